Source: an optimization exercise on an open RTL-to-GDS flow (aim: small area, a short achievable clock period and few clock cycles per item). Production flows keep margins and buffers that such runs may drop. Only simulation tests tie the RTL to the original design; equivalence was not proved. The runs stand in the order in which they began. Some may have run side by side, so a run need not build on the results above it, and the first need not be the original design. The series may have gaps, and a smaller design here may also do less where the tests do not look. No activity file was given, so power comes from the tool's default toggle rates.

===== run.sh =====
#!/bin/bash
# synth_recipe.tcl (not shown) runs the flow's synth.tcl, then flattens the netlist and writes it again
# the make line also repeats each setting of config.mk as NAME=value (left out here)
make -C /OpenROAD-flow-scripts/flow DESIGN_CONFIG=/design/flow/config.mk WORK_HOME=/design/flow/orfs CLKGATE_MAP_FILE= SYNTH_SCRIPT=/design/flow/synth_recipe.tcl finish

===== config.mk =====
export PLATFORM = sky130hd
export DESIGN_NAME = lstm_cell_top
export DESIGN_NICKNAME = lstm_cell_top
export VERILOG_FILES = /design/flow/design.v
export SDC_FILE = /design/flow/constraint.sdc
export NUM_CORES = 4
export LEC_CHECK = 0
export CAP_MARGIN = 20
export CORE_MARGIN = 2
export CORE_UTILIZATION = 50
export SLEW_MARGIN = 20

===== constraint.sdc =====
create_clock -name core_clock -period 20.0 [get_ports {clk}]
set_input_delay 4.0000 -clock core_clock [delete_from_list [all_inputs] [get_ports {clk}]]
set_output_delay 4.0000 -clock core_clock [all_outputs]
set_load 0.01 [all_outputs]

===== design.v =====
package lstm_pkg;
  typedef logic signed [15:0] sample_t;
  typedef logic signed [15:0] weight_t;
  typedef logic signed [31:0] acc_t;
  typedef logic signed [17:0] preact_t;
  typedef logic [63:0] gate_row_t;
  typedef logic [$clog2(4)-1:0] unit_idx_t;   
  typedef logic [$clog2(8)-1:0]   term_idx_t;   
endpackage
module lstm_weight_bank (
  input  logic                      clk,
  input  logic                      rst_n,
  input  logic                      cfg_we_i,
  input  logic [6-1:0]   cfg_addr_i,
  input  lstm_pkg::gate_row_t       cfg_wdata_i,
  input  logic [31:0]               wsel_i,      
  input  logic [3:0]                b_sel_i,     
  output logic [255:0]              w_rows_o,    
  output lstm_pkg::gate_row_t       b_row_o
);
  localparam int AW   = 6;
  localparam int ROWS = 36;
  lstm_pkg::gate_row_t mem [ROWS];
  logic                we_q, clr_q;
  logic [AW-1:0]       addr_q;
  lstm_pkg::gate_row_t wdata_q;
  always_ff @(posedge clk)
  begin
    we_q    <= cfg_we_i && rst_n;
    clr_q   <= !rst_n;
    addr_q  <= cfg_addr_i;
    wdata_q <= rst_n ? cfg_wdata_i : '0;
  end
  always_ff @(posedge clk)
  begin
    for (int r = 0; r < ROWS; r++)
    begin
      if (clr_q || (we_q && addr_q == AW'(r)))
      begin
        mem[r] <= wdata_q;
      end
    end
  end
  always_comb
  begin
    w_rows_o = '0;
    for (int j = 0; j < 4; j++)
    begin
      for (int t = 0; t < 8; t++)
      begin
        if (wsel_i[8*j + t])
        begin
          w_rows_o[64*j +: 64] = w_rows_o[64*j +: 64] | mem[8*j + t];
        end
      end
    end
    b_row_o = '0;
    for (int j = 0; j < 4; j++)
    begin
      if (b_sel_i[j])
      begin
        b_row_o = b_row_o | mem[32 + j];
      end
    end
  end
endmodule
module lstm_sequencer (
  input  logic                      clk,
  input  logic                      rst_n,
  input  logic                      din_vld_i,
  input  lstm_pkg::sample_t         din_i,
  input  logic [55:0]               h_i,         
  output logic                      busy_o,
  output logic [63:0]               op_o,        
  output logic [31:0]               wsel_o,      
  output logic [3:0]                close_o      
);
  lstm_pkg::sample_t   x_q;           
  logic [2:0]          t0, t0_nx;     
  logic                take_nx, vld_nx;
  logic                osel_x;        
  logic [3:0]          osel_h;        
  lstm_pkg::sample_t   op0;
  lstm_pkg::sample_t   op_q   [1:3];
  logic [7:0]          wsel_q [0:3];
  always_comb
  begin
    take_nx = din_vld_i && !busy_o;
    if (t0[2] || wsel_q[0] != '0)
      t0_nx = t0 + 3'd1;
    else
      t0_nx = t0;
    vld_nx = t0_nx[2] || take_nx;
    op0 = osel_x ? x_q : '0;
    for (int m = 0; m < 4; m++)
    begin
      if (osel_h[m])
        op0 = op0 | {{2{h_i[14*m + 13]}}, h_i[14*m +: 14]};
    end
  end
  always_ff @(posedge clk)
  begin
    x_q <= din_i;
  end
  always_ff @(posedge clk)
  begin
    if (!rst_n)
    begin
      t0        <= '0;
      busy_o    <= 1'b0;
      close_o   <= '0;
      wsel_q[0] <= '0;
      osel_x    <= 1'b1;
      osel_h    <= '0;
    end
    else
    begin
      t0 <= t0_nx;
      if (t0_nx[2])
        busy_o <= (t0_nx != 3'd7);
      else
        busy_o <= (t0_nx == 3'd3) && take_nx;
      close_o <= {close_o[2:0], (t0 == 3'd7)};
      for (int t = 0; t < 8; t++)
      begin
        wsel_q[0][t] <= vld_nx && (t0_nx == 3'(t));
      end
      osel_x <= !t0_nx[2];
      for (int m = 0; m < 4; m++)
      begin
        osel_h[m] <= t0_nx[2] && (t0_nx[1:0] == 2'(m));
      end
    end
  end
  always_ff @(posedge clk)
  begin
    op_q[1]   <= op0;
    op_q[2]   <= op_q[1];
    op_q[3]   <= op_q[2];
    wsel_q[1] <= wsel_q[0];
    wsel_q[2] <= wsel_q[1];
    wsel_q[3] <= wsel_q[2];
  end
  assign op_o   = {op_q[3], op_q[2], op_q[1], op0};
  assign wsel_o = {wsel_q[3], wsel_q[2], wsel_q[1], wsel_q[0]};
endmodule
module lstm_gate_mac (
  input  logic        clk,
  input  logic        first_i,
  input  logic [15:0] a_i,
  input  logic [15:0] w_i,
  output logic [31:0] acc_s_o,
  output logic [31:0] acc_c_o
);
  wire [31:0] sg = first_i ? 32'd0 : acc_s_o;
  wire [31:0] cg = first_i ? 32'd0 : acc_c_o;
  wire s0 = sg[11] ^ cg[11];
  wire c0 = sg[11] & cg[11];
  wire s1 = (sg[12]) ^ (cg[12]) ^ ((a_i[0] & w_i[12]));
  wire c1 = ((sg[12]) & (cg[12])) | (((a_i[0] & w_i[12])) & ((sg[12]) ^ (cg[12])));
  wire s2 = (a_i[1] & w_i[11]) ^ (a_i[2] & w_i[10]);
  wire c2 = (a_i[1] & w_i[11]) & (a_i[2] & w_i[10]);
  wire s3 = (sg[13]) ^ (cg[13]) ^ ((a_i[0] & w_i[13]));
  wire c3 = ((sg[13]) & (cg[13])) | (((a_i[0] & w_i[13])) & ((sg[13]) ^ (cg[13])));
  wire s4 = ((a_i[1] & w_i[12])) ^ ((a_i[2] & w_i[11])) ^ ((a_i[3] & w_i[10]));
  wire c4 = (((a_i[1] & w_i[12])) & ((a_i[2] & w_i[11]))) | (((a_i[3] & w_i[10])) & (((a_i[1] & w_i[12])) ^ ((a_i[2] & w_i[11]))));
  wire s5 = (a_i[4] & w_i[9]) ^ (a_i[5] & w_i[8]);
  wire c5 = (a_i[4] & w_i[9]) & (a_i[5] & w_i[8]);
  wire s6 = (sg[14]) ^ (cg[14]) ^ ((a_i[0] & w_i[14]));
  wire c6 = ((sg[14]) & (cg[14])) | (((a_i[0] & w_i[14])) & ((sg[14]) ^ (cg[14])));
  wire s7 = ((a_i[1] & w_i[13])) ^ ((a_i[2] & w_i[12])) ^ ((a_i[3] & w_i[11]));
  wire c7 = (((a_i[1] & w_i[13])) & ((a_i[2] & w_i[12]))) | (((a_i[3] & w_i[11])) & (((a_i[1] & w_i[13])) ^ ((a_i[2] & w_i[12]))));
  wire s8 = ((a_i[4] & w_i[10])) ^ ((a_i[5] & w_i[9])) ^ ((a_i[6] & w_i[8]));
  wire c8 = (((a_i[4] & w_i[10])) & ((a_i[5] & w_i[9]))) | (((a_i[6] & w_i[8])) & (((a_i[4] & w_i[10])) ^ ((a_i[5] & w_i[9]))));
  wire s9 = (a_i[7] & w_i[7]) ^ (a_i[8] & w_i[6]);
  wire c9 = (a_i[7] & w_i[7]) & (a_i[8] & w_i[6]);
  wire s10 = (sg[15]) ^ (cg[15]) ^ (~(a_i[0] & w_i[15]));
  wire c10 = ((sg[15]) & (cg[15])) | ((~(a_i[0] & w_i[15])) & ((sg[15]) ^ (cg[15])));
  wire s11 = ((a_i[1] & w_i[14])) ^ ((a_i[2] & w_i[13])) ^ ((a_i[3] & w_i[12]));
  wire c11 = (((a_i[1] & w_i[14])) & ((a_i[2] & w_i[13]))) | (((a_i[3] & w_i[12])) & (((a_i[1] & w_i[14])) ^ ((a_i[2] & w_i[13]))));
  wire s12 = ((a_i[4] & w_i[11])) ^ ((a_i[5] & w_i[10])) ^ ((a_i[6] & w_i[9]));
  wire c12 = (((a_i[4] & w_i[11])) & ((a_i[5] & w_i[10]))) | (((a_i[6] & w_i[9])) & (((a_i[4] & w_i[11])) ^ ((a_i[5] & w_i[10]))));
  wire s13 = ((a_i[7] & w_i[8])) ^ ((a_i[8] & w_i[7])) ^ ((a_i[9] & w_i[6]));
  wire c13 = (((a_i[7] & w_i[8])) & ((a_i[8] & w_i[7]))) | (((a_i[9] & w_i[6])) & (((a_i[7] & w_i[8])) ^ ((a_i[8] & w_i[7]))));
  wire s14 = (a_i[10] & w_i[5]) ^ (a_i[11] & w_i[4]);
  wire c14 = (a_i[10] & w_i[5]) & (a_i[11] & w_i[4]);
  wire s15 = (sg[16]) ^ (cg[16]) ^ (~(a_i[1] & w_i[15]));
  wire c15 = ((sg[16]) & (cg[16])) | ((~(a_i[1] & w_i[15])) & ((sg[16]) ^ (cg[16])));
  wire s16 = ((a_i[2] & w_i[14])) ^ ((a_i[3] & w_i[13])) ^ ((a_i[4] & w_i[12]));
  wire c16 = (((a_i[2] & w_i[14])) & ((a_i[3] & w_i[13]))) | (((a_i[4] & w_i[12])) & (((a_i[2] & w_i[14])) ^ ((a_i[3] & w_i[13]))));
  wire s17 = ((a_i[5] & w_i[11])) ^ ((a_i[6] & w_i[10])) ^ ((a_i[7] & w_i[9]));
  wire c17 = (((a_i[5] & w_i[11])) & ((a_i[6] & w_i[10]))) | (((a_i[7] & w_i[9])) & (((a_i[5] & w_i[11])) ^ ((a_i[6] & w_i[10]))));
  wire s18 = ((a_i[8] & w_i[8])) ^ ((a_i[9] & w_i[7])) ^ ((a_i[10] & w_i[6]));
  wire c18 = (((a_i[8] & w_i[8])) & ((a_i[9] & w_i[7]))) | (((a_i[10] & w_i[6])) & (((a_i[8] & w_i[8])) ^ ((a_i[9] & w_i[7]))));
  wire s19 = ((a_i[11] & w_i[5])) ^ ((a_i[12] & w_i[4])) ^ ((a_i[13] & w_i[3]));
  wire c19 = (((a_i[11] & w_i[5])) & ((a_i[12] & w_i[4]))) | (((a_i[13] & w_i[3])) & (((a_i[11] & w_i[5])) ^ ((a_i[12] & w_i[4]))));
  wire s20 = (sg[17]) ^ (cg[17]) ^ (~(a_i[2] & w_i[15]));
  wire c20 = ((sg[17]) & (cg[17])) | ((~(a_i[2] & w_i[15])) & ((sg[17]) ^ (cg[17])));
  wire s21 = ((a_i[3] & w_i[14])) ^ ((a_i[4] & w_i[13])) ^ ((a_i[5] & w_i[12]));
  wire c21 = (((a_i[3] & w_i[14])) & ((a_i[4] & w_i[13]))) | (((a_i[5] & w_i[12])) & (((a_i[3] & w_i[14])) ^ ((a_i[4] & w_i[13]))));
  wire s22 = ((a_i[6] & w_i[11])) ^ ((a_i[7] & w_i[10])) ^ ((a_i[8] & w_i[9]));
  wire c22 = (((a_i[6] & w_i[11])) & ((a_i[7] & w_i[10]))) | (((a_i[8] & w_i[9])) & (((a_i[6] & w_i[11])) ^ ((a_i[7] & w_i[10]))));
  wire s23 = ((a_i[9] & w_i[8])) ^ ((a_i[10] & w_i[7])) ^ ((a_i[11] & w_i[6]));
  wire c23 = (((a_i[9] & w_i[8])) & ((a_i[10] & w_i[7]))) | (((a_i[11] & w_i[6])) & (((a_i[9] & w_i[8])) ^ ((a_i[10] & w_i[7]))));
  wire s24 = (sg[18]) ^ (cg[18]) ^ (~(a_i[3] & w_i[15]));
  wire c24 = ((sg[18]) & (cg[18])) | ((~(a_i[3] & w_i[15])) & ((sg[18]) ^ (cg[18])));
  wire s25 = ((a_i[4] & w_i[14])) ^ ((a_i[5] & w_i[13])) ^ ((a_i[6] & w_i[12]));
  wire c25 = (((a_i[4] & w_i[14])) & ((a_i[5] & w_i[13]))) | (((a_i[6] & w_i[12])) & (((a_i[4] & w_i[14])) ^ ((a_i[5] & w_i[13]))));
  wire s26 = ((a_i[7] & w_i[11])) ^ ((a_i[8] & w_i[10])) ^ ((a_i[9] & w_i[9]));
  wire c26 = (((a_i[7] & w_i[11])) & ((a_i[8] & w_i[10]))) | (((a_i[9] & w_i[9])) & (((a_i[7] & w_i[11])) ^ ((a_i[8] & w_i[10]))));
  wire s27 = (sg[19]) ^ (cg[19]) ^ (~(a_i[4] & w_i[15]));
  wire c27 = ((sg[19]) & (cg[19])) | ((~(a_i[4] & w_i[15])) & ((sg[19]) ^ (cg[19])));
  wire s28 = ((a_i[5] & w_i[14])) ^ ((a_i[6] & w_i[13])) ^ ((a_i[7] & w_i[12]));
  wire c28 = (((a_i[5] & w_i[14])) & ((a_i[6] & w_i[13]))) | (((a_i[7] & w_i[12])) & (((a_i[5] & w_i[14])) ^ ((a_i[6] & w_i[13]))));
  wire s29 = (sg[20]) ^ (cg[20]) ^ (~(a_i[5] & w_i[15]));
  wire c29 = ((sg[20]) & (cg[20])) | ((~(a_i[5] & w_i[15])) & ((sg[20]) ^ (cg[20])));
  wire s30 = sg[7] ^ cg[7];
  wire c30 = sg[7] & cg[7];
  wire s31 = (sg[8]) ^ (cg[8]) ^ ((a_i[0] & w_i[8]));
  wire c31 = ((sg[8]) & (cg[8])) | (((a_i[0] & w_i[8])) & ((sg[8]) ^ (cg[8])));
  wire s32 = (a_i[1] & w_i[7]) ^ (a_i[2] & w_i[6]);
  wire c32 = (a_i[1] & w_i[7]) & (a_i[2] & w_i[6]);
  wire s33 = (sg[9]) ^ (cg[9]) ^ ((a_i[0] & w_i[9]));
  wire c33 = ((sg[9]) & (cg[9])) | (((a_i[0] & w_i[9])) & ((sg[9]) ^ (cg[9])));
  wire s34 = ((a_i[1] & w_i[8])) ^ ((a_i[2] & w_i[7])) ^ ((a_i[3] & w_i[6]));
  wire c34 = (((a_i[1] & w_i[8])) & ((a_i[2] & w_i[7]))) | (((a_i[3] & w_i[6])) & (((a_i[1] & w_i[8])) ^ ((a_i[2] & w_i[7]))));
  wire s35 = (a_i[4] & w_i[5]) ^ (a_i[5] & w_i[4]);
  wire c35 = (a_i[4] & w_i[5]) & (a_i[5] & w_i[4]);
  wire s36 = (sg[10]) ^ (cg[10]) ^ ((a_i[0] & w_i[10]));
  wire c36 = ((sg[10]) & (cg[10])) | (((a_i[0] & w_i[10])) & ((sg[10]) ^ (cg[10])));
  wire s37 = ((a_i[1] & w_i[9])) ^ ((a_i[2] & w_i[8])) ^ ((a_i[3] & w_i[7]));
  wire c37 = (((a_i[1] & w_i[9])) & ((a_i[2] & w_i[8]))) | (((a_i[3] & w_i[7])) & (((a_i[1] & w_i[9])) ^ ((a_i[2] & w_i[8]))));
  wire s38 = ((a_i[4] & w_i[6])) ^ ((a_i[5] & w_i[5])) ^ ((a_i[6] & w_i[4]));
  wire c38 = (((a_i[4] & w_i[6])) & ((a_i[5] & w_i[5]))) | (((a_i[6] & w_i[4])) & (((a_i[4] & w_i[6])) ^ ((a_i[5] & w_i[5]))));
  wire s39 = (a_i[7] & w_i[3]) ^ (a_i[8] & w_i[2]);
  wire c39 = (a_i[7] & w_i[3]) & (a_i[8] & w_i[2]);
  wire s40 = (s0) ^ ((a_i[0] & w_i[11])) ^ ((a_i[1] & w_i[10]));
  wire c40 = ((s0) & ((a_i[0] & w_i[11]))) | (((a_i[1] & w_i[10])) & ((s0) ^ ((a_i[0] & w_i[11]))));
  wire s41 = ((a_i[2] & w_i[9])) ^ ((a_i[3] & w_i[8])) ^ ((a_i[4] & w_i[7]));
  wire c41 = (((a_i[2] & w_i[9])) & ((a_i[3] & w_i[8]))) | (((a_i[4] & w_i[7])) & (((a_i[2] & w_i[9])) ^ ((a_i[3] & w_i[8]))));
  wire s42 = ((a_i[5] & w_i[6])) ^ ((a_i[6] & w_i[5])) ^ ((a_i[7] & w_i[4]));
  wire c42 = (((a_i[5] & w_i[6])) & ((a_i[6] & w_i[5]))) | (((a_i[7] & w_i[4])) & (((a_i[5] & w_i[6])) ^ ((a_i[6] & w_i[5]))));
  wire s43 = ((a_i[8] & w_i[3])) ^ ((a_i[9] & w_i[2])) ^ ((a_i[10] & w_i[1]));
  wire c43 = (((a_i[8] & w_i[3])) & ((a_i[9] & w_i[2]))) | (((a_i[10] & w_i[1])) & (((a_i[8] & w_i[3])) ^ ((a_i[9] & w_i[2]))));
  wire s44 = (s1) ^ (s2) ^ ((a_i[3] & w_i[9]));
  wire c44 = ((s1) & (s2)) | (((a_i[3] & w_i[9])) & ((s1) ^ (s2)));
  wire s45 = ((a_i[4] & w_i[8])) ^ ((a_i[5] & w_i[7])) ^ ((a_i[6] & w_i[6]));
  wire c45 = (((a_i[4] & w_i[8])) & ((a_i[5] & w_i[7]))) | (((a_i[6] & w_i[6])) & (((a_i[4] & w_i[8])) ^ ((a_i[5] & w_i[7]))));
  wire s46 = ((a_i[7] & w_i[5])) ^ ((a_i[8] & w_i[4])) ^ ((a_i[9] & w_i[3]));
  wire c46 = (((a_i[7] & w_i[5])) & ((a_i[8] & w_i[4]))) | (((a_i[9] & w_i[3])) & (((a_i[7] & w_i[5])) ^ ((a_i[8] & w_i[4]))));
  wire s47 = ((a_i[10] & w_i[2])) ^ ((a_i[11] & w_i[1])) ^ ((a_i[12] & w_i[0]));
  wire c47 = (((a_i[10] & w_i[2])) & ((a_i[11] & w_i[1]))) | (((a_i[12] & w_i[0])) & (((a_i[10] & w_i[2])) ^ ((a_i[11] & w_i[1]))));
  wire s48 = (s3) ^ (s4) ^ (s5);
  wire c48 = ((s3) & (s4)) | ((s5) & ((s3) ^ (s4)));
  wire s49 = ((a_i[6] & w_i[7])) ^ ((a_i[7] & w_i[6])) ^ ((a_i[8] & w_i[5]));
  wire c49 = (((a_i[6] & w_i[7])) & ((a_i[7] & w_i[6]))) | (((a_i[8] & w_i[5])) & (((a_i[6] & w_i[7])) ^ ((a_i[7] & w_i[6]))));
  wire s50 = ((a_i[9] & w_i[4])) ^ ((a_i[10] & w_i[3])) ^ ((a_i[11] & w_i[2]));
  wire c50 = (((a_i[9] & w_i[4])) & ((a_i[10] & w_i[3]))) | (((a_i[11] & w_i[2])) & (((a_i[9] & w_i[4])) ^ ((a_i[10] & w_i[3]))));
  wire s51 = ((a_i[12] & w_i[1])) ^ ((a_i[13] & w_i[0])) ^ (c1);
  wire c51 = (((a_i[12] & w_i[1])) & ((a_i[13] & w_i[0]))) | ((c1) & (((a_i[12] & w_i[1])) ^ ((a_i[13] & w_i[0]))));
  wire s52 = (s6) ^ (s7) ^ (s8);
  wire c52 = ((s6) & (s7)) | ((s8) & ((s6) ^ (s7)));
  wire s53 = (s9) ^ ((a_i[9] & w_i[5])) ^ ((a_i[10] & w_i[4]));
  wire c53 = ((s9) & ((a_i[9] & w_i[5]))) | (((a_i[10] & w_i[4])) & ((s9) ^ ((a_i[9] & w_i[5]))));
  wire s54 = ((a_i[11] & w_i[3])) ^ ((a_i[12] & w_i[2])) ^ ((a_i[13] & w_i[1]));
  wire c54 = (((a_i[11] & w_i[3])) & ((a_i[12] & w_i[2]))) | (((a_i[13] & w_i[1])) & (((a_i[11] & w_i[3])) ^ ((a_i[12] & w_i[2]))));
  wire s55 = ((a_i[14] & w_i[0])) ^ (c3) ^ (c4);
  wire c55 = (((a_i[14] & w_i[0])) & (c3)) | ((c4) & (((a_i[14] & w_i[0])) ^ (c3)));
  wire s56 = (s10) ^ (s11) ^ (s12);
  wire c56 = ((s10) & (s11)) | ((s12) & ((s10) ^ (s11)));
  wire s57 = (s13) ^ (s14) ^ ((a_i[12] & w_i[3]));
  wire c57 = ((s13) & (s14)) | (((a_i[12] & w_i[3])) & ((s13) ^ (s14)));
  wire s58 = ((a_i[13] & w_i[2])) ^ ((a_i[14] & w_i[1])) ^ (~(a_i[15] & w_i[0]));
  wire c58 = (((a_i[13] & w_i[2])) & ((a_i[14] & w_i[1]))) | ((~(a_i[15] & w_i[0])) & (((a_i[13] & w_i[2])) ^ ((a_i[14] & w_i[1]))));
  wire s59 = (c6) ^ (c7) ^ (c8);
  wire c59 = ((c6) & (c7)) | ((c8) & ((c6) ^ (c7)));
  wire s60 = (s15) ^ (s16) ^ (s17);
  wire c60 = ((s15) & (s16)) | ((s17) & ((s15) ^ (s16)));
  wire s61 = (s18) ^ (s19) ^ ((a_i[14] & w_i[2]));
  wire c61 = ((s18) & (s19)) | (((a_i[14] & w_i[2])) & ((s18) ^ (s19)));
  wire s62 = (~(a_i[15] & w_i[1])) ^ (1'b1) ^ (c10);
  wire c62 = ((~(a_i[15] & w_i[1])) & (1'b1)) | ((c10) & ((~(a_i[15] & w_i[1])) ^ (1'b1)));
  wire s63 = (c11) ^ (c12) ^ (c13);
  wire c63 = ((c11) & (c12)) | ((c13) & ((c11) ^ (c12)));
  wire s64 = (s20) ^ (s21) ^ (s22);
  wire c64 = ((s20) & (s21)) | ((s22) & ((s20) ^ (s21)));
  wire s65 = (s23) ^ ((a_i[12] & w_i[5])) ^ ((a_i[13] & w_i[4]));
  wire c65 = ((s23) & ((a_i[12] & w_i[5]))) | (((a_i[13] & w_i[4])) & ((s23) ^ ((a_i[12] & w_i[5]))));
  wire s66 = ((a_i[14] & w_i[3])) ^ (~(a_i[15] & w_i[2])) ^ (c15);
  wire c66 = (((a_i[14] & w_i[3])) & (~(a_i[15] & w_i[2]))) | ((c15) & (((a_i[14] & w_i[3])) ^ (~(a_i[15] & w_i[2]))));
  wire s67 = (c16) ^ (c17) ^ (c18);
  wire c67 = ((c16) & (c17)) | ((c18) & ((c16) ^ (c17)));
  wire s68 = (s24) ^ (s25) ^ (s26);
  wire c68 = ((s24) & (s25)) | ((s26) & ((s24) ^ (s25)));
  wire s69 = ((a_i[10] & w_i[8])) ^ ((a_i[11] & w_i[7])) ^ ((a_i[12] & w_i[6]));
  wire c69 = (((a_i[10] & w_i[8])) & ((a_i[11] & w_i[7]))) | (((a_i[12] & w_i[6])) & (((a_i[10] & w_i[8])) ^ ((a_i[11] & w_i[7]))));
  wire s70 = ((a_i[13] & w_i[5])) ^ ((a_i[14] & w_i[4])) ^ (~(a_i[15] & w_i[3]));
  wire c70 = (((a_i[13] & w_i[5])) & ((a_i[14] & w_i[4]))) | ((~(a_i[15] & w_i[3])) & (((a_i[13] & w_i[5])) ^ ((a_i[14] & w_i[4]))));
  wire s71 = (c20) ^ (c21) ^ (c22);
  wire c71 = ((c20) & (c21)) | ((c22) & ((c20) ^ (c21)));
  wire s72 = (s27) ^ (s28) ^ ((a_i[8] & w_i[11]));
  wire c72 = ((s27) & (s28)) | (((a_i[8] & w_i[11])) & ((s27) ^ (s28)));
  wire s73 = ((a_i[9] & w_i[10])) ^ ((a_i[10] & w_i[9])) ^ ((a_i[11] & w_i[8]));
  wire c73 = (((a_i[9] & w_i[10])) & ((a_i[10] & w_i[9]))) | (((a_i[11] & w_i[8])) & (((a_i[9] & w_i[10])) ^ ((a_i[10] & w_i[9]))));
  wire s74 = ((a_i[12] & w_i[7])) ^ ((a_i[13] & w_i[6])) ^ ((a_i[14] & w_i[5]));
  wire c74 = (((a_i[12] & w_i[7])) & ((a_i[13] & w_i[6]))) | (((a_i[14] & w_i[5])) & (((a_i[12] & w_i[7])) ^ ((a_i[13] & w_i[6]))));
  wire s75 = (~(a_i[15] & w_i[4])) ^ (c24) ^ (c25);
  wire c75 = ((~(a_i[15] & w_i[4])) & (c24)) | ((c25) & ((~(a_i[15] & w_i[4])) ^ (c24)));
  wire s76 = (s29) ^ ((a_i[6] & w_i[14])) ^ ((a_i[7] & w_i[13]));
  wire c76 = ((s29) & ((a_i[6] & w_i[14]))) | (((a_i[7] & w_i[13])) & ((s29) ^ ((a_i[6] & w_i[14]))));
  wire s77 = ((a_i[8] & w_i[12])) ^ ((a_i[9] & w_i[11])) ^ ((a_i[10] & w_i[10]));
  wire c77 = (((a_i[8] & w_i[12])) & ((a_i[9] & w_i[11]))) | (((a_i[10] & w_i[10])) & (((a_i[8] & w_i[12])) ^ ((a_i[9] & w_i[11]))));
  wire s78 = ((a_i[11] & w_i[9])) ^ ((a_i[12] & w_i[8])) ^ ((a_i[13] & w_i[7]));
  wire c78 = (((a_i[11] & w_i[9])) & ((a_i[12] & w_i[8]))) | (((a_i[13] & w_i[7])) & (((a_i[11] & w_i[9])) ^ ((a_i[12] & w_i[8]))));
  wire s79 = ((a_i[14] & w_i[6])) ^ (~(a_i[15] & w_i[5])) ^ (c27);
  wire c79 = (((a_i[14] & w_i[6])) & (~(a_i[15] & w_i[5]))) | ((c27) & (((a_i[14] & w_i[6])) ^ (~(a_i[15] & w_i[5]))));
  wire s80 = (sg[21]) ^ (cg[21]) ^ (~(a_i[6] & w_i[15]));
  wire c80 = ((sg[21]) & (cg[21])) | ((~(a_i[6] & w_i[15])) & ((sg[21]) ^ (cg[21])));
  wire s81 = ((a_i[7] & w_i[14])) ^ ((a_i[8] & w_i[13])) ^ ((a_i[9] & w_i[12]));
  wire c81 = (((a_i[7] & w_i[14])) & ((a_i[8] & w_i[13]))) | (((a_i[9] & w_i[12])) & (((a_i[7] & w_i[14])) ^ ((a_i[8] & w_i[13]))));
  wire s82 = ((a_i[10] & w_i[11])) ^ ((a_i[11] & w_i[10])) ^ ((a_i[12] & w_i[9]));
  wire c82 = (((a_i[10] & w_i[11])) & ((a_i[11] & w_i[10]))) | (((a_i[12] & w_i[9])) & (((a_i[10] & w_i[11])) ^ ((a_i[11] & w_i[10]))));
  wire s83 = ((a_i[13] & w_i[8])) ^ ((a_i[14] & w_i[7])) ^ (~(a_i[15] & w_i[6]));
  wire c83 = (((a_i[13] & w_i[8])) & ((a_i[14] & w_i[7]))) | ((~(a_i[15] & w_i[6])) & (((a_i[13] & w_i[8])) ^ ((a_i[14] & w_i[7]))));
  wire s84 = (sg[22]) ^ (cg[22]) ^ (~(a_i[7] & w_i[15]));
  wire c84 = ((sg[22]) & (cg[22])) | ((~(a_i[7] & w_i[15])) & ((sg[22]) ^ (cg[22])));
  wire s85 = ((a_i[8] & w_i[14])) ^ ((a_i[9] & w_i[13])) ^ ((a_i[10] & w_i[12]));
  wire c85 = (((a_i[8] & w_i[14])) & ((a_i[9] & w_i[13]))) | (((a_i[10] & w_i[12])) & (((a_i[8] & w_i[14])) ^ ((a_i[9] & w_i[13]))));
  wire s86 = ((a_i[11] & w_i[11])) ^ ((a_i[12] & w_i[10])) ^ ((a_i[13] & w_i[9]));
  wire c86 = (((a_i[11] & w_i[11])) & ((a_i[12] & w_i[10]))) | (((a_i[13] & w_i[9])) & (((a_i[11] & w_i[11])) ^ ((a_i[12] & w_i[10]))));
  wire s87 = (sg[23]) ^ (cg[23]) ^ (~(a_i[8] & w_i[15]));
  wire c87 = ((sg[23]) & (cg[23])) | ((~(a_i[8] & w_i[15])) & ((sg[23]) ^ (cg[23])));
  wire s88 = ((a_i[9] & w_i[14])) ^ ((a_i[10] & w_i[13])) ^ ((a_i[11] & w_i[12]));
  wire c88 = (((a_i[9] & w_i[14])) & ((a_i[10] & w_i[13]))) | (((a_i[11] & w_i[12])) & (((a_i[9] & w_i[14])) ^ ((a_i[10] & w_i[13]))));
  wire s89 = (sg[24]) ^ (cg[24]) ^ (~(a_i[9] & w_i[15]));
  wire c89 = ((sg[24]) & (cg[24])) | ((~(a_i[9] & w_i[15])) & ((sg[24]) ^ (cg[24])));
  wire s90 = sg[4] ^ cg[4];
  wire c90 = sg[4] & cg[4];
  wire s91 = (sg[5]) ^ (cg[5]) ^ ((a_i[0] & w_i[5]));
  wire c91 = ((sg[5]) & (cg[5])) | (((a_i[0] & w_i[5])) & ((sg[5]) ^ (cg[5])));
  wire s92 = (a_i[1] & w_i[4]) ^ (a_i[2] & w_i[3]);
  wire c92 = (a_i[1] & w_i[4]) & (a_i[2] & w_i[3]);
  wire s93 = (sg[6]) ^ (cg[6]) ^ ((a_i[0] & w_i[6]));
  wire c93 = ((sg[6]) & (cg[6])) | (((a_i[0] & w_i[6])) & ((sg[6]) ^ (cg[6])));
  wire s94 = ((a_i[1] & w_i[5])) ^ ((a_i[2] & w_i[4])) ^ ((a_i[3] & w_i[3]));
  wire c94 = (((a_i[1] & w_i[5])) & ((a_i[2] & w_i[4]))) | (((a_i[3] & w_i[3])) & (((a_i[1] & w_i[5])) ^ ((a_i[2] & w_i[4]))));
  wire s95 = (a_i[4] & w_i[2]) ^ (a_i[5] & w_i[1]);
  wire c95 = (a_i[4] & w_i[2]) & (a_i[5] & w_i[1]);
  wire s96 = (s30) ^ ((a_i[0] & w_i[7])) ^ ((a_i[1] & w_i[6]));
  wire c96 = ((s30) & ((a_i[0] & w_i[7]))) | (((a_i[1] & w_i[6])) & ((s30) ^ ((a_i[0] & w_i[7]))));
  wire s97 = ((a_i[2] & w_i[5])) ^ ((a_i[3] & w_i[4])) ^ ((a_i[4] & w_i[3]));
  wire c97 = (((a_i[2] & w_i[5])) & ((a_i[3] & w_i[4]))) | (((a_i[4] & w_i[3])) & (((a_i[2] & w_i[5])) ^ ((a_i[3] & w_i[4]))));
  wire s98 = ((a_i[5] & w_i[2])) ^ ((a_i[6] & w_i[1])) ^ ((a_i[7] & w_i[0]));
  wire c98 = (((a_i[5] & w_i[2])) & ((a_i[6] & w_i[1]))) | (((a_i[7] & w_i[0])) & (((a_i[5] & w_i[2])) ^ ((a_i[6] & w_i[1]))));
  wire s99 = (s31) ^ (s32) ^ ((a_i[3] & w_i[5]));
  wire c99 = ((s31) & (s32)) | (((a_i[3] & w_i[5])) & ((s31) ^ (s32)));
  wire s100 = ((a_i[4] & w_i[4])) ^ ((a_i[5] & w_i[3])) ^ ((a_i[6] & w_i[2]));
  wire c100 = (((a_i[4] & w_i[4])) & ((a_i[5] & w_i[3]))) | (((a_i[6] & w_i[2])) & (((a_i[4] & w_i[4])) ^ ((a_i[5] & w_i[3]))));
  wire s101 = ((a_i[7] & w_i[1])) ^ ((a_i[8] & w_i[0])) ^ (c30);
  wire c101 = (((a_i[7] & w_i[1])) & ((a_i[8] & w_i[0]))) | ((c30) & (((a_i[7] & w_i[1])) ^ ((a_i[8] & w_i[0]))));
  wire s102 = (s33) ^ (s34) ^ (s35);
  wire c102 = ((s33) & (s34)) | ((s35) & ((s33) ^ (s34)));
  wire s103 = ((a_i[6] & w_i[3])) ^ ((a_i[7] & w_i[2])) ^ ((a_i[8] & w_i[1]));
  wire c103 = (((a_i[6] & w_i[3])) & ((a_i[7] & w_i[2]))) | (((a_i[8] & w_i[1])) & (((a_i[6] & w_i[3])) ^ ((a_i[7] & w_i[2]))));
  wire s104 = ((a_i[9] & w_i[0])) ^ (c31) ^ (c32);
  wire c104 = (((a_i[9] & w_i[0])) & (c31)) | ((c32) & (((a_i[9] & w_i[0])) ^ (c31)));
  wire s105 = (s36) ^ (s37) ^ (s38);
  wire c105 = ((s36) & (s37)) | ((s38) & ((s36) ^ (s37)));
  wire s106 = (s39) ^ ((a_i[9] & w_i[1])) ^ ((a_i[10] & w_i[0]));
  wire c106 = ((s39) & ((a_i[9] & w_i[1]))) | (((a_i[10] & w_i[0])) & ((s39) ^ ((a_i[9] & w_i[1]))));
  wire s107 = (c33) ^ (c34) ^ (c35);
  wire c107 = ((c33) & (c34)) | ((c35) & ((c33) ^ (c34)));
  wire s108 = (s40) ^ (s41) ^ (s42);
  wire c108 = ((s40) & (s41)) | ((s42) & ((s40) ^ (s41)));
  wire s109 = (s43) ^ ((a_i[11] & w_i[0])) ^ (c36);
  wire c109 = ((s43) & ((a_i[11] & w_i[0]))) | ((c36) & ((s43) ^ ((a_i[11] & w_i[0]))));
  wire s110 = (c37) ^ (c38) ^ (c39);
  wire c110 = ((c37) & (c38)) | ((c39) & ((c37) ^ (c38)));
  wire s111 = (s44) ^ (s45) ^ (s46);
  wire c111 = ((s44) & (s45)) | ((s46) & ((s44) ^ (s45)));
  wire s112 = (s47) ^ (c0) ^ (c40);
  wire c112 = ((s47) & (c0)) | ((c40) & ((s47) ^ (c0)));
  wire s113 = (c41) ^ (c42) ^ (c43);
  wire c113 = ((c41) & (c42)) | ((c43) & ((c41) ^ (c42)));
  wire s114 = (s48) ^ (s49) ^ (s50);
  wire c114 = ((s48) & (s49)) | ((s50) & ((s48) ^ (s49)));
  wire s115 = (s51) ^ (c2) ^ (c44);
  wire c115 = ((s51) & (c2)) | ((c44) & ((s51) ^ (c2)));
  wire s116 = (c45) ^ (c46) ^ (c47);
  wire c116 = ((c45) & (c46)) | ((c47) & ((c45) ^ (c46)));
  wire s117 = (s52) ^ (s53) ^ (s54);
  wire c117 = ((s52) & (s53)) | ((s54) & ((s52) ^ (s53)));
  wire s118 = (s55) ^ (c5) ^ (c48);
  wire c118 = ((s55) & (c5)) | ((c48) & ((s55) ^ (c5)));
  wire s119 = (c49) ^ (c50) ^ (c51);
  wire c119 = ((c49) & (c50)) | ((c51) & ((c49) ^ (c50)));
  wire s120 = (s56) ^ (s57) ^ (s58);
  wire c120 = ((s56) & (s57)) | ((s58) & ((s56) ^ (s57)));
  wire s121 = (s59) ^ (c9) ^ (c52);
  wire c121 = ((s59) & (c9)) | ((c52) & ((s59) ^ (c9)));
  wire s122 = (c53) ^ (c54) ^ (c55);
  wire c122 = ((c53) & (c54)) | ((c55) & ((c53) ^ (c54)));
  wire s123 = (s60) ^ (s61) ^ (s62);
  wire c123 = ((s60) & (s61)) | ((s62) & ((s60) ^ (s61)));
  wire s124 = (s63) ^ (c14) ^ (c56);
  wire c124 = ((s63) & (c14)) | ((c56) & ((s63) ^ (c14)));
  wire s125 = (c57) ^ (c58) ^ (c59);
  wire c125 = ((c57) & (c58)) | ((c59) & ((c57) ^ (c58)));
  wire s126 = (s64) ^ (s65) ^ (s66);
  wire c126 = ((s64) & (s65)) | ((s66) & ((s64) ^ (s65)));
  wire s127 = (s67) ^ (c19) ^ (c60);
  wire c127 = ((s67) & (c19)) | ((c60) & ((s67) ^ (c19)));
  wire s128 = (c61) ^ (c62) ^ (c63);
  wire c128 = ((c61) & (c62)) | ((c63) & ((c61) ^ (c62)));
  wire s129 = (s68) ^ (s69) ^ (s70);
  wire c129 = ((s68) & (s69)) | ((s70) & ((s68) ^ (s69)));
  wire s130 = (s71) ^ (c23) ^ (c64);
  wire c130 = ((s71) & (c23)) | ((c64) & ((s71) ^ (c23)));
  wire s131 = (c65) ^ (c66) ^ (c67);
  wire c131 = ((c65) & (c66)) | ((c67) & ((c65) ^ (c66)));
  wire s132 = (s72) ^ (s73) ^ (s74);
  wire c132 = ((s72) & (s73)) | ((s74) & ((s72) ^ (s73)));
  wire s133 = (s75) ^ (c26) ^ (c68);
  wire c133 = ((s75) & (c26)) | ((c68) & ((s75) ^ (c26)));
  wire s134 = (c69) ^ (c70) ^ (c71);
  wire c134 = ((c69) & (c70)) | ((c71) & ((c69) ^ (c70)));
  wire s135 = (s76) ^ (s77) ^ (s78);
  wire c135 = ((s76) & (s77)) | ((s78) & ((s76) ^ (s77)));
  wire s136 = (s79) ^ (c28) ^ (c72);
  wire c136 = ((s79) & (c28)) | ((c72) & ((s79) ^ (c28)));
  wire s137 = (c73) ^ (c74) ^ (c75);
  wire c137 = ((c73) & (c74)) | ((c75) & ((c73) ^ (c74)));
  wire s138 = (s80) ^ (s81) ^ (s82);
  wire c138 = ((s80) & (s81)) | ((s82) & ((s80) ^ (s81)));
  wire s139 = (s83) ^ (c29) ^ (c76);
  wire c139 = ((s83) & (c29)) | ((c76) & ((s83) ^ (c29)));
  wire s140 = (c77) ^ (c78) ^ (c79);
  wire c140 = ((c77) & (c78)) | ((c79) & ((c77) ^ (c78)));
  wire s141 = (s84) ^ (s85) ^ (s86);
  wire c141 = ((s84) & (s85)) | ((s86) & ((s84) ^ (s85)));
  wire s142 = ((a_i[14] & w_i[8])) ^ (~(a_i[15] & w_i[7])) ^ (c80);
  wire c142 = (((a_i[14] & w_i[8])) & (~(a_i[15] & w_i[7]))) | ((c80) & (((a_i[14] & w_i[8])) ^ (~(a_i[15] & w_i[7]))));
  wire s143 = (c81) ^ (c82) ^ (c83);
  wire c143 = ((c81) & (c82)) | ((c83) & ((c81) ^ (c82)));
  wire s144 = (s87) ^ (s88) ^ ((a_i[12] & w_i[11]));
  wire c144 = ((s87) & (s88)) | (((a_i[12] & w_i[11])) & ((s87) ^ (s88)));
  wire s145 = ((a_i[13] & w_i[10])) ^ ((a_i[14] & w_i[9])) ^ (~(a_i[15] & w_i[8]));
  wire c145 = (((a_i[13] & w_i[10])) & ((a_i[14] & w_i[9]))) | ((~(a_i[15] & w_i[8])) & (((a_i[13] & w_i[10])) ^ ((a_i[14] & w_i[9]))));
  wire s146 = (c84) ^ (c85) ^ (c86);
  wire c146 = ((c84) & (c85)) | ((c86) & ((c84) ^ (c85)));
  wire s147 = (s89) ^ ((a_i[10] & w_i[14])) ^ ((a_i[11] & w_i[13]));
  wire c147 = ((s89) & ((a_i[10] & w_i[14]))) | (((a_i[11] & w_i[13])) & ((s89) ^ ((a_i[10] & w_i[14]))));
  wire s148 = ((a_i[12] & w_i[12])) ^ ((a_i[13] & w_i[11])) ^ ((a_i[14] & w_i[10]));
  wire c148 = (((a_i[12] & w_i[12])) & ((a_i[13] & w_i[11]))) | (((a_i[14] & w_i[10])) & (((a_i[12] & w_i[12])) ^ ((a_i[13] & w_i[11]))));
  wire s149 = (~(a_i[15] & w_i[9])) ^ (c87) ^ (c88);
  wire c149 = ((~(a_i[15] & w_i[9])) & (c87)) | ((c88) & ((~(a_i[15] & w_i[9])) ^ (c87)));
  wire s150 = (sg[25]) ^ (cg[25]) ^ (~(a_i[10] & w_i[15]));
  wire c150 = ((sg[25]) & (cg[25])) | ((~(a_i[10] & w_i[15])) & ((sg[25]) ^ (cg[25])));
  wire s151 = ((a_i[11] & w_i[14])) ^ ((a_i[12] & w_i[13])) ^ ((a_i[13] & w_i[12]));
  wire c151 = (((a_i[11] & w_i[14])) & ((a_i[12] & w_i[13]))) | (((a_i[13] & w_i[12])) & (((a_i[11] & w_i[14])) ^ ((a_i[12] & w_i[13]))));
  wire s152 = ((a_i[14] & w_i[11])) ^ (~(a_i[15] & w_i[10])) ^ (c89);
  wire c152 = (((a_i[14] & w_i[11])) & (~(a_i[15] & w_i[10]))) | ((c89) & (((a_i[14] & w_i[11])) ^ (~(a_i[15] & w_i[10]))));
  wire s153 = (sg[26]) ^ (cg[26]) ^ (~(a_i[11] & w_i[15]));
  wire c153 = ((sg[26]) & (cg[26])) | ((~(a_i[11] & w_i[15])) & ((sg[26]) ^ (cg[26])));
  wire s154 = ((a_i[12] & w_i[14])) ^ ((a_i[13] & w_i[13])) ^ ((a_i[14] & w_i[12]));
  wire c154 = (((a_i[12] & w_i[14])) & ((a_i[13] & w_i[13]))) | (((a_i[14] & w_i[12])) & (((a_i[12] & w_i[14])) ^ ((a_i[13] & w_i[13]))));
  wire s155 = (sg[27]) ^ (cg[27]) ^ (~(a_i[12] & w_i[15]));
  wire c155 = ((sg[27]) & (cg[27])) | ((~(a_i[12] & w_i[15])) & ((sg[27]) ^ (cg[27])));
  wire s156 = sg[2] ^ cg[2];
  wire c156 = sg[2] & cg[2];
  wire s157 = (sg[3]) ^ (cg[3]) ^ ((a_i[0] & w_i[3]));
  wire c157 = ((sg[3]) & (cg[3])) | (((a_i[0] & w_i[3])) & ((sg[3]) ^ (cg[3])));
  wire s158 = (a_i[1] & w_i[2]) ^ (a_i[2] & w_i[1]);
  wire c158 = (a_i[1] & w_i[2]) & (a_i[2] & w_i[1]);
  wire s159 = (s90) ^ ((a_i[0] & w_i[4])) ^ ((a_i[1] & w_i[3]));
  wire c159 = ((s90) & ((a_i[0] & w_i[4]))) | (((a_i[1] & w_i[3])) & ((s90) ^ ((a_i[0] & w_i[4]))));
  wire s160 = ((a_i[2] & w_i[2])) ^ ((a_i[3] & w_i[1])) ^ ((a_i[4] & w_i[0]));
  wire c160 = (((a_i[2] & w_i[2])) & ((a_i[3] & w_i[1]))) | (((a_i[4] & w_i[0])) & (((a_i[2] & w_i[2])) ^ ((a_i[3] & w_i[1]))));
  wire s161 = (s91) ^ (s92) ^ ((a_i[3] & w_i[2]));
  wire c161 = ((s91) & (s92)) | (((a_i[3] & w_i[2])) & ((s91) ^ (s92)));
  wire s162 = ((a_i[4] & w_i[1])) ^ ((a_i[5] & w_i[0])) ^ (c90);
  wire c162 = (((a_i[4] & w_i[1])) & ((a_i[5] & w_i[0]))) | ((c90) & (((a_i[4] & w_i[1])) ^ ((a_i[5] & w_i[0]))));
  wire s163 = (s93) ^ (s94) ^ (s95);
  wire c163 = ((s93) & (s94)) | ((s95) & ((s93) ^ (s94)));
  wire s164 = ((a_i[6] & w_i[0])) ^ (c91) ^ (c92);
  wire c164 = (((a_i[6] & w_i[0])) & (c91)) | ((c92) & (((a_i[6] & w_i[0])) ^ (c91)));
  wire s165 = (s96) ^ (s97) ^ (s98);
  wire c165 = ((s96) & (s97)) | ((s98) & ((s96) ^ (s97)));
  wire s166 = (c93) ^ (c94) ^ (c95);
  wire c166 = ((c93) & (c94)) | ((c95) & ((c93) ^ (c94)));
  wire s167 = (s99) ^ (s100) ^ (s101);
  wire c167 = ((s99) & (s100)) | ((s101) & ((s99) ^ (s100)));
  wire s168 = (c96) ^ (c97) ^ (c98);
  wire c168 = ((c96) & (c97)) | ((c98) & ((c96) ^ (c97)));
  wire s169 = (s102) ^ (s103) ^ (s104);
  wire c169 = ((s102) & (s103)) | ((s104) & ((s102) ^ (s103)));
  wire s170 = (c99) ^ (c100) ^ (c101);
  wire c170 = ((c99) & (c100)) | ((c101) & ((c99) ^ (c100)));
  wire s171 = (s105) ^ (s106) ^ (s107);
  wire c171 = ((s105) & (s106)) | ((s107) & ((s105) ^ (s106)));
  wire s172 = (c102) ^ (c103) ^ (c104);
  wire c172 = ((c102) & (c103)) | ((c104) & ((c102) ^ (c103)));
  wire s173 = (s108) ^ (s109) ^ (s110);
  wire c173 = ((s108) & (s109)) | ((s110) & ((s108) ^ (s109)));
  wire s174 = (c105) ^ (c106) ^ (c107);
  wire c174 = ((c105) & (c106)) | ((c107) & ((c105) ^ (c106)));
  wire s175 = (s111) ^ (s112) ^ (s113);
  wire c175 = ((s111) & (s112)) | ((s113) & ((s111) ^ (s112)));
  wire s176 = (c108) ^ (c109) ^ (c110);
  wire c176 = ((c108) & (c109)) | ((c110) & ((c108) ^ (c109)));
  wire s177 = (s114) ^ (s115) ^ (s116);
  wire c177 = ((s114) & (s115)) | ((s116) & ((s114) ^ (s115)));
  wire s178 = (c111) ^ (c112) ^ (c113);
  wire c178 = ((c111) & (c112)) | ((c113) & ((c111) ^ (c112)));
  wire s179 = (s117) ^ (s118) ^ (s119);
  wire c179 = ((s117) & (s118)) | ((s119) & ((s117) ^ (s118)));
  wire s180 = (c114) ^ (c115) ^ (c116);
  wire c180 = ((c114) & (c115)) | ((c116) & ((c114) ^ (c115)));
  wire s181 = (s120) ^ (s121) ^ (s122);
  wire c181 = ((s120) & (s121)) | ((s122) & ((s120) ^ (s121)));
  wire s182 = (c117) ^ (c118) ^ (c119);
  wire c182 = ((c117) & (c118)) | ((c119) & ((c117) ^ (c118)));
  wire s183 = (s123) ^ (s124) ^ (s125);
  wire c183 = ((s123) & (s124)) | ((s125) & ((s123) ^ (s124)));
  wire s184 = (c120) ^ (c121) ^ (c122);
  wire c184 = ((c120) & (c121)) | ((c122) & ((c120) ^ (c121)));
  wire s185 = (s126) ^ (s127) ^ (s128);
  wire c185 = ((s126) & (s127)) | ((s128) & ((s126) ^ (s127)));
  wire s186 = (c123) ^ (c124) ^ (c125);
  wire c186 = ((c123) & (c124)) | ((c125) & ((c123) ^ (c124)));
  wire s187 = (s129) ^ (s130) ^ (s131);
  wire c187 = ((s129) & (s130)) | ((s131) & ((s129) ^ (s130)));
  wire s188 = (c126) ^ (c127) ^ (c128);
  wire c188 = ((c126) & (c127)) | ((c128) & ((c126) ^ (c127)));
  wire s189 = (s132) ^ (s133) ^ (s134);
  wire c189 = ((s132) & (s133)) | ((s134) & ((s132) ^ (s133)));
  wire s190 = (c129) ^ (c130) ^ (c131);
  wire c190 = ((c129) & (c130)) | ((c131) & ((c129) ^ (c130)));
  wire s191 = (s135) ^ (s136) ^ (s137);
  wire c191 = ((s135) & (s136)) | ((s137) & ((s135) ^ (s136)));
  wire s192 = (c132) ^ (c133) ^ (c134);
  wire c192 = ((c132) & (c133)) | ((c134) & ((c132) ^ (c133)));
  wire s193 = (s138) ^ (s139) ^ (s140);
  wire c193 = ((s138) & (s139)) | ((s140) & ((s138) ^ (s139)));
  wire s194 = (c135) ^ (c136) ^ (c137);
  wire c194 = ((c135) & (c136)) | ((c137) & ((c135) ^ (c136)));
  wire s195 = (s141) ^ (s142) ^ (s143);
  wire c195 = ((s141) & (s142)) | ((s143) & ((s141) ^ (s142)));
  wire s196 = (c138) ^ (c139) ^ (c140);
  wire c196 = ((c138) & (c139)) | ((c140) & ((c138) ^ (c139)));
  wire s197 = (s144) ^ (s145) ^ (s146);
  wire c197 = ((s144) & (s145)) | ((s146) & ((s144) ^ (s145)));
  wire s198 = (c141) ^ (c142) ^ (c143);
  wire c198 = ((c141) & (c142)) | ((c143) & ((c141) ^ (c142)));
  wire s199 = (s147) ^ (s148) ^ (s149);
  wire c199 = ((s147) & (s148)) | ((s149) & ((s147) ^ (s148)));
  wire s200 = (c144) ^ (c145) ^ (c146);
  wire c200 = ((c144) & (c145)) | ((c146) & ((c144) ^ (c145)));
  wire s201 = (s150) ^ (s151) ^ (s152);
  wire c201 = ((s150) & (s151)) | ((s152) & ((s150) ^ (s151)));
  wire s202 = (c147) ^ (c148) ^ (c149);
  wire c202 = ((c147) & (c148)) | ((c149) & ((c147) ^ (c148)));
  wire s203 = (s153) ^ (s154) ^ (~(a_i[15] & w_i[11]));
  wire c203 = ((s153) & (s154)) | ((~(a_i[15] & w_i[11])) & ((s153) ^ (s154)));
  wire s204 = (c150) ^ (c151) ^ (c152);
  wire c204 = ((c150) & (c151)) | ((c152) & ((c150) ^ (c151)));
  wire s205 = (s155) ^ ((a_i[13] & w_i[14])) ^ ((a_i[14] & w_i[13]));
  wire c205 = ((s155) & ((a_i[13] & w_i[14]))) | (((a_i[14] & w_i[13])) & ((s155) ^ ((a_i[13] & w_i[14]))));
  wire s206 = (~(a_i[15] & w_i[12])) ^ (c153) ^ (c154);
  wire c206 = ((~(a_i[15] & w_i[12])) & (c153)) | ((c154) & ((~(a_i[15] & w_i[12])) ^ (c153)));
  wire s207 = (sg[28]) ^ (cg[28]) ^ (~(a_i[13] & w_i[15]));
  wire c207 = ((sg[28]) & (cg[28])) | ((~(a_i[13] & w_i[15])) & ((sg[28]) ^ (cg[28])));
  wire s208 = ((a_i[14] & w_i[14])) ^ (~(a_i[15] & w_i[13])) ^ (c155);
  wire c208 = (((a_i[14] & w_i[14])) & (~(a_i[15] & w_i[13]))) | ((c155) & (((a_i[14] & w_i[14])) ^ (~(a_i[15] & w_i[13]))));
  wire s209 = (sg[29]) ^ (cg[29]) ^ (~(a_i[14] & w_i[15]));
  wire c209 = ((sg[29]) & (cg[29])) | ((~(a_i[14] & w_i[15])) & ((sg[29]) ^ (cg[29])));
  wire s210 = sg[1] ^ cg[1];
  wire c210 = sg[1] & cg[1];
  wire s211 = (s156) ^ ((a_i[0] & w_i[2])) ^ ((a_i[1] & w_i[1]));
  wire c211 = ((s156) & ((a_i[0] & w_i[2]))) | (((a_i[1] & w_i[1])) & ((s156) ^ ((a_i[0] & w_i[2]))));
  wire s212 = (s157) ^ (s158) ^ ((a_i[3] & w_i[0]));
  wire c212 = ((s157) & (s158)) | (((a_i[3] & w_i[0])) & ((s157) ^ (s158)));
  wire s213 = (s159) ^ (s160) ^ (c157);
  wire c213 = ((s159) & (s160)) | ((c157) & ((s159) ^ (s160)));
  wire s214 = (s161) ^ (s162) ^ (c159);
  wire c214 = ((s161) & (s162)) | ((c159) & ((s161) ^ (s162)));
  wire s215 = (s163) ^ (s164) ^ (c161);
  wire c215 = ((s163) & (s164)) | ((c161) & ((s163) ^ (s164)));
  wire s216 = (s165) ^ (s166) ^ (c163);
  wire c216 = ((s165) & (s166)) | ((c163) & ((s165) ^ (s166)));
  wire s217 = (s167) ^ (s168) ^ (c165);
  wire c217 = ((s167) & (s168)) | ((c165) & ((s167) ^ (s168)));
  wire s218 = (s169) ^ (s170) ^ (c167);
  wire c218 = ((s169) & (s170)) | ((c167) & ((s169) ^ (s170)));
  wire s219 = (s171) ^ (s172) ^ (c169);
  wire c219 = ((s171) & (s172)) | ((c169) & ((s171) ^ (s172)));
  wire s220 = (s173) ^ (s174) ^ (c171);
  wire c220 = ((s173) & (s174)) | ((c171) & ((s173) ^ (s174)));
  wire s221 = (s175) ^ (s176) ^ (c173);
  wire c221 = ((s175) & (s176)) | ((c173) & ((s175) ^ (s176)));
  wire s222 = (s177) ^ (s178) ^ (c175);
  wire c222 = ((s177) & (s178)) | ((c175) & ((s177) ^ (s178)));
  wire s223 = (s179) ^ (s180) ^ (c177);
  wire c223 = ((s179) & (s180)) | ((c177) & ((s179) ^ (s180)));
  wire s224 = (s181) ^ (s182) ^ (c179);
  wire c224 = ((s181) & (s182)) | ((c179) & ((s181) ^ (s182)));
  wire s225 = (s183) ^ (s184) ^ (c181);
  wire c225 = ((s183) & (s184)) | ((c181) & ((s183) ^ (s184)));
  wire s226 = (s185) ^ (s186) ^ (c183);
  wire c226 = ((s185) & (s186)) | ((c183) & ((s185) ^ (s186)));
  wire s227 = (s187) ^ (s188) ^ (c185);
  wire c227 = ((s187) & (s188)) | ((c185) & ((s187) ^ (s188)));
  wire s228 = (s189) ^ (s190) ^ (c187);
  wire c228 = ((s189) & (s190)) | ((c187) & ((s189) ^ (s190)));
  wire s229 = (s191) ^ (s192) ^ (c189);
  wire c229 = ((s191) & (s192)) | ((c189) & ((s191) ^ (s192)));
  wire s230 = (s193) ^ (s194) ^ (c191);
  wire c230 = ((s193) & (s194)) | ((c191) & ((s193) ^ (s194)));
  wire s231 = (s195) ^ (s196) ^ (c193);
  wire c231 = ((s195) & (s196)) | ((c193) & ((s195) ^ (s196)));
  wire s232 = (s197) ^ (s198) ^ (c195);
  wire c232 = ((s197) & (s198)) | ((c195) & ((s197) ^ (s198)));
  wire s233 = (s199) ^ (s200) ^ (c197);
  wire c233 = ((s199) & (s200)) | ((c197) & ((s199) ^ (s200)));
  wire s234 = (s201) ^ (s202) ^ (c199);
  wire c234 = ((s201) & (s202)) | ((c199) & ((s201) ^ (s202)));
  wire s235 = (s203) ^ (s204) ^ (c201);
  wire c235 = ((s203) & (s204)) | ((c201) & ((s203) ^ (s204)));
  wire s236 = (s205) ^ (s206) ^ (c203);
  wire c236 = ((s205) & (s206)) | ((c203) & ((s205) ^ (s206)));
  wire s237 = (s207) ^ (s208) ^ (c205);
  wire c237 = ((s207) & (s208)) | ((c205) & ((s207) ^ (s208)));
  wire s238 = (s209) ^ (~(a_i[15] & w_i[14])) ^ (c207);
  wire c238 = ((s209) & (~(a_i[15] & w_i[14]))) | ((c207) & ((s209) ^ (~(a_i[15] & w_i[14]))));
  wire s239 = (sg[30]) ^ (cg[30]) ^ ((a_i[15] & w_i[15]));
  wire c239 = ((sg[30]) & (cg[30])) | (((a_i[15] & w_i[15])) & ((sg[30]) ^ (cg[30])));
  wire s240 = sg[31] ^ cg[31];
  wire c240 = sg[31] & cg[31];
  wire s241 = sg[0] ^ cg[0];
  wire c241 = sg[0] & cg[0];
  wire s242 = (s210) ^ ((a_i[0] & w_i[1])) ^ ((a_i[1] & w_i[0]));
  wire c242 = ((s210) & ((a_i[0] & w_i[1]))) | (((a_i[1] & w_i[0])) & ((s210) ^ ((a_i[0] & w_i[1]))));
  wire s243 = (s211) ^ ((a_i[2] & w_i[0])) ^ (c210);
  wire c243 = ((s211) & ((a_i[2] & w_i[0]))) | ((c210) & ((s211) ^ ((a_i[2] & w_i[0]))));
  wire s244 = (s212) ^ (c156) ^ (c211);
  wire c244 = ((s212) & (c156)) | ((c211) & ((s212) ^ (c156)));
  wire s245 = (s213) ^ (c158) ^ (c212);
  wire c245 = ((s213) & (c158)) | ((c212) & ((s213) ^ (c158)));
  wire s246 = (s214) ^ (c160) ^ (c213);
  wire c246 = ((s214) & (c160)) | ((c213) & ((s214) ^ (c160)));
  wire s247 = (s215) ^ (c162) ^ (c214);
  wire c247 = ((s215) & (c162)) | ((c214) & ((s215) ^ (c162)));
  wire s248 = (s216) ^ (c164) ^ (c215);
  wire c248 = ((s216) & (c164)) | ((c215) & ((s216) ^ (c164)));
  wire s249 = (s217) ^ (c166) ^ (c216);
  wire c249 = ((s217) & (c166)) | ((c216) & ((s217) ^ (c166)));
  wire s250 = (s218) ^ (c168) ^ (c217);
  wire c250 = ((s218) & (c168)) | ((c217) & ((s218) ^ (c168)));
  wire s251 = (s219) ^ (c170) ^ (c218);
  wire c251 = ((s219) & (c170)) | ((c218) & ((s219) ^ (c170)));
  wire s252 = (s220) ^ (c172) ^ (c219);
  wire c252 = ((s220) & (c172)) | ((c219) & ((s220) ^ (c172)));
  wire s253 = (s221) ^ (c174) ^ (c220);
  wire c253 = ((s221) & (c174)) | ((c220) & ((s221) ^ (c174)));
  wire s254 = (s222) ^ (c176) ^ (c221);
  wire c254 = ((s222) & (c176)) | ((c221) & ((s222) ^ (c176)));
  wire s255 = (s223) ^ (c178) ^ (c222);
  wire c255 = ((s223) & (c178)) | ((c222) & ((s223) ^ (c178)));
  wire s256 = (s224) ^ (c180) ^ (c223);
  wire c256 = ((s224) & (c180)) | ((c223) & ((s224) ^ (c180)));
  wire s257 = (s225) ^ (c182) ^ (c224);
  wire c257 = ((s225) & (c182)) | ((c224) & ((s225) ^ (c182)));
  wire s258 = (s226) ^ (c184) ^ (c225);
  wire c258 = ((s226) & (c184)) | ((c225) & ((s226) ^ (c184)));
  wire s259 = (s227) ^ (c186) ^ (c226);
  wire c259 = ((s227) & (c186)) | ((c226) & ((s227) ^ (c186)));
  wire s260 = (s228) ^ (c188) ^ (c227);
  wire c260 = ((s228) & (c188)) | ((c227) & ((s228) ^ (c188)));
  wire s261 = (s229) ^ (c190) ^ (c228);
  wire c261 = ((s229) & (c190)) | ((c228) & ((s229) ^ (c190)));
  wire s262 = (s230) ^ (c192) ^ (c229);
  wire c262 = ((s230) & (c192)) | ((c229) & ((s230) ^ (c192)));
  wire s263 = (s231) ^ (c194) ^ (c230);
  wire c263 = ((s231) & (c194)) | ((c230) & ((s231) ^ (c194)));
  wire s264 = (s232) ^ (c196) ^ (c231);
  wire c264 = ((s232) & (c196)) | ((c231) & ((s232) ^ (c196)));
  wire s265 = (s233) ^ (c198) ^ (c232);
  wire c265 = ((s233) & (c198)) | ((c232) & ((s233) ^ (c198)));
  wire s266 = (s234) ^ (c200) ^ (c233);
  wire c266 = ((s234) & (c200)) | ((c233) & ((s234) ^ (c200)));
  wire s267 = (s235) ^ (c202) ^ (c234);
  wire c267 = ((s235) & (c202)) | ((c234) & ((s235) ^ (c202)));
  wire s268 = (s236) ^ (c204) ^ (c235);
  wire c268 = ((s236) & (c204)) | ((c235) & ((s236) ^ (c204)));
  wire s269 = (s237) ^ (c206) ^ (c236);
  wire c269 = ((s237) & (c206)) | ((c236) & ((s237) ^ (c206)));
  wire s270 = (s238) ^ (c208) ^ (c237);
  wire c270 = ((s238) & (c208)) | ((c237) & ((s238) ^ (c208)));
  wire s271 = (s239) ^ (c209) ^ (c238);
  wire c271 = ((s239) & (c209)) | ((c238) & ((s239) ^ (c209)));
  wire s272 = (s240) ^ (1'b1) ^ (c239);
  wire c272 = ((s240) & (1'b1)) | ((c239) & ((s240) ^ (1'b1)));
  always_ff @(posedge clk)
  begin
    acc_s_o <= {s272, s271, s270, s269, s268, s267, s266, s265, s264, s263, s262, s261, s260, s259, s258, s257, s256, s255, s254, s253, s252, s251, s250, s249, s248, s247, s246, s245, s244, s243, s242, s241};
    acc_c_o <= {c271, c270, c269, c268, c267, c266, c265, c264, c263, c262, c261, c260, c259, c258, c257, c256, c255, c254, c253, c252, c251, c250, c249, c248, c247, c246, c245, c244, c243, c242, c241, (a_i[0] & w_i[0])};
  end
endmodule
module lstm_activation (
  input  logic          clk,
  input  logic          rst_n,
  input  logic          vld_i,
  input  logic [1:0]    unit_i,
  input  logic [127:0]  sum_s_i,    
  input  logic [127:0]  sum_c_i,
  input  logic [63:0]   b_row_i,
  output logic          vld_o,
  output logic [1:0]    unit_o,
  output logic [12:0]   gate_i_o,
  output logic [12:0]   gate_f_o,
  output logic [13:0]   gate_g_o,
  output logic [12:0]   gate_o_o
);
  localparam int ONE = 4096;
  logic [31:0]        acc [4];
  logic [31:0]        z   [4];
  logic [3:0]         ovf, neg;
  logic signed [18:0] zh  [4];
  always_comb
  begin
    for (int q = 0; q < 4; q++)
    begin
      acc[q] = sum_s_i[32*(3-q) +: 32] + sum_c_i[32*(3-q) +: 32];
      z[q]   = sum_s_i[32*(3-q) +: 32] + sum_c_i[32*(3-q) +: 32]
             + {{3{b_row_i[16*(3-q) + 15]}}, b_row_i[16*(3-q) +: 16], 13'd0};
      zh[q]  = z[q][31:13];
      ovf[q] = (acc[q][31] == b_row_i[16*(3-q) + 15]) && (z[q][31] != acc[q][31]);
      neg[q] = acc[q][31];
    end
  end
  function automatic logic [12:0] hard_sigmoid(input logic signed [18:0] x,
                                               input logic ov, input logic ng);
    logic signed [18:0] t;
    t = (x >>> 2) + 19'sd2048;
    if (ov)
      hard_sigmoid = ng ? 13'd0 : 13'(ONE);
    else if (t < 0)
      hard_sigmoid = '0;
    else if (t > ONE)
      hard_sigmoid = 13'(ONE);
    else
      hard_sigmoid = t[12:0];
  endfunction
  function automatic logic [13:0] hard_tanh(input logic signed [18:0] x,
                                            input logic ov, input logic ng);
    if (ov)
      hard_tanh = ng ? 14'(-ONE) : 14'(ONE);
    else if (x > ONE)
      hard_tanh = 14'(ONE);
    else if (x < -ONE)
      hard_tanh = 14'(-ONE);
    else
      hard_tanh = x[13:0];
  endfunction
  always_ff @(posedge clk)
  begin
    if (!rst_n)
      vld_o <= 1'b0;
    else
      vld_o <= vld_i;
  end
  always_ff @(posedge clk)
  begin
    unit_o   <= unit_i;
    gate_i_o <= hard_sigmoid(zh[0], ovf[0], neg[0]);
    gate_f_o <= hard_sigmoid(zh[1], ovf[1], neg[1]);
    gate_g_o <= hard_tanh(zh[2], ovf[2], neg[2]);
    gate_o_o <= hard_sigmoid(zh[3], ovf[3], neg[3]);
  end
endmodule
module lstm_state_update (
  input  logic                 clk,
  input  logic                 rst_n,
  input  logic                 clr_i,       
  input  logic [3:0]           pre_sel_i,   
  input  logic                 vld_i,
  input  logic [1:0]           unit_i,
  input  logic [12:0]          gate_i_i,
  input  logic [12:0]          gate_f_i,
  input  logic [13:0]          gate_g_i,
  input  logic [12:0]          gate_o_i,
  output logic [55:0]          h_o,         
  output logic                 dout_vld_o,
  output lstm_pkg::unit_idx_t  dout_idx_o,
  output lstm_pkg::sample_t    dout_o
);
  localparam int DF   = 12;
  localparam int ONE  = 4096;
  localparam int SMAX = 32767;
  localparam int SMIN = -32768;
  logic signed [15:0] c_mem [4];
  logic signed [13:0] h_mem [4];
  logic signed [15:0] c_old, c_new, c_pre;
  logic               p_vld;
  logic [1:0]         p_unit;
  logic [12:0]        p_o;
  logic signed [29:0] p_fc;
  logic signed [27:0] p_ig;
  logic signed [13:0] c_tanh;
  logic signed [13:0] f_s, i_s, o_s;      
  logic signed [13:0] g_s;
  logic signed [29:0] fc_p;
  logic signed [27:0] ig_p;
  logic signed [17:0] c_sum;
  logic               s3_vld;
  logic [1:0]         s3_unit;
  logic signed [13:0] s3_tanh;
  logic [12:0]        s3_o;
  logic signed [27:0] h_p;
  logic signed [13:0] h_new;
  always_comb
  begin
    c_pre = '0;
    for (int k = 0; k < 4; k++)
    begin
      if (pre_sel_i[k])
        c_pre = c_pre | c_mem[k];
    end
  end
  always_ff @(posedge clk)
  begin
    c_old <= c_pre;
  end
  always_comb
  begin
    f_s   = {1'b0, gate_f_i};
    i_s   = {1'b0, gate_i_i};
    g_s   = gate_g_i;
    fc_p  = f_s * c_old;
    ig_p  = i_s * g_s;
  end
  always_ff @(posedge clk)
  begin
    if (!rst_n)
      p_vld <= 1'b0;
    else
      p_vld <= vld_i;
  end
  always_ff @(posedge clk)
  begin
    p_unit <= unit_i;
    p_o    <= gate_o_i;
    p_fc   <= fc_p;
    p_ig   <= ig_p;
  end
  always_comb
  begin
    c_sum = 18'(p_fc >>> DF) + 18'(p_ig >>> DF);
    if (c_sum > SMAX)
      c_new = 16'(SMAX);
    else if (c_sum < SMIN)
      c_new = 16'(SMIN);
    else
      c_new = c_sum[15:0];
    if (c_new > ONE)
      c_tanh = 14'(ONE);
    else if (c_new < -ONE)
      c_tanh = 14'(-ONE);
    else
      c_tanh = c_new[13:0];
  end
  always_ff @(posedge clk)
  begin
    if (!rst_n)
      s3_vld <= 1'b0;
    else
      s3_vld <= p_vld;
  end
  always_ff @(posedge clk)
  begin
    s3_unit <= p_unit;
    s3_tanh <= c_tanh;
    s3_o    <= p_o;
  end
  always_comb
  begin
    o_s   = {1'b0, s3_o};
    h_p   = o_s * s3_tanh;
    h_new = h_p[DF +: 14];    
  end
  always_ff @(posedge clk)
  begin
    if (clr_i)
    begin
      for (int k = 0; k < 4; k++)
      begin
        c_mem[k] <= '0;
        h_mem[k] <= '0;
      end
    end
    else
    begin
      if (p_vld)
        c_mem[p_unit] <= c_new;
      if (s3_vld)
        h_mem[s3_unit] <= h_new;
    end
  end
  always_ff @(posedge clk)
  begin
    if (!rst_n)
      dout_vld_o <= 1'b0;
    else
      dout_vld_o <= s3_vld;
  end
  always_ff @(posedge clk)
  begin
    dout_idx_o <= s3_unit;
    dout_o     <= {{2{h_new[13]}}, h_new};
  end
  always_comb
  begin
    for (int k = 0; k < 4; k++)
    begin
      h_o[14*k +: 14] = h_mem[k];
    end
  end
endmodule
module lstm_cell_top (
  input  logic                      clk,
  input  logic                      rst_n,
  input  logic                      cfg_we_i,
  input  logic [6-1:0]   cfg_addr_i,
  input  lstm_pkg::gate_row_t       cfg_wdata_i,
  input  logic                      clear_state_i,
  input  logic                      din_vld_i,
  input  lstm_pkg::sample_t         din_i,
  output logic                      dout_vld_o,
  output lstm_pkg::unit_idx_t       dout_idx_o,
  output lstm_pkg::sample_t         dout_o,
  output logic                      busy_o
);
  logic [63:0]  op;
  logic [31:0]  wsel;
  logic [3:0]   close;
  logic [255:0] w_rows;
  logic [63:0]  b_row;
  logic [55:0]  h_vec;
  logic [31:0]  acc_s [16];
  logic [31:0]  acc_c [16];
  logic [127:0] sum_s, sum_c;
  logic [1:0]   close_unit;
  logic         clr_q;
  logic         a_vld;
  logic [1:0]   a_unit;
  logic [12:0]  g_i, g_f, g_o;
  logic [13:0]  g_g;
  lstm_weight_bank u_bank (
    .clk, .rst_n, .cfg_we_i, .cfg_addr_i, .cfg_wdata_i,
    .wsel_i (wsel), .b_sel_i (close), .w_rows_o (w_rows), .b_row_o (b_row)
  );
  lstm_sequencer u_seq (
    .clk, .rst_n, .din_vld_i, .din_i, .h_i (h_vec), .busy_o,
    .op_o (op), .wsel_o (wsel), .close_o (close)
  );
  for (genvar j = 0; j < 4; j++)
  begin : g_unit
    for (genvar q = 0; q < 4; q++)
    begin : g_gate
      lstm_gate_mac u_mac (
        .clk,
        .first_i (wsel[8*j]),
        .a_i     (op[16*j +: 16]),
        .w_i     (w_rows[64*j + 16*(3-q) +: 16]),
        .acc_s_o (acc_s[4*j+q]),
        .acc_c_o (acc_c[4*j+q])
      );
    end
  end
  always_comb
  begin
    sum_s = '0;
    sum_c = '0;
    for (int j = 0; j < 4; j++)
    begin
      for (int q = 0; q < 4; q++)
      begin
        if (close[j])
        begin
          sum_s[32*(3-q) +: 32] = sum_s[32*(3-q) +: 32] | acc_s[4*j+q];
          sum_c[32*(3-q) +: 32] = sum_c[32*(3-q) +: 32] | acc_c[4*j+q];
        end
      end
    end
    close_unit = {close[3] | close[2], close[3] | close[1]};
  end
  lstm_activation u_act (
    .clk, .rst_n, .vld_i (|close), .unit_i (close_unit),
    .sum_s_i (sum_s), .sum_c_i (sum_c), .b_row_i (b_row),
    .vld_o (a_vld), .unit_o (a_unit),
    .gate_i_o (g_i), .gate_f_o (g_f), .gate_g_o (g_g), .gate_o_o (g_o)
  );
  always_ff @(posedge clk)
  begin
    clr_q <= clear_state_i || !rst_n;
  end
  lstm_state_update u_state (
    .clk, .rst_n, .clr_i (clr_q), .pre_sel_i (close), .vld_i (a_vld), .unit_i (a_unit),
    .gate_i_i (g_i), .gate_f_i (g_f), .gate_g_i (g_g), .gate_o_i (g_o),
    .h_o (h_vec), .dout_vld_o, .dout_idx_o, .dout_o
  );
endmodule

==> impl_metrics.ini, run 1 <==
[outcome]
status = timing/DRC/antenna clean

[power]
peakVddDrop_mv = 0.183
power.density_mw_per_mm2 = 201
p_leak_nw = 119

[global_route]
grt.overflow.total = 0
grt_pass1_wl_um = 1360000
antenna_found_initial = 127
grt_pass1_vias = 192000
track_usage_pct = 34.4
grt_max_degree = 149

[clock_network]
cts.clk_slew.worst_paths_ps = 60
cts_tree = built
htree_levels = 5
clock_latency_ps = 1100
cts_resized = 0
cts.sinks = 3799
cts_made_buffers = 416
post_cts_buffers = 0
cts_hold_buf = 0
cts_root_buf = clkbuf_16
clk_path_buf_depth = 4

[setup_path]
rrSetupSlack_ps = 10180
critPathKind = reg2reg
crit_path_end_kind = flop
cp-startpoint = u_seq.close_o[1]$_SDFF_PN0_
reg2reg_from = u_seq.close_o[1]$_SDFF_PN0_
worst_setup_path_start_kind = flop
required_ps = 20930
critPathMaxFanout = 148
crit_top_cell = o21ai_0
crit_arrival_ps = 10750
rr_worst_depth = 28
r2r_end = u_act.gate_f_o[10]$_SDFF_PP0_
max_stage_delay_ps = 940
critical_path.slowest_cell = dfxtp_4
crit_end = u_act.gate_f_o[10]$_SDFF_PP0_

[logic_synthesis]
netlist_top_cells_area = fa_1 33%, edfxtp_1 27%, dfxtp_1 10%
netlist_area_mm2 = 0.271
yosysTopAreaCell = fa_1
synth_top_area_share_pct = 33.4
avgSynthCellArea_um2 = 11.6
ys_warn_count = 14
synth_edf_count = 2424
synth_most_common_cell = fa_1
ys_seq_area_share_pct = 37.0
synth_commonest_cells = 4525 x fa_1, 3587 x nand2_1, 3374 x inv_1
async_flop_share_pct = 0
syn-num-nets = 28700
ys_types = 97
synthFlopType = edfxtp_1
synth_cells = 23400
ys_ff_latch = 3799

[sta]
maxSlewViolCount = 0
slew_headroom_pct = 16.8
setup-violations-final = 0
worst_pin_slew_ps = 1240
final.period_utilization_pct = 49.1
clock_skew_ps = 107
finalHoldViolCount = 0
fmax_ghz = 0.102
period_needed_ps = 9820
tns_ps = 0
rsz0062_at_grt = no

[cells_and_area]
area_delta_synth_final_pct = 9.02
layout.nets = 28500
final_util_pct = 54.7
drive_gt1_share_pct = 6.05

[job]
drv_cap = 0

[floorplan]
num_rows = 270
start_util_pct = 50.2
coreArea_mm2 = 0.541
io_pins = 111
dieArea_mm2 = 0.548
die_y_um = 740
dieWidth_um = 740

[placed_design]
globalplace.congestion = 0.940
hpwl_um = 669000
port_buffers = 110

[route]
drc = 0
viasPerCell = 5.94
drt_first_iter_violations = 20700
wl_um = 936000
post_drt_wl_per_cell_um = 30.4
vias = 183000
drtPass1Iterations = 6
antenna_left = 0

[worst_hold_path]
hp-class = reg2reg
## cells by family (layout without fill, tap and decap cells)
group,Yosys count,count (layout),synth area share [%]
buffers and inverters,4700,4836,6.52
flip-flops,3799,3799,37.0
adder cells (fa/ha/maj),5280,5280,36.9
AO/OA/AOI/OAI,2243,2243,6.10
multiplexers,6,6,0.0222
XOR/XNOR,218,218,0.709
other,0,78,0
AND/OR/NAND/NOR,7122,7122,12.8
## worst min-delay path by stage
stage | start | endpoint | slack, ps | cells past startpoint
finish | u_act.unit_o[1]$_DFF_P_ | u_state.p_unit[1]$_DFF_P_ | 320 | 0
global route | u_act.unit_o[1]$_DFF_P_ | u_state.p_unit[1]$_DFF_P_ | 330 | 0
CTS | u_act.unit_o[1]$_DFF_P_ | u_state.p_unit[1]$_DFF_P_ | 330 | 0
detailed placement | u_act.unit_o[1]$_DFF_P_ | u_state.p_unit[1]$_DFF_P_ | 310 | 0
global placement | u_act.unit_o[1]$_DFF_P_ | u_state.p_unit[1]$_DFF_P_ | 310 | 0
floorplan | u_act.gate_o_o[0]$_SDFF_PP0_ | u_state.p_o[0]$_DFF_P_ | 310 | 0
## power by group
part / switching (mW) / internal, mW / total (mW) / leakage [nW]
Combinational: 22.9 / 16.4 / 39.3 / 77.5
Clock: 3.47 / 4.55 / 8.02 / 6.81
Sequential: 1.24 / 10.8 / 12.1 / 35.0
## critical path: cells and delay by family (launching register included)
| family | cells | cell delay, ps |
|---|---|---|
| flip-flops | 1 | 940 |
| AO/OA/AOI/OAI | 19 | 5270 |
| XOR/XNOR | 1 | 160 |
| buffers and inverters | 2 | 1350 |
| AND/OR/NAND/NOR | 4 | 1150 |
| adder cells (fa/ha/maj) | 2 | 780 |
## layout make-up
type | instances | area (um2)
tap | 7208 | 9020
antenna | 78 | 195
multi-input combinational | 14900 | 153000
inverter | 3380 | 12700
timing repair buffer | 674 | 5470
clock buffer | 535 | 11300
sequential | 3799 | 101000
fill | 46000 | 245000
clock inverter | 247 | 2730
## through the flow
step | instances | hold WS [ps] | setup WS [ps] | instance area (um2) | power (mW)
after floorplan | 23400 | 310 | 12560 | 271000 | 38.5
after global placement | 29900 | 312 | 10420 | 281000 | 50.5
after detailed placement | 29900 | 312 | 10440 | 281000 | 51.1
after CTS | 30700 | 325 | 10330 | 295000 | 59.6
after global routing | 30700 | 331 | 9650 | 295000 | 65.8
final | 30800 | 325 | 10180 | 296000 | 59.4
## cells in the final DEF, fill, tap and decap left out, types with 38 or more instances in the layout
cell type        synthesis  final
clkbuf_1              1171     80
inv_1                 3374   3364
clkinv_2                 0     68
diode_2                  0     78
fa_1                  4525   4525
o21a_1                  38     38
nand2b_1               570    570
nor2_1                 428    428
xor2_1                  78     78
and2_1                1481   1481
dfxtp_1               1375   1268
clkinv_1                 6     69
bufinv_16                0     40
a21oi_1                146    143
clkdlybuf4s50_1          0    109
nand3_1                 42     42
edfxtp_1              2424   2424
a22oi_1               1698   1698
o21ai_0                 62     62
xnor2_1                139    139
ha_1                   752    752
clkbuf_16                0    425
nor3_1                  72     72
nand4_1                269    269
a21o_1                  85     61
buf_4                    4    552
dfxtp_4                  0     82
nand2_1               3587   3587
nor2b_1                517    517
## flip-flops by register name, indices dropped and copies added (netlist names), 6 cells and up
| signal | flops |
|---|---|
| u_state.s3_o | 13 |
| u_bank.addr_q | 6 |
| u_seq.op_q | 48 |
| u_state.dout_o | 14 |
| u_state.s3_tanh | 14 |
| u_bank.mem | 2304 |
| u_state.p_o | 13 |
| u_state.p_fc | 18 |
| u_act.gate_i_o | 13 |
| g_unit.g_gate.u_mac.acc_c_o | 512 |
| u_state.c_mem | 64 |
| u_seq.x_q | 16 |
| u_act.gate_o_o | 13 |
| g_unit.g_gate.u_mac.acc_s_o | 512 |
| u_act.gate_f_o | 13 |
| u_bank.wdata_q | 64 |
| u_state.h_mem | 56 |
| u_seq.wsel_q | 32 |
| u_state.p_ig | 16 |
| u_state.c_old | 16 |
| u_act.gate_g_o | 14 |
## per-layer routing
metal / vias up / global-route usage [%] / wire length, um
met5: - / 0 / 570
met4: 40 / 13.1 / 40400
met3: 2026 / 10.6 / 119000
met2: 10800 / 52.5 / 416000
met1: 96000 / 46.6 / 360000
li1: 74000 / - / -
Testbench counts, summed over its fixed seeds: cycles 1,096, steps 128.
==> run 2: too many edits to list; what changed since run 1 <==
design.v: 1012 -> 1959 lines; modules unchanged: 3
  lstm_gate_mac: edited, 562 -> 562 lines
  lstm_mul_c: new, 635 lines, shown in part
  lstm_mul_h: new, 297 lines, not shown
  lstm_activation: edited, 72 -> 82 lines
  lstm_state_update: edited, 148 -> 153 lines
==> module lstm_gate_mac, changes in run 2 <==
@@ -10,8 +10,8 @@
   wire [31:0] cg = first_i ? 32'd0 : acc_c_o;
-  wire s0 = sg[11] ^ cg[11];
-  wire c0 = sg[11] & cg[11];
+  wire s0 = (sg[11]) ^ (cg[11]);
+  wire c0 = (sg[11]) & (cg[11]);
   wire s1 = (sg[12]) ^ (cg[12]) ^ ((a_i[0] & w_i[12]));
   wire c1 = ((sg[12]) & (cg[12])) | (((a_i[0] & w_i[12])) & ((sg[12]) ^ (cg[12])));
-  wire s2 = (a_i[1] & w_i[11]) ^ (a_i[2] & w_i[10]);
-  wire c2 = (a_i[1] & w_i[11]) & (a_i[2] & w_i[10]);
+  wire s2 = ((a_i[1] & w_i[11])) ^ ((a_i[2] & w_i[10]));
+  wire c2 = ((a_i[1] & w_i[11])) & ((a_i[2] & w_i[10]));
   wire s3 = (sg[13]) ^ (cg[13]) ^ ((a_i[0] & w_i[13]));
@@ -20,4 +20,4 @@
   wire c4 = (((a_i[1] & w_i[12])) & ((a_i[2] & w_i[11]))) | (((a_i[3] & w_i[10])) & (((a_i[1] & w_i[12])) ^ ((a_i[2] & w_i[11]))));
-  wire s5 = (a_i[4] & w_i[9]) ^ (a_i[5] & w_i[8]);
-  wire c5 = (a_i[4] & w_i[9]) & (a_i[5] & w_i[8]);
+  wire s5 = ((a_i[4] & w_i[9])) ^ ((a_i[5] & w_i[8]));
+  wire c5 = ((a_i[4] & w_i[9])) & ((a_i[5] & w_i[8]));
   wire s6 = (sg[14]) ^ (cg[14]) ^ ((a_i[0] & w_i[14]));
@@ -28,4 +28,4 @@
   wire c8 = (((a_i[4] & w_i[10])) & ((a_i[5] & w_i[9]))) | (((a_i[6] & w_i[8])) & (((a_i[4] & w_i[10])) ^ ((a_i[5] & w_i[9]))));
-  wire s9 = (a_i[7] & w_i[7]) ^ (a_i[8] & w_i[6]);
-  wire c9 = (a_i[7] & w_i[7]) & (a_i[8] & w_i[6]);
+  wire s9 = ((a_i[7] & w_i[7])) ^ ((a_i[8] & w_i[6]));
+  wire c9 = ((a_i[7] & w_i[7])) & ((a_i[8] & w_i[6]));
   wire s10 = (sg[15]) ^ (cg[15]) ^ (~(a_i[0] & w_i[15]));
@@ -38,4 +38,4 @@
   wire c13 = (((a_i[7] & w_i[8])) & ((a_i[8] & w_i[7]))) | (((a_i[9] & w_i[6])) & (((a_i[7] & w_i[8])) ^ ((a_i[8] & w_i[7]))));
-  wire s14 = (a_i[10] & w_i[5]) ^ (a_i[11] & w_i[4]);
-  wire c14 = (a_i[10] & w_i[5]) & (a_i[11] & w_i[4]);
+  wire s14 = ((a_i[10] & w_i[5])) ^ ((a_i[11] & w_i[4]));
+  wire c14 = ((a_i[10] & w_i[5])) & ((a_i[11] & w_i[4]));
   wire s15 = (sg[16]) ^ (cg[16]) ^ (~(a_i[1] & w_i[15]));
@@ -70,8 +70,8 @@
   wire c29 = ((sg[20]) & (cg[20])) | ((~(a_i[5] & w_i[15])) & ((sg[20]) ^ (cg[20])));
-  wire s30 = sg[7] ^ cg[7];
-  wire c30 = sg[7] & cg[7];
+  wire s30 = (sg[7]) ^ (cg[7]);
+  wire c30 = (sg[7]) & (cg[7]);
   wire s31 = (sg[8]) ^ (cg[8]) ^ ((a_i[0] & w_i[8]));
   wire c31 = ((sg[8]) & (cg[8])) | (((a_i[0] & w_i[8])) & ((sg[8]) ^ (cg[8])));
-  wire s32 = (a_i[1] & w_i[7]) ^ (a_i[2] & w_i[6]);
-  wire c32 = (a_i[1] & w_i[7]) & (a_i[2] & w_i[6]);
+  wire s32 = ((a_i[1] & w_i[7])) ^ ((a_i[2] & w_i[6]));
+  wire c32 = ((a_i[1] & w_i[7])) & ((a_i[2] & w_i[6]));
   wire s33 = (sg[9]) ^ (cg[9]) ^ ((a_i[0] & w_i[9]));
@@ -80,4 +80,4 @@
   wire c34 = (((a_i[1] & w_i[8])) & ((a_i[2] & w_i[7]))) | (((a_i[3] & w_i[6])) & (((a_i[1] & w_i[8])) ^ ((a_i[2] & w_i[7]))));
-  wire s35 = (a_i[4] & w_i[5]) ^ (a_i[5] & w_i[4]);
-  wire c35 = (a_i[4] & w_i[5]) & (a_i[5] & w_i[4]);
+  wire s35 = ((a_i[4] & w_i[5])) ^ ((a_i[5] & w_i[4]));
+  wire c35 = ((a_i[4] & w_i[5])) & ((a_i[5] & w_i[4]));
   wire s36 = (sg[10]) ^ (cg[10]) ^ ((a_i[0] & w_i[10]));
@@ -88,4 +88,4 @@
   wire c38 = (((a_i[4] & w_i[6])) & ((a_i[5] & w_i[5]))) | (((a_i[6] & w_i[4])) & (((a_i[4] & w_i[6])) ^ ((a_i[5] & w_i[5]))));
-  wire s39 = (a_i[7] & w_i[3]) ^ (a_i[8] & w_i[2]);
-  wire c39 = (a_i[7] & w_i[3]) & (a_i[8] & w_i[2]);
+  wire s39 = ((a_i[7] & w_i[3])) ^ ((a_i[8] & w_i[2]));
+  wire c39 = ((a_i[7] & w_i[3])) & ((a_i[8] & w_i[2]));
   wire s40 = (s0) ^ ((a_i[0] & w_i[11])) ^ ((a_i[1] & w_i[10]));
@@ -190,8 +190,8 @@
   wire c89 = ((sg[24]) & (cg[24])) | ((~(a_i[9] & w_i[15])) & ((sg[24]) ^ (cg[24])));
-  wire s90 = sg[4] ^ cg[4];
-  wire c90 = sg[4] & cg[4];
+  wire s90 = (sg[4]) ^ (cg[4]);
+  wire c90 = (sg[4]) & (cg[4]);
   wire s91 = (sg[5]) ^ (cg[5]) ^ ((a_i[0] & w_i[5]));
   wire c91 = ((sg[5]) & (cg[5])) | (((a_i[0] & w_i[5])) & ((sg[5]) ^ (cg[5])));
-  wire s92 = (a_i[1] & w_i[4]) ^ (a_i[2] & w_i[3]);
-  wire c92 = (a_i[1] & w_i[4]) & (a_i[2] & w_i[3]);
+  wire s92 = ((a_i[1] & w_i[4])) ^ ((a_i[2] & w_i[3]));
+  wire c92 = ((a_i[1] & w_i[4])) & ((a_i[2] & w_i[3]));
   wire s93 = (sg[6]) ^ (cg[6]) ^ ((a_i[0] & w_i[6]));
@@ -200,4 +200,4 @@
   wire c94 = (((a_i[1] & w_i[5])) & ((a_i[2] & w_i[4]))) | (((a_i[3] & w_i[3])) & (((a_i[1] & w_i[5])) ^ ((a_i[2] & w_i[4]))));
-  wire s95 = (a_i[4] & w_i[2]) ^ (a_i[5] & w_i[1]);
-  wire c95 = (a_i[4] & w_i[2]) & (a_i[5] & w_i[1]);
+  wire s95 = ((a_i[4] & w_i[2])) ^ ((a_i[5] & w_i[1]));
+  wire c95 = ((a_i[4] & w_i[2])) & ((a_i[5] & w_i[1]));
   wire s96 = (s30) ^ ((a_i[0] & w_i[7])) ^ ((a_i[1] & w_i[6]));
@@ -322,8 +322,8 @@
   wire c155 = ((sg[27]) & (cg[27])) | ((~(a_i[12] & w_i[15])) & ((sg[27]) ^ (cg[27])));
-  wire s156 = sg[2] ^ cg[2];
-  wire c156 = sg[2] & cg[2];
+  wire s156 = (sg[2]) ^ (cg[2]);
+  wire c156 = (sg[2]) & (cg[2]);
   wire s157 = (sg[3]) ^ (cg[3]) ^ ((a_i[0] & w_i[3]));
   wire c157 = ((sg[3]) & (cg[3])) | (((a_i[0] & w_i[3])) & ((sg[3]) ^ (cg[3])));
-  wire s158 = (a_i[1] & w_i[2]) ^ (a_i[2] & w_i[1]);
-  wire c158 = (a_i[1] & w_i[2]) & (a_i[2] & w_i[1]);
+  wire s158 = ((a_i[1] & w_i[2])) ^ ((a_i[2] & w_i[1]));
+  wire c158 = ((a_i[1] & w_i[2])) & ((a_i[2] & w_i[1]));
   wire s159 = (s90) ^ ((a_i[0] & w_i[4])) ^ ((a_i[1] & w_i[3]));
@@ -430,4 +430,4 @@
   wire c209 = ((sg[29]) & (cg[29])) | ((~(a_i[14] & w_i[15])) & ((sg[29]) ^ (cg[29])));
-  wire s210 = sg[1] ^ cg[1];
-  wire c210 = sg[1] & cg[1];
+  wire s210 = (sg[1]) ^ (cg[1]);
+  wire c210 = (sg[1]) & (cg[1]);
   wire s211 = (s156) ^ ((a_i[0] & w_i[2])) ^ ((a_i[1] & w_i[1]));
@@ -490,6 +490,6 @@
   wire c239 = ((sg[30]) & (cg[30])) | (((a_i[15] & w_i[15])) & ((sg[30]) ^ (cg[30])));
-  wire s240 = sg[31] ^ cg[31];
-  wire c240 = sg[31] & cg[31];
-  wire s241 = sg[0] ^ cg[0];
-  wire c241 = sg[0] & cg[0];
+  wire s240 = (sg[31]) ^ (cg[31]);
+  wire c240 = (sg[31]) & (cg[31]);
+  wire s241 = (sg[0]) ^ (cg[0]);
+  wire c241 = (sg[0]) & (cg[0]);
   wire s242 = (s210) ^ ((a_i[0] & w_i[1])) ^ ((a_i[1] & w_i[0]));
==> module lstm_mul_c as of run 2, first 28 of 635 lines <==
module lstm_mul_c (
  input  logic [12:0] f_i,
  input  logic [15:0] c_i,
  input  logic [12:0] i_i,
  input  logic [13:0] g_i,
  output logic [29:0] fc_s_o,
  output logic [29:0] fc_c_o,
  output logic [29:0] ig_s_o,
  output logic [29:0] ig_c_o
);
  wire fs0 = (~(f_i[0] & c_i[15])) ^ ((f_i[1] & c_i[14]));
  wire fc0 = (~(f_i[0] & c_i[15])) & ((f_i[1] & c_i[14]));
  wire fs1 = ((f_i[0] & c_i[9])) ^ ((f_i[1] & c_i[8]));
  wire fc1 = ((f_i[0] & c_i[9])) & ((f_i[1] & c_i[8]));
  wire fs2 = ((f_i[0] & c_i[10])) ^ ((f_i[1] & c_i[9])) ^ ((f_i[2] & c_i[8]));
  wire fc2 = (((f_i[0] & c_i[10])) & ((f_i[1] & c_i[9]))) | (((f_i[2] & c_i[8])) & (((f_i[0] & c_i[10])) ^ ((f_i[1] & c_i[9]))));
  wire fs3 = ((f_i[3] & c_i[7])) ^ ((f_i[4] & c_i[6]));
  wire fc3 = ((f_i[3] & c_i[7])) & ((f_i[4] & c_i[6]));
  wire fs4 = ((f_i[0] & c_i[11])) ^ ((f_i[1] & c_i[10])) ^ ((f_i[2] & c_i[9]));
  wire fc4 = (((f_i[0] & c_i[11])) & ((f_i[1] & c_i[10]))) | (((f_i[2] & c_i[9])) & (((f_i[0] & c_i[11])) ^ ((f_i[1] & c_i[10]))));
  wire fs5 = ((f_i[3] & c_i[8])) ^ ((f_i[4] & c_i[7])) ^ ((f_i[5] & c_i[6]));
  wire fc5 = (((f_i[3] & c_i[8])) & ((f_i[4] & c_i[7]))) | (((f_i[5] & c_i[6])) & (((f_i[3] & c_i[8])) ^ ((f_i[4] & c_i[7]))));
  wire fs6 = ((f_i[6] & c_i[5])) ^ ((f_i[7] & c_i[4]));
  wire fc6 = ((f_i[6] & c_i[5])) & ((f_i[7] & c_i[4]));
  wire fs7 = ((f_i[0] & c_i[12])) ^ ((f_i[1] & c_i[11])) ^ ((f_i[2] & c_i[10]));
  wire fc7 = (((f_i[0] & c_i[12])) & ((f_i[1] & c_i[11]))) | (((f_i[2] & c_i[10])) & (((f_i[0] & c_i[12])) ^ ((f_i[1] & c_i[11]))));
  wire fs8 = ((f_i[3] & c_i[9])) ^ ((f_i[4] & c_i[8])) ^ ((f_i[5] & c_i[7]));
  wire fc8 = (((f_i[3] & c_i[9])) & ((f_i[4] & c_i[8]))) | (((f_i[5] & c_i[7])) & (((f_i[3] & c_i[9])) ^ ((f_i[4] & c_i[8]))));
==> module lstm_activation as of run 2 <==
module lstm_activation (
  input  logic          clk,
  input  logic          rst_n,
  input  logic          vld_i,
  input  logic [1:0]    unit_i,
  input  logic [127:0]  sum_s_i,    
  input  logic [127:0]  sum_c_i,
  input  logic [63:0]   b_row_i,
  output logic          vld_o,
  output logic [1:0]    unit_o,
  output logic [12:0]   gate_i_o,
  output logic [12:0]   gate_f_o,
  output logic [13:0]   gate_g_o,
  output logic [12:0]   gate_o_o
);
  localparam int ONE = 4096;
  logic [31:0]        acc [4];
  logic [31:0]        z   [4];
  logic [3:0]         ovf, neg;
  logic [31:0]        bs  [4];
  logic [31:0]        zs  [4];
  logic [31:0]        zc  [4];
  logic [18:0]        zh  [4];
  always_comb
  begin
    for (int q = 0; q < 4; q++)
    begin
      acc[q] = sum_s_i[32*(3-q) +: 32] + sum_c_i[32*(3-q) +: 32];
      bs[q]  = {{3{b_row_i[16*(3-q) + 15]}}, b_row_i[16*(3-q) +: 16], 13'd0};
      zs[q]  = sum_s_i[32*(3-q) +: 32] ^ sum_c_i[32*(3-q) +: 32] ^ bs[q];
      zc[q]  = {(sum_s_i[32*(3-q) +: 31] & sum_c_i[32*(3-q) +: 31])
              | (bs[q][30:0] & (sum_s_i[32*(3-q) +: 31] ^ sum_c_i[32*(3-q) +: 31])), 1'b0};
      z[q]   = zs[q] + zc[q];
      zh[q]  = z[q][31:13];
      ovf[q] = (acc[q][31] == b_row_i[16*(3-q) + 15]) && (z[q][31] != acc[q][31]);
      neg[q] = acc[q][31];
    end
  end
  function automatic logic [12:0] hard_sigmoid(input logic [18:0] x,
                                               input logic ov, input logic ng);
    logic hi, lo;
    hi = !x[18] && (x[17:13] != '0);           
    lo = x[18] && (x[17:13] != '1);            
    if (ov)
      hard_sigmoid = ng ? 13'd0 : 13'(ONE);
    else if (hi)
      hard_sigmoid = 13'(ONE);
    else if (lo)
      hard_sigmoid = '0;
    else
      hard_sigmoid = {1'b0, !x[13], x[12:2]};
  endfunction
  function automatic logic [13:0] hard_tanh(input logic [18:0] x,
                                            input logic ov, input logic ng);
    logic hi, lo;
    hi = !x[18] && ((x[17:13] != '0) || (x[12] && x[11:0] != '0));   
    lo = x[18] && (x[17:12] != '1);                                   
    if (ov)
      hard_tanh = ng ? 14'(-ONE) : 14'(ONE);
    else if (hi)
      hard_tanh = 14'(ONE);
    else if (lo)
      hard_tanh = 14'(-ONE);
    else
      hard_tanh = x[13:0];
  endfunction
  always_ff @(posedge clk)
  begin
    if (!rst_n)
      vld_o <= 1'b0;
    else
      vld_o <= vld_i;
  end
  always_ff @(posedge clk)
  begin
    unit_o   <= unit_i;
    gate_i_o <= hard_sigmoid(zh[0], ovf[0], neg[0]);
    gate_f_o <= hard_sigmoid(zh[1], ovf[1], neg[1]);
    gate_g_o <= hard_tanh(zh[2], ovf[2], neg[2]);
    gate_o_o <= hard_sigmoid(zh[3], ovf[3], neg[3]);
  end
endmodule
==> module lstm_state_update as of run 2 <==
module lstm_state_update (
  input  logic                 clk,
  input  logic                 rst_n,
  input  logic                 clr_i,       
  input  logic [3:0]           pre_sel_i,   
  input  logic                 vld_i,
  input  logic [1:0]           unit_i,
  input  logic [12:0]          gate_i_i,
  input  logic [12:0]          gate_f_i,
  input  logic [13:0]          gate_g_i,
  input  logic [12:0]          gate_o_i,
  output logic [55:0]          h_o,         
  output logic                 dout_vld_o,
  output lstm_pkg::unit_idx_t  dout_idx_o,
  output lstm_pkg::sample_t    dout_o
);
  localparam int DF   = 12;
  localparam int ONE  = 4096;
  localparam int SMAX = 32767;
  localparam int SMIN = -32768;
  logic signed [15:0] c_mem [4];
  logic signed [13:0] h_mem [4];
  logic signed [15:0] c_old, c_new, c_pre;
  logic [29:0]        fc_s, fc_c, ig_s, ig_c;
  logic               p_vld;
  logic [1:0]         p_unit;
  logic [12:0]        p_o;
  logic [29:0]        p_fc_s, p_fc_c, p_ig_s, p_ig_c;
  logic               cy_f, cy_i;
  logic [12:0]        lo_f, lo_i;
  logic [17:0]        s1, c1, s2, c2;
  logic [17:0]        c_sum;
  logic signed [13:0] c_tanh;
  logic               s3_vld;
  logic [1:0]         s3_unit;
  logic [13:0]        s3_tanh;
  logic [12:0]        s3_o;
  logic [27:0]        h_s, h_c, h_p;
  logic signed [13:0] h_new;
  always_comb
  begin
    c_pre = '0;
    for (int k = 0; k < 4; k++)
    begin
      if (pre_sel_i[k])
        c_pre = c_pre | c_mem[k];
    end
  end
  always_ff @(posedge clk)
  begin
    c_old <= c_pre;
  end
  lstm_mul_c u_mul_c (
    .f_i (gate_f_i), .c_i (c_old), .i_i (gate_i_i), .g_i (gate_g_i),
    .fc_s_o (fc_s), .fc_c_o (fc_c), .ig_s_o (ig_s), .ig_c_o (ig_c)
  );
  always_ff @(posedge clk)
  begin
    if (!rst_n)
      p_vld <= 1'b0;
    else
      p_vld <= vld_i;
  end
  always_ff @(posedge clk)
  begin
    p_unit <= unit_i;
    p_o    <= gate_o_i;
    p_fc_s <= fc_s;
    p_fc_c <= fc_c;
    p_ig_s <= ig_s;
    p_ig_c <= ig_c;
  end
  always_comb
  begin
    lo_f  = {1'b0, p_fc_s[11:0]} + {1'b0, p_fc_c[11:0]};
    lo_i  = {1'b0, p_ig_s[11:0]} + {1'b0, p_ig_c[11:0]};
    cy_f  = lo_f[12];
    cy_i  = lo_i[12];
    s1    = p_fc_s[29:12] ^ p_fc_c[29:12] ^ p_ig_s[29:12];
    c1    = {(p_fc_s[28:12] & p_fc_c[28:12]) | (p_ig_s[28:12] & (p_fc_s[28:12] ^ p_fc_c[28:12])), cy_f};
    s2    = s1 ^ c1 ^ p_ig_c[29:12];
    c2    = {(s1[16:0] & c1[16:0]) | (p_ig_c[28:12] & (s1[16:0] ^ c1[16:0])), cy_i};
    c_sum = s2 + c2;
    if (!c_sum[17] && c_sum[16:15] != 2'b00)
      c_new = 16'(SMAX);
    else if (c_sum[17] && c_sum[16:15] != 2'b11)
      c_new = 16'(SMIN);
    else
      c_new = c_sum[15:0];
    if (!c_sum[17] && (c_sum[16:13] != '0 || (c_sum[12] && c_sum[11:0] != '0)))
      c_tanh = 14'(ONE);
    else if (c_sum[17] && c_sum[16:12] != '1)
      c_tanh = 14'(-ONE);
    else
      c_tanh = c_sum[13:0];
  end
  always_ff @(posedge clk)
  begin
    if (!rst_n)
      s3_vld <= 1'b0;
    else
      s3_vld <= p_vld;
  end
  always_ff @(posedge clk)
  begin
    s3_unit <= p_unit;
    s3_tanh <= c_tanh;
    s3_o    <= p_o;
  end
  lstm_mul_h u_mul_h (.o_i (s3_o), .t_i (s3_tanh), .p_s_o (h_s), .p_c_o (h_c));
  always_comb
  begin
    h_p   = h_s + h_c;
    h_new = h_p[DF +: 14];    
  end
  always_ff @(posedge clk)
  begin
    if (clr_i)
    begin
      for (int k = 0; k < 4; k++)
      begin
        c_mem[k] <= '0;
        h_mem[k] <= '0;
      end
    end
    else
    begin
      if (p_vld)
        c_mem[p_unit] <= c_new;
      if (s3_vld)
        h_mem[s3_unit] <= h_new;
    end
  end
  always_ff @(posedge clk)
  begin
    if (!rst_n)
      dout_vld_o <= 1'b0;
    else
      dout_vld_o <= s3_vld;
  end
  always_ff @(posedge clk)
  begin
    dout_idx_o <= s3_unit;
    dout_o     <= {{2{h_new[13]}}, h_new};
  end
  always_comb
  begin
    for (int k = 0; k < 4; k++)
    begin
      h_o[14*k +: 14] = h_mem[k];
    end
  end
endmodule
==> impl_metrics.ini, run 2 <==
[placed_design]
globalplace.congestion = 0.973
port_buffers = 110
place_area_mm2 = 0.289
placed_cells = 31100
hpwl_um = 668000
dp_slack_ps = 12380

[setup_path]
critical_path.slowest_cell = dfxtp_4
cp-startpoint = u_seq.close_o[0]$_SDFF_PN0_
crit_end = u_act.gate_f_o[1]$_SDFF_PP0_
critPathMaxFanout = 66
reg2reg_from = u_seq.close_o[0]$_SDFF_PN0_
required_ps = 20840
crit_top_cell = buf_4
rr_worst_depth = 18
max_stage_delay_ps = 900
critPathKind = reg2reg
crit_arrival_ps = 8640
crit_path_end_kind = flop
rrSetupSlack_ps = 12200
worst_setup_path_start_kind = flop
r2r_end = u_act.gate_f_o[1]$_SDFF_PP0_
worstPathCellList = buf_4, buf_4, buf_4, a22oi_1, and2_1, fa_1, inv_1, ha_1, a21o_1, a21o_1, a21oi_1, o311ai_0, a211oi_1, o31ai_1, xnor2_1, nor4b_1, a32oi_1, nor2_1

[job]
drv_cap = 0

[power]
peakVddDrop_mv = 0.182
p_leak_nw = 127
clkPwrFrac_pct = 13.8
power.switching_mw = 27.9
pwr-share-comb_pct = 65.7
switching_share_pct = 46.5
p_int_mw = 32.1
power_frac_seq_pct = 20.5
finalPower_mw = 60.0
power.density_mw_per_mm2 = 197

[clock_network]
cts_root_buf = clkbuf_16
clock_latency_ps = 1130
cts_tree = built
cts.clk_slew.worst_paths_ps = 60
post_cts_buffers = 0
cts_made_buffers = 427
cts_hold_buf = 0
cts_resized = 0
cts.sinks = 3869
clk_path_buf_depth = 4
htree_levels = 5

[sta]
final.period_utilization_pct = 39.0
period_needed_ps = 7800
finalHoldViolCount = 0
tns_ps = 0
hold_slack_ps = 327
setup_ws_ps = 12200
clock_skew_ps = 147
fmax_ghz = 0.128
slew_headroom_pct = 13.0
rsz0062_at_grt = no
maxSlewViolCount = 0
setup-violations-final = 0
worst_pin_slew_ps = 1310

[floorplan]
start_util_pct = 50.1
die_y_um = 750
coreArea_mm2 = 0.556
io_pins = 111
num_rows = 274
dieWidth_um = 750
dieArea_mm2 = 0.563

[route]
post_drt_wl_per_cell_um = 29.9
viasPerCell = 5.82
drtPass1Iterations = 6
wl_um = 957000
drt_first_iter_violations = 21200
vias = 186000
drc = 0
antenna_left = 0

[cells_and_area]
area_delta_synth_final_pct = 9.06
reg_top3 = u_bank.mem x2304, g_unit.g_gate.u_mac.acc_c_o x512, g_unit.g_gate.u_mac.acc_s_o x512
final_cell_mix = 4604 x fa_1, 4458 x inv_1, 2511 x and2_1
finalInstanceArea_mm2 = 0.304
fin_cells = 32000
fill_cells = 47700
layout.nets = 29400
regMostFlops = u_bank.mem
layout_commonest_cell = fa_1
final_util_pct = 54.6
largest_reg_flops = 2304
drive_gt1_share_pct = 6.33

[logic_synthesis]
ys_warn_count = 17
synth_top_area_share_pct = 33.1
ys_seq_area_share_pct = 36.5
synthFlopType = edfxtp_1
synth_edf_count = 2424
synth_cells = 24300
yosysTopAreaCell = fa_1
ys_ff_latch = 3869
netlist_area_mm2 = 0.278
ys_types = 85
synth_commonest_cells = 4604 x fa_1, 4460 x inv_1, 2511 x and2_1
async_flop_share_pct = 0
netlist_top_cells_area = fa_1 33%, edfxtp_1 26%, dfxtp_1 10%
synth_most_common_cell = fa_1
syn-num-nets = 29600
avgSynthCellArea_um2 = 11.5

[outcome]
status = timing/DRC/antenna clean

[global_route]
grt.overflow.total = 0
grt_pass1_wl_um = 1390000
grt_max_degree = 164
grt_pass1_vias = 196000
antenna_found_initial = 119
track_usage_pct = 34.4

[worst_hold_path]
hp-class = reg2reg
run 2: power groups by stage:
stage	clock network, mW	logic, mW	registers (mW)
floorplan	0	28.4	11.5
finish	8.28	39.4	12.3
global route	8.63	46.0	12.4
CTS	8.35	39.9	12.2
detailed placement	0	39.2	12.4
global placement	0	38.3	12.4
run 2: kinds of logic (layout without fill, tap and decap cells):
family / count (synthesis) / after routing / synth area share (%)
and+or+nand+nor: 6991 / 6991 / 13.3
buffers and inverters: 5815 / 5940 / 7.85
DFF: 3869 / 3869 / 36.5
xor gates and xnor gates: 120 / 120 / 0.378
other: 0 / 85 / 0
adders and majority gates: 5220 / 5220 / 35.9
AOI/OAI and AO/OA: 2286 / 2286 / 6.07
muxes: 9 / 9 / 0.0351
run 2: layer usage:
metal | track usage, % | wire length (um)
met1 | 47.2 | 377000
met2 | 50.4 | 410000
met3 | 12.6 | 130000
met4 | 12.1 | 39000
met5 | 0.187 | 223
run 2: final cells by class:
| type | instances | area [um2] | area share, % |
|---|---|---|---|
| diodes | 85 | 213 | 0.0701 |
| flip-flops and latches | 3869 | 102000 | 33.6 |
| multi-input cells | 14600 | 155000 | 51.1 |
| clock inverters | 271 | 3030 | 0.998 |
| repair buffers | 665 | 5450 | 1.80 |
| well taps | 7452 | 9320 | 3.07 |
| clock buffers | 536 | 11500 | 3.80 |
| inverters | 4468 | 16800 | 5.52 |
run 2: worst max-delay path: cells and delay by family, from the launching register on:
family	cells	cell delay, ps
XOR/XNOR	1	280
flip-flops	1	900
AND/OR/NAND/NOR	3	480
AO/OA/AOI/OAI	8	2520
adder cells (fa/ha/maj)	2	910
buffers and inverters	4	2290
run 2: how the worst min path moves through the flow:
stage                           endpoint  depth (start not counted)                    startpoint  slack, ps
2_1_floorplan     u_state.p_o[0]$_DFF_P_                          0  u_act.gate_o_o[0]$_SDFF_PP0_        310
3_3_place_gp   u_state.p_unit[0]$_DFF_P_                          0       u_act.unit_o[0]$_DFF_P_        310
3_5_place_dp     u_state.s3_o[0]$_DFF_P_                          0        u_state.p_o[0]$_DFF_P_        310
4_1_cts          u_state.s3_o[6]$_DFF_P_                          0        u_state.p_o[6]$_DFF_P_        330
5_1_grt          u_state.s3_o[9]$_DFF_P_                          0        u_state.p_o[9]$_DFF_P_        330
6_report         u_state.s3_o[5]$_DFF_P_                          0        u_state.p_o[5]$_DFF_P_        330
Testbench counts for the RTL of run 2, summed over its fixed seeds: cycles 1,096, steps 128.
==> run 3: changes to the inputs <==
--- a/design.v
+++ b/design.v
@@ -23,5 +23,5 @@
   lstm_pkg::gate_row_t mem [ROWS];
-  logic                we_q, clr_q;
+  logic                we_q, rst_q;
   logic [AW-1:0]       addr_q;
-  lstm_pkg::gate_row_t wdata_q;
+  lstm_pkg::gate_row_t wdata_q, wd;
   always_ff @(posedge clk)
@@ -29,6 +29,7 @@
     we_q    <= cfg_we_i && rst_n;
-    clr_q   <= !rst_n;
+    rst_q   <= rst_n;
     addr_q  <= cfg_addr_i;
-    wdata_q <= rst_n ? cfg_wdata_i : '0;
+    wdata_q <= cfg_wdata_i;
   end
+  assign wd = rst_q ? wdata_q : '0;
   always_ff @(posedge clk)
@@ -37,5 +38,5 @@
     begin
-      if (clr_q || (we_q && addr_q == AW'(r)))
+      if (!rst_q || (we_q && addr_q == AW'(r)))
       begin
-        mem[r] <= wdata_q;
+        mem[r] <= wd;
       end
@@ -56,2 +57,6 @@
     end
+    if (!rst_q || (we_q && addr_q[5:3] == '0 && wsel_i[addr_q[2:0]]))
+    begin
+      w_rows_o[63:0] = wd;
+    end
     b_row_o = '0;
@@ -75,2 +80,3 @@
   output logic [31:0]               wsel_o,      
+  output logic [31:0]               rsel_o,      
   output logic [3:0]                close_o      
@@ -80,2 +86,4 @@
   logic                take_nx, vld_nx;
+  logic                x_v;           
+  logic [7:0]          rsel0;
   logic                osel_x;        
@@ -88,3 +96,3 @@
     take_nx = din_vld_i && !busy_o;
-    if (t0[2] || wsel_q[0] != '0)
+    if (t0[2] || x_v)
       t0_nx = t0 + 3'd1;
@@ -93,3 +101,7 @@
     vld_nx = t0_nx[2] || take_nx;
-    op0 = osel_x ? x_q : '0;
+    for (int t = 0; t < 8; t++)
+    begin
+      rsel0[t] = (t0_nx == 3'(t));
+    end
+    op0 = (osel_x && x_v) ? x_q : '0;
     for (int m = 0; m < 4; m++)
@@ -109,2 +121,3 @@
       t0        <= '0;
+      x_v       <= 1'b0;
       busy_o    <= 1'b0;
@@ -117,3 +130,4 @@
     begin
-      t0 <= t0_nx;
+      t0  <= t0_nx;
+      x_v <= take_nx;
       if (t0_nx[2])
@@ -145,2 +159,3 @@
   assign wsel_o = {wsel_q[3], wsel_q[2], wsel_q[1], wsel_q[0]};
+  assign rsel_o = {wsel_q[2], wsel_q[1], wsel_q[0], rsel0};
 endmodule
@@ -151,125 +166,126 @@
   input  logic [15:0] w_i,
-  output logic [31:0] acc_s_o,
-  output logic [31:0] acc_c_o
+  output logic [31:0] nxt_s_o,
+  output logic [31:0] nxt_c_o
 );
-  wire [31:0] sg = first_i ? 32'd0 : acc_s_o;
-  wire [31:0] cg = first_i ? 32'd0 : acc_c_o;
-  wire s0 = (sg[11]) ^ (cg[11]);
-  wire c0 = (sg[11]) & (cg[11]);
-  wire s1 = (sg[12]) ^ (cg[12]) ^ ((a_i[0] & w_i[12]));
-  wire c1 = ((sg[12]) & (cg[12])) | (((a_i[0] & w_i[12])) & ((sg[12]) ^ (cg[12])));
-  wire s2 = ((a_i[1] & w_i[11])) ^ ((a_i[2] & w_i[10]));
-  wire c2 = ((a_i[1] & w_i[11])) & ((a_i[2] & w_i[10]));
-  wire s3 = (sg[13]) ^ (cg[13]) ^ ((a_i[0] & w_i[13]));
-  wire c3 = ((sg[13]) & (cg[13])) | (((a_i[0] & w_i[13])) & ((sg[13]) ^ (cg[13])));
-  wire s4 = ((a_i[1] & w_i[12])) ^ ((a_i[2] & w_i[11])) ^ ((a_i[3] & w_i[10]));
-  wire c4 = (((a_i[1] & w_i[12])) & ((a_i[2] & w_i[11]))) | (((a_i[3] & w_i[10])) & (((a_i[1] & w_i[12])) ^ ((a_i[2] & w_i[11]))));
-  wire s5 = ((a_i[4] & w_i[9])) ^ ((a_i[5] & w_i[8]));
-  wire c5 = ((a_i[4] & w_i[9])) & ((a_i[5] & w_i[8]));
-  wire s6 = (sg[14]) ^ (cg[14]) ^ ((a_i[0] & w_i[14]));
-  wire c6 = ((sg[14]) & (cg[14])) | (((a_i[0] & w_i[14])) & ((sg[14]) ^ (cg[14])));
-  wire s7 = ((a_i[1] & w_i[13])) ^ ((a_i[2] & w_i[12])) ^ ((a_i[3] & w_i[11]));
-  wire c7 = (((a_i[1] & w_i[13])) & ((a_i[2] & w_i[12]))) | (((a_i[3] & w_i[11])) & (((a_i[1] & w_i[13])) ^ ((a_i[2] & w_i[12]))));
-  wire s8 = ((a_i[4] & w_i[10])) ^ ((a_i[5] & w_i[9])) ^ ((a_i[6] & w_i[8]));
-  wire c8 = (((a_i[4] & w_i[10])) & ((a_i[5] & w_i[9]))) | (((a_i[6] & w_i[8])) & (((a_i[4] & w_i[10])) ^ ((a_i[5] & w_i[9]))));
-  wire s9 = ((a_i[7] & w_i[7])) ^ ((a_i[8] & w_i[6]));
-  wire c9 = ((a_i[7] & w_i[7])) & ((a_i[8] & w_i[6]));
-  wire s10 = (sg[15]) ^ (cg[15]) ^ (~(a_i[0] & w_i[15]));
-  wire c10 = ((sg[15]) & (cg[15])) | ((~(a_i[0] & w_i[15])) & ((sg[15]) ^ (cg[15])));
-  wire s11 = ((a_i[1] & w_i[14])) ^ ((a_i[2] & w_i[13])) ^ ((a_i[3] & w_i[12]));
-  wire c11 = (((a_i[1] & w_i[14])) & ((a_i[2] & w_i[13]))) | (((a_i[3] & w_i[12])) & (((a_i[1] & w_i[14])) ^ ((a_i[2] & w_i[13]))));
-  wire s12 = ((a_i[4] & w_i[11])) ^ ((a_i[5] & w_i[10])) ^ ((a_i[6] & w_i[9]));
-  wire c12 = (((a_i[4] & w_i[11])) & ((a_i[5] & w_i[10]))) | (((a_i[6] & w_i[9])) & (((a_i[4] & w_i[11])) ^ ((a_i[5] & w_i[10]))));
-  wire s13 = ((a_i[7] & w_i[8])) ^ ((a_i[8] & w_i[7])) ^ ((a_i[9] & w_i[6]));
-  wire c13 = (((a_i[7] & w_i[8])) & ((a_i[8] & w_i[7]))) | (((a_i[9] & w_i[6])) & (((a_i[7] & w_i[8])) ^ ((a_i[8] & w_i[7]))));
-  wire s14 = ((a_i[10] & w_i[5])) ^ ((a_i[11] & w_i[4]));
-  wire c14 = ((a_i[10] & w_i[5])) & ((a_i[11] & w_i[4]));
-  wire s15 = (sg[16]) ^ (cg[16]) ^ (~(a_i[1] & w_i[15]));
-  wire c15 = ((sg[16]) & (cg[16])) | ((~(a_i[1] & w_i[15])) & ((sg[16]) ^ (cg[16])));
-  wire s16 = ((a_i[2] & w_i[14])) ^ ((a_i[3] & w_i[13])) ^ ((a_i[4] & w_i[12]));
-  wire c16 = (((a_i[2] & w_i[14])) & ((a_i[3] & w_i[13]))) | (((a_i[4] & w_i[12])) & (((a_i[2] & w_i[14])) ^ ((a_i[3] & w_i[13]))));
-  wire s17 = ((a_i[5] & w_i[11])) ^ ((a_i[6] & w_i[10])) ^ ((a_i[7] & w_i[9]));
-  wire c17 = (((a_i[5] & w_i[11])) & ((a_i[6] & w_i[10]))) | (((a_i[7] & w_i[9])) & (((a_i[5] & w_i[11])) ^ ((a_i[6] & w_i[10]))));
-  wire s18 = ((a_i[8] & w_i[8])) ^ ((a_i[9] & w_i[7])) ^ ((a_i[10] & w_i[6]));
-  wire c18 = (((a_i[8] & w_i[8])) & ((a_i[9] & w_i[7]))) | (((a_i[10] & w_i[6])) & (((a_i[8] & w_i[8])) ^ ((a_i[9] & w_i[7]))));
-  wire s19 = ((a_i[11] & w_i[5])) ^ ((a_i[12] & w_i[4])) ^ ((a_i[13] & w_i[3]));
-  wire c19 = (((a_i[11] & w_i[5])) & ((a_i[12] & w_i[4]))) | (((a_i[13] & w_i[3])) & (((a_i[11] & w_i[5])) ^ ((a_i[12] & w_i[4]))));
-  wire s20 = (sg[17]) ^ (cg[17]) ^ (~(a_i[2] & w_i[15]));
-  wire c20 = ((sg[17]) & (cg[17])) | ((~(a_i[2] & w_i[15])) & ((sg[17]) ^ (cg[17])));
-  wire s21 = ((a_i[3] & w_i[14])) ^ ((a_i[4] & w_i[13])) ^ ((a_i[5] & w_i[12]));
-  wire c21 = (((a_i[3] & w_i[14])) & ((a_i[4] & w_i[13]))) | (((a_i[5] & w_i[12])) & (((a_i[3] & w_i[14])) ^ ((a_i[4] & w_i[13]))));
-  wire s22 = ((a_i[6] & w_i[11])) ^ ((a_i[7] & w_i[10])) ^ ((a_i[8] & w_i[9]));
-  wire c22 = (((a_i[6] & w_i[11])) & ((a_i[7] & w_i[10]))) | (((a_i[8] & w_i[9])) & (((a_i[6] & w_i[11])) ^ ((a_i[7] & w_i[10]))));
-  wire s23 = ((a_i[9] & w_i[8])) ^ ((a_i[10] & w_i[7])) ^ ((a_i[11] & w_i[6]));
-  wire c23 = (((a_i[9] & w_i[8])) & ((a_i[10] & w_i[7]))) | (((a_i[11] & w_i[6])) & (((a_i[9] & w_i[8])) ^ ((a_i[10] & w_i[7]))));
-  wire s24 = (sg[18]) ^ (cg[18]) ^ (~(a_i[3] & w_i[15]));
-  wire c24 = ((sg[18]) & (cg[18])) | ((~(a_i[3] & w_i[15])) & ((sg[18]) ^ (cg[18])));
-  wire s25 = ((a_i[4] & w_i[14])) ^ ((a_i[5] & w_i[13])) ^ ((a_i[6] & w_i[12]));
-  wire c25 = (((a_i[4] & w_i[14])) & ((a_i[5] & w_i[13]))) | (((a_i[6] & w_i[12])) & (((a_i[4] & w_i[14])) ^ ((a_i[5] & w_i[13]))));
-  wire s26 = ((a_i[7] & w_i[11])) ^ ((a_i[8] & w_i[10])) ^ ((a_i[9] & w_i[9]));
-  wire c26 = (((a_i[7] & w_i[11])) & ((a_i[8] & w_i[10]))) | (((a_i[9] & w_i[9])) & (((a_i[7] & w_i[11])) ^ ((a_i[8] & w_i[10]))));
-  wire s27 = (sg[19]) ^ (cg[19]) ^ (~(a_i[4] & w_i[15]));
-  wire c27 = ((sg[19]) & (cg[19])) | ((~(a_i[4] & w_i[15])) & ((sg[19]) ^ (cg[19])));
-  wire s28 = ((a_i[5] & w_i[14])) ^ ((a_i[6] & w_i[13])) ^ ((a_i[7] & w_i[12]));
-  wire c28 = (((a_i[5] & w_i[14])) & ((a_i[6] & w_i[13]))) | (((a_i[7] & w_i[12])) & (((a_i[5] & w_i[14])) ^ ((a_i[6] & w_i[13]))));
-  wire s29 = (sg[20]) ^ (cg[20]) ^ (~(a_i[5] & w_i[15]));
-  wire c29 = ((sg[20]) & (cg[20])) | ((~(a_i[5] & w_i[15])) & ((sg[20]) ^ (cg[20])));
-  wire s30 = (sg[7]) ^ (cg[7]);
-  wire c30 = (sg[7]) & (cg[7]);
-  wire s31 = (sg[8]) ^ (cg[8]) ^ ((a_i[0] & w_i[8]));
-  wire c31 = ((sg[8]) & (cg[8])) | (((a_i[0] & w_i[8])) & ((sg[8]) ^ (cg[8])));
-  wire s32 = ((a_i[1] & w_i[7])) ^ ((a_i[2] & w_i[6]));
-  wire c32 = ((a_i[1] & w_i[7])) & ((a_i[2] & w_i[6]));
-  wire s33 = (sg[9]) ^ (cg[9]) ^ ((a_i[0] & w_i[9]));
-  wire c33 = ((sg[9]) & (cg[9])) | (((a_i[0] & w_i[9])) & ((sg[9]) ^ (cg[9])));
-  wire s34 = ((a_i[1] & w_i[8])) ^ ((a_i[2] & w_i[7])) ^ ((a_i[3] & w_i[6]));
-  wire c34 = (((a_i[1] & w_i[8])) & ((a_i[2] & w_i[7]))) | (((a_i[3] & w_i[6])) & (((a_i[1] & w_i[8])) ^ ((a_i[2] & w_i[7]))));
-  wire s35 = ((a_i[4] & w_i[5])) ^ ((a_i[5] & w_i[4]));
-  wire c35 = ((a_i[4] & w_i[5])) & ((a_i[5] & w_i[4]));
-  wire s36 = (sg[10]) ^ (cg[10]) ^ ((a_i[0] & w_i[10]));
-  wire c36 = ((sg[10]) & (cg[10])) | (((a_i[0] & w_i[10])) & ((sg[10]) ^ (cg[10])));
-  wire s37 = ((a_i[1] & w_i[9])) ^ ((a_i[2] & w_i[8])) ^ ((a_i[3] & w_i[7]));
-  wire c37 = (((a_i[1] & w_i[9])) & ((a_i[2] & w_i[8]))) | (((a_i[3] & w_i[7])) & (((a_i[1] & w_i[9])) ^ ((a_i[2] & w_i[8]))));
-  wire s38 = ((a_i[4] & w_i[6])) ^ ((a_i[5] & w_i[5])) ^ ((a_i[6] & w_i[4]));
-  wire c38 = (((a_i[4] & w_i[6])) & ((a_i[5] & w_i[5]))) | (((a_i[6] & w_i[4])) & (((a_i[4] & w_i[6])) ^ ((a_i[5] & w_i[5]))));
-  wire s39 = ((a_i[7] & w_i[3])) ^ ((a_i[8] & w_i[2]));
-  wire c39 = ((a_i[7] & w_i[3])) & ((a_i[8] & w_i[2]));
-  wire s40 = (s0) ^ ((a_i[0] & w_i[11])) ^ ((a_i[1] & w_i[10]));
-  wire c40 = ((s0) & ((a_i[0] & w_i[11]))) | (((a_i[1] & w_i[10])) & ((s0) ^ ((a_i[0] & w_i[11]))));
-  wire s41 = ((a_i[2] & w_i[9])) ^ ((a_i[3] & w_i[8])) ^ ((a_i[4] & w_i[7]));
-  wire c41 = (((a_i[2] & w_i[9])) & ((a_i[3] & w_i[8]))) | (((a_i[4] & w_i[7])) & (((a_i[2] & w_i[9])) ^ ((a_i[3] & w_i[8]))));
-  wire s42 = ((a_i[5] & w_i[6])) ^ ((a_i[6] & w_i[5])) ^ ((a_i[7] & w_i[4]));
-  wire c42 = (((a_i[5] & w_i[6])) & ((a_i[6] & w_i[5]))) | (((a_i[7] & w_i[4])) & (((a_i[5] & w_i[6])) ^ ((a_i[6] & w_i[5]))));
-  wire s43 = ((a_i[8] & w_i[3])) ^ ((a_i[9] & w_i[2])) ^ ((a_i[10] & w_i[1]));
-  wire c43 = (((a_i[8] & w_i[3])) & ((a_i[9] & w_i[2]))) | (((a_i[10] & w_i[1])) & (((a_i[8] & w_i[3])) ^ ((a_i[9] & w_i[2]))));
-  wire s44 = (s1) ^ (s2) ^ ((a_i[3] & w_i[9]));
-  wire c44 = ((s1) & (s2)) | (((a_i[3] & w_i[9])) & ((s1) ^ (s2)));
-  wire s45 = ((a_i[4] & w_i[8])) ^ ((a_i[5] & w_i[7])) ^ ((a_i[6] & w_i[6]));
-  wire c45 = (((a_i[4] & w_i[8])) & ((a_i[5] & w_i[7]))) | (((a_i[6] & w_i[6])) & (((a_i[4] & w_i[8])) ^ ((a_i[5] & w_i[7]))));
-  wire s46 = ((a_i[7] & w_i[5])) ^ ((a_i[8] & w_i[4])) ^ ((a_i[9] & w_i[3]));
-  wire c46 = (((a_i[7] & w_i[5])) & ((a_i[8] & w_i[4]))) | (((a_i[9] & w_i[3])) & (((a_i[7] & w_i[5])) ^ ((a_i[8] & w_i[4]))));
-  wire s47 = ((a_i[10] & w_i[2])) ^ ((a_i[11] & w_i[1])) ^ ((a_i[12] & w_i[0]));
-  wire c47 = (((a_i[10] & w_i[2])) & ((a_i[11] & w_i[1]))) | (((a_i[12] & w_i[0])) & (((a_i[10] & w_i[2])) ^ ((a_i[11] & w_i[1]))));
+  logic [31:0] acc_s, acc_c;
+  wire [31:0] sg = first_i ? 32'd0 : acc_s;
+  wire [31:0] cg = first_i ? 32'd0 : acc_c;
+  wire s0 = ((a_i[0] & w_i[11])) ^ ((a_i[1] & w_i[10]));
+  wire c0 = ((a_i[0] & w_i[11])) & ((a_i[1] & w_i[10]));
+  wire s1 = ((a_i[0] & w_i[12])) ^ ((a_i[1] & w_i[11])) ^ ((a_i[2] & w_i[10]));
+  wire c1 = (((a_i[0] & w_i[12])) & ((a_i[1] & w_i[11]))) | (((a_i[2] & w_i[10])) & (((a_i[0] & w_i[12])) ^ ((a_i[1] & w_i[11]))));
+  wire s2 = ((a_i[3] & w_i[9])) ^ ((a_i[4] & w_i[8]));
+  wire c2 = ((a_i[3] & w_i[9])) & ((a_i[4] & w_i[8]));
+  wire s3 = ((a_i[0] & w_i[13])) ^ ((a_i[1] & w_i[12])) ^ ((a_i[2] & w_i[11]));
+  wire c3 = (((a_i[0] & w_i[13])) & ((a_i[1] & w_i[12]))) | (((a_i[2] & w_i[11])) & (((a_i[0] & w_i[13])) ^ ((a_i[1] & w_i[12]))));
+  wire s4 = ((a_i[3] & w_i[10])) ^ ((a_i[4] & w_i[9])) ^ ((a_i[5] & w_i[8]));
+  wire c4 = (((a_i[3] & w_i[10])) & ((a_i[4] & w_i[9]))) | (((a_i[5] & w_i[8])) & (((a_i[3] & w_i[10])) ^ ((a_i[4] & w_i[9]))));
+  wire s5 = ((a_i[6] & w_i[7])) ^ ((a_i[7] & w_i[6]));
+  wire c5 = ((a_i[6] & w_i[7])) & ((a_i[7] & w_i[6]));
+  wire s6 = ((a_i[0] & w_i[14])) ^ ((a_i[1] & w_i[13])) ^ ((a_i[2] & w_i[12]));
+  wire c6 = (((a_i[0] & w_i[14])) & ((a_i[1] & w_i[13]))) | (((a_i[2] & w_i[12])) & (((a_i[0] & w_i[14])) ^ ((a_i[1] & w_i[13]))));
+  wire s7 = ((a_i[3] & w_i[11])) ^ ((a_i[4] & w_i[10])) ^ ((a_i[5] & w_i[9]));
+  wire c7 = (((a_i[3] & w_i[11])) & ((a_i[4] & w_i[10]))) | (((a_i[5] & w_i[9])) & (((a_i[3] & w_i[11])) ^ ((a_i[4] & w_i[10]))));
+  wire s8 = ((a_i[6] & w_i[8])) ^ ((a_i[7] & w_i[7])) ^ ((a_i[8] & w_i[6]));
+  wire c8 = (((a_i[6] & w_i[8])) & ((a_i[7] & w_i[7]))) | (((a_i[8] & w_i[6])) & (((a_i[6] & w_i[8])) ^ ((a_i[7] & w_i[7]))));
+  wire s9 = ((a_i[9] & w_i[5])) ^ ((a_i[10] & w_i[4]));
+  wire c9 = ((a_i[9] & w_i[5])) & ((a_i[10] & w_i[4]));
+  wire s10 = (~(a_i[0] & w_i[15])) ^ ((a_i[1] & w_i[14])) ^ ((a_i[2] & w_i[13]));
+  wire c10 = ((~(a_i[0] & w_i[15])) & ((a_i[1] & w_i[14]))) | (((a_i[2] & w_i[13])) & ((~(a_i[0] & w_i[15])) ^ ((a_i[1] & w_i[14]))));
+  wire s11 = ((a_i[3] & w_i[12])) ^ ((a_i[4] & w_i[11])) ^ ((a_i[5] & w_i[10]));
+  wire c11 = (((a_i[3] & w_i[12])) & ((a_i[4] & w_i[11]))) | (((a_i[5] & w_i[10])) & (((a_i[3] & w_i[12])) ^ ((a_i[4] & w_i[11]))));
+  wire s12 = ((a_i[6] & w_i[9])) ^ ((a_i[7] & w_i[8])) ^ ((a_i[8] & w_i[7]));
+  wire c12 = (((a_i[6] & w_i[9])) & ((a_i[7] & w_i[8]))) | (((a_i[8] & w_i[7])) & (((a_i[6] & w_i[9])) ^ ((a_i[7] & w_i[8]))));
+  wire s13 = ((a_i[9] & w_i[6])) ^ ((a_i[10] & w_i[5])) ^ ((a_i[11] & w_i[4]));
+  wire c13 = (((a_i[9] & w_i[6])) & ((a_i[10] & w_i[5]))) | (((a_i[11] & w_i[4])) & (((a_i[9] & w_i[6])) ^ ((a_i[10] & w_i[5]))));
+  wire s14 = ((a_i[12] & w_i[3])) ^ ((a_i[13] & w_i[2]));
+  wire c14 = ((a_i[12] & w_i[3])) & ((a_i[13] & w_i[2]));
+  wire s15 = (~(a_i[1] & w_i[15])) ^ ((a_i[2] & w_i[14])) ^ ((a_i[3] & w_i[13]));
+  wire c15 = ((~(a_i[1] & w_i[15])) & ((a_i[2] & w_i[14]))) | (((a_i[3] & w_i[13])) & ((~(a_i[1] & w_i[15])) ^ ((a_i[2] & w_i[14]))));
+  wire s16 = ((a_i[4] & w_i[12])) ^ ((a_i[5] & w_i[11])) ^ ((a_i[6] & w_i[10]));
+  wire c16 = (((a_i[4] & w_i[12])) & ((a_i[5] & w_i[11]))) | (((a_i[6] & w_i[10])) & (((a_i[4] & w_i[12])) ^ ((a_i[5] & w_i[11]))));
+  wire s17 = ((a_i[7] & w_i[9])) ^ ((a_i[8] & w_i[8])) ^ ((a_i[9] & w_i[7]));
+  wire c17 = (((a_i[7] & w_i[9])) & ((a_i[8] & w_i[8]))) | (((a_i[9] & w_i[7])) & (((a_i[7] & w_i[9])) ^ ((a_i[8] & w_i[8]))));
+  wire s18 = ((a_i[10] & w_i[6])) ^ ((a_i[11] & w_i[5])) ^ ((a_i[12] & w_i[4]));
+  wire c18 = (((a_i[10] & w_i[6])) & ((a_i[11] & w_i[5]))) | (((a_i[12] & w_i[4])) & (((a_i[10] & w_i[6])) ^ ((a_i[11] & w_i[5]))));
+  wire s19 = ((a_i[13] & w_i[3])) ^ ((a_i[14] & w_i[2])) ^ (~(a_i[15] & w_i[1]));
+  wire c19 = (((a_i[13] & w_i[3])) & ((a_i[14] & w_i[2]))) | ((~(a_i[15] & w_i[1])) & (((a_i[13] & w_i[3])) ^ ((a_i[14] & w_i[2]))));
+  wire s20 = (~(a_i[2] & w_i[15])) ^ ((a_i[3] & w_i[14])) ^ ((a_i[4] & w_i[13]));
+  wire c20 = ((~(a_i[2] & w_i[15])) & ((a_i[3] & w_i[14]))) | (((a_i[4] & w_i[13])) & ((~(a_i[2] & w_i[15])) ^ ((a_i[3] & w_i[14]))));
+  wire s21 = ((a_i[5] & w_i[12])) ^ ((a_i[6] & w_i[11])) ^ ((a_i[7] & w_i[10]));
+  wire c21 = (((a_i[5] & w_i[12])) & ((a_i[6] & w_i[11]))) | (((a_i[7] & w_i[10])) & (((a_i[5] & w_i[12])) ^ ((a_i[6] & w_i[11]))));
+  wire s22 = ((a_i[8] & w_i[9])) ^ ((a_i[9] & w_i[8])) ^ ((a_i[10] & w_i[7]));
+  wire c22 = (((a_i[8] & w_i[9])) & ((a_i[9] & w_i[8]))) | (((a_i[10] & w_i[7])) & (((a_i[8] & w_i[9])) ^ ((a_i[9] & w_i[8]))));
+  wire s23 = ((a_i[11] & w_i[6])) ^ ((a_i[12] & w_i[5])) ^ ((a_i[13] & w_i[4]));
+  wire c23 = (((a_i[11] & w_i[6])) & ((a_i[12] & w_i[5]))) | (((a_i[13] & w_i[4])) & (((a_i[11] & w_i[6])) ^ ((a_i[12] & w_i[5]))));
+  wire s24 = (~(a_i[3] & w_i[15])) ^ ((a_i[4] & w_i[14])) ^ ((a_i[5] & w_i[13]));
+  wire c24 = ((~(a_i[3] & w_i[15])) & ((a_i[4] & w_i[14]))) | (((a_i[5] & w_i[13])) & ((~(a_i[3] & w_i[15])) ^ ((a_i[4] & w_i[14]))));
+  wire s25 = ((a_i[6] & w_i[12])) ^ ((a_i[7] & w_i[11])) ^ ((a_i[8] & w_i[10]));
+  wire c25 = (((a_i[6] & w_i[12])) & ((a_i[7] & w_i[11]))) | (((a_i[8] & w_i[10])) & (((a_i[6] & w_i[12])) ^ ((a_i[7] & w_i[11]))));
+  wire s26 = ((a_i[9] & w_i[9])) ^ ((a_i[10] & w_i[8])) ^ ((a_i[11] & w_i[7]));
+  wire c26 = (((a_i[9] & w_i[9])) & ((a_i[10] & w_i[8]))) | (((a_i[11] & w_i[7])) & (((a_i[9] & w_i[9])) ^ ((a_i[10] & w_i[8]))));
+  wire s27 = (~(a_i[4] & w_i[15])) ^ ((a_i[5] & w_i[14])) ^ ((a_i[6] & w_i[13]));
+  wire c27 = ((~(a_i[4] & w_i[15])) & ((a_i[5] & w_i[14]))) | (((a_i[6] & w_i[13])) & ((~(a_i[4] & w_i[15])) ^ ((a_i[5] & w_i[14]))));
+  wire s28 = ((a_i[7] & w_i[12])) ^ ((a_i[8] & w_i[11])) ^ ((a_i[9] & w_i[10]));
+  wire c28 = (((a_i[7] & w_i[12])) & ((a_i[8] & w_i[11]))) | (((a_i[9] & w_i[10])) & (((a_i[7] & w_i[12])) ^ ((a_i[8] & w_i[11]))));
+  wire s29 = (~(a_i[5] & w_i[15])) ^ ((a_i[6] & w_i[14])) ^ ((a_i[7] & w_i[13]));
+  wire c29 = ((~(a_i[5] & w_i[15])) & ((a_i[6] & w_i[14]))) | (((a_i[7] & w_i[13])) & ((~(a_i[5] & w_i[15])) ^ ((a_i[6] & w_i[14]))));
+  wire s30 = ((a_i[0] & w_i[7])) ^ ((a_i[1] & w_i[6]));
+  wire c30 = ((a_i[0] & w_i[7])) & ((a_i[1] & w_i[6]));
+  wire s31 = ((a_i[0] & w_i[8])) ^ ((a_i[1] & w_i[7])) ^ ((a_i[2] & w_i[6]));
+  wire c31 = (((a_i[0] & w_i[8])) & ((a_i[1] & w_i[7]))) | (((a_i[2] & w_i[6])) & (((a_i[0] & w_i[8])) ^ ((a_i[1] & w_i[7]))));
+  wire s32 = ((a_i[3] & w_i[5])) ^ ((a_i[4] & w_i[4]));
+  wire c32 = ((a_i[3] & w_i[5])) & ((a_i[4] & w_i[4]));
+  wire s33 = ((a_i[0] & w_i[9])) ^ ((a_i[1] & w_i[8])) ^ ((a_i[2] & w_i[7]));
+  wire c33 = (((a_i[0] & w_i[9])) & ((a_i[1] & w_i[8]))) | (((a_i[2] & w_i[7])) & (((a_i[0] & w_i[9])) ^ ((a_i[1] & w_i[8]))));
+  wire s34 = ((a_i[3] & w_i[6])) ^ ((a_i[4] & w_i[5])) ^ ((a_i[5] & w_i[4]));
+  wire c34 = (((a_i[3] & w_i[6])) & ((a_i[4] & w_i[5]))) | (((a_i[5] & w_i[4])) & (((a_i[3] & w_i[6])) ^ ((a_i[4] & w_i[5]))));
+  wire s35 = ((a_i[6] & w_i[3])) ^ ((a_i[7] & w_i[2]));
+  wire c35 = ((a_i[6] & w_i[3])) & ((a_i[7] & w_i[2]));
+  wire s36 = ((a_i[0] & w_i[10])) ^ ((a_i[1] & w_i[9])) ^ ((a_i[2] & w_i[8]));
+  wire c36 = (((a_i[0] & w_i[10])) & ((a_i[1] & w_i[9]))) | (((a_i[2] & w_i[8])) & (((a_i[0] & w_i[10])) ^ ((a_i[1] & w_i[9]))));
+  wire s37 = ((a_i[3] & w_i[7])) ^ ((a_i[4] & w_i[6])) ^ ((a_i[5] & w_i[5]));
+  wire c37 = (((a_i[3] & w_i[7])) & ((a_i[4] & w_i[6]))) | (((a_i[5] & w_i[5])) & (((a_i[3] & w_i[7])) ^ ((a_i[4] & w_i[6]))));
+  wire s38 = ((a_i[6] & w_i[4])) ^ ((a_i[7] & w_i[3])) ^ ((a_i[8] & w_i[2]));
+  wire c38 = (((a_i[6] & w_i[4])) & ((a_i[7] & w_i[3]))) | (((a_i[8] & w_i[2])) & (((a_i[6] & w_i[4])) ^ ((a_i[7] & w_i[3]))));
+  wire s39 = ((a_i[9] & w_i[1])) ^ ((a_i[10] & w_i[0]));
+  wire c39 = ((a_i[9] & w_i[1])) & ((a_i[10] & w_i[0]));
+  wire s40 = (s0) ^ ((a_i[2] & w_i[9])) ^ ((a_i[3] & w_i[8]));
+  wire c40 = ((s0) & ((a_i[2] & w_i[9]))) | (((a_i[3] & w_i[8])) & ((s0) ^ ((a_i[2] & w_i[9]))));
+  wire s41 = ((a_i[4] & w_i[7])) ^ ((a_i[5] & w_i[6])) ^ ((a_i[6] & w_i[5]));
+  wire c41 = (((a_i[4] & w_i[7])) & ((a_i[5] & w_i[6]))) | (((a_i[6] & w_i[5])) & (((a_i[4] & w_i[7])) ^ ((a_i[5] & w_i[6]))));
+  wire s42 = ((a_i[7] & w_i[4])) ^ ((a_i[8] & w_i[3])) ^ ((a_i[9] & w_i[2]));
+  wire c42 = (((a_i[7] & w_i[4])) & ((a_i[8] & w_i[3]))) | (((a_i[9] & w_i[2])) & (((a_i[7] & w_i[4])) ^ ((a_i[8] & w_i[3]))));
+  wire s43 = ((a_i[10] & w_i[1])) ^ ((a_i[11] & w_i[0])) ^ (sg[11]);
+  wire c43 = (((a_i[10] & w_i[1])) & ((a_i[11] & w_i[0]))) | ((sg[11]) & (((a_i[10] & w_i[1])) ^ ((a_i[11] & w_i[0]))));
+  wire s44 = (s1) ^ (s2) ^ ((a_i[5] & w_i[7]));
+  wire c44 = ((s1) & (s2)) | (((a_i[5] & w_i[7])) & ((s1) ^ (s2)));
+  wire s45 = ((a_i[6] & w_i[6])) ^ ((a_i[7] & w_i[5])) ^ ((a_i[8] & w_i[4]));
+  wire c45 = (((a_i[6] & w_i[6])) & ((a_i[7] & w_i[5]))) | (((a_i[8] & w_i[4])) & (((a_i[6] & w_i[6])) ^ ((a_i[7] & w_i[5]))));
+  wire s46 = ((a_i[9] & w_i[3])) ^ ((a_i[10] & w_i[2])) ^ ((a_i[11] & w_i[1]));
+  wire c46 = (((a_i[9] & w_i[3])) & ((a_i[10] & w_i[2]))) | (((a_i[11] & w_i[1])) & (((a_i[9] & w_i[3])) ^ ((a_i[10] & w_i[2]))));
+  wire s47 = ((a_i[12] & w_i[0])) ^ (sg[12]) ^ (cg[12]);
+  wire c47 = (((a_i[12] & w_i[0])) & (sg[12])) | ((cg[12]) & (((a_i[12] & w_i[0])) ^ (sg[12])));
   wire s48 = (s3) ^ (s4) ^ (s5);
   wire c48 = ((s3) & (s4)) | ((s5) & ((s3) ^ (s4)));
-  wire s49 = ((a_i[6] & w_i[7])) ^ ((a_i[7] & w_i[6])) ^ ((a_i[8] & w_i[5]));
-  wire c49 = (((a_i[6] & w_i[7])) & ((a_i[7] & w_i[6]))) | (((a_i[8] & w_i[5])) & (((a_i[6] & w_i[7])) ^ ((a_i[7] & w_i[6]))));
-  wire s50 = ((a_i[9] & w_i[4])) ^ ((a_i[10] & w_i[3])) ^ ((a_i[11] & w_i[2]));
-  wire c50 = (((a_i[9] & w_i[4])) & ((a_i[10] & w_i[3]))) | (((a_i[11] & w_i[2])) & (((a_i[9] & w_i[4])) ^ ((a_i[10] & w_i[3]))));
-  wire s51 = ((a_i[12] & w_i[1])) ^ ((a_i[13] & w_i[0])) ^ (c1);
-  wire c51 = (((a_i[12] & w_i[1])) & ((a_i[13] & w_i[0]))) | ((c1) & (((a_i[12] & w_i[1])) ^ ((a_i[13] & w_i[0]))));
+  wire s49 = ((a_i[8] & w_i[5])) ^ ((a_i[9] & w_i[4])) ^ ((a_i[10] & w_i[3]));
+  wire c49 = (((a_i[8] & w_i[5])) & ((a_i[9] & w_i[4]))) | (((a_i[10] & w_i[3])) & (((a_i[8] & w_i[5])) ^ ((a_i[9] & w_i[4]))));
+  wire s50 = ((a_i[11] & w_i[2])) ^ ((a_i[12] & w_i[1])) ^ ((a_i[13] & w_i[0]));
+  wire c50 = (((a_i[11] & w_i[2])) & ((a_i[12] & w_i[1]))) | (((a_i[13] & w_i[0])) & (((a_i[11] & w_i[2])) ^ ((a_i[12] & w_i[1]))));
+  wire s51 = (sg[13]) ^ (cg[13]) ^ (c1);
+  wire c51 = ((sg[13]) & (cg[13])) | ((c1) & ((sg[13]) ^ (cg[13])));
   wire s52 = (s6) ^ (s7) ^ (s8);
   wire c52 = ((s6) & (s7)) | ((s8) & ((s6) ^ (s7)));
-  wire s53 = (s9) ^ ((a_i[9] & w_i[5])) ^ ((a_i[10] & w_i[4]));
-  wire c53 = ((s9) & ((a_i[9] & w_i[5]))) | (((a_i[10] & w_i[4])) & ((s9) ^ ((a_i[9] & w_i[5]))));
-  wire s54 = ((a_i[11] & w_i[3])) ^ ((a_i[12] & w_i[2])) ^ ((a_i[13] & w_i[1]));
-  wire c54 = (((a_i[11] & w_i[3])) & ((a_i[12] & w_i[2]))) | (((a_i[13] & w_i[1])) & (((a_i[11] & w_i[3])) ^ ((a_i[12] & w_i[2]))));
-  wire s55 = ((a_i[14] & w_i[0])) ^ (c3) ^ (c4);
-  wire c55 = (((a_i[14] & w_i[0])) & (c3)) | ((c4) & (((a_i[14] & w_i[0])) ^ (c3)));
+  wire s53 = (s9) ^ ((a_i[11] & w_i[3])) ^ ((a_i[12] & w_i[2]));
+  wire c53 = ((s9) & ((a_i[11] & w_i[3]))) | (((a_i[12] & w_i[2])) & ((s9) ^ ((a_i[11] & w_i[3]))));
+  wire s54 = ((a_i[13] & w_i[1])) ^ ((a_i[14] & w_i[0])) ^ (sg[14]);
+  wire c54 = (((a_i[13] & w_i[1])) & ((a_i[14] & w_i[0]))) | ((sg[14]) & (((a_i[13] & w_i[1])) ^ ((a_i[14] & w_i[0]))));
+  wire s55 = (cg[14]) ^ (c3) ^ (c4);
+  wire c55 = ((cg[14]) & (c3)) | ((c4) & ((cg[14]) ^ (c3)));
   wire s56 = (s10) ^ (s11) ^ (s12);
   wire c56 = ((s10) & (s11)) | ((s12) & ((s10) ^ (s11)));
-  wire s57 = (s13) ^ (s14) ^ ((a_i[12] & w_i[3]));
-  wire c57 = ((s13) & (s14)) | (((a_i[12] & w_i[3])) & ((s13) ^ (s14)));
-  wire s58 = ((a_i[13] & w_i[2])) ^ ((a_i[14] & w_i[1])) ^ (~(a_i[15] & w_i[0]));
-  wire c58 = (((a_i[13] & w_i[2])) & ((a_i[14] & w_i[1]))) | ((~(a_i[15] & w_i[0])) & (((a_i[13] & w_i[2])) ^ ((a_i[14] & w_i[1]))));
+  wire s57 = (s13) ^ (s14) ^ ((a_i[14] & w_i[1]));
+  wire c57 = ((s13) & (s14)) | (((a_i[14] & w_i[1])) & ((s13) ^ (s14)));
+  wire s58 = (~(a_i[15] & w_i[0])) ^ (sg[15]) ^ (cg[15]);
+  wire c58 = ((~(a_i[15] & w_i[0])) & (sg[15])) | ((cg[15]) & ((~(a_i[15] & w_i[0])) ^ (sg[15])));
   wire s59 = (c6) ^ (c7) ^ (c8);
@@ -278,6 +294,6 @@
   wire c60 = ((s15) & (s16)) | ((s17) & ((s15) ^ (s16)));
-  wire s61 = (s18) ^ (s19) ^ ((a_i[14] & w_i[2]));
-  wire c61 = ((s18) & (s19)) | (((a_i[14] & w_i[2])) & ((s18) ^ (s19)));
-  wire s62 = (~(a_i[15] & w_i[1])) ^ (1'b1) ^ (c10);
-  wire c62 = ((~(a_i[15] & w_i[1])) & (1'b1)) | ((c10) & ((~(a_i[15] & w_i[1])) ^ (1'b1)));
+  wire s61 = (s18) ^ (s19) ^ (sg[16]);
+  wire c61 = ((s18) & (s19)) | ((sg[16]) & ((s18) ^ (s19)));
+  wire s62 = (cg[16]) ^ (1'b1) ^ (c10);
+  wire c62 = ((cg[16]) & (1'b1)) | ((c10) & ((cg[16]) ^ (1'b1)));
   wire s63 = (c11) ^ (c12) ^ (c13);
@@ -286,6 +302,6 @@
   wire c64 = ((s20) & (s21)) | ((s22) & ((s20) ^ (s21)));
-  wire s65 = (s23) ^ ((a_i[12] & w_i[5])) ^ ((a_i[13] & w_i[4]));
-  wire c65 = ((s23) & ((a_i[12] & w_i[5]))) | (((a_i[13] & w_i[4])) & ((s23) ^ ((a_i[12] & w_i[5]))));
-  wire s66 = ((a_i[14] & w_i[3])) ^ (~(a_i[15] & w_i[2])) ^ (c15);
-  wire c66 = (((a_i[14] & w_i[3])) & (~(a_i[15] & w_i[2]))) | ((c15) & (((a_i[14] & w_i[3])) ^ (~(a_i[15] & w_i[2]))));
+  wire s65 = (s23) ^ ((a_i[14] & w_i[3])) ^ (~(a_i[15] & w_i[2]));
+  wire c65 = ((s23) & ((a_i[14] & w_i[3]))) | ((~(a_i[15] & w_i[2])) & ((s23) ^ ((a_i[14] & w_i[3]))));
+  wire s66 = (sg[17]) ^ (cg[17]) ^ (c15);
+  wire c66 = ((sg[17]) & (cg[17])) | ((c15) & ((sg[17]) ^ (cg[17])));
   wire s67 = (c16) ^ (c17) ^ (c18);
@@ -294,78 +310,78 @@
   wire c68 = ((s24) & (s25)) | ((s26) & ((s24) ^ (s25)));
-  wire s69 = ((a_i[10] & w_i[8])) ^ ((a_i[11] & w_i[7])) ^ ((a_i[12] & w_i[6]));
-  wire c69 = (((a_i[10] & w_i[8])) & ((a_i[11] & w_i[7]))) | (((a_i[12] & w_i[6])) & (((a_i[10] & w_i[8])) ^ ((a_i[11] & w_i[7]))));
-  wire s70 = ((a_i[13] & w_i[5])) ^ ((a_i[14] & w_i[4])) ^ (~(a_i[15] & w_i[3]));
-  wire c70 = (((a_i[13] & w_i[5])) & ((a_i[14] & w_i[4]))) | ((~(a_i[15] & w_i[3])) & (((a_i[13] & w_i[5])) ^ ((a_i[14] & w_i[4]))));
+  wire s69 = ((a_i[12] & w_i[6])) ^ ((a_i[13] & w_i[5])) ^ ((a_i[14] & w_i[4]));
+  wire c69 = (((a_i[12] & w_i[6])) & ((a_i[13] & w_i[5]))) | (((a_i[14] & w_i[4])) & (((a_i[12] & w_i[6])) ^ ((a_i[13] & w_i[5]))));
+  wire s70 = (~(a_i[15] & w_i[3])) ^ (sg[18]) ^ (cg[18]);
+  wire c70 = ((~(a_i[15] & w_i[3])) & (sg[18])) | ((cg[18]) & ((~(a_i[15] & w_i[3])) ^ (sg[18])));
   wire s71 = (c20) ^ (c21) ^ (c22);
   wire c71 = ((c20) & (c21)) | ((c22) & ((c20) ^ (c21)));
-  wire s72 = (s27) ^ (s28) ^ ((a_i[8] & w_i[11]));
-  wire c72 = ((s27) & (s28)) | (((a_i[8] & w_i[11])) & ((s27) ^ (s28)));
-  wire s73 = ((a_i[9] & w_i[10])) ^ ((a_i[10] & w_i[9])) ^ ((a_i[11] & w_i[8]));
-  wire c73 = (((a_i[9] & w_i[10])) & ((a_i[10] & w_i[9]))) | (((a_i[11] & w_i[8])) & (((a_i[9] & w_i[10])) ^ ((a_i[10] & w_i[9]))));
-  wire s74 = ((a_i[12] & w_i[7])) ^ ((a_i[13] & w_i[6])) ^ ((a_i[14] & w_i[5]));
-  wire c74 = (((a_i[12] & w_i[7])) & ((a_i[13] & w_i[6]))) | (((a_i[14] & w_i[5])) & (((a_i[12] & w_i[7])) ^ ((a_i[13] & w_i[6]))));
-  wire s75 = (~(a_i[15] & w_i[4])) ^ (c24) ^ (c25);
-  wire c75 = ((~(a_i[15] & w_i[4])) & (c24)) | ((c25) & ((~(a_i[15] & w_i[4])) ^ (c24)));
-  wire s76 = (s29) ^ ((a_i[6] & w_i[14])) ^ ((a_i[7] & w_i[13]));
-  wire c76 = ((s29) & ((a_i[6] & w_i[14]))) | (((a_i[7] & w_i[13])) & ((s29) ^ ((a_i[6] & w_i[14]))));
-  wire s77 = ((a_i[8] & w_i[12])) ^ ((a_i[9] & w_i[11])) ^ ((a_i[10] & w_i[10]));
-  wire c77 = (((a_i[8] & w_i[12])) & ((a_i[9] & w_i[11]))) | (((a_i[10] & w_i[10])) & (((a_i[8] & w_i[12])) ^ ((a_i[9] & w_i[11]))));
-  wire s78 = ((a_i[11] & w_i[9])) ^ ((a_i[12] & w_i[8])) ^ ((a_i[13] & w_i[7]));
-  wire c78 = (((a_i[11] & w_i[9])) & ((a_i[12] & w_i[8]))) | (((a_i[13] & w_i[7])) & (((a_i[11] & w_i[9])) ^ ((a_i[12] & w_i[8]))));
-  wire s79 = ((a_i[14] & w_i[6])) ^ (~(a_i[15] & w_i[5])) ^ (c27);
-  wire c79 = (((a_i[14] & w_i[6])) & (~(a_i[15] & w_i[5]))) | ((c27) & (((a_i[14] & w_i[6])) ^ (~(a_i[15] & w_i[5]))));
-  wire s80 = (sg[21]) ^ (cg[21]) ^ (~(a_i[6] & w_i[15]));
-  wire c80 = ((sg[21]) & (cg[21])) | ((~(a_i[6] & w_i[15])) & ((sg[21]) ^ (cg[21])));
-  wire s81 = ((a_i[7] & w_i[14])) ^ ((a_i[8] & w_i[13])) ^ ((a_i[9] & w_i[12]));
-  wire c81 = (((a_i[7] & w_i[14])) & ((a_i[8] & w_i[13]))) | (((a_i[9] & w_i[12])) & (((a_i[7] & w_i[14])) ^ ((a_i[8] & w_i[13]))));
-  wire s82 = ((a_i[10] & w_i[11])) ^ ((a_i[11] & w_i[10])) ^ ((a_i[12] & w_i[9]));
-  wire c82 = (((a_i[10] & w_i[11])) & ((a_i[11] & w_i[10]))) | (((a_i[12] & w_i[9])) & (((a_i[10] & w_i[11])) ^ ((a_i[11] & w_i[10]))));
-  wire s83 = ((a_i[13] & w_i[8])) ^ ((a_i[14] & w_i[7])) ^ (~(a_i[15] & w_i[6]));
-  wire c83 = (((a_i[13] & w_i[8])) & ((a_i[14] & w_i[7]))) | ((~(a_i[15] & w_i[6])) & (((a_i[13] & w_i[8])) ^ ((a_i[14] & w_i[7]))));
-  wire s84 = (sg[22]) ^ (cg[22]) ^ (~(a_i[7] & w_i[15]));
-  wire c84 = ((sg[22]) & (cg[22])) | ((~(a_i[7] & w_i[15])) & ((sg[22]) ^ (cg[22])));
-  wire s85 = ((a_i[8] & w_i[14])) ^ ((a_i[9] & w_i[13])) ^ ((a_i[10] & w_i[12]));
-  wire c85 = (((a_i[8] & w_i[14])) & ((a_i[9] & w_i[13]))) | (((a_i[10] & w_i[12])) & (((a_i[8] & w_i[14])) ^ ((a_i[9] & w_i[13]))));
-  wire s86 = ((a_i[11] & w_i[11])) ^ ((a_i[12] & w_i[10])) ^ ((a_i[13] & w_i[9]));
-  wire c86 = (((a_i[11] & w_i[11])) & ((a_i[12] & w_i[10]))) | (((a_i[13] & w_i[9])) & (((a_i[11] & w_i[11])) ^ ((a_i[12] & w_i[10]))));
-  wire s87 = (sg[23]) ^ (cg[23]) ^ (~(a_i[8] & w_i[15]));
-  wire c87 = ((sg[23]) & (cg[23])) | ((~(a_i[8] & w_i[15])) & ((sg[23]) ^ (cg[23])));
-  wire s88 = ((a_i[9] & w_i[14])) ^ ((a_i[10] & w_i[13])) ^ ((a_i[11] & w_i[12]));
-  wire c88 = (((a_i[9] & w_i[14])) & ((a_i[10] & w_i[13]))) | (((a_i[11] & w_i[12])) & (((a_i[9] & w_i[14])) ^ ((a_i[10] & w_i[13]))));
-  wire s89 = (sg[24]) ^ (cg[24]) ^ (~(a_i[9] & w_i[15]));
-  wire c89 = ((sg[24]) & (cg[24])) | ((~(a_i[9] & w_i[15])) & ((sg[24]) ^ (cg[24])));
-  wire s90 = (sg[4]) ^ (cg[4]);
-  wire c90 = (sg[4]) & (cg[4]);
-  wire s91 = (sg[5]) ^ (cg[5]) ^ ((a_i[0] & w_i[5]));
-  wire c91 = ((sg[5]) & (cg[5])) | (((a_i[0] & w_i[5])) & ((sg[5]) ^ (cg[5])));
-  wire s92 = ((a_i[1] & w_i[4])) ^ ((a_i[2] & w_i[3]));
-  wire c92 = ((a_i[1] & w_i[4])) & ((a_i[2] & w_i[3]));
-  wire s93 = (sg[6]) ^ (cg[6]) ^ ((a_i[0] & w_i[6]));
-  wire c93 = ((sg[6]) & (cg[6])) | (((a_i[0] & w_i[6])) & ((sg[6]) ^ (cg[6])));
-  wire s94 = ((a_i[1] & w_i[5])) ^ ((a_i[2] & w_i[4])) ^ ((a_i[3] & w_i[3]));
-  wire c94 = (((a_i[1] & w_i[5])) & ((a_i[2] & w_i[4]))) | (((a_i[3] & w_i[3])) & (((a_i[1] & w_i[5])) ^ ((a_i[2] & w_i[4]))));
-  wire s95 = ((a_i[4] & w_i[2])) ^ ((a_i[5] & w_i[1]));
-  wire c95 = ((a_i[4] & w_i[2])) & ((a_i[5] & w_i[1]));
-  wire s96 = (s30) ^ ((a_i[0] & w_i[7])) ^ ((a_i[1] & w_i[6]));
-  wire c96 = ((s30) & ((a_i[0] & w_i[7]))) | (((a_i[1] & w_i[6])) & ((s30) ^ ((a_i[0] & w_i[7]))));
-  wire s97 = ((a_i[2] & w_i[5])) ^ ((a_i[3] & w_i[4])) ^ ((a_i[4] & w_i[3]));
-  wire c97 = (((a_i[2] & w_i[5])) & ((a_i[3] & w_i[4]))) | (((a_i[4] & w_i[3])) & (((a_i[2] & w_i[5])) ^ ((a_i[3] & w_i[4]))));
-  wire s98 = ((a_i[5] & w_i[2])) ^ ((a_i[6] & w_i[1])) ^ ((a_i[7] & w_i[0]));
-  wire c98 = (((a_i[5] & w_i[2])) & ((a_i[6] & w_i[1]))) | (((a_i[7] & w_i[0])) & (((a_i[5] & w_i[2])) ^ ((a_i[6] & w_i[1]))));
-  wire s99 = (s31) ^ (s32) ^ ((a_i[3] & w_i[5]));
-  wire c99 = ((s31) & (s32)) | (((a_i[3] & w_i[5])) & ((s31) ^ (s32)));
-  wire s100 = ((a_i[4] & w_i[4])) ^ ((a_i[5] & w_i[3])) ^ ((a_i[6] & w_i[2]));
-  wire c100 = (((a_i[4] & w_i[4])) & ((a_i[5] & w_i[3]))) | (((a_i[6] & w_i[2])) & (((a_i[4] & w_i[4])) ^ ((a_i[5] & w_i[3]))));
-  wire s101 = ((a_i[7] & w_i[1])) ^ ((a_i[8] & w_i[0])) ^ (c30);
-  wire c101 = (((a_i[7] & w_i[1])) & ((a_i[8] & w_i[0]))) | ((c30) & (((a_i[7] & w_i[1])) ^ ((a_i[8] & w_i[0]))));
+  wire s72 = (s27) ^ (s28) ^ ((a_i[10] & w_i[9]));
+  wire c72 = ((s27) & (s28)) | (((a_i[10] & w_i[9])) & ((s27) ^ (s28)));
+  wire s73 = ((a_i[11] & w_i[8])) ^ ((a_i[12] & w_i[7])) ^ ((a_i[13] & w_i[6]));
+  wire c73 = (((a_i[11] & w_i[8])) & ((a_i[12] & w_i[7]))) | (((a_i[13] & w_i[6])) & (((a_i[11] & w_i[8])) ^ ((a_i[12] & w_i[7]))));
+  wire s74 = ((a_i[14] & w_i[5])) ^ (~(a_i[15] & w_i[4])) ^ (sg[19]);
+  wire c74 = (((a_i[14] & w_i[5])) & (~(a_i[15] & w_i[4]))) | ((sg[19]) & (((a_i[14] & w_i[5])) ^ (~(a_i[15] & w_i[4]))));
+  wire s75 = (cg[19]) ^ (c24) ^ (c25);
+  wire c75 = ((cg[19]) & (c24)) | ((c25) & ((cg[19]) ^ (c24)));
+  wire s76 = (s29) ^ ((a_i[8] & w_i[12])) ^ ((a_i[9] & w_i[11]));
+  wire c76 = ((s29) & ((a_i[8] & w_i[12]))) | (((a_i[9] & w_i[11])) & ((s29) ^ ((a_i[8] & w_i[12]))));
+  wire s77 = ((a_i[10] & w_i[10])) ^ ((a_i[11] & w_i[9])) ^ ((a_i[12] & w_i[8]));
+  wire c77 = (((a_i[10] & w_i[10])) & ((a_i[11] & w_i[9]))) | (((a_i[12] & w_i[8])) & (((a_i[10] & w_i[10])) ^ ((a_i[11] & w_i[9]))));
+  wire s78 = ((a_i[13] & w_i[7])) ^ ((a_i[14] & w_i[6])) ^ (~(a_i[15] & w_i[5]));
+  wire c78 = (((a_i[13] & w_i[7])) & ((a_i[14] & w_i[6]))) | ((~(a_i[15] & w_i[5])) & (((a_i[13] & w_i[7])) ^ ((a_i[14] & w_i[6]))));
+  wire s79 = (sg[20]) ^ (cg[20]) ^ (c27);
+  wire c79 = ((sg[20]) & (cg[20])) | ((c27) & ((sg[20]) ^ (cg[20])));
+  wire s80 = (~(a_i[6] & w_i[15])) ^ ((a_i[7] & w_i[14])) ^ ((a_i[8] & w_i[13]));
+  wire c80 = ((~(a_i[6] & w_i[15])) & ((a_i[7] & w_i[14]))) | (((a_i[8] & w_i[13])) & ((~(a_i[6] & w_i[15])) ^ ((a_i[7] & w_i[14]))));
+  wire s81 = ((a_i[9] & w_i[12])) ^ ((a_i[10] & w_i[11])) ^ ((a_i[11] & w_i[10]));
+  wire c81 = (((a_i[9] & w_i[12])) & ((a_i[10] & w_i[11]))) | (((a_i[11] & w_i[10])) & (((a_i[9] & w_i[12])) ^ ((a_i[10] & w_i[11]))));
+  wire s82 = ((a_i[12] & w_i[9])) ^ ((a_i[13] & w_i[8])) ^ ((a_i[14] & w_i[7]));
+  wire c82 = (((a_i[12] & w_i[9])) & ((a_i[13] & w_i[8]))) | (((a_i[14] & w_i[7])) & (((a_i[12] & w_i[9])) ^ ((a_i[13] & w_i[8]))));
+  wire s83 = (~(a_i[15] & w_i[6])) ^ (sg[21]) ^ (cg[21]);
+  wire c83 = ((~(a_i[15] & w_i[6])) & (sg[21])) | ((cg[21]) & ((~(a_i[15] & w_i[6])) ^ (sg[21])));
+  wire s84 = (~(a_i[7] & w_i[15])) ^ ((a_i[8] & w_i[14])) ^ ((a_i[9] & w_i[13]));
+  wire c84 = ((~(a_i[7] & w_i[15])) & ((a_i[8] & w_i[14]))) | (((a_i[9] & w_i[13])) & ((~(a_i[7] & w_i[15])) ^ ((a_i[8] & w_i[14]))));
+  wire s85 = ((a_i[10] & w_i[12])) ^ ((a_i[11] & w_i[11])) ^ ((a_i[12] & w_i[10]));
+  wire c85 = (((a_i[10] & w_i[12])) & ((a_i[11] & w_i[11]))) | (((a_i[12] & w_i[10])) & (((a_i[10] & w_i[12])) ^ ((a_i[11] & w_i[11]))));
+  wire s86 = ((a_i[13] & w_i[9])) ^ ((a_i[14] & w_i[8])) ^ (~(a_i[15] & w_i[7]));
+  wire c86 = (((a_i[13] & w_i[9])) & ((a_i[14] & w_i[8]))) | ((~(a_i[15] & w_i[7])) & (((a_i[13] & w_i[9])) ^ ((a_i[14] & w_i[8]))));
+  wire s87 = (~(a_i[8] & w_i[15])) ^ ((a_i[9] & w_i[14])) ^ ((a_i[10] & w_i[13]));
+  wire c87 = ((~(a_i[8] & w_i[15])) & ((a_i[9] & w_i[14]))) | (((a_i[10] & w_i[13])) & ((~(a_i[8] & w_i[15])) ^ ((a_i[9] & w_i[14]))));
+  wire s88 = ((a_i[11] & w_i[12])) ^ ((a_i[12] & w_i[11])) ^ ((a_i[13] & w_i[10]));
+  wire c88 = (((a_i[11] & w_i[12])) & ((a_i[12] & w_i[11]))) | (((a_i[13] & w_i[10])) & (((a_i[11] & w_i[12])) ^ ((a_i[12] & w_i[11]))));
+  wire s89 = (~(a_i[9] & w_i[15])) ^ ((a_i[10] & w_i[14])) ^ ((a_i[11] & w_i[13]));
+  wire c89 = ((~(a_i[9] & w_i[15])) & ((a_i[10] & w_i[14]))) | (((a_i[11] & w_i[13])) & ((~(a_i[9] & w_i[15])) ^ ((a_i[10] & w_i[14]))));
+  wire s90 = ((a_i[0] & w_i[4])) ^ ((a_i[1] & w_i[3]));
+  wire c90 = ((a_i[0] & w_i[4])) & ((a_i[1] & w_i[3]));
+  wire s91 = ((a_i[0] & w_i[5])) ^ ((a_i[1] & w_i[4])) ^ ((a_i[2] & w_i[3]));
+  wire c91 = (((a_i[0] & w_i[5])) & ((a_i[1] & w_i[4]))) | (((a_i[2] & w_i[3])) & (((a_i[0] & w_i[5])) ^ ((a_i[1] & w_i[4]))));
+  wire s92 = ((a_i[3] & w_i[2])) ^ ((a_i[4] & w_i[1]));
+  wire c92 = ((a_i[3] & w_i[2])) & ((a_i[4] & w_i[1]));
+  wire s93 = ((a_i[0] & w_i[6])) ^ ((a_i[1] & w_i[5])) ^ ((a_i[2] & w_i[4]));
+  wire c93 = (((a_i[0] & w_i[6])) & ((a_i[1] & w_i[5]))) | (((a_i[2] & w_i[4])) & (((a_i[0] & w_i[6])) ^ ((a_i[1] & w_i[5]))));
+  wire s94 = ((a_i[3] & w_i[3])) ^ ((a_i[4] & w_i[2])) ^ ((a_i[5] & w_i[1]));
+  wire c94 = (((a_i[3] & w_i[3])) & ((a_i[4] & w_i[2]))) | (((a_i[5] & w_i[1])) & (((a_i[3] & w_i[3])) ^ ((a_i[4] & w_i[2]))));
+  wire s95 = ((a_i[6] & w_i[0])) ^ (sg[6]);
+  wire c95 = ((a_i[6] & w_i[0])) & (sg[6]);
+  wire s96 = (s30) ^ ((a_i[2] & w_i[5])) ^ ((a_i[3] & w_i[4]));
+  wire c96 = ((s30) & ((a_i[2] & w_i[5]))) | (((a_i[3] & w_i[4])) & ((s30) ^ ((a_i[2] & w_i[5]))));
+  wire s97 = ((a_i[4] & w_i[3])) ^ ((a_i[5] & w_i[2])) ^ ((a_i[6] & w_i[1]));
+  wire c97 = (((a_i[4] & w_i[3])) & ((a_i[5] & w_i[2]))) | (((a_i[6] & w_i[1])) & (((a_i[4] & w_i[3])) ^ ((a_i[5] & w_i[2]))));
+  wire s98 = ((a_i[7] & w_i[0])) ^ (sg[7]) ^ (cg[7]);
+  wire c98 = (((a_i[7] & w_i[0])) & (sg[7])) | ((cg[7]) & (((a_i[7] & w_i[0])) ^ (sg[7])));
+  wire s99 = (s31) ^ (s32) ^ ((a_i[5] & w_i[3]));
+  wire c99 = ((s31) & (s32)) | (((a_i[5] & w_i[3])) & ((s31) ^ (s32)));
+  wire s100 = ((a_i[6] & w_i[2])) ^ ((a_i[7] & w_i[1])) ^ ((a_i[8] & w_i[0]));
+  wire c100 = (((a_i[6] & w_i[2])) & ((a_i[7] & w_i[1]))) | (((a_i[8] & w_i[0])) & (((a_i[6] & w_i[2])) ^ ((a_i[7] & w_i[1]))));
+  wire s101 = (sg[8]) ^ (cg[8]) ^ (c30);
+  wire c101 = ((sg[8]) & (cg[8])) | ((c30) & ((sg[8]) ^ (cg[8])));
   wire s102 = (s33) ^ (s34) ^ (s35);
   wire c102 = ((s33) & (s34)) | ((s35) & ((s33) ^ (s34)));
-  wire s103 = ((a_i[6] & w_i[3])) ^ ((a_i[7] & w_i[2])) ^ ((a_i[8] & w_i[1]));
-  wire c103 = (((a_i[6] & w_i[3])) & ((a_i[7] & w_i[2]))) | (((a_i[8] & w_i[1])) & (((a_i[6] & w_i[3])) ^ ((a_i[7] & w_i[2]))));
-  wire s104 = ((a_i[9] & w_i[0])) ^ (c31) ^ (c32);
-  wire c104 = (((a_i[9] & w_i[0])) & (c31)) | ((c32) & (((a_i[9] & w_i[0])) ^ (c31)));
+  wire s103 = ((a_i[8] & w_i[1])) ^ ((a_i[9] & w_i[0])) ^ (sg[9]);
+  wire c103 = (((a_i[8] & w_i[1])) & ((a_i[9] & w_i[0]))) | ((sg[9]) & (((a_i[8] & w_i[1])) ^ ((a_i[9] & w_i[0]))));
+  wire s104 = (cg[9]) ^ (c31) ^ (c32);
+  wire c104 = ((cg[9]) & (c31)) | ((c32) & ((cg[9]) ^ (c31)));
   wire s105 = (s36) ^ (s37) ^ (s38);
   wire c105 = ((s36) & (s37)) | ((s38) & ((s36) ^ (s37)));
-  wire s106 = (s39) ^ ((a_i[9] & w_i[1])) ^ ((a_i[10] & w_i[0]));
-  wire c106 = ((s39) & ((a_i[9] & w_i[1]))) | (((a_i[10] & w_i[0])) & ((s39) ^ ((a_i[9] & w_i[1]))));
+  wire s106 = (s39) ^ (sg[10]) ^ (cg[10]);
+  wire c106 = ((s39) & (sg[10])) | ((cg[10]) & ((s39) ^ (sg[10])));
   wire s107 = (c33) ^ (c34) ^ (c35);
@@ -374,4 +390,4 @@
   wire c108 = ((s40) & (s41)) | ((s42) & ((s40) ^ (s41)));
-  wire s109 = (s43) ^ ((a_i[11] & w_i[0])) ^ (c36);
-  wire c109 = ((s43) & ((a_i[11] & w_i[0]))) | ((c36) & ((s43) ^ ((a_i[11] & w_i[0]))));
+  wire s109 = (s43) ^ (cg[11]) ^ (c36);
+  wire c109 = ((s43) & (cg[11])) | ((c36) & ((s43) ^ (cg[11])));
   wire s110 = (c37) ^ (c38) ^ (c39);
@@ -440,48 +456,48 @@
   wire c141 = ((s84) & (s85)) | ((s86) & ((s84) ^ (s85)));
-  wire s142 = ((a_i[14] & w_i[8])) ^ (~(a_i[15] & w_i[7])) ^ (c80);
-  wire c142 = (((a_i[14] & w_i[8])) & (~(a_i[15] & w_i[7]))) | ((c80) & (((a_i[14] & w_i[8])) ^ (~(a_i[15] & w_i[7]))));
+  wire s142 = (sg[22]) ^ (cg[22]) ^ (c80);
+  wire c142 = ((sg[22]) & (cg[22])) | ((c80) & ((sg[22]) ^ (cg[22])));
   wire s143 = (c81) ^ (c82) ^ (c83);
   wire c143 = ((c81) & (c82)) | ((c83) & ((c81) ^ (c82)));
-  wire s144 = (s87) ^ (s88) ^ ((a_i[12] & w_i[11]));
-  wire c144 = ((s87) & (s88)) | (((a_i[12] & w_i[11])) & ((s87) ^ (s88)));
-  wire s145 = ((a_i[13] & w_i[10])) ^ ((a_i[14] & w_i[9])) ^ (~(a_i[15] & w_i[8]));
-  wire c145 = (((a_i[13] & w_i[10])) & ((a_i[14] & w_i[9]))) | ((~(a_i[15] & w_i[8])) & (((a_i[13] & w_i[10])) ^ ((a_i[14] & w_i[9]))));
+  wire s144 = (s87) ^ (s88) ^ ((a_i[14] & w_i[9]));
+  wire c144 = ((s87) & (s88)) | (((a_i[14] & w_i[9])) & ((s87) ^ (s88)));
+  wire s145 = (~(a_i[15] & w_i[8])) ^ (sg[23]) ^ (cg[23]);
+  wire c145 = ((~(a_i[15] & w_i[8])) & (sg[23])) | ((cg[23]) & ((~(a_i[15] & w_i[8])) ^ (sg[23])));
   wire s146 = (c84) ^ (c85) ^ (c86);
   wire c146 = ((c84) & (c85)) | ((c86) & ((c84) ^ (c85)));
-  wire s147 = (s89) ^ ((a_i[10] & w_i[14])) ^ ((a_i[11] & w_i[13]));
-  wire c147 = ((s89) & ((a_i[10] & w_i[14]))) | (((a_i[11] & w_i[13])) & ((s89) ^ ((a_i[10] & w_i[14]))));
-  wire s148 = ((a_i[12] & w_i[12])) ^ ((a_i[13] & w_i[11])) ^ ((a_i[14] & w_i[10]));
-  wire c148 = (((a_i[12] & w_i[12])) & ((a_i[13] & w_i[11]))) | (((a_i[14] & w_i[10])) & (((a_i[12] & w_i[12])) ^ ((a_i[13] & w_i[11]))));
-  wire s149 = (~(a_i[15] & w_i[9])) ^ (c87) ^ (c88);
-  wire c149 = ((~(a_i[15] & w_i[9])) & (c87)) | ((c88) & ((~(a_i[15] & w_i[9])) ^ (c87)));
-  wire s150 = (sg[25]) ^ (cg[25]) ^ (~(a_i[10] & w_i[15]));
-  wire c150 = ((sg[25]) & (cg[25])) | ((~(a_i[10] & w_i[15])) & ((sg[25]) ^ (cg[25])));
-  wire s151 = ((a_i[11] & w_i[14])) ^ ((a_i[12] & w_i[13])) ^ ((a_i[13] & w_i[12]));
-  wire c151 = (((a_i[11] & w_i[14])) & ((a_i[12] & w_i[13]))) | (((a_i[13] & w_i[12])) & (((a_i[11] & w_i[14])) ^ ((a_i[12] & w_i[13]))));
-  wire s152 = ((a_i[14] & w_i[11])) ^ (~(a_i[15] & w_i[10])) ^ (c89);
-  wire c152 = (((a_i[14] & w_i[11])) & (~(a_i[15] & w_i[10]))) | ((c89) & (((a_i[14] & w_i[11])) ^ (~(a_i[15] & w_i[10]))));
-  wire s153 = (sg[26]) ^ (cg[26]) ^ (~(a_i[11] & w_i[15]));
-  wire c153 = ((sg[26]) & (cg[26])) | ((~(a_i[11] & w_i[15])) & ((sg[26]) ^ (cg[26])));
-  wire s154 = ((a_i[12] & w_i[14])) ^ ((a_i[13] & w_i[13])) ^ ((a_i[14] & w_i[12]));
-  wire c154 = (((a_i[12] & w_i[14])) & ((a_i[13] & w_i[13]))) | (((a_i[14] & w_i[12])) & (((a_i[12] & w_i[14])) ^ ((a_i[13] & w_i[13]))));
-  wire s155 = (sg[27]) ^ (cg[27]) ^ (~(a_i[12] & w_i[15]));
-  wire c155 = ((sg[27]) & (cg[27])) | ((~(a_i[12] & w_i[15])) & ((sg[27]) ^ (cg[27])));
-  wire s156 = (sg[2]) ^ (cg[2]);
-  wire c156 = (sg[2]) & (cg[2]);
-  wire s157 = (sg[3]) ^ (cg[3]) ^ ((a_i[0] & w_i[3]));
-  wire c157 = ((sg[3]) & (cg[3])) | (((a_i[0] & w_i[3])) & ((sg[3]) ^ (cg[3])));
-  wire s158 = ((a_i[1] & w_i[2])) ^ ((a_i[2] & w_i[1]));
-  wire c158 = ((a_i[1] & w_i[2])) & ((a_i[2] & w_i[1]));
-  wire s159 = (s90) ^ ((a_i[0] & w_i[4])) ^ ((a_i[1] & w_i[3]));
-  wire c159 = ((s90) & ((a_i[0] & w_i[4]))) | (((a_i[1] & w_i[3])) & ((s90) ^ ((a_i[0] & w_i[4]))));
-  wire s160 = ((a_i[2] & w_i[2])) ^ ((a_i[3] & w_i[1])) ^ ((a_i[4] & w_i[0]));
-  wire c160 = (((a_i[2] & w_i[2])) & ((a_i[3] & w_i[1]))) | (((a_i[4] & w_i[0])) & (((a_i[2] & w_i[2])) ^ ((a_i[3] & w_i[1]))));
-  wire s161 = (s91) ^ (s92) ^ ((a_i[3] & w_i[2]));
-  wire c161 = ((s91) & (s92)) | (((a_i[3] & w_i[2])) & ((s91) ^ (s92)));
-  wire s162 = ((a_i[4] & w_i[1])) ^ ((a_i[5] & w_i[0])) ^ (c90);
-  wire c162 = (((a_i[4] & w_i[1])) & ((a_i[5] & w_i[0]))) | ((c90) & (((a_i[4] & w_i[1])) ^ ((a_i[5] & w_i[0]))));
+  wire s147 = (s89) ^ ((a_i[12] & w_i[12])) ^ ((a_i[13] & w_i[11]));
+  wire c147 = ((s89) & ((a_i[12] & w_i[12]))) | (((a_i[13] & w_i[11])) & ((s89) ^ ((a_i[12] & w_i[12]))));
+  wire s148 = ((a_i[14] & w_i[10])) ^ (~(a_i[15] & w_i[9])) ^ (sg[24]);
+  wire c148 = (((a_i[14] & w_i[10])) & (~(a_i[15] & w_i[9]))) | ((sg[24]) & (((a_i[14] & w_i[10])) ^ (~(a_i[15] & w_i[9]))));
+  wire s149 = (cg[24]) ^ (c87) ^ (c88);
+  wire c149 = ((cg[24]) & (c87)) | ((c88) & ((cg[24]) ^ (c87)));
+  wire s150 = (~(a_i[10] & w_i[15])) ^ ((a_i[11] & w_i[14])) ^ ((a_i[12] & w_i[13]));
+  wire c150 = ((~(a_i[10] & w_i[15])) & ((a_i[11] & w_i[14]))) | (((a_i[12] & w_i[13])) & ((~(a_i[10] & w_i[15])) ^ ((a_i[11] & w_i[14]))));
+  wire s151 = ((a_i[13] & w_i[12])) ^ ((a_i[14] & w_i[11])) ^ (~(a_i[15] & w_i[10]));
+  wire c151 = (((a_i[13] & w_i[12])) & ((a_i[14] & w_i[11]))) | ((~(a_i[15] & w_i[10])) & (((a_i[13] & w_i[12])) ^ ((a_i[14] & w_i[11]))));
+  wire s152 = (sg[25]) ^ (cg[25]) ^ (c89);
+  wire c152 = ((sg[25]) & (cg[25])) | ((c89) & ((sg[25]) ^ (cg[25])));
+  wire s153 = (~(a_i[11] & w_i[15])) ^ ((a_i[12] & w_i[14])) ^ ((a_i[13] & w_i[13]));
+  wire c153 = ((~(a_i[11] & w_i[15])) & ((a_i[12] & w_i[14]))) | (((a_i[13] & w_i[13])) & ((~(a_i[11] & w_i[15])) ^ ((a_i[12] & w_i[14]))));
+  wire s154 = ((a_i[14] & w_i[12])) ^ (~(a_i[15] & w_i[11])) ^ (sg[26]);
+  wire c154 = (((a_i[14] & w_i[12])) & (~(a_i[15] & w_i[11]))) | ((sg[26]) & (((a_i[14] & w_i[12])) ^ (~(a_i[15] & w_i[11]))));
+  wire s155 = (~(a_i[12] & w_i[15])) ^ ((a_i[13] & w_i[14])) ^ ((a_i[14] & w_i[13]));
+  wire c155 = ((~(a_i[12] & w_i[15])) & ((a_i[13] & w_i[14]))) | (((a_i[14] & w_i[13])) & ((~(a_i[12] & w_i[15])) ^ ((a_i[13] & w_i[14]))));
+  wire s156 = ((a_i[0] & w_i[2])) ^ ((a_i[1] & w_i[1]));
+  wire c156 = ((a_i[0] & w_i[2])) & ((a_i[1] & w_i[1]));
+  wire s157 = ((a_i[0] & w_i[3])) ^ ((a_i[1] & w_i[2])) ^ ((a_i[2] & w_i[1]));
+  wire c157 = (((a_i[0] & w_i[3])) & ((a_i[1] & w_i[2]))) | (((a_i[2] & w_i[1])) & (((a_i[0] & w_i[3])) ^ ((a_i[1] & w_i[2]))));
+  wire s158 = ((a_i[3] & w_i[0])) ^ (sg[3]);
+  wire c158 = ((a_i[3] & w_i[0])) & (sg[3]);
+  wire s159 = (s90) ^ ((a_i[2] & w_i[2])) ^ ((a_i[3] & w_i[1]));
+  wire c159 = ((s90) & ((a_i[2] & w_i[2]))) | (((a_i[3] & w_i[1])) & ((s90) ^ ((a_i[2] & w_i[2]))));
+  wire s160 = ((a_i[4] & w_i[0])) ^ (sg[4]) ^ (cg[4]);
+  wire c160 = (((a_i[4] & w_i[0])) & (sg[4])) | ((cg[4]) & (((a_i[4] & w_i[0])) ^ (sg[4])));
+  wire s161 = (s91) ^ (s92) ^ ((a_i[5] & w_i[0]));
+  wire c161 = ((s91) & (s92)) | (((a_i[5] & w_i[0])) & ((s91) ^ (s92)));
+  wire s162 = (sg[5]) ^ (cg[5]) ^ (c90);
+  wire c162 = ((sg[5]) & (cg[5])) | ((c90) & ((sg[5]) ^ (cg[5])));
   wire s163 = (s93) ^ (s94) ^ (s95);
   wire c163 = ((s93) & (s94)) | ((s95) & ((s93) ^ (s94)));
-  wire s164 = ((a_i[6] & w_i[0])) ^ (c91) ^ (c92);
-  wire c164 = (((a_i[6] & w_i[0])) & (c91)) | ((c92) & (((a_i[6] & w_i[0])) ^ (c91)));
+  wire s164 = (cg[6]) ^ (c91) ^ (c92);
+  wire c164 = ((cg[6]) & (c91)) | ((c92) & ((cg[6]) ^ (c91)));
   wire s165 = (s96) ^ (s97) ^ (s98);
@@ -562,22 +578,22 @@
   wire c202 = ((c147) & (c148)) | ((c149) & ((c147) ^ (c148)));
-  wire s203 = (s153) ^ (s154) ^ (~(a_i[15] & w_i[11]));
-  wire c203 = ((s153) & (s154)) | ((~(a_i[15] & w_i[11])) & ((s153) ^ (s154)));
+  wire s203 = (s153) ^ (s154) ^ (cg[26]);
+  wire c203 = ((s153) & (s154)) | ((cg[26]) & ((s153) ^ (s154)));
   wire s204 = (c150) ^ (c151) ^ (c152);
   wire c204 = ((c150) & (c151)) | ((c152) & ((c150) ^ (c151)));
-  wire s205 = (s155) ^ ((a_i[13] & w_i[14])) ^ ((a_i[14] & w_i[13]));
-  wire c205 = ((s155) & ((a_i[13] & w_i[14]))) | (((a_i[14] & w_i[13])) & ((s155) ^ ((a_i[13] & w_i[14]))));
-  wire s206 = (~(a_i[15] & w_i[12])) ^ (c153) ^ (c154);
-  wire c206 = ((~(a_i[15] & w_i[12])) & (c153)) | ((c154) & ((~(a_i[15] & w_i[12])) ^ (c153)));
-  wire s207 = (sg[28]) ^ (cg[28]) ^ (~(a_i[13] & w_i[15]));
-  wire c207 = ((sg[28]) & (cg[28])) | ((~(a_i[13] & w_i[15])) & ((sg[28]) ^ (cg[28])));
-  wire s208 = ((a_i[14] & w_i[14])) ^ (~(a_i[15] & w_i[13])) ^ (c155);
-  wire c208 = (((a_i[14] & w_i[14])) & (~(a_i[15] & w_i[13]))) | ((c155) & (((a_i[14] & w_i[14])) ^ (~(a_i[15] & w_i[13]))));
-  wire s209 = (sg[29]) ^ (cg[29]) ^ (~(a_i[14] & w_i[15]));
-  wire c209 = ((sg[29]) & (cg[29])) | ((~(a_i[14] & w_i[15])) & ((sg[29]) ^ (cg[29])));
-  wire s210 = (sg[1]) ^ (cg[1]);
-  wire c210 = (sg[1]) & (cg[1]);
-  wire s211 = (s156) ^ ((a_i[0] & w_i[2])) ^ ((a_i[1] & w_i[1]));
-  wire c211 = ((s156) & ((a_i[0] & w_i[2]))) | (((a_i[1] & w_i[1])) & ((s156) ^ ((a_i[0] & w_i[2]))));
-  wire s212 = (s157) ^ (s158) ^ ((a_i[3] & w_i[0]));
-  wire c212 = ((s157) & (s158)) | (((a_i[3] & w_i[0])) & ((s157) ^ (s158)));
+  wire s205 = (s155) ^ (~(a_i[15] & w_i[12])) ^ (sg[27]);
+  wire c205 = ((s155) & (~(a_i[15] & w_i[12]))) | ((sg[27]) & ((s155) ^ (~(a_i[15] & w_i[12]))));
+  wire s206 = (cg[27]) ^ (c153) ^ (c154);
+  wire c206 = ((cg[27]) & (c153)) | ((c154) & ((cg[27]) ^ (c153)));
+  wire s207 = (~(a_i[13] & w_i[15])) ^ ((a_i[14] & w_i[14])) ^ (~(a_i[15] & w_i[13]));
+  wire c207 = ((~(a_i[13] & w_i[15])) & ((a_i[14] & w_i[14]))) | ((~(a_i[15] & w_i[13])) & ((~(a_i[13] & w_i[15])) ^ ((a_i[14] & w_i[14]))));
+  wire s208 = (sg[28]) ^ (cg[28]) ^ (c155);
+  wire c208 = ((sg[28]) & (cg[28])) | ((c155) & ((sg[28]) ^ (cg[28])));
+  wire s209 = (~(a_i[14] & w_i[15])) ^ (~(a_i[15] & w_i[14])) ^ (sg[29]);
+  wire c209 = ((~(a_i[14] & w_i[15])) & (~(a_i[15] & w_i[14]))) | ((sg[29]) & ((~(a_i[14] & w_i[15])) ^ (~(a_i[15] & w_i[14]))));
+  wire s210 = ((a_i[0] & w_i[1])) ^ ((a_i[1] & w_i[0]));
+  wire c210 = ((a_i[0] & w_i[1])) & ((a_i[1] & w_i[0]));
+  wire s211 = (s156) ^ ((a_i[2] & w_i[0])) ^ (sg[2]);
+  wire c211 = ((s156) & ((a_i[2] & w_i[0]))) | ((sg[2]) & ((s156) ^ ((a_i[2] & w_i[0]))));
+  wire s212 = (s157) ^ (s158) ^ (cg[3]);
+  wire c212 = ((s157) & (s158)) | ((cg[3]) & ((s157) ^ (s158)));
   wire s213 = (s159) ^ (s160) ^ (c157);
@@ -632,14 +648,14 @@
   wire c237 = ((s207) & (s208)) | ((c205) & ((s207) ^ (s208)));
-  wire s238 = (s209) ^ (~(a_i[15] & w_i[14])) ^ (c207);
-  wire c238 = ((s209) & (~(a_i[15] & w_i[14]))) | ((c207) & ((s209) ^ (~(a_i[15] & w_i[14]))));
-  wire s239 = (sg[30]) ^ (cg[30]) ^ ((a_i[15] & w_i[15]));
-  wire c239 = ((sg[30]) & (cg[30])) | (((a_i[15] & w_i[15])) & ((sg[30]) ^ (cg[30])));
+  wire s238 = (s209) ^ (cg[29]) ^ (c207);
+  wire c238 = ((s209) & (cg[29])) | ((c207) & ((s209) ^ (cg[29])));
+  wire s239 = ((a_i[15] & w_i[15])) ^ (sg[30]) ^ (cg[30]);
+  wire c239 = (((a_i[15] & w_i[15])) & (sg[30])) | ((cg[30]) & (((a_i[15] & w_i[15])) ^ (sg[30])));
   wire s240 = (sg[31]) ^ (cg[31]);
   wire c240 = (sg[31]) & (cg[31]);
-  wire s241 = (sg[0]) ^ (cg[0]);
-  wire c241 = (sg[0]) & (cg[0]);
-  wire s242 = (s210) ^ ((a_i[0] & w_i[1])) ^ ((a_i[1] & w_i[0]));
-  wire c242 = ((s210) & ((a_i[0] & w_i[1]))) | (((a_i[1] & w_i[0])) & ((s210) ^ ((a_i[0] & w_i[1]))));
-  wire s243 = (s211) ^ ((a_i[2] & w_i[0])) ^ (c210);
-  wire c243 = ((s211) & ((a_i[2] & w_i[0]))) | ((c210) & ((s211) ^ ((a_i[2] & w_i[0]))));
+  wire s241 = ((a_i[0] & w_i[0])) ^ (sg[0]);
+  wire c241 = ((a_i[0] & w_i[0])) & (sg[0]);
+  wire s242 = (s210) ^ (sg[1]) ^ (cg[1]);
+  wire c242 = ((s210) & (sg[1])) | ((cg[1]) & ((s210) ^ (sg[1])));
+  wire s243 = (s211) ^ (cg[2]) ^ (c210);
+  wire c243 = ((s211) & (cg[2])) | ((c210) & ((s211) ^ (cg[2])));
   wire s244 = (s212) ^ (c156) ^ (c211);
@@ -702,6 +718,8 @@
   wire c272 = ((s240) & (1'b1)) | ((c239) & ((s240) ^ (1'b1)));
+  assign nxt_s_o = {s272, s271, s270, s269, s268, s267, s266, s265, s264, s263, s262, s261, s260, s259, s258, s257, s256, s255, s254, s253, s252, s251, s250, s249, s248, s247, s246, s245, s244, s243, s242, s241};
+  assign nxt_c_o = {c271, c270, c269, c268, c267, c266, c265, c264, c263, c262, c261, c260, c259, c258, c257, c256, c255, c254, c253, c252, c251, c250, c249, c248, c247, c246, c245, c244, c243, c242, c241, cg[0]};
   always_ff @(posedge clk)
   begin
-    acc_s_o <= {s272, s271, s270, s269, s268, s267, s266, s265, s264, s263, s262, s261, s260, s259, s258, s257, s256, s255, s254, s253, s252, s251, s250, s249, s248, s247, s246, s245, s244, s243, s242, s241};
-    acc_c_o <= {c271, c270, c269, c268, c267, c266, c265, c264, c263, c262, c261, c260, c259, c258, c257, c256, c255, c254, c253, c252, c251, c250, c249, c248, c247, c246, c245, c244, c243, c242, c241, (a_i[0] & w_i[0])};
+    acc_s <= nxt_s_o;
+    acc_c <= nxt_c_o;
   end
@@ -1749,3 +1767,3 @@
   logic [12:0]        p_o;
-  logic [29:0]        p_fc_s, p_fc_c, p_ig_s, p_ig_c;
+  logic [17:0]        p_s2, p_c2;
   logic               cy_f, cy_i;
@@ -1785,2 +1803,13 @@
   end
+  always_comb
+  begin
+    lo_f = {1'b0, fc_s[11:0]} + {1'b0, fc_c[11:0]};
+    lo_i = {1'b0, ig_s[11:0]} + {1'b0, ig_c[11:0]};
+    cy_f = lo_f[12];
+    cy_i = lo_i[12];
+    s1   = fc_s[29:12] ^ fc_c[29:12] ^ ig_s[29:12];
+    c1   = {(fc_s[28:12] & fc_c[28:12]) | (ig_s[28:12] & (fc_s[28:12] ^ fc_c[28:12])), cy_f};
+    s2   = s1 ^ c1 ^ ig_c[29:12];
+    c2   = {(s1[16:0] & c1[16:0]) | (ig_c[28:12] & (s1[16:0] ^ c1[16:0])), cy_i};
+  end
   always_ff @(posedge clk)
@@ -1789,6 +1818,4 @@
     p_o    <= gate_o_i;
-    p_fc_s <= fc_s;
-    p_fc_c <= fc_c;
-    p_ig_s <= ig_s;
-    p_ig_c <= ig_c;
+    p_s2   <= s2;
+    p_c2   <= c2;
   end
@@ -1796,11 +1823,3 @@
   begin
-    lo_f  = {1'b0, p_fc_s[11:0]} + {1'b0, p_fc_c[11:0]};
-    lo_i  = {1'b0, p_ig_s[11:0]} + {1'b0, p_ig_c[11:0]};
-    cy_f  = lo_f[12];
-    cy_i  = lo_i[12];
-    s1    = p_fc_s[29:12] ^ p_fc_c[29:12] ^ p_ig_s[29:12];
-    c1    = {(p_fc_s[28:12] & p_fc_c[28:12]) | (p_ig_s[28:12] & (p_fc_s[28:12] ^ p_fc_c[28:12])), cy_f};
-    s2    = s1 ^ c1 ^ p_ig_c[29:12];
-    c2    = {(s1[16:0] & c1[16:0]) | (p_ig_c[28:12] & (s1[16:0] ^ c1[16:0])), cy_i};
-    c_sum = s2 + c2;
+    c_sum = p_s2 + p_c2;
     if (!c_sum[17] && c_sum[16:15] != 2'b00)
@@ -1890,3 +1909,4 @@
   logic [63:0]  op;
-  logic [31:0]  wsel;
+  logic [31:0]  wsel, rsel;
+  logic [255:0] w_q;
   logic [3:0]   close;
@@ -1895,5 +1915,6 @@
   logic [55:0]  h_vec;
-  logic [31:0]  acc_s [16];
-  logic [31:0]  acc_c [16];
-  logic [127:0] sum_s, sum_c;
+  logic [31:0]  nxt_s [16];
+  logic [31:0]  nxt_c [16];
+  logic [127:0] fin_s_d, fin_c_d, fin_s, fin_c;
+  logic [63:0]  b_fin;
   logic [1:0]   close_unit;
@@ -1906,3 +1927,4 @@
     .clk, .rst_n, .cfg_we_i, .cfg_addr_i, .cfg_wdata_i,
-    .wsel_i (wsel), .b_sel_i (close), .w_rows_o (w_rows), .b_row_o (b_row)
+    .wsel_i (rsel), .b_sel_i ({wsel[31], wsel[23], wsel[15], wsel[7]}),
+    .w_rows_o (w_rows), .b_row_o (b_row)
   );
@@ -1910,3 +1932,3 @@
     .clk, .rst_n, .din_vld_i, .din_i, .h_i (h_vec), .busy_o,
-    .op_o (op), .wsel_o (wsel), .close_o (close)
+    .op_o (op), .wsel_o (wsel), .rsel_o (rsel), .close_o (close)
   );
@@ -1920,5 +1942,5 @@
         .a_i     (op[16*j +: 16]),
-        .w_i     (w_rows[64*j + 16*(3-q) +: 16]),
-        .acc_s_o (acc_s[4*j+q]),
-        .acc_c_o (acc_c[4*j+q])
+        .w_i     (w_q[64*j + 16*(3-q) +: 16]),
+        .nxt_s_o (nxt_s[4*j+q]),
+        .nxt_c_o (nxt_c[4*j+q])
       );
@@ -1928,4 +1950,4 @@
   begin
-    sum_s = '0;
-    sum_c = '0;
+    fin_s_d = '0;
+    fin_c_d = '0;
     for (int j = 0; j < 4; j++)
@@ -1934,6 +1956,6 @@
       begin
-        if (close[j])
+        if (wsel[8*j + 7])
         begin
-          sum_s[32*(3-q) +: 32] = sum_s[32*(3-q) +: 32] | acc_s[4*j+q];
-          sum_c[32*(3-q) +: 32] = sum_c[32*(3-q) +: 32] | acc_c[4*j+q];
+          fin_s_d[32*(3-q) +: 32] = fin_s_d[32*(3-q) +: 32] | nxt_s[4*j+q];
+          fin_c_d[32*(3-q) +: 32] = fin_c_d[32*(3-q) +: 32] | nxt_c[4*j+q];
         end
@@ -1943,5 +1965,12 @@
   end
+  always_ff @(posedge clk)
+  begin
+    w_q   <= w_rows;
+    fin_s <= fin_s_d;
+    fin_c <= fin_c_d;
+    b_fin <= b_row;
+  end
   lstm_activation u_act (
     .clk, .rst_n, .vld_i (|close), .unit_i (close_unit),
-    .sum_s_i (sum_s), .sum_c_i (sum_c), .b_row_i (b_row),
+    .sum_s_i (fin_s), .sum_c_i (fin_c), .b_row_i (b_fin),
     .vld_o (a_vld), .unit_o (a_unit),
--- a/config.mk
+++ b/config.mk
@@ -9,3 +9,3 @@
 export CORE_MARGIN = 2
-export CORE_UTILIZATION = 50
+export CORE_UTILIZATION = 40
 export SLEW_MARGIN = 20
==> impl_metrics.ini, run 3 <==
[sta]
period_needed_ps = 6970
clock_skew_ps = 184
setup-violations-final = 0
maxSlewViolCount = 0
final.period_utilization_pct = 34.9
fmax_ghz = 0.143
slew_headroom_pct = 17.3
rsz0062_at_grt = no
finalHoldViolCount = 0
worst_pin_slew_ps = 1240
tns_ps = 0

[clock_network]
cts_resized = 0
cts.clk_slew.worst_paths_ps = 60
clock_latency_ps = 1190
post_cts_buffers = 0
cts_hold_buf = 0
cts_made_buffers = 469
clk_path_buf_depth = 4
cts_tree = built
cts_root_buf = clkbuf_16
htree_levels = 5
cts.sinks = 4366

[setup_path]
required_ps = 20940
cp-startpoint = u_seq.wsel_q[0][7]$_SDFF_PN0_
cp.depth = 16
critPathMaxFanout = 54
cpLargestDelayFamily = adder cells
worstPathCellList = buf_4, a22oi_1, nand3_4, buf_4, nand2_1, fa_1, inv_1, fa_1, fa_1, inv_1, fa_1, fa_1, fa_1, inv_1, a22oi_1, o221ai_1
crit_arrival_ps = 7910
crit_path_end_kind = flop
rrSetupSlack_ps = 13030
reg2reg_from = u_seq.wsel_q[0][7]$_SDFF_PN0_
max_stage_delay_ps = 720
worst_setup_path_start_kind = flop
crit_top_cell = fa_1
r2r_end = fin_s[49]$_DFF_P_
critPathBufInv = 5
critical_path.slowest_cell = buf_4
critPathKind = reg2reg
rr_worst_depth = 16

[global_route]
grt.overflow.total = 0
grt_pass1_vias = 200000
grt_pass1_wl_um = 1390000
track_usage_pct = 26.0
antenna_found_initial = 138
grt_max_degree = 117

[floorplan]
dieWidth_um = 855
coreArea_mm2 = 0.722
die_y_um = 855
start_util_pct = 40.2
num_rows = 312
dieArea_mm2 = 0.731
io_pins = 111

[route]
wl_um = 952000
drtPass1Iterations = 8
drc = 0
antenna_left = 0
drt_first_iter_violations = 19300
viasPerCell = 5.40
post_drt_wl_per_cell_um = 27.0
vias = 191000

[worst_hold_path]
hold_end = u_state.s3_o[2]$_DFF_P_
worstHoldStart = u_state.p_o[2]$_DFF_P_
min_path_cells = 0
hp-class = reg2reg

[cells_and_area]
layout.nets = 30500
reg_top3 = u_bank.mem x2304, g_unit.g_gate.u_mac.acc_c x512, g_unit.g_gate.u_mac.acc_s x512
drive_gt1_share_pct = 5.68
area_delta_synth_final_pct = 10.1
largest_reg_flops = 2304
regMostFlops = u_bank.mem
final_cell_mix = 5218 x inv_1, 4604 x fa_1, 3024 x nand2_1
fill_cells = 66700
layout_commonest_cell = inv_1

[logic_synthesis]
syn-num-nets = 30800
ys_seq_area_share_pct = 38.5
netlist_area_mm2 = 0.290
ys_types = 87
synth_commonest_cells = 5219 x inv_1, 4604 x fa_1, 3024 x nand2_1
avgSynthCellArea_um2 = 11.4
async_flop_share_pct = 0
ys_ff_latch = 4366
synth_most_common_cell = inv_1
synth_edf_count = 2424
synthFlopType = edfxtp_1
netlist_top_cells_area = fa_1 32%, edfxtp_1 25%, dfxtp_1 13%
synth_cells = 25500
ys_warn_count = 17
yosysTopAreaCell = fa_1
synth_top_area_share_pct = 31.8

[job]
drv_cap = 0

[power]
p_leak_nw = 137
peakVddDrop_mv = 0.107
finalPower_mw = 34.5
power.density_mw_per_mm2 = 108

[placed_design]
hpwl_um = 682000
port_buffers = 110
globalplace.congestion = 0.946

[outcome]
status = timing/DRC/antenna clean
run 3: cell count changes in the layout (fill, tap and decap cells not counted), sizes merged, moves of 66 or more:
cell / delta
and2: -475
nand2b: +184
inv: +751
dfxtp: +497
o21ai: +69
clkbuf: +116
buf: -90
nor2b: -213
nand2: +1110
and4: -78
o211a: +66
o221ai: +206
a22oi: -254
nor2: -678
run 3: metal layers:
layer / wire length, um / up-vias / GRT usage (%)
met5: 397 / - / 0
met4: 42800 / 62 / 10.0
met3: 104000 / 1651 / 6.87
met2: 416000 / 9544 / 39.2
met1: 389000 / 101000 / 36.1
li1: - / 78700 / -
run 3: layout make-up:
class	count	area [um2]	area share [%]
inverters	5221	19600	6.14
diodes	143	358	0.112
flip-flops and latches	4366	112000	35.1
clock inverters	237	2940	0.922
repair buffers	574	4700	1.47
well taps	9577	12000	3.75
multi-input cells	14500	154000	48.3
clock buffers	653	13300	4.18
run 3: through the flow:
stage | hold WS (ps) | setup WS [ps] | util [%] | instance area [um2] | instances
floorplan | 310 | 13930 | - | 290000 | 25500
global placement | 311 | 13260 | 41.9 | 302000 | 34300
detailed placement | 314 | 13170 | 41.9 | 302000 | 34300
CTS | 319 | 13140 | 44.1 | 319000 | 35200
global route | 322 | 12850 | 44.2 | 319000 | 35200
finish | 322 | 13030 | 44.2 | 319000 | 35300
run 3: worst max path at each step:
stage / to / slack [ps]
after global placement: fin_s[50]$_DFF_P_ / 13260
final: fin_s[49]$_DFF_P_ / 13030
after CTS: fin_s[49]$_DFF_P_ / 13140
after detailed placement: fin_s[49]$_DFF_P_ / 13170
after floorplan: u_bank.mem[16][0]$_DFFE_PP_ / 13930
after global routing: fin_s[19]$_DFF_P_ / 12850
run 3: cell families (layout without fill, tap and decap cells):
family                   count (synthesis)  after routing  synth area share, %
AO/OA/AOI/OAI                         2360           2360                 6.13
other                                    0            143                    0
buffers and inverters                 6570           6685                 8.52
flip-flops                            4366           4366                 38.5
AND/OR/NAND/NOR                       6818           6818                 11.9
multiplexers                            12             12               0.0466
XOR/XNOR                               128            128                0.387
adder cells (fa/ha/maj)               5219           5219                 34.5
run 3: report_power, final:
group	internal [mW]	switching, mW
registers	10.9	0.640
logic	4.80	8.98
clock network	5.18	3.96
Testbench counts for the RTL of run 3, summed over its fixed seeds: cycles 1,096, steps 128.
==> run 4: changes to the inputs <==
--- a/design.v
+++ b/design.v
@@ -86,2 +86,3 @@
   logic                take_nx, vld_nx;
+  logic                busy;          
   logic                x_v;           
@@ -92,6 +93,12 @@
   lstm_pkg::sample_t   op_q   [1:3];
-  logic [7:0]          wsel_q [0:3];
+  logic [7:0]          wsel_q [1:3];
+  logic [3:0]          xsel_q;        
+  logic [7:0]          wsel0;         
   always_comb
   begin
-    take_nx = din_vld_i && !busy_o;
+    if (t0[2])
+      busy = (t0 != 3'd7);
+    else
+      busy = (t0 == 3'd3) && x_v;
+    take_nx = din_vld_i && !busy;
     if (t0[2] || x_v)
@@ -105,2 +112,7 @@
     end
+    wsel0[3:0] = xsel_q;
+    for (int t = 4; t < 8; t++)
+    begin
+      wsel0[t] = (t0 == 3'(t));
+    end
     op0 = (osel_x && x_v) ? x_q : '0;
@@ -124,3 +136,3 @@
       close_o   <= '0;
-      wsel_q[0] <= '0;
+      xsel_q    <= '0;
       osel_x    <= 1'b1;
@@ -137,5 +149,5 @@
       close_o <= {close_o[2:0], (t0 == 3'd7)};
-      for (int t = 0; t < 8; t++)
+      for (int t = 0; t < 4; t++)
       begin
-        wsel_q[0][t] <= vld_nx && (t0_nx == 3'(t));
+        xsel_q[t] <= take_nx && (t0_nx == 3'(t));
       end
@@ -153,3 +165,3 @@
     op_q[3]   <= op_q[2];
-    wsel_q[1] <= wsel_q[0];
+    wsel_q[1] <= wsel0;
     wsel_q[2] <= wsel_q[1];
@@ -158,4 +170,4 @@
   assign op_o   = {op_q[3], op_q[2], op_q[1], op0};
-  assign wsel_o = {wsel_q[3], wsel_q[2], wsel_q[1], wsel_q[0]};
-  assign rsel_o = {wsel_q[2], wsel_q[1], wsel_q[0], rsel0};
+  assign wsel_o = {wsel_q[3], wsel_q[2], wsel_q[1], wsel0};
+  assign rsel_o = {wsel_q[2], wsel_q[1], wsel0, rsel0};
 endmodule
--- a/config.mk
+++ b/config.mk
@@ -9,3 +9,3 @@
 export CORE_MARGIN = 2
-export CORE_UTILIZATION = 40
+export CORE_UTILIZATION = 45
 export SLEW_MARGIN = 20
==> impl_metrics.ini, run 4 <==
[cells_and_area]
final_cell_mix = 5216 x inv_1, 4604 x fa_1, 3213 x nand2_1
final_util_pct = 49.5
area_delta_synth_final_pct = 9.43
largest_reg_flops = 2304
drive_gt1_share_pct = 5.21
layout.nets = 30700
seqCellArea_mm2 = 0.112
multiInputGateArea_mm2 = 0.155
fill_cells = 57200
reg_top3 = u_bank.mem x2304, g_unit.g_gate.u_mac.acc_c x512, g_unit.g_gate.u_mac.acc_s x512
layout_commonest_cell = inv_1
regMostFlops = u_bank.mem

[clock_network]
post_cts_buffers = 0
cts_made_buffers = 471
cts_resized = 0
cts.clk_slew.worst_paths_ps = 70
cts_root_buf = clkbuf_16
cts_hold_buf = 0
htree_levels = 5
clock_latency_ps = 1140
cts.sinks = 4366
cts_tree = built
clk_path_buf_depth = 4

[logic_synthesis]
ys_warn_count = 17
synth_edf_count = 2424
ys_types = 83
synth_commonest_cells = 5218 x inv_1, 4604 x fa_1, 3213 x nand2_1
yosysTopAreaCell = fa_1
ys_seq_area_share_pct = 38.5
netlist_top_cells_area = fa_1 32%, edfxtp_1 25%, dfxtp_1 13%
async_flop_share_pct = 0
netlist_area_mm2 = 0.290
synthFlopType = edfxtp_1
avgSynthCellArea_um2 = 11.3
synth_top_area_share_pct = 31.8
synth_most_common_cell = inv_1
ys_ff_latch = 4366
syn-num-nets = 31000
synth_cells = 25700

[floorplan]
coreArea_mm2 = 0.642
dieArea_mm2 = 0.651
start_util_pct = 45.2
die_y_um = 807
io_pins = 111
dieWidth_um = 807
num_rows = 294

[power]
p_leak_nw = 138
power.density_mw_per_mm2 = 108
peakVddDrop_mv = 0.134

[placed_design]
hpwl_um = 683000
dp_slack_ps = 13340
globalplace.congestion = 0.953
port_buffers = 110

[sta]
hold_slack_ps = 324
finalHoldViolCount = 0
final.period_utilization_pct = 34.2
slew_headroom_pct = 14.6
setup_ws_ps = 13170
period_needed_ps = 6830
setup-violations-final = 0
fmax_ghz = 0.146
worst_pin_slew_ps = 1280
maxSlewViolCount = 0
tns_ps = 0
rsz0062_at_grt = no
clock_skew_ps = 184

[setup_path]
required_ps = 20870
crit_path_end_kind = flop
crit_arrival_ps = 7700
rrSetupSlack_ps = 13170
worst_setup_path_start_kind = flop
critPathKind = reg2reg
critPathMaxFanout = 34

[global_route]
grt_pass1_wl_um = 1400000
grt.overflow.total = 0
track_usage_pct = 29.8
grt_max_degree = 106
antenna_found_initial = 154
grt_pass1_vias = 202000

[worst_hold_path]
hp-class = reg2reg

[route]
vias = 192000
drt_first_iter_violations = 20300
viasPerCell = 5.57
wl_um = 966000
antenna_left = 0
drtPass1Iterations = 9
post_drt_wl_per_cell_um = 28.0
drc = 0

[outcome]
status = timing/DRC/antenna clean

[job]
drv_cap = 0
==> run 4: cell count changes in the layout (fill, tap and decap cells not counted), moves of 52 or more <==
cell      delta
and2_1      -52
o21ai_0    +102
a22o_1      -67
nand2_1    +189
a22oi_1    -317
nor2_1      +70
nand4_1    -121
nand3_1     +70
a222oi_1   +130
mux2i_1     +58
a21oi_1    +201
==> run 4: layout make-up <==
| type | instances | share of cell area (%) |
|---|---|---|
| Inverter | 5220 | 6.17 |
| Tap cell | 8584 | 3.38 |
| Antenna cell | 118 | 0.0930 |
| Clock inverter | 235 | 0.925 |
| Sequential cell | 4366 | 35.2 |
| Clock buffer | 653 | 4.18 |
| Timing Repair Buffer | 531 | 1.35 |
| Multi-Input combinational cell | 14800 | 48.7 |
==> run 4: worst paths after layout <==
check | cells past startpoint | to | from
setup / recovery | 17 | fin_s[14]$_DFF_P_ | u_seq.x_v$_SDFF_PN0_
hold / removal | 0 | u_state.p_o[5]$_DFF_P_ | u_act.gate_o_o[5]$_SDFF_PP0_
setup reg to reg | 17 | fin_s[14]$_DFF_P_ | u_seq.x_v$_SDFF_PN0_
hold reg to reg | 0 | u_state.p_o[5]$_DFF_P_ | u_act.gate_o_o[5]$_SDFF_PP0_
==> run 4: cells by family (layout without fill, tap and decap cells) <==
family,after synthesis,after routing,synth area share (%)
AOI/OAI and AO/OA,2396,2396,6.02
xor gates and xnor gates,139,139,0.419
adders and majority gates,5222,5222,34.4
buffers and inverters,6588,6639,8.53
DFF,4366,4366,38.5
muxes,71,71,0.250
other,0,118,0
and+or+nand+nor,6925,6925,11.9
==> run 4: worst max-delay path, cell delays in order (launching register included) <==
cell and delay [ps]:
dfxtp_1 410, and2_1 150, buf_4 420, nand2_1 180
nand3_4 680, buf_4 730, nand2_1 160, fa_1 510
fa_1 530, inv_1 70, fa_1 530, inv_1 50
fa_1 540, fa_1 550, fa_1 560, inv_1 50
a22oi_1 190, o221ai_1 150
==> run 4: layer usage <==
metal | share of wire [%] | vias to the layer above | routed length [um] | GRT usage (%)
met5 | 0.040 | - | 386 | 0.0219
met4 | 5.8 | 54 | 56000 | 14.2
met3 | 10 | 2044 | 98000 | 6.85
met2 | 46 | 9847 | 442000 | 47.1
met1 | 38 | 101000 | 370000 | 39.0
li1 | - | 79100 | - | -
==> run 4: per-stage QoR <==
| step | cell area, um2 | instances | total power, mW |
|---|---|---|---|
| 2_1_floorplan | 290000 | 25700 | 19.8 |
| 3_3_place_gp | 301000 | 33500 | 25.2 |
| 3_5_place_dp | 301000 | 33500 | 25.3 |
| 4_1_cts | 317000 | 34300 | 34.5 |
| 5_1_grt | 317000 | 34400 | 36.5 |
| 6_report | 318000 | 34500 | 34.4 |
==> run 4: where the power goes <==
group          leakage, nW  internal (mW)  switching [mW]
sequential            39.6           10.9           0.651
clock                 7.85           5.23            3.94
combinational         90.2           4.75            8.85
total                  138           20.9            13.4
Testbench counts for the RTL of run 4, summed over its fixed seeds: cycles 1,096, steps 128.
==> run 5: changes to the inputs <==
--- a/design.v
+++ b/design.v
@@ -117,3 +117,3 @@
     end
-    op0 = (osel_x && x_v) ? x_q : '0;
+    op0 = osel_x ? x_q : '0;
     for (int m = 0; m < 4; m++)
@@ -137,3 +137,3 @@
       xsel_q    <= '0;
-      osel_x    <= 1'b1;
+      osel_x    <= 1'b0;
       osel_h    <= '0;
@@ -153,3 +153,3 @@
       end
-      osel_x <= !t0_nx[2];
+      osel_x <= !t0_nx[2] && take_nx;
       for (int m = 0; m < 4; m++)
--- a/config.mk
+++ b/config.mk
@@ -9,3 +9,3 @@
 export CORE_MARGIN = 2
-export CORE_UTILIZATION = 45
+export CORE_UTILIZATION = 50
 export SLEW_MARGIN = 20
==> impl_metrics.ini, run 5 <==
[power]
peakVddDrop_mv = 0.115
power.density_mw_per_mm2 = 109
p_leak_nw = 138
finalPower_mw = 34.6

[logic_synthesis]
synth_comb_area_leader = adder cells
synth_compound_area_share_pct = 6.12
ys_warn_count = 17
async_flop_share_pct = 0
synthFlopType = edfxtp_1
yosysTopAreaCell = fa_1
ys_seq_area_share_pct = 38.5
synth-simple-area-share_pct = 11.7
synth_commonest_cells = 5222 x inv_1, 4604 x fa_1, 3098 x nand2_1
syn-num-nets = 30800
synthMuxAreaShare_pct = 0.307
synth_top_area_share_pct = 31.8
synthAdderAreaFrac_pct = 34.4
synth_cells = 25500
ys_ff_latch = 4366
synth_edf_count = 2424
ys_types = 100
netlist_area_mm2 = 0.290
netlist_top_cells_area = fa_1 32%, edfxtp_1 25%, dfxtp_1 13%
synthXorXnorAreaFrac_pct = 0.405
avgSynthCellArea_um2 = 11.4
synth_most_common_cell = inv_1

[clock_network]
cts_made_buffers = 464
cts_resized = 0
htree_levels = 5
cts_hold_buf = 0
post_cts_buffers = 0
cts.sinks = 4366
cts_tree = built
clk_path_buf_depth = 4
cts_root_buf = clkbuf_16
cts.clk_slew.worst_paths_ps = 70
clock_latency_ps = 1120

[sta]
setup_ws_ps = 13440
finalHoldViolCount = 0
fmax_ghz = 0.152
maxSlewViolCount = 0
rsz0062_at_grt = no
tns_ps = 0
slew_headroom_pct = 12.8
worst_pin_slew_ps = 1310
setup-violations-final = 0
period_needed_ps = 6560
clock_skew_ps = 124
final.period_utilization_pct = 32.8
hold_slack_ps = 326

[cells_and_area]
reg_top3 = u_bank.mem x2304, g_unit.g_gate.u_mac.acc_c x512, g_unit.g_gate.u_mac.acc_s x512
largest_reg_flops = 2304
final_util_pct = 54.8
final_cell_mix = 5222 x inv_1, 4604 x fa_1, 3085 x nand2_1
layout_commonest_cell = inv_1
regMostFlops = u_bank.mem
area_delta_synth_final_pct = 9.18
layout.nets = 30500
drive_gt1_share_pct = 5.88
fill_cells = 49500

[setup_path]
r2r_end = u_state.h_mem[3][13]$_DFFE_PP_
max_stage_delay_ps = 670
cpLargestDelayFamily = adder cells
critical_path.slowest_cell = dfxtp_1
crit_arrival_ps = 7340
crit_path_end_kind = flop
critPathBufInv = 1
cp.depth = 17
worst_setup_path_start_kind = flop
reg2reg_from = u_state.s3_tanh[10]$_SDFF_PP0_
worstPathCellList = nand2_1, fa_1, fa_1, inv_1, fa_1, fa_1, fa_1, ha_1, a21o_1, a21oi_1, o211ai_1, a21oi_1, a21oi_1, a211oi_1, o21bai_1, xnor2_1, nor2_1
rrSetupSlack_ps = 13440
critPathMaxFanout = 13
required_ps = 20780
critPathKind = reg2reg
rr_worst_depth = 17
crit_top_cell = fa_1

[global_route]
grt_max_degree = 121
met1_usage_pct = 45.2
grt_pass1_vias = 201000
busiest_layer = met2
grt_pass1_wl_um = 1390000
met3_usage_pct = 9.91
track_usage_pct = 32.8
grt_use_met2_pct = 50.2
antenna_found_initial = 164
grt.overflow.total = 0

[route]
drc = 0
antenna_left = 0
post_drt_wl_per_cell_um = 28.4
viasPerCell = 5.69
drtPass1Iterations = 9
vias = 190000
wl_um = 950000
drt_first_iter_violations = 19700

[floorplan]
die_y_um = 766
dieArea_mm2 = 0.586
dieWidth_um = 766
io_pins = 111
coreArea_mm2 = 0.578
num_rows = 279
start_util_pct = 50.2

[worst_hold_path]
min_path_cells = 0
worstHoldStart = u_act.unit_o[1]$_DFF_P_
hold_end = u_state.p_unit[1]$_DFF_P_
hp-class = reg2reg

[placed_design]
globalplace.congestion = 0.954
dp_slack_ps = 13540
port_buffers = 110
hpwl_um = 682000

[job]
drv_cap = 0

[outcome]
status = timing/DRC/antenna clean
run 5: cell count changes after synthesis, moves of 15 or more:
cell / change
a21oi_1: -126
mux2_2: +67
a21o_1: +18
a22oi_1: -15
nor2_1: -88
a222oi_1: +138
nand4_1: -15
mux2i_1: -59
nand2_1: -115
nor3_1: -17
and3_1: +15
nand2b_1: +19
a221oi_1: -60
run 5: kinds of logic after synthesis:
| group | Yosys count |
|---|---|
| DFF | 4366 |
| and+or+nand+nor | 6733 |
| muxes | 79 |
| buffers and inverters | 6582 |
| xor gates and xnor gates | 134 |
| adders and majority gates | 5222 |
| AOI/OAI and AO/OA | 2341 |
run 5: layout make-up:
type                       instances  area [um2]  share of cell area, %
antenna                          136         340                  0.107
clock buffer                     631       12900                   4.07
clock inverter                   243        3000                  0.948
inverter                        5224       19600                   6.20
multi-input combinational      14500      154000                   48.7
sequential                      4366      112000                   35.4
tap                             7727        9670                   3.05
timing repair buffer             601        4910                   1.55
run 5: routing by layer:
metal,wire (um),share of wire [%]
met3,110000,12
met2,423000,45
met4,34100,3.6
met5,733,0.077
met1,382000,40
run 5: worst reg2reg max path, delay by kind of cell, from the launching register on:
kind | cells | cell delay (ps)
adders and majority gates | 6 | 2950
buffers and inverters | 1 | 50
xor gates and xnor gates | 1 | 620
DFF | 1 | 670
AOI/OAI and AO/OA | 7 | 1660
and+or+nand+nor | 2 | 300
run 5: worst max path at each step:
| stage | from | endpoint | slack [ps] |
|---|---|---|---|
| after global placement | u_state.s3_o[0]$_DFF_P_ | u_state.h_mem[0][13]$_SDFFCE_PN0P_ | 13610 |
| after global routing | u_state.s3_tanh[10]$_SDFF_PP0_ | u_state.h_mem[3][13]$_DFFE_PP_ | 13150 |
| final | u_state.s3_tanh[10]$_SDFF_PP0_ | u_state.h_mem[3][13]$_DFFE_PP_ | 13440 |
| after detailed placement | u_state.s3_tanh[10]$_SDFF_PP0_ | u_state.h_mem[2][13]$_SDFFCE_PN0P_ | 13540 |
| after floorplan | u_bank.addr_q[1]$_DFF_P_ | u_bank.mem[16][0]$_DFFE_PP_ | 13930 |
| after CTS | u_state.s3_tanh[10]$_SDFF_PP0_ | u_state.h_mem[3][13]$_DFFE_PP_ | 13440 |
run 5: through the flow:
stage	cell area, um2	instances
2_1_floorplan	290000	25500
3_3_place_gp	300000	32400
3_5_place_dp	300000	32400
4_1_cts	316000	33300
5_1_grt	316000	33300
6_report	317000	33400
run 5: power by group:
| group | leakage (nW) | switching [mW] | total (mW) | internal, mW |
|---|---|---|---|---|
| clock network | 7.77 | 3.86 | 9.02 | 5.15 |
| registers | 39.6 | 0.575 | 11.5 | 10.9 |
| logic | 90.5 | 9.07 | 14.0 | 4.95 |
Testbench counts for the RTL of run 5, summed over its fixed seeds: cycles 1,096, steps 128.

## afterwards: timing with drivers on the ports
The flow's constraints put no driver on any port. The routed layouts listed below were extracted and timed again, unchanged, in two steps.
Step 1, drivers: a clkbuf_16 drives clk and a buf_2 each remaining input, both assumed.
Step 2 adds t to the input delays and takes it off the output delays; t is the mean of the earliest and latest rising clock arrival at the registers after step 1. Input paths then give back, and output paths get back, about the clock's delay inside the block.
a / b / c = ideal / step 1 / step 2; a / b = the first two.
run	shift t [ns]	setup WS [ns]	hold slack, ns	slew at the worst register clock pin (ns)	pins driven straight from the clock port
run 1	1.179	10.181 / 10.181 / 10.181	0.325 / 0.325 / 0.325	0.07 / 0.07	1
run 2	1.180	12.197 / 12.197 / 12.197	0.327 / 0.327 / 0.327	0.07 / 0.07	1
run 3	1.207	13.027 / 13.027 / 13.027	0.322 / 0.322 / 0.322	0.07 / 0.07	1
run 4	1.204	13.167 / 13.167 / 13.167	0.324 / 0.324 / 0.324	0.07 / 0.07	1
run 5	1.189	13.440 / 13.440 / 13.440	0.326 / 0.326 / 0.326	0.07 / 0.07	1
After both steps every run listed still meets setup and hold.
